Source: an optimization exercise on an open RTL-to-GDS flow (aim: small area). Production flows keep margins and buffers that such runs may drop. RTL that was checked went through simulation tests only; none was proved equivalent to the original. The runs stand in the order in which they began. Some may have run side by side, so a run need not build on the results above it, and the first need not be the original design. Not every run is shown, and edits may drop behaviour that the tests do not exercise. Only the layout flow was run in run 3; the RTL was not checked for function there.

### flow/design.v
package lpg_pkg;
	typedef enum logic [1:0] {
		MODE_SOLID  = 2'd0,
		MODE_BLINK  = 2'd1,
		MODE_DOUBLE = 2'd2,
		MODE_BREATH = 2'd3
	} mode_t;
	localparam int CFG_INDEX_W = 3;
	localparam int CFG_DATA_W  = 16;
	localparam logic [CFG_INDEX_W-1:0] REG_MODE     = 3'd0;
	localparam logic [CFG_INDEX_W-1:0] REG_RED      = 3'd1;
	localparam logic [CFG_INDEX_W-1:0] REG_GREEN    = 3'd2;
	localparam logic [CFG_INDEX_W-1:0] REG_BLUE     = 3'd3;
	localparam logic [CFG_INDEX_W-1:0] REG_INTERVAL = 3'd4;
	localparam logic [15:0] BLINK_INTERVAL_RESET = 16'd500;
	localparam logic [31:0] DOUBLE_STEP_MS       = 32'd100;
	localparam logic [3:0]  DOUBLE_WRAP          = 4'd8;
	localparam logic [6:0]  RAMP_TOP             = 7'd100;
	localparam logic [6:0]  RAMP_STEP            = 7'd2;
	localparam logic [12:0] RECIP_MUL   = 13'd5243;
	localparam int          RECIP_SHIFT = 19;
	localparam int PROD_W = 15;
	typedef struct packed {
		logic [7:0] red;
		logic [7:0] green;
		logic [7:0] blue;
	} rgb_t;
	typedef struct packed {
		mode_t       mode;
		rgb_t        color;
		logic [15:0] interval;
	} cfg_t;
	typedef struct packed {
		logic s1_go;
		logic s2_free;
		logic s2_go;
	} flow_t;
	typedef struct packed {
		logic              breath;
		rgb_t              color;
		logic [PROD_W-1:0] prod_red;
		logic [PROD_W-1:0] prod_green;
		logic [PROD_W-1:0] prod_blue;
	} stage2_t;
endpackage
import lpg_pkg::*;
module lpg_cfg_regs
(
	input  logic                   clk,
	input  logic                   arst_n,
	input  logic                   cfg_we,
	input  logic [CFG_INDEX_W-1:0] cfg_index,
	input  logic [CFG_DATA_W-1:0]  cfg_wdata,
	output lpg_pkg::cfg_t                   cfg,
	output logic                   ramp_restart
);
	lpg_pkg::cfg_t cfg_q;
	always_ff @(posedge clk or negedge arst_n) begin
		if (!arst_n) begin
			cfg_q.mode     <= MODE_SOLID;
			cfg_q.color    <= '0;
			cfg_q.interval <= BLINK_INTERVAL_RESET;
		end else if (cfg_we) begin
			case (cfg_index)
				REG_MODE:     cfg_q.mode        <= lpg_pkg::mode_t'(cfg_wdata[1:0]);
				REG_RED:      cfg_q.color.red   <= cfg_wdata[7:0];
				REG_GREEN:    cfg_q.color.green <= cfg_wdata[7:0];
				REG_BLUE:     cfg_q.color.blue  <= cfg_wdata[7:0];
				REG_INTERVAL: cfg_q.interval    <= cfg_wdata;
				default: begin
				end
			endcase
		end
	end
	assign cfg = cfg_q;
	assign ramp_restart = cfg_we && (cfg_index == REG_MODE)
		&& (lpg_pkg::mode_t'(cfg_wdata[1:0]) == MODE_BREATH);
endmodule
import lpg_pkg::*;
module lpg_core
(
	input  logic        clk,
	input  logic        arst_n,
	input  lpg_pkg::cfg_t        cfg,
	input  logic        ramp_restart,
	input  lpg_pkg::flow_t       flow,
	input  logic        s1_valid,
	input  logic [31:0] s1_now,
	input  lpg_pkg::rgb_t        final_color,
	output logic        s2_valid,
	output lpg_pkg::stage2_t     s2_data
);
	logic [31:0] blink_last_q;
	logic        blink_on_q;
	logic [31:0] dbl_last_q;
	logic [3:0]  dbl_cnt_q;
	lpg_pkg::rgb_t        dbl_color_q;
	logic [6:0]  ramp_lvl_q;
	logic        ramp_fall_q;
	logic        valid_s2;
	lpg_pkg::stage2_t     data_s2;
	logic        blink_fire;
	logic        dbl_fire;
	logic [3:0]  cnt_inc;
	logic [3:0]  cnt_d;
	logic [6:0]  lvl_d;
	logic        fall_d;
	lpg_pkg::rgb_t        prev_color;
	logic        emit;
	lpg_pkg::stage2_t     data_d;
	assign blink_fire = (s1_now - blink_last_q) > {16'd0, cfg.interval};
	assign dbl_fire   = (s1_now - dbl_last_q) > DOUBLE_STEP_MS;
	assign cnt_inc    = dbl_cnt_q + 4'd1;
	assign cnt_d      = (cnt_inc >= DOUBLE_WRAP) ? 4'd0 : cnt_inc;
	assign prev_color = valid_s2 ? final_color : dbl_color_q;
	always_comb begin
		if (ramp_fall_q) begin
			lvl_d  = (ramp_lvl_q >= RAMP_STEP) ? ramp_lvl_q - RAMP_STEP : 7'd0;
			fall_d = (lvl_d != 7'd0);
		end else begin
			lvl_d  = ramp_lvl_q + RAMP_STEP;
			fall_d = 1'b0;
			if (lvl_d >= RAMP_TOP) begin
				lvl_d  = RAMP_TOP;
				fall_d = 1'b1;
			end
		end
	end
	always_comb begin
		emit              = 1'b0;
		data_d.breath     = 1'b0;
		data_d.color      = cfg.color;
		data_d.prod_red   = PROD_W'(cfg.color.red)   * PROD_W'(lvl_d);
		data_d.prod_green = PROD_W'(cfg.color.green) * PROD_W'(lvl_d);
		data_d.prod_blue  = PROD_W'(cfg.color.blue)  * PROD_W'(lvl_d);
		case (cfg.mode)
			MODE_SOLID: begin
				emit = 1'b1;
			end
			MODE_BLINK: begin
				emit = blink_fire;
				data_d.color = blink_on_q ? '0 : cfg.color;
			end
			MODE_DOUBLE: begin
				emit = dbl_fire;
				case (cnt_inc)
					4'd1, 4'd2: data_d.color = cfg.color;
					4'd3, 4'd4: data_d.color = '0;
					default:    data_d.color = prev_color;
				endcase
			end
			MODE_BREATH: begin
				emit = 1'b1;
				data_d.breath = 1'b1;
			end
			default: begin
			end
		endcase
	end
	always_ff @(posedge clk or negedge arst_n) begin
		if (!arst_n) begin
			blink_last_q <= '0;
			blink_on_q   <= 1'b0;
			dbl_last_q   <= '0;
			dbl_cnt_q    <= '0;
			dbl_color_q  <= '0;
			ramp_lvl_q   <= '0;
			ramp_fall_q  <= 1'b0;
			valid_s2     <= 1'b0;
		end else begin
			if (flow.s2_free) begin
				valid_s2 <= s1_valid && emit;
			end
			if (flow.s2_go) begin
				dbl_color_q <= final_color;
			end
			if (flow.s1_go && (cfg.mode == MODE_BLINK) && blink_fire) begin
				blink_on_q   <= !blink_on_q;
				blink_last_q <= s1_now;
			end
			if (flow.s1_go && (cfg.mode == MODE_DOUBLE) && dbl_fire) begin
				dbl_cnt_q  <= cnt_d;
				dbl_last_q <= s1_now;
			end
			if (ramp_restart) begin
				ramp_lvl_q  <= '0;
				ramp_fall_q <= 1'b0;
			end else if (flow.s1_go && (cfg.mode == MODE_BREATH)) begin
				ramp_lvl_q  <= lvl_d;
				ramp_fall_q <= fall_d;
			end
		end
	end
	always_ff @(posedge clk) begin
		if (flow.s1_go) begin
			data_s2 <= data_d;
		end
	end
	assign s2_valid = valid_s2;
	assign s2_data  = data_s2;
endmodule
import lpg_pkg::*;
module lpg_scale
(
	input  logic        clk,
	input  logic        arst_n,
	input  logic        out_free,
	input  logic        s2_valid,
	input  lpg_pkg::stage2_t     s2_data,
	output lpg_pkg::rgb_t        final_color,
	output logic        out_valid,
	output logic [23:0] out_data
);
	localparam int QW = PROD_W + $bits(RECIP_MUL);
	logic [QW-1:0] q_red;
	logic [QW-1:0] q_green;
	logic [QW-1:0] q_blue;
	logic          valid_q;
	lpg_pkg::rgb_t          color_q;
	assign q_red   = QW'(s2_data.prod_red)   * QW'(RECIP_MUL);
	assign q_green = QW'(s2_data.prod_green) * QW'(RECIP_MUL);
	assign q_blue  = QW'(s2_data.prod_blue)  * QW'(RECIP_MUL);
	always_comb begin
		if (s2_data.breath) begin
			final_color.red   = q_red[RECIP_SHIFT +: 8];
			final_color.green = q_green[RECIP_SHIFT +: 8];
			final_color.blue  = q_blue[RECIP_SHIFT +: 8];
		end else begin
			final_color = s2_data.color;
		end
	end
	always_ff @(posedge clk or negedge arst_n) begin
		if (!arst_n) begin
			valid_q <= 1'b0;
		end else if (out_free) begin
			valid_q <= s2_valid;
		end
	end
	always_ff @(posedge clk) begin
		if (out_free && s2_valid) begin
			color_q <= final_color;
		end
	end
	assign out_valid = valid_q;
	assign out_data  = {color_q.blue, color_q.green, color_q.red};
endmodule
import lpg_pkg::*;
module led_pattern_generator
(
	input  logic                   clk,
	input  logic                   arst_n,
	input  logic                   cfg_we,
	input  logic [CFG_INDEX_W-1:0] cfg_index,
	input  logic [CFG_DATA_W-1:0]  cfg_wdata,
	input  logic                   s_tvalid,
	output logic                   s_tready,
	input  logic [31:0]            s_tdata,   
	output logic                   m_tvalid,
	input  logic                   m_tready,
	output logic [23:0]            m_tdata    
);
	lpg_pkg::cfg_t        cfg;
	logic        ramp_restart;
	lpg_pkg::flow_t       flow;
	logic        valid_s1;
	logic [31:0] now_s1;
	logic        s2_valid;
	lpg_pkg::stage2_t     s2_data;
	lpg_pkg::rgb_t        final_color;
	logic        out_free;
	assign out_free     = !m_tvalid || m_tready;
	assign flow.s2_go   = s2_valid && out_free;
	assign flow.s2_free = !s2_valid || out_free;
	assign flow.s1_go   = valid_s1 && flow.s2_free;
	assign s_tready     = !valid_s1 || flow.s2_free;
	always_ff @(posedge clk or negedge arst_n) begin
		if (!arst_n) begin
			valid_s1 <= 1'b0;
		end else if (s_tready) begin
			valid_s1 <= s_tvalid;
		end
	end
	always_ff @(posedge clk) begin
		if (s_tready && s_tvalid) begin
			now_s1 <= s_tdata;
		end
	end
	lpg_cfg_regs u_cfg (
		.clk          (clk),
		.arst_n       (arst_n),
		.cfg_we       (cfg_we),
		.cfg_index    (cfg_index),
		.cfg_wdata    (cfg_wdata),
		.cfg          (cfg),
		.ramp_restart (ramp_restart)
	);
	lpg_core u_core (
		.clk          (clk),
		.arst_n       (arst_n),
		.cfg          (cfg),
		.ramp_restart (ramp_restart),
		.flow         (flow),
		.s1_valid     (valid_s1),
		.s1_now       (now_s1),
		.final_color  (final_color),
		.s2_valid     (s2_valid),
		.s2_data      (s2_data)
	);
	lpg_scale u_scale (
		.clk         (clk),
		.arst_n      (arst_n),
		.out_free    (out_free),
		.s2_valid    (s2_valid),
		.s2_data     (s2_data),
		.final_color (final_color),
		.out_valid   (m_tvalid),
		.out_data    (m_tdata)
	);
endmodule
### flow/run.sh
#!/bin/bash
# synth_recipe.tcl (not shown) runs the flow's synth.tcl, then flattens the netlist and writes it again
# the make line also repeats each setting of config.mk as NAME=value (left out here)
make -C /OpenROAD-flow-scripts/flow DESIGN_CONFIG=/design/flow/config.mk WORK_HOME=/design/flow/orfs CLKGATE_MAP_FILE= SYNTH_SCRIPT=/design/flow/synth_recipe.tcl finish
### flow/config.mk
export PLATFORM = sky130hd
export DESIGN_NAME = led_pattern_generator
export DESIGN_NICKNAME = led_pattern_generator
export VERILOG_FILES = /design/flow/design.v
export SDC_FILE = /design/flow/constraint.sdc
export NUM_CORES = 4
export LEC_CHECK = 0
export CAP_MARGIN = 20
export CORE_MARGIN = 2
export CORE_UTILIZATION = 40
export SLEW_MARGIN = 20
### flow/constraint.sdc
create_clock -name core_clock -period 10.0 [get_ports {clk}]
set_input_delay 2.0000 -clock core_clock [delete_from_list [all_inputs] [get_ports {clk}]]
set_output_delay 2.0000 -clock core_clock [all_outputs]
set_load 0.01 [all_outputs]
==> tab_implementation.tex, run 1 <==
\begin{tabular}{lr}
\hline
Metric & Value \\
\hline
\multicolumn{2}{l}{\textbf{STA}} \\
\quad Final Hold Viols & 0 \\
\quad Setup repair after global routing missed its margin & no \\
\quad Final critical-path share of the clock period & roughly 67\% \\
\quad FMAX & about 150 MHz \\
\quad Post-route clock skew & between 0.02 and 0.03 ns \\
\quad Max-slew violation count & 0 \\
\quad Tightest slew margin relative to the limit & approximately 29\% \\
\quad Worst Max-Slew Pin Slew & approximately 1.1 ns \\
\quad Number of endpoints failing setup at the final stage & 0 \\
\quad Final critical delay including setup and external delays & around 6.7 ns \\
\quad Total negative setup slack & 0 ns \\
\multicolumn{2}{l}{\textbf{Outcome}} \\
\quad Status & timing/DRC/antenna clean \\
\multicolumn{2}{l}{\textbf{Clock network}} \\
\quad Maximum level of the CTS H-tree & 2 \\
\quad Root buffer cell & clkbuf\_16 \\
\quad Post-cts gate resize count & 0 \\
\quad Clock slew seen by the registers of the worst setup and hold paths & 0.06 ns \\
\quad Clock sink count & roughly 270 \\
\quad Maximum buffer depth of the clock tree & 3 \\
\quad Post-CTS setup repair buffer count & 0 \\
\quad Post-CTS Hold Fix Bufs & 0 \\
\quad Clock latency at the later pin of the worst-skew pair & 0.55 ns \\
\quad Number of CTS-inserted buffers & 34 \\
\quad Clock tree from TritonCTS & done \\
\multicolumn{2}{l}{\textbf{Logic synthesis}} \\
\quad Leading area contributor after synthesis & ha\_1 \\
\quad Mapped Nets & about 3,900 \\
\quad Leading post-synthesis cells by instance count & 643 x inv\_1, 480 x ha\_1, 293 x fa\_1, 203 x nand2\_1, 140 x dfrtp\_1 \\
\quad Most instantiated library cell after synthesis & inv\_1 \\
\quad Post-synth top area share & about 20\% \\
\quad Count of flip-flops with a built-in enable after synthesis & between 100 and 150 \\
\quad \#FFs+latches synth & 272 \\
\quad Yosys warning count & 4 \\
\quad Post-synthesis instance area & a little over 0.03 sq mm \\
\quad Asr flop ratio synth & 53.7\% \\
\quad Mapped Cells & just over 3,000 \\
\quad Top cells by area in the synthesized netlist & ha\_1 20\%, fa\_1 19\%, edfxtp\_1 12\%, dfrtp\_1 11\%, inv\_1 7.9\% \\
\quad Syn\_area\_per\_cell & between 9 and 10 sq um \\
\quad Number of library cell types mapped by synthesis & 76 \\
\quad Sequential share of the synthesized area & 24.3\% \\
\quad Primary FF master, synth & dfrtp\_1 \\
\multicolumn{2}{l}{\textbf{Finish}} \\
\quad Diode insertion count for antenna repair & 0 \\
\quad Fill count & 7,335 \\
\quad Summed area of non-filler cells in the final layout & approximately 0.034 sq mm \\
\quad Net count reported at finish & roughly 4,000 \\
\quad Non-filler instance count after layout & between 4,000 and 5,000 \\
\quad Area overhead of the layout relative to synthesis & 10.0\% \\
\quad Final Util & around 44\% \\
\quad Fraction of layout cells with a size suffix above 1 & under 10\% \\
\multicolumn{2}{l}{\textbf{Place}} \\
\quad Area after DPL & between 0.03 and 0.04 sq mm \\
\quad Port Buffers & between 80 and 90 \\
\quad Inst Count DP & 4,165 \\
\quad Final Wtd Congestion & a little under 0.9 \\
\quad HPWL after DPL & approximately 56,000 um \\
\multicolumn{2}{l}{\textbf{Worst setup path}} \\
\quad Arrival time of the worst setup path & $\sim$7.0 ns \\
\quad Kind of critical path & register to register \\
\quad Reg-to-reg setup timing slack & approximately 3.3 ns \\
\quad Startpoint of the worst setup timing path & u\_core.ramp\_lvl\_q[1] \\
\quad Data required time at the worst endpoint & 10.30 ns \\
\quad Endpoint of the lowest-slack register-to-register path & u\_core.data\_s2[29] \\
\quad Critical register-to-register path startpoint & u\_core.ramp\_lvl\_q[1] \\
\quad Type of destination of the critical path & register \\
\quad Worst-case reg-to-reg path depth & 26 \\
\quad CP Launch Type & register \\
\quad Endpoint of the most critical setup path & u\_core.data\_s2[29] \\
\quad Crit Path Max Fanout & 25 \\
\multicolumn{2}{l}{\textbf{GRT}} \\
\quad Wire length of the first global-routing pass & 116,000 um \\
\quad Number of global-route vias before repair & $\sim$22,000 \\
\quad Routing usage on met3 & under 10\% \\
\quad Overall overflow remaining after global route & 0 \\
\quad Met1 routing resource usage after global routing & between 20\% and 30\% \\
\quad Met2 usage & 29.7\% \\
\quad Number of antenna violations at the first check in global routing & 0 \\
\quad Total global-route track usage & a little under a fifth \\
\quad Largest net degree at the start of global routing & 87 \\
\quad Most heavily used metal layer in global routing & met2 \\
\multicolumn{2}{l}{\textbf{Floorplanning}} \\
\quad Starting density of the core & around two fifths \\
\quad Row cnt & $\sim$100 \\
\quad Die area & just under 0.08 sq mm \\
\quad Placeable core region & roughly 0.076 sq mm \\
\quad Number of I/O pins & about 80 \\
\quad Width of the chip & approximately 280 um \\
\quad Floorplan die height & 281 um \\
\multicolumn{2}{l}{\textbf{Worst hold path}} \\
\quad HP Class & register to register \\
\multicolumn{2}{l}{\textbf{Flow run}} \\
\quad Max cap viols & 0 \\
\multicolumn{2}{l}{\textbf{Route}} \\
\quad Ratio of routed vias to standard cells & 5.02 \\
\quad Total via count in the routed design & 21,210 \\
\quad DR WL/cell & between 15 and 20 um \\
\quad Final wirelength & between 60,000 and 70,000 um \\
\quad Number of iterations in the first detailed-routing pass & 5 \\
\quad Residual DRC count & 0 \\
\quad Residual antenna-violating net count after detailed routing & 0 \\
\quad First DRT Iteration DRCs & between 1,000 and 1,500 \\
\hline
\end{tabular}
metrics by stage:
step                hold slack, ns  setup slack [ns]
finish                       0.476              3.29
global route                 0.498              2.63
CTS                          0.478              3.29
detailed placement           0.462              3.29
global placement             0.457              3.41
floorplan                    0.438              3.93
layout make-up:
type / instances / area, sq um / area share [%]
clock buffer: 51 / 1070 / 3.17
inverter: 643 / 2410 / 7.14
multi-input combinational: 2121 / 20500 / 60.8
clock inverter: 10 / 71.3 / 0.211
sequential: 272 / 7440 / 22.0
tap: 1030 / 1290 / 3.82
timing repair buffer: 99 / 947 / 2.80
state kept, by name (all words and copies together) (netlist names):
name,count
now_s1,32
u_cfg.cfg_q,42
u_core.blink_last_q,32
u_core.blink_on_q,1
u_core.data_s2,70
u_core.dbl_cnt_q,4
u_core.dbl_color_q,24
u_core.dbl_last_q,32
u_core.ramp_fall_q,1
u_core.ramp_lvl_q,7
u_core.valid_s2,1
u_scale.color_q,24
u_scale.valid_q,1
valid_s1,1
critical path, cell delays in order, from the launching register on:
cell and delay [ns]:
dfrtp_1 0.54, ha_1 0.29, nand3_1 0.11, xor2_1 0.18
nor2_1 0.28, o21ai_0 0.21, inv_1 0.09, o31a_1 0.76
and2_1 0.27, fa_1 0.42, ha_1 0.29, inv_1 0.05
fa_1 0.53, inv_1 0.06, fa_1 0.47, ha_1 0.34
inv_1 0.09, nor2_1 0.05, nor2_1 0.15, o21bai_1 0.08
a21oi_1 0.22, o21bai_1 0.09, a21oi_1 0.22, nor2b_1 0.08
o21a_1 0.18, o41ai_1 0.33, xnor2_1 0.10
worst min path at each step:
stage,depth (start not counted),start,to
after floorplan,2,u_core.dbl_color_q[2],u_core.dbl_color_q[2]
after global placement,2,u_core.dbl_color_q[8],u_core.dbl_color_q[8]
after detailed placement,2,u_core.dbl_color_q[2],u_core.dbl_color_q[2]
after CTS,2,u_core.dbl_color_q[8],u_core.dbl_color_q[8]
after global routing,2,u_core.dbl_color_q[8],u_core.dbl_color_q[8]
final,2,u_core.dbl_color_q[8],u_core.dbl_color_q[8]
routing by layer:
metal,share of wire (%),wire (um),up-vias
li1,-,-,10433
met1,48,33500,10282
met2,45,31600,408
met3,4.4,3060,87
met4,2.4,1650,0
met5,0,0,-
cells by family (layout without fill, tap and decap cells):
kind of cell | after synthesis | after routing | share of synthesized area, %
AO/OA/AOI/OAI | 482 | 482 | 10.2
XOR/XNOR | 106 | 106 | 3.02
adder cells (fa/ha/maj) | 773 | 773 | 38.7
buffers and inverters | 725 | 803 | 8.98
flip-flops | 272 | 272 | 24.3
multiplexers | 114 | 114 | 4.42
AND/OR/NAND/NOR | 646 | 646 | 10.5
cell usage in the layout, fill, tap and decap left out, types with 22 or more instances in the layout:
| master | n |
|---|---|
| clkbuf_16 | 40 |
| nor2_1 | 107 |
| edfxtp_1 | 126 |
| xnor2_1 | 68 |
| xor2_1 | 38 |
| mux2i_1 | 26 |
| inv_1 | 642 |
| nand2_1 | 203 |
| a21oi_1 | 118 |
| o21bai_1 | 25 |
| ha_1 | 480 |
| fa_1 | 293 |
| o21a_1 | 22 |
| mux2_2 | 58 |
| nor3_1 | 49 |
| o21ai_0 | 118 |
| a21o_1 | 50 |
| clkdlybuf4s50_1 | 80 |
| nand3_1 | 30 |
| mux2_4 | 28 |
| and2_1 | 129 |
| dfrtp_1 | 140 |
Power of run 1 is left out: the tool's default activity adds up to more than one toggle a clock period on the data nets, which glitch-free logic cannot reach.
==> run 2: changes to the inputs <==
==> flow/design.v (replaced) <==
package lpg_pkg;
	localparam logic [1:0] MODE_SOLID  = 2'd0;
	localparam logic [1:0] MODE_BLINK  = 2'd1;
	localparam logic [1:0] MODE_DOUBLE = 2'd2;
	localparam logic [1:0] MODE_BREATH = 2'd3;
	localparam logic [2:0] REG_MODE     = 3'd0;
	localparam logic [2:0] REG_RED      = 3'd1;
	localparam logic [2:0] REG_GREEN    = 3'd2;
	localparam logic [2:0] REG_BLUE     = 3'd3;
	localparam logic [2:0] REG_INTERVAL = 3'd4;
	localparam logic [15:0] BLINK_INTERVAL_RESET = 16'd500;
endpackage
import lpg_pkg::*;
module lpg_cfg_regs
(
	input  logic        clk,
	input  logic        arst_n,
	input  logic        cfg_we,
	input  logic [2:0]  cfg_index,
	input  logic [15:0] cfg_wdata,
	output logic [1:0]  mode,
	output logic [23:0] color,       
	output logic [15:0] interval,
	output logic        ramp_restart
);
	always_ff @(posedge clk or negedge arst_n) begin
		if (!arst_n) begin
			mode     <= MODE_SOLID;
			color    <= '0;
			interval <= BLINK_INTERVAL_RESET;
		end else if (cfg_we) begin
			case (cfg_index)
				REG_MODE:     mode          <= cfg_wdata[1:0];
				REG_RED:      color[7:0]    <= cfg_wdata[7:0];
				REG_GREEN:    color[15:8]   <= cfg_wdata[7:0];
				REG_BLUE:     color[23:16]  <= cfg_wdata[7:0];
				REG_INTERVAL: interval      <= cfg_wdata;
				default: begin
				end
			endcase
		end
	end
	assign ramp_restart = cfg_we && (cfg_index == REG_MODE) && (cfg_wdata[1:0] == MODE_BREATH);
endmodule
import lpg_pkg::*;
module lpg_core
(
	input  logic        clk,
	input  logic        arst_n,
	input  logic [1:0]  mode,
	input  logic [23:0] color,
	input  logic [15:0] interval,
	input  logic        ramp_restart,
	input  logic        s1_go,
	input  logic [31:0] now,
	input  logic [23:0] prev_color,
	output logic        emit,
	output logic [23:0] result
);
	logic [31:0] blink_last_q;
	logic        blink_on_q;
	logic [31:0] dbl_last_q;
	logic [2:0]  dbl_cnt_q;
	logic [5:0]  ramp_k_q;      
	logic        ramp_fall_q;
	logic        blink_fire;
	logic        dbl_fire;
	logic [5:0]  k_d;
	logic        fall_d;
	logic [23:0] scaled;
	function automatic logic [31:0] sub32(input logic [31:0] a, input logic [31:0] b);
		logic br;
		logic [31:0] d;
		br = 1'b0;
		for (int i = 0; i < 32; i++) begin
			d[i] = a[i] ^ b[i] ^ br;
			br   = (!a[i] & (b[i] | br)) | (b[i] & br);
		end
		sub32 = d;
	endfunction
	function automatic logic gt16(input logic [15:0] a, input logic [15:0] b);
		logic g;
		g = 1'b0;
		for (int i = 0; i < 16; i++)
			g = (a[i] & !b[i]) | (!(a[i] ^ b[i]) & g);
		gt16 = g;
	endfunction
	logic [31:0] blink_diff;
	logic [31:0] dbl_diff;
	assign blink_diff = sub32(now, blink_last_q);
	assign dbl_diff   = sub32(now, dbl_last_q);
	assign blink_fire = (|blink_diff[31:16]) || gt16(blink_diff[15:0], interval);
	assign dbl_fire   = (|dbl_diff[31:7]) || (dbl_diff[6:0] > 7'd100);
	always_comb begin
		if (ramp_fall_q) begin
			k_d    = ramp_k_q - 6'd1;
			fall_d = (ramp_k_q != 6'd1);
		end else begin
			k_d    = ramp_k_q + 6'd1;
			fall_d = (ramp_k_q == 6'd49);
		end
	end
	lpg_scale u_red   (.c(color[7:0]),   .k(k_d), .q(scaled[7:0]));
	lpg_scale u_green (.c(color[15:8]),  .k(k_d), .q(scaled[15:8]));
	lpg_scale u_blue  (.c(color[23:16]), .k(k_d), .q(scaled[23:16]));
	always_comb begin
		case (mode)
			MODE_SOLID: begin
				emit   = 1'b1;
				result = color;
			end
			MODE_BLINK: begin
				emit   = blink_fire;
				result = blink_on_q ? '0 : color;
			end
			MODE_DOUBLE: begin
				emit   = dbl_fire;
				result = dbl_cnt_q[2] ? prev_color : (dbl_cnt_q[1] ? '0 : color);
			end
			default: begin
				emit   = 1'b1;
				result = scaled;
			end
		endcase
	end
	always_ff @(posedge clk or negedge arst_n) begin
		if (!arst_n) begin
			blink_last_q <= '0;
			blink_on_q   <= 1'b0;
			dbl_last_q   <= '0;
			dbl_cnt_q    <= '0;
			ramp_k_q     <= '0;
			ramp_fall_q  <= 1'b0;
		end else begin
			if (s1_go && (mode == MODE_BLINK) && blink_fire) begin
				blink_on_q   <= !blink_on_q;
				blink_last_q <= now;
			end
			if (s1_go && (mode == MODE_DOUBLE) && dbl_fire) begin
				dbl_cnt_q  <= dbl_cnt_q + 3'd1;
				dbl_last_q <= now;
			end
			if (ramp_restart) begin
				ramp_k_q    <= '0;
				ramp_fall_q <= 1'b0;
			end else if (s1_go && (mode == MODE_BREATH)) begin
				ramp_k_q    <= k_d;
				ramp_fall_q <= fall_d;
			end
		end
	end
endmodule
module lpg_scale
(
	input  logic [7:0] c,
	input  logic [5:0] k,
	output logic [7:0] q
);
	localparam logic [6:0] DIV = 7'd50;
	logic [13:0] acc;
	logic [13:0] sum;
	logic [13:0] pp;
	logic        cy;
	logic [6:0]  r;
	logic [6:0]  d;
	logic        b;
	always_comb begin
		acc = '0;
		for (int j = 0; j < 6; j++) begin
			pp = ({6'd0, c} & {14{k[j]}}) << j;
			cy = 1'b0;
			for (int i = 0; i < 14; i++) begin
				sum[i] = acc[i] ^ pp[i] ^ cy;
				cy     = (acc[i] & pp[i]) | (acc[i] & cy) | (pp[i] & cy);
			end
			acc = sum;
		end
		r = {1'b0, acc[13:8]};
		for (int j = 7; j >= 0; j--) begin
			r = {r[5:0], acc[j]};
			b = 1'b0;
			for (int i = 0; i < 7; i++) begin
				d[i] = r[i] ^ DIV[i] ^ b;
				b    = (!r[i] & (DIV[i] | b)) | (DIV[i] & b);
			end
			q[j] = !b;
			if (!b) r = d;
		end
	end
endmodule
import lpg_pkg::*;
module led_pattern_generator
(
	input  logic        clk,
	input  logic        arst_n,
	input  logic        cfg_we,
	input  logic [2:0]  cfg_index,
	input  logic [15:0] cfg_wdata,
	input  logic        s_tvalid,
	output logic        s_tready,
	input  logic [31:0] s_tdata,   
	output logic        m_tvalid,
	input  logic        m_tready,
	output logic [23:0] m_tdata    
);
	logic [1:0]  mode;
	logic [23:0] color;
	logic [15:0] interval;
	logic        ramp_restart;
	logic        valid_s1;
	logic [31:0] now_s1;
	logic        valid_s2;
	logic [23:0] color_s2;
	logic [23:0] color_q;
	logic        out_free;
	logic        s2_free;
	logic        s1_go;
	logic        emit;
	logic [23:0] result;
	assign out_free = !m_tvalid || m_tready;
	assign s2_free  = !valid_s2 || out_free;
	assign s1_go    = valid_s1 && s2_free;
	assign s_tready = !valid_s1 || s2_free;
	always_ff @(posedge clk or negedge arst_n) begin
		if (!arst_n) begin
			valid_s1 <= 1'b0;
		end else if (s_tready) begin
			valid_s1 <= s_tvalid;
		end
	end
	always_ff @(posedge clk) begin
		if (s_tready) begin
			now_s1 <= s_tdata;
		end
	end
	lpg_cfg_regs u_cfg (
		.clk          (clk),
		.arst_n       (arst_n),
		.cfg_we       (cfg_we),
		.cfg_index    (cfg_index),
		.cfg_wdata    (cfg_wdata),
		.mode         (mode),
		.color        (color),
		.interval     (interval),
		.ramp_restart (ramp_restart)
	);
	lpg_core u_core (
		.clk          (clk),
		.arst_n       (arst_n),
		.mode         (mode),
		.color        (color),
		.interval     (interval),
		.ramp_restart (ramp_restart),
		.s1_go        (s1_go),
		.now          (now_s1),
		.prev_color   (color_s2),
		.emit         (emit),
		.result       (result)
	);
	always_ff @(posedge clk or negedge arst_n) begin
		if (!arst_n) begin
			valid_s2 <= 1'b0;
			color_s2 <= '0;
			m_tvalid <= 1'b0;
		end else begin
			if (s2_free) begin
				valid_s2 <= valid_s1 && emit;
			end
			if (s1_go && emit) begin
				color_s2 <= result;
			end
			if (out_free) begin
				m_tvalid <= valid_s2;
			end
		end
	end
	always_ff @(posedge clk) begin
		if (out_free) begin
			color_q <= color_s2;
		end
	end
	assign m_tdata = color_q;
endmodule
==> tab_implementation.tex, run 2 <==
\begin{tabular}{lr}
\hline
Metric & Value \\
\hline
\multicolumn{2}{l}{\textbf{Outcome}} \\
\quad Status & complete, but fails checks \\
\quad Set of violated layout checks & setup timing \\
\multicolumn{2}{l}{\textbf{Clock network}} \\
\quad Clock slew seen by the registers of the worst setup and hold paths & around 0.08 ns \\
\quad Clock tree from TritonCTS & done \\
\quad Root buffer cell & clkbuf\_16 \\
\quad Maximum level of the CTS H-tree & 4 \\
\quad Clock latency at the later pin of the worst-skew pair & approximately 0.47 ns \\
\quad Clock sink count & 200 \\
\quad Maximum buffer depth of the clock tree & 2 \\
\quad Number of CTS-inserted buffers & 17 \\
\multicolumn{2}{l}{\textbf{STA}} \\
\quad Setup repair after global routing missed its margin & yes \\
\quad Max-slew violation count & 0 \\
\quad Number of endpoints failing setup at the final stage & 93 \\
\quad Smallest hold slack & approximately 0.44 ns \\
\quad Final Worst Setup Slack & -5.72 ns \\
\quad FMAX & 63.6 MHz \\
\quad Final critical delay including setup and external delays & between 15 and 20 ns \\
\quad Final critical-path share of the clock period & 157\% \\
\quad Final Hold Viols & 0 \\
\quad Worst Max-Slew Pin Slew & roughly 0.93 ns \\
\quad Post-route clock skew & around 0.014 ns \\
\quad Tightest slew margin relative to the limit & $\sim$38\% \\
\multicolumn{2}{l}{\textbf{Worst setup path}} \\
\quad Endpoint of the most critical setup path & color\_s2[16] \\
\quad Critical path's largest stage delay & roughly 0.55 ns \\
\quad Critical register-to-register path startpoint & u\_core.ramp\_k\_q[0] \\
\quad Type of destination of the critical path & register \\
\quad Most Frequent Cell on Critical Path & ha\_4 \\
\quad Kind of critical path & register to register \\
\quad Slowest cell on the critical path & fa\_2 \\
\quad Crit Path Max Fanout & 4 \\
\quad Data required time at the worst endpoint & 10.35 ns \\
\quad Worst-case reg-to-reg path depth & 75 \\
\quad Reg-to-reg setup timing slack & -5.72 ns \\
\quad Startpoint of the worst setup timing path & u\_core.ramp\_k\_q[0] \\
\quad CP Launch Type & register \\
\quad Endpoint of the lowest-slack register-to-register path & color\_s2[16] \\
\quad Arrival time of the worst setup path & approximately 16 ns \\
\multicolumn{2}{l}{\textbf{Logic synthesis}} \\
\quad Leading post-synthesis cells by instance count & 228 x inv\_1, 162 x fa\_1, 138 x dfrtp\_1, 135 x nand2\_1, 128 x ha\_1 \\
\quad Mapped Nets & between 1,500 and 2,000 \\
\quad Primary FF master, synth & dfrtp\_1 \\
\quad Top cells by area in the synthesized netlist & dfrtp\_1 22\%, fa\_1 20\%, edfxtp\_1 11\%, ha\_1 10\%, mux2\_2 6.1\% \\
\quad Number of library cell types mapped by synthesis & between 80 and 90 \\
\quad \#FFs+latches synth & 200 \\
\quad Post-synth top area share & between 20\% and 30\% \\
\quad Most instantiated library cell after synthesis & inv\_1 \\
\quad Count of flip-flops with a built-in enable after synthesis & 56 \\
\quad Leading area contributor after synthesis & dfrtp\_1 \\
\quad Yosys warning count & 4 \\
\quad Mapped Cells & between 1,000 and 1,500 \\
\quad Asr flop ratio synth & between 70\% and 80\% \\
\quad Post-synthesis instance area & 0.0160 sq mm \\
\quad Syn\_area\_per\_cell & about 11 sq um \\
\quad Sequential share of the synthesized area & approximately 33\% \\
\multicolumn{2}{l}{\textbf{Finish}} \\
\quad Fraction of layout cells with a size suffix above 1 & about half \\
\quad Multi-input logic area & between 0.01 and 0.015 sq mm \\
\quad Fill count & between 3,000 and 4,000 \\
\quad Area of all sequential standard cells & roughly 0.0053 sq mm \\
\quad Commonest non-fill, non-tap cells in the layout & 271 x buf\_4, 164 x inv\_1, 138 x dfrtp\_1 \\
\quad Diode insertion count for antenna repair & 0 \\
\quad Net count reported at finish & about 2,200 \\
\quad Biggest regs & now\_s1: 32 flops, u\_core.blink\_last\_q: 32 flops, u\_core.dbl\_last\_q: 32 flops \\
\quad Commonest non-fill, non-tap cell in the layout & buf\_4 \\
\quad Area overhead of the layout relative to synthesis & 44.3\% \\
\multicolumn{2}{l}{\textbf{Floorplanning}} \\
\quad Starting density of the core & 40.4\% \\
\quad Width of the chip & between 200 and 250 um \\
\quad Placeable core region & 0.0395 sq mm \\
\quad Floorplan die height & 204 um \\
\quad Row cnt & 73 \\
\quad Number of I/O pins & 82 \\
\quad Die area & around 0.042 sq mm \\
\multicolumn{2}{l}{\textbf{Route}} \\
\quad Residual antenna-violating net count after detailed routing & 0 \\
\quad First DRT Iteration DRCs & 530 \\
\quad DR WL/cell & around 17 um \\
\quad Final wirelength & about 40,000 um \\
\quad Number of iterations in the first detailed-routing pass & 5 \\
\quad Ratio of routed vias to standard cells & 4.97 \\
\quad Total via count in the routed design & $\sim$12,000 \\
\quad Residual DRC count & 0 \\
\multicolumn{2}{l}{\textbf{GRT}} \\
\quad Total global-route track usage & between 10\% and 20\% \\
\quad Wire length of the first global-routing pass & 65,000 um \\
\quad Overall overflow remaining after global route & 0 \\
\quad Number of global-route vias before repair & approximately 13,000 \\
\quad Number of antenna violations at the first check in global routing & 2 \\
\quad Largest net degree at the start of global routing & 77 \\
\multicolumn{2}{l}{\textbf{Worst hold path}} \\
\quad Startpoint of the most critical hold path & valid\_s2 \\
\quad HP Class & register to register \\
\multicolumn{2}{l}{\textbf{Place}} \\
\quad HPWL after DPL & around 28,000 um \\
\quad Final Wtd Congestion & approximately 0.89 \\
\quad Port Buffers & just over 80 \\
\multicolumn{2}{l}{\textbf{Flow run}} \\
\quad Max cap viols & 0 \\
\hline
\end{tabular}
## run 2: cells by family after synthesis
kind of cell,Yosys count,share of synthesized area (%)
XOR/XNOR,30,1.65
buffers and inverters,271,6.46
AND/OR/NAND/NOR,378,12.4
AO/OA/AOI/OAI,195,8.52
adder cells (fa/ha/maj),290,30.3
multiplexers,108,7.55
flip-flops,200,33.1
## run 2: through the flow
step                setup WS, ns  TNS, ns  cell area (sq um)  cells  util, %
finish                     -5.72  -215.65              23000   2398     58.3
global route               -6.22  -248.77              23000   2398     58.3
CTS                        -5.58  -275.42              22500   2376     56.9
detailed placement         -6.14  -220.22              20000   2263     50.5
global placement           -5.77  -214.28              20000   2263     50.5
floorplan                  -6.13  -156.26              17100   1472        -
## run 2: worst min path at each step
stage,to,cells after the start,slack (ns)
2_1_floorplan,m_tvalid,2,0.41
3_3_place_gp,m_tvalid,2,0.42
3_5_place_dp,m_tvalid,2,0.43
4_1_cts,m_tvalid,2,0.45
5_1_grt,m_tvalid,2,0.47
6_report,m_tvalid,2,0.44
## run 2: repair_timing
| action | CTS | global route |
|---|---|---|
| setup buffers | 73 | 32 |
| pin swaps | 185 | 127 |
| endpoints found under the setup margin | 93 | 93 |
| hold buffers | 0 | 0 |
| gates cloned | 11 | 3 |
| resized for setup | 264 | 113 |
## run 2: per-layer routing
metal  up-vias  track usage [%]  wire length, um
met5         -                0               27
met4         4             5.97              864
met3        55             3.32             1040
met2       171             35.4            21100
met1      5984             24.9            17200
li1       5698                -                -
## run 2: layout make-up
cell class,count,area share (%)
timing repair buffer,412,16.6
clock inverter,14,0.787
tap,525,2.85
sequential,200,23.0
multi-input combinational,1001,51.2
clock buffer,18,1.91
inverter,228,3.75
## run 2: critical path: cells and delay by family, from the launching register on
kind            cells  cell delay, ns
simple gates        5            0.88
mux                 2            0.43
xor+xnor            6            0.95
compound gates      8            2.12
buf+inv            14            0.82
flops               1            0.40
fa+ha+maj          40            9.96
Power of run 2 is left out for the same reason.
==> run 3: changes to the inputs <==
--- a/flow/design.v
+++ b/flow/design.v
@@ -53,21 +53,21 @@
 	input  logic        ramp_restart,
 	input  logic        s1_go,
 	input  logic [31:0] now,
-	input  logic [23:0] prev_color,
 	output logic        emit,
-	output logic [23:0] result
+	output logic        load,         
+	output logic [38:0] result        
 );
 	logic [31:0] blink_last_q;
 	logic        blink_on_q;
 	logic [31:0] dbl_last_q;
 	logic [2:0]  dbl_cnt_q;
 	logic [5:0]  ramp_k_q;      
-	logic        ramp_fall_q;
+	logic        ramp_fall_q;   
 	logic        blink_fire;
 	logic        dbl_fire;
 	logic [5:0]  k_d;
 	logic        fall_d;
-	logic [23:0] scaled;
+	logic [5:0]  k_sel;
 	function automatic logic [31:0] sub32(input logic [31:0] a, input logic [31:0] b);
 		logic br;
 		logic [31:0] d;
@@ -85,12 +85,16 @@
 			g = (a[i] & !b[i]) | (!(a[i] ^ b[i]) & g);
 		gt16 = g;
 	endfunction
-	logic [31:0] blink_diff;
-	logic [31:0] dbl_diff;
-	assign blink_diff = sub32(now, blink_last_q);
-	assign dbl_diff   = sub32(now, dbl_last_q);
-	assign blink_fire = (|blink_diff[31:16]) || gt16(blink_diff[15:0], interval);
-	assign dbl_fire   = (|dbl_diff[31:7]) || (dbl_diff[6:0] > 7'd100);
+	logic [31:0] last;
+	logic [15:0] limit;
+	logic [31:0] diff;
+	logic        fire;
+	assign last  = mode[0] ? blink_last_q : dbl_last_q;
+	assign limit = mode[0] ? interval : 16'd100;
+	assign diff  = sub32(now, last);
+	assign fire  = (|diff[31:16]) || gt16(diff[15:0], limit);
+	assign blink_fire = fire;
+	assign dbl_fire   = fire;
 	always_comb begin
 		if (ramp_fall_q) begin
 			k_d    = ramp_k_q - 6'd1;
@@ -100,36 +104,38 @@
 			fall_d = (ramp_k_q == 6'd49);
 		end
 	end
-	lpg_scale u_red   (.c(color[7:0]),   .k(k_d), .q(scaled[7:0]));
-	lpg_scale u_green (.c(color[15:8]),  .k(k_d), .q(scaled[15:8]));
-	lpg_scale u_blue  (.c(color[23:16]), .k(k_d), .q(scaled[23:16]));
 	always_comb begin
+		load = 1'b1;
 		case (mode)
 			MODE_SOLID: begin
-				emit   = 1'b1;
-				result = color;
+				emit  = 1'b1;
+				k_sel = 6'd50;
 			end
 			MODE_BLINK: begin
-				emit   = blink_fire;
-				result = blink_on_q ? '0 : color;
+				emit  = blink_fire;
+				k_sel = blink_on_q ? 6'd0 : 6'd50;
 			end
 			MODE_DOUBLE: begin
-				emit   = dbl_fire;
-				result = dbl_cnt_q[2] ? prev_color : (dbl_cnt_q[1] ? '0 : color);
+				emit  = dbl_fire;
+				k_sel = dbl_cnt_q[1] ? 6'd0 : 6'd50;
+				load  = !dbl_cnt_q[2];
 			end
 			default: begin
-				emit   = 1'b1;
-				result = scaled;
+				emit  = 1'b1;
+				k_sel = ramp_k_q;
 			end
 		endcase
 	end
+	lpg_scale_mul u_red   (.c(color[7:0]),   .k(k_sel), .y(result[12:0]));
+	lpg_scale_mul u_green (.c(color[15:8]),  .k(k_sel), .y(result[25:13]));
+	lpg_scale_mul u_blue  (.c(color[23:16]), .k(k_sel), .y(result[38:26]));
 	always_ff @(posedge clk or negedge arst_n) begin
 		if (!arst_n) begin
 			blink_last_q <= '0;
 			blink_on_q   <= 1'b0;
 			dbl_last_q   <= '0;
 			dbl_cnt_q    <= '0;
-			ramp_k_q     <= '0;
+			ramp_k_q     <= 6'd1;
 			ramp_fall_q  <= 1'b0;
 		end else begin
 			if (s1_go && (mode == MODE_BLINK) && blink_fire) begin
@@ -141,7 +147,7 @@
 				dbl_last_q <= now;
 			end
 			if (ramp_restart) begin
-				ramp_k_q    <= '0;
+				ramp_k_q    <= 6'd1;
 				ramp_fall_q <= 1'b0;
 			end else if (s1_go && (mode == MODE_BREATH)) begin
 				ramp_k_q    <= k_d;
@@ -150,20 +156,16 @@
 		end
 	end
 endmodule
-module lpg_scale
-(
-	input  logic [7:0] c,
-	input  logic [5:0] k,
-	output logic [7:0] q
-);
-	localparam logic [6:0] DIV = 7'd50;
+module lpg_scale_mul
+(
+	input  logic [7:0]  c,
+	input  logic [5:0]  k,
+	output logic [12:0] y       
+);
 	logic [13:0] acc;
 	logic [13:0] sum;
 	logic [13:0] pp;
 	logic        cy;
-	logic [6:0]  r;
-	logic [6:0]  d;
-	logic        b;
 	always_comb begin
 		acc = '0;
 		for (int j = 0; j < 6; j++) begin
@@ -175,16 +177,26 @@
 			end
 			acc = sum;
 		end
-		r = {1'b0, acc[13:8]};
+		y = acc[13:1];
+	end
+endmodule
+module lpg_scale_div
+(
+	input  logic [12:0] y,      
+	output logic [7:0]  q       
+);
+	logic [4:0] s;
+	logic [3:0] d;
+	logic       b;
+	logic       qq;
+	always_comb begin
+		s = y[12:8];
 		for (int j = 7; j >= 0; j--) begin
-			r = {r[5:0], acc[j]};
-			b = 1'b0;
-			for (int i = 0; i < 7; i++) begin
-				d[i] = r[i] ^ DIV[i] ^ b;
-				b    = (!r[i] & (DIV[i] | b)) | (DIV[i] & b);
-			end
-			q[j] = !b;
-			if (!b) r = d;
+			b    = y[j];
+			qq   = (s >= 5'd13) || ((s == 5'd12) && b);
+			d    = s[3:0] - 4'd13 + {3'd0, b};
+			q[j] = qq;
+			s    = qq ? {d, !b} : {s[3:0], b};
 		end
 	end
 endmodule
@@ -210,13 +222,15 @@
 	logic        valid_s1;
 	logic [31:0] now_s1;
 	logic        valid_s2;
+	logic [38:0] prod_s2;
 	logic [23:0] color_s2;
 	logic [23:0] color_q;
 	logic        out_free;
 	logic        s2_free;
 	logic        s1_go;
 	logic        emit;
-	logic [23:0] result;
+	logic        load;
+	logic [38:0] result;
 	assign out_free = !m_tvalid || m_tready;
 	assign s2_free  = !valid_s2 || out_free;
 	assign s1_go    = valid_s1 && s2_free;
@@ -253,27 +267,30 @@
 		.ramp_restart (ramp_restart),
 		.s1_go        (s1_go),
 		.now          (now_s1),
-		.prev_color   (color_s2),
 		.emit         (emit),
+		.load         (load),
 		.result       (result)
 	);
 	always_ff @(posedge clk or negedge arst_n) begin
 		if (!arst_n) begin
 			valid_s2 <= 1'b0;
-			color_s2 <= '0;
+			prod_s2  <= '0;
 			m_tvalid <= 1'b0;
 		end else begin
 			if (s2_free) begin
 				valid_s2 <= valid_s1 && emit;
 			end
-			if (s1_go && emit) begin
-				color_s2 <= result;
+			if (s1_go && emit && load) begin
+				prod_s2 <= result;
 			end
 			if (out_free) begin
 				m_tvalid <= valid_s2;
 			end
 		end
 	end
+	lpg_scale_div u_div_red   (.y(prod_s2[12:0]),  .q(color_s2[7:0]));
+	lpg_scale_div u_div_green (.y(prod_s2[25:13]), .q(color_s2[15:8]));
+	lpg_scale_div u_div_blue  (.y(prod_s2[38:26]), .q(color_s2[23:16]));
 	always_ff @(posedge clk) begin
 		if (out_free) begin
 			color_q <= color_s2;
==> tab_implementation.tex, run 3 <==
\begin{tabular}{lr}
\hline
Metric & Value \\
\hline
\multicolumn{2}{l}{\textbf{Outcome}} \\
\quad Status & complete, but fails checks \\
\quad Set of violated layout checks & setup timing \\
\multicolumn{2}{l}{\textbf{Logic synthesis}} \\
\quad Primary FF master, synth & dfrtp\_1 \\
\quad Count of flip-flops with a built-in enable after synthesis & 56 \\
\quad Asr flop ratio synth & around three quarters \\
\quad Most instantiated library cell after synthesis & inv\_1 \\
\quad Leading area contributor after synthesis & dfrtp\_1 \\
\quad Number of library cell types mapped by synthesis & roughly 110 \\
\quad \#FFs+latches synth & about 220 \\
\quad Mapped Nets & between 1,500 and 2,000 \\
\quad Leading post-synthesis cells by instance count & 174 x inv\_1, 152 x dfrtp\_1, 151 x nand2\_1, 149 x mux2\_2, 132 x fa\_1 \\
\quad Mapped Cells & $\sim$1,600 \\
\quad Top cells by area in the synthesized netlist & dfrtp\_1 22\%, fa\_1 16\%, edfxtp\_1 9.9\%, mux2\_2 9.9\%, ha\_1 6.3\% \\
\quad Post-synthesis instance area & $\sim$0.017 sq mm \\
\quad Syn\_area\_per\_cell & $\sim$11 sq um \\
\quad Post-synth top area share & between 20\% and 30\% \\
\quad Sequential share of the synthesized area & $\sim$33\% \\
\quad Yosys warning count & 5 \\
\multicolumn{2}{l}{\textbf{Route}} \\
\quad DR WL/cell & between 15 and 20 um \\
\quad First DRT Iteration DRCs & approximately 530 \\
\quad Ratio of routed vias to standard cells & approximately 5.3 \\
\quad Residual DRC count & 0 \\
\quad Final wirelength & 36,800 um \\
\quad Number of iterations in the first detailed-routing pass & 5 \\
\quad Residual antenna-violating net count after detailed routing & 0 \\
\quad Total via count in the routed design & $\sim$12,000 \\
\multicolumn{2}{l}{\textbf{Worst setup path}} \\
\quad Most Frequent Cell on Critical Path & fa\_2 \\
\quad Crit Path Max Fanout & 6 \\
\quad Data required time at the worst endpoint & 10.43 ns \\
\quad Kind of critical path & register to register \\
\quad Slowest cell on the critical path & fa\_2 \\
\quad CP Launch Type & register \\
\quad Arrival time of the worst setup path & roughly 12 ns \\
\quad Critical path's largest stage delay & approximately 0.52 ns \\
\quad Type of destination of the critical path & register \\
\quad Worst-case reg-to-reg path depth & 50 \\
\multicolumn{2}{l}{\textbf{Finish}} \\
\quad Most flop-heavy register & prod\_s2 \\
\quad Summed area of non-filler cells in the final layout & just over 0.02 sq mm \\
\quad Commonest non-fill, non-tap cell in the layout & inv\_1 \\
\quad Diode insertion count for antenna repair & 0 \\
\quad Final Util & around half \\
\quad Area overhead of the layout relative to synthesis & 18.6\% \\
\quad Net count reported at finish & 1,968 \\
\quad Fraction of layout cells with a size suffix above 1 & 21.0\% \\
\quad Multi-input logic area & approximately 0.011 sq mm \\
\quad Area of all sequential standard cells & 0.00567 sq mm \\
\quad Number of flip-flops under the largest register name & 39 \\
\quad Fill count & $\sim$3,800 \\
\quad Commonest non-fill, non-tap cells in the layout & 164 x inv\_1, 151 x dfrtp\_1, 141 x nand2\_1 \\
\multicolumn{2}{l}{\textbf{Place}} \\
\quad Area after DPL & 0.0187 sq mm \\
\quad HPWL after DPL & $\sim$27,000 um \\
\quad Final Wtd Congestion & just over 0.8 \\
\quad Port Buffers & between 80 and 90 \\
\quad Worst Setup Slack post-DPL & -1.49 ns \\
\multicolumn{2}{l}{\textbf{GRT}} \\
\quad Number of antenna violations at the first check in global routing & 0 \\
\quad Wire length of the first global-routing pass & roughly 61,000 um \\
\quad Number of global-route vias before repair & 12,163 \\
\quad Total global-route track usage & between 10\% and 20\% \\
\quad Largest net degree at the start of global routing & 87 \\
\quad Overall overflow remaining after global route & 0 \\
\multicolumn{2}{l}{\textbf{Clock network}} \\
\quad Maximum buffer depth of the clock tree & 3 \\
\quad Root buffer cell & clkbuf\_16 \\
\quad Clock latency at the later pin of the worst-skew pair & roughly 0.57 ns \\
\quad Maximum level of the CTS H-tree & 1 \\
\quad Clock sink count & roughly 220 \\
\quad Clock slew seen by the registers of the worst setup and hold paths & approximately 0.06 ns \\
\quad Number of CTS-inserted buffers & 27 \\
\quad Clock tree from TritonCTS & done \\
\multicolumn{2}{l}{\textbf{STA}} \\
\quad Final Worst Setup Slack & -1.54 ns \\
\quad Final critical delay including setup and external delays & roughly 12 ns \\
\quad Worst Max-Slew Pin Slew & 1.01 ns \\
\quad Tightest slew margin relative to the limit & a little under a third \\
\quad Max-slew violation count & 0 \\
\quad Number of endpoints failing setup at the final stage & between 100 and 150 \\
\quad Setup repair after global routing missed its margin & yes \\
\quad Total negative setup slack & -154.33 ns \\
\quad Final Hold Viols & 0 \\
\quad FMAX & around 87 MHz \\
\quad Final critical-path share of the clock period & 115\% \\
\quad Post-route clock skew & just over 0.02 ns \\
\multicolumn{2}{l}{\textbf{Flow run}} \\
\quad Max cap viols & 0 \\
\multicolumn{2}{l}{\textbf{Floorplanning}} \\
\quad Starting density of the core & 40.5\% \\
\quad Placeable core region & roughly 0.042 sq mm \\
\quad Row cnt & 75 \\
\quad Die area & between 0.04 and 0.05 sq mm \\
\quad Width of the chip & around 210 um \\
\quad Number of I/O pins & between 80 and 90 \\
\quad Floorplan die height & around 210 um \\
\multicolumn{2}{l}{\textbf{Worst hold path}} \\
\quad HP Class & register to register \\
\quad Number of stages on the worst hold path & 2 \\
\hline
\end{tabular}
-- run 3: timing repair --
action,in CTS,in global routing
hold buffers,0,0
gates cloned,4,7
gates resized for setup,31,35
pin swaps,0,2
setup buffers,2,6
hold endpoints to repair,0,0
endpoints found under the setup margin,108,108
-- run 3: logic make-up (layout without fill, tap and decap cells) --
kind of cell	Yosys count	count (layout)	synth area share, %
adder cells (fa/ha/maj)	217	217	21.8
buffers and inverters	242	352	5.57
multiplexers	176	176	11.5
AND/OR/NAND/NOR	426	426	13.1
flip-flops	215	215	33.4
AO/OA/AOI/OAI	285	285	12.3
XOR/XNOR	45	45	2.36
-- run 3: metrics by stage --
stage	std cells	hold slack [ns]
CTS	2244	0.467
global placement	2188	0.438
detailed placement	2188	0.451
global route	2255	0.499
finish	2255	0.465
floorplan	1606	0.423
-- run 3: final timing paths --
check	slack, ns	start	to
worst max register to register	-1.54	u_cfg.mode[0]	prod_s2[17]
max in group asynchronous	6.97	arst_n	u_cfg.mode[0]
worst max-delay path	-1.54	u_cfg.mode[0]	prod_s2[17]
worst min register to register	0.47	valid_s2	m_tvalid
min in group asynchronous	1.52	arst_n	u_cfg.interval[10]
worst min-delay path	0.47	valid_s2	m_tvalid
-- run 3: cell type report --
cell class,instances,area share [%]
clock buffers,36,3.87
repair buffers,126,7.16
well taps,539,3.35
inverters,176,3.28
flip-flops and latches,215,28.1
multi-input cells,1149,53.4
clock inverters,14,0.838
-- run 3: critical path: cells and delay by family, from the launching register on --
kind,cells,cell delay [ns]
compound gates,3,0.57
fa+ha+maj,31,8.78
buf+inv,12,0.84
flops,1,0.41
mux,2,0.61
simple gates,2,0.20
-- run 3: routing by layer --
metal / up-vias / global-route usage [%] / share of wire, %
met2: 157 / 28.6 / 48
met5: - / 0 / 0
met4: 0 / 3.25 / 2.2
li1: 5812 / - / -
met3: 48 / 2.15 / 2.7
met1: 5992 / 22.7 / 47
Power of run 3 is left out for the same reason.
==> run 4: changes to the inputs <==
--- a/flow/design.v
+++ b/flow/design.v
@@ -68,15 +68,15 @@
 	logic [5:0]  k_d;
 	logic        fall_d;
 	logic [5:0]  k_sel;
-	function automatic logic [31:0] sub32(input logic [31:0] a, input logic [31:0] b);
-		logic br;
-		logic [31:0] d;
-		br = 1'b0;
-		for (int i = 0; i < 32; i++) begin
-			d[i] = a[i] ^ b[i] ^ br;
-			br   = (!a[i] & (b[i] | br)) | (b[i] & br);
+	function automatic logic [16:0] add16(input logic [15:0] a, input logic [15:0] b, input logic cin);
+		logic        c;
+		logic [15:0] sm;
+		c = cin;
+		for (int i = 0; i < 16; i++) begin
+			sm[i] = a[i] ^ b[i] ^ c;
+			c     = (a[i] & b[i]) | (c & (a[i] | b[i]));
 		end
-		sub32 = d;
+		add16 = {c, sm};
 	endfunction
 	function automatic logic gt16(input logic [15:0] a, input logic [15:0] b);
 		logic g;
@@ -87,12 +87,24 @@
 	endfunction
 	logic [31:0] last;
 	logic [15:0] limit;
-	logic [31:0] diff;
+	logic [16:0] lo;
+	logic        c1;
+	logic [15:0] ha;
+	logic [15:0] hb;
+	logic        hi_zero;
 	logic        fire;
 	assign last  = mode[0] ? blink_last_q : dbl_last_q;
 	assign limit = mode[0] ? interval : 16'd100;
-	assign diff  = sub32(now, last);
-	assign fire  = (|diff[31:16]) || gt16(diff[15:0], limit);
+	assign lo = add16(now[15:0], ~last[15:0], 1'b1);
+	assign c1 = lo[16];
+	assign ha = now[31:16];
+	assign hb = ~last[31:16];
+	always_comb begin
+		hi_zero = ((ha[0] ^ hb[0]) == c1);
+		for (int i = 1; i < 16; i++)
+			hi_zero = hi_zero && ((ha[i] ^ hb[i]) == (ha[i-1] | hb[i-1]));
+	end
+	assign fire       = !hi_zero || gt16(lo[15:0], limit);
 	assign blink_fire = fire;
 	assign dbl_fire   = fire;
 	always_comb begin
@@ -162,20 +174,33 @@
 	input  logic [5:0]  k,
 	output logic [12:0] y       
 );
+	function automatic logic [27:0] csa(input logic [13:0] a, input logic [13:0] b,
+		input logic [13:0] d);
+		logic [13:0] sm;
+		logic [13:0] cr;
+		sm = a ^ b ^ d;
+		cr = (a & b) | (a & d) | (b & d);
+		csa = {cr[12:0], 1'b0, sm};
+	endfunction
+	logic [13:0] pp [6];
+	logic [27:0] s1;
+	logic [27:0] s2;
+	logic [27:0] s3;
+	logic [27:0] s4;
 	logic [13:0] acc;
-	logic [13:0] sum;
-	logic [13:0] pp;
 	logic        cy;
 	always_comb begin
-		acc = '0;
 		for (int j = 0; j < 6; j++) begin
-			pp = ({6'd0, c} & {14{k[j]}}) << j;
-			cy = 1'b0;
-			for (int i = 0; i < 14; i++) begin
-				sum[i] = acc[i] ^ pp[i] ^ cy;
-				cy     = (acc[i] & pp[i]) | (acc[i] & cy) | (pp[i] & cy);
-			end
-			acc = sum;
+			pp[j] = ({6'd0, c} & {14{k[j]}}) << j;
+		end
+		s1 = csa(pp[0], pp[1], pp[2]);
+		s2 = csa(pp[3], pp[4], pp[5]);
+		s3 = csa(s1[13:0], s1[27:14], s2[13:0]);
+		s4 = csa(s3[13:0], s3[27:14], s2[27:14]);
+		cy = 1'b0;
+		for (int i = 0; i < 14; i++) begin
+			acc[i] = s4[i] ^ s4[14+i] ^ cy;
+			cy     = (s4[i] & s4[14+i]) | (cy & (s4[i] ^ s4[14+i]));
 		end
 		y = acc[13:1];
 	end
--- a/flow/config.mk
+++ b/flow/config.mk
@@ -5,7 +5,9 @@
 export SDC_FILE = /design/flow/constraint.sdc
 export NUM_CORES = 4
 export LEC_CHECK = 0
+export ABC_AREA = 1
 export CAP_MARGIN = 20
 export CORE_MARGIN = 2
 export CORE_UTILIZATION = 40
+export CTS_BUF_LIST = sky130_fd_sc_hd__clkbuf_4 sky130_fd_sc_hd__clkbuf_8
 export SLEW_MARGIN = 20
==> tab_implementation.tex, run 4 <==
\begin{tabular}{lr}
\hline
Metric & Value \\
\hline
\multicolumn{2}{l}{\textbf{Finish}} \\
\quad Area of all sequential standard cells & approximately 0.0057 sq mm \\
\quad Commonest non-fill, non-tap cells in the layout & 418 x nand2\_1, 278 x inv\_1, 153 x o21ai\_0 \\
\quad Fraction of layout cells with a size suffix above 1 & between 10 and 15\% \\
\quad Diode insertion count for antenna repair & 0 \\
\quad Fill count & 3,957 \\
\quad Most flop-heavy register & prod\_s2 \\
\quad Number of flip-flops under the largest register name & 39 \\
\quad Area overhead of the layout relative to synthesis & 14.2\% \\
\quad Commonest non-fill, non-tap cell in the layout & nand2\_1 \\
\quad Multi-input logic area & slightly below 0.01 sq mm \\
\quad Net count reported at finish & 2,295 \\
\multicolumn{2}{l}{\textbf{Place}} \\
\quad Final Wtd Congestion & between 0.8 and 0.9 \\
\quad HPWL after DPL & 24,400 um \\
\quad Port Buffers & 81 \\
\multicolumn{2}{l}{\textbf{STA}} \\
\quad Post-route clock skew & approximately 0.016 ns \\
\quad Final Hold Viols & 0 \\
\quad Max-slew violation count & 0 \\
\quad Setup repair after global routing missed its margin & no \\
\quad Total negative setup slack & 0 ns \\
\quad FMAX & about 110 MHz \\
\quad Worst Max-Slew Pin Slew & 1.01 ns \\
\quad Smallest hold slack & between 0.4 and 0.5 ns \\
\quad Final critical-path share of the clock period & about nine tenths \\
\quad Number of endpoints failing setup at the final stage & 0 \\
\quad Tightest slew margin relative to the limit & between 30 and 40\% \\
\quad Final critical delay including setup and external delays & slightly below 9 ns \\
\multicolumn{2}{l}{\textbf{Floorplanning}} \\
\quad Starting density of the core & a little over 40\% \\
\quad Row cnt & 74 \\
\quad Width of the chip & roughly 210 um \\
\quad Floorplan die height & 208 um \\
\quad Number of I/O pins & between 80 and 90 \\
\quad Die area & about 0.043 sq mm \\
\quad Placeable core region & just over 0.04 sq mm \\
\multicolumn{2}{l}{\textbf{Logic synthesis}} \\
\quad Combinational family with the most area after synthesis & simple AND/OR/NAND/NOR gates \\
\quad Proportion of synthesized area in mux cells & 1.39\% \\
\quad Post-synthesis instance area & around 0.017 sq mm \\
\quad Leading area contributor after synthesis & dfrtp\_1 \\
\quad Asr flop ratio synth & 74.0\% \\
\quad \#FFs+latches synth & 215 \\
\quad Primary FF master, synth & dfrtp\_1 \\
\quad Area fraction in compound gates after synthesis & about 6.3\% \\
\quad Leading post-synthesis cells by instance count & 418 x nand2\_1, 278 x inv\_1, 153 x o21ai\_0, 152 x dfrtp\_1, 151 x nor2\_1 \\
\quad Most instantiated library cell after synthesis & nand2\_1 \\
\quad Top cells by area in the synthesized netlist & dfrtp\_1 23\%, fa\_1 14\%, edfxtp\_1 10\%, nand2\_1 9.5\%, ha\_1 8.2\% \\
\quad Yosys warning count & 6 \\
\quad Xor/xnor share of the synthesized area & $\sim$2.4\% \\
\quad Synthesized-area fraction occupied by and/or/nand/nor cells & 25.9\% \\
\quad Mapped Cells & $\sim$1,900 \\
\quad Post-synth top area share & between 20\% and 30\% \\
\quad Mapped Nets & 2,204 \\
\quad Adder and majority cell fraction of the synthesized area & a little over a fifth \\
\quad Sequential share of the synthesized area & 34.2\% \\
\quad Syn\_area\_per\_cell & between 8 and 9 sq um \\
\quad Count of flip-flops with a built-in enable after synthesis & between 50 and 60 \\
\quad Number of library cell types mapped by synthesis & 49 \\
\multicolumn{2}{l}{\textbf{GRT}} \\
\quad Wire length of the first global-routing pass & between 50,000 and 60,000 um \\
\quad Total global-route track usage & around 16\% \\
\quad Largest net degree at the start of global routing & 82 \\
\quad Overall overflow remaining after global route & 0 \\
\quad Number of global-route vias before repair & 12,369 \\
\quad Number of antenna violations at the first check in global routing & 0 \\
\multicolumn{2}{l}{\textbf{Clock network}} \\
\quad Post-cts gate resize count & 0 \\
\quad Clock slew seen by the registers of the worst setup and hold paths & about 0.06 ns \\
\quad Maximum buffer depth of the clock tree & 3 \\
\quad Clock tree from TritonCTS & done \\
\quad Maximum level of the CTS H-tree & 2 \\
\quad Number of CTS-inserted buffers & 43 \\
\quad Post-CTS Hold Fix Bufs & 0 \\
\quad Root buffer cell & clkbuf\_8 \\
\quad Clock sink count & approximately 220 \\
\quad Clock latency at the later pin of the worst-skew pair & around 0.6 ns \\
\quad Post-CTS setup repair buffer count & 0 \\
\multicolumn{2}{l}{\textbf{Worst setup path}} \\
\quad CP Launch Type & register \\
\quad Critical path's largest stage delay & roughly 0.64 ns \\
\quad Data required time at the worst endpoint & roughly 10 ns \\
\quad Crit Path Max Fanout & 66 \\
\quad Slowest cell on the critical path & dfrtp\_2 \\
\quad Arrival time of the worst setup path & about 9.4 ns \\
\quad Most Frequent Cell on Critical Path & fa\_1 \\
\quad Type of destination of the critical path & register \\
\quad Kind of critical path & register to register \\
\multicolumn{2}{l}{\textbf{Worst hold path}} \\
\quad HP Class & register to register \\
\multicolumn{2}{l}{\textbf{Route}} \\
\quad Total via count in the routed design & 12,392 \\
\quad Residual DRC count & 0 \\
\quad Number of iterations in the first detailed-routing pass & 4 \\
\quad First DRT Iteration DRCs & about 610 \\
\quad Residual antenna-violating net count after detailed routing & 0 \\
\quad Ratio of routed vias to standard cells & 4.80 \\
\quad DR WL/cell & approximately 13 um \\
\quad Final wirelength & 33,300 um \\
\multicolumn{2}{l}{\textbf{Flow run}} \\
\quad Max cap viols & 0 \\
\multicolumn{2}{l}{\textbf{Outcome}} \\
\quad Status & timing/DRC/antenna clean \\
\hline
\end{tabular}
run 4: changes by cell type after synthesis, moves of 24 or more:
cell | before | now
a21oi_1 | 51 | 12
and2_1 | 49 | 0
and3_1 | 56 | 0
ha_1 | 85 | 109
inv_1 | 174 | 278
mux2_2 | 149 | 8
nand2_1 | 151 | 418
nand2_2 | 0 | 83
nand2_4 | 1 | 41
nand3_1 | 18 | 113
nor2_1 | 56 | 151
o21ai_0 | 59 | 153
run 4: final cells by class:
type	count	share of cell area, %
Multi-Input combinational cell	1363	50.7
Sequential cell	215	29.9
Inverter	301	6.04
Timing Repair Buffer	92	4.80
Clock buffer	69	4.38
Tap cell	532	3.51
Clock inverter	11	0.627
run 4: final timing paths:
check / from / endpoint / slack [ns] / depth (start not counted)
min: valid_s2 / m_tvalid / 0.44 / 2
max in group asynchronous: arst_n / u_cfg.mode[0] / 7.30 / 2
max: u_cfg.mode[0] / prod_s2[34] / 1.08 / 32
min in group asynchronous: arst_n / u_core.blink_last_q[24] / 1.44 / 1
min reg2reg: valid_s2 / m_tvalid / 0.44 / 2
max reg2reg: u_cfg.mode[0] / prod_s2[34] / 1.08 / 32
run 4: kinds of logic after synthesis:
kind of cell,after synthesis
adders and majority gates,223
and+or+nand+nor,878
AOI/OAI and AO/OA,195
xor gates and xnor gates,45
muxes,22
buffers and inverters,347
DFF,215
run 4: stage by stage:
step / utilization, % / instances / area (sq um) / worst slack [ns]
after floorplan: - / 1925 / 16600 / 1.21
after global placement: 44.0 / 2503 / 18000 / 1.19
after detailed placement: 44.0 / 2503 / 18000 / 1.01
after CTS: 46.3 / 2583 / 19000 / 1.01
after global routing: 46.3 / 2583 / 19000 / 0.488
final: 46.3 / 2583 / 19000 / 1.08
run 4: critical path, delay by kind of cell, from the launching register on:
family	cells	cell delay, ns
AO/OA/AOI/OAI	2	0.46
adder cells (fa/ha/maj)	17	5.95
AND/OR/NAND/NOR	7	0.93
flip-flops	1	0.64
buffers and inverters	6	0.73
run 4: per-layer routing:
metal	track usage (%)	part of all wire [%]	vias to the layer above
li1	-	-	6268
met3	2.87	4.1	54
met4	5.72	2.4	0
met2	26.3	46	216
met5	0	0	-
met1	21.3	47	5854
Power of run 4 is left out for the same reason.
==> run 5: changes to the inputs <==
--- a/flow/config.mk
+++ b/flow/config.mk
@@ -8,6 +8,7 @@
 export ABC_AREA = 1
 export CAP_MARGIN = 20
 export CORE_MARGIN = 2
-export CORE_UTILIZATION = 40
-export CTS_BUF_LIST = sky130_fd_sc_hd__clkbuf_4 sky130_fd_sc_hd__clkbuf_8
+export CORE_UTILIZATION = 65
+export CTS_BUF_LIST = sky130_fd_sc_hd__clkbuf_2 sky130_fd_sc_hd__clkbuf_4
+export CTS_CLUSTER_SIZE = 20
 export SLEW_MARGIN = 20
==> tab_implementation.tex, run 5 <==
\begin{tabular}{lr}
\hline
Metric & Value \\
\hline
\multicolumn{2}{l}{\textbf{GRT}} \\
\quad Number of global-route vias before repair & approximately 13,000 \\
\quad Overall overflow remaining after global route & 0 \\
\quad Wire length of the first global-routing pass & between 50,000 and 60,000 um \\
\quad Largest net degree at the start of global routing & 85 \\
\quad Number of antenna violations at the first check in global routing & 1 \\
\quad Total global-route track usage & 25.3\% \\
\multicolumn{2}{l}{\textbf{Worst hold path}} \\
\quad HP Class & register to register \\
\quad Number of stages on the worst hold path & 2 \\
\multicolumn{2}{l}{\textbf{Route}} \\
\quad DR WL/cell & approximately 13 um \\
\quad Number of iterations in the first detailed-routing pass & 5 \\
\quad Ratio of routed vias to standard cells & 5.27 \\
\quad First DRT Iteration DRCs & about 690 \\
\quad Residual DRC count & 0 \\
\quad Total via count in the routed design & $\sim$13,000 \\
\quad Final wirelength & around 32,000 um \\
\quad Residual antenna-violating net count after detailed routing & 0 \\
\multicolumn{2}{l}{\textbf{Clock network}} \\
\quad Clock tree from TritonCTS & done \\
\quad Post-cts gate resize count & 0 \\
\quad Number of CTS-inserted buffers & 58 \\
\quad Maximum buffer depth of the clock tree & 3 \\
\quad Maximum level of the CTS H-tree & 2 \\
\quad Root buffer cell & clkbuf\_4 \\
\quad Post-CTS Hold Fix Bufs & 0 \\
\quad Clock sink count & between 200 and 250 \\
\quad Clock latency at the later pin of the worst-skew pair & 0.71 ns \\
\quad Clock slew seen by the registers of the worst setup and hold paths & 0.07 ns \\
\quad Post-CTS setup repair buffer count & 0 \\
\multicolumn{2}{l}{\textbf{Place}} \\
\quad Port Buffers & 81 \\
\quad Final Wtd Congestion & 0.860 \\
\quad HPWL after DPL & 24,100 um \\
\multicolumn{2}{l}{\textbf{STA}} \\
\quad Post-route clock skew & just under 0.04 ns \\
\quad Final Hold Viols & 0 \\
\quad Worst Max-Slew Pin Slew & between 0.9 and 1 ns \\
\quad Total negative setup slack & 0 ns \\
\quad Number of endpoints failing setup at the final stage & 0 \\
\quad Max-slew violation count & 0 \\
\quad Final critical-path share of the clock period & 90.0\% \\
\quad FMAX & around 110 MHz \\
\quad Setup repair after global routing missed its margin & no \\
\quad Tightest slew margin relative to the limit & between 30\% and 40\% \\
\quad Final critical delay including setup and external delays & about 9.0 ns \\
\multicolumn{2}{l}{\textbf{Finish}} \\
\quad Commonest non-fill, non-tap cells in the layout & 418 x nand2\_1, 278 x inv\_1, 153 x o21ai\_0 \\
\quad Area of all sequential standard cells & 0.00567 sq mm \\
\quad Net count reported at finish & 2,313 \\
\quad Multi-input logic area & 0.00962 sq mm \\
\quad Area overhead of the layout relative to synthesis & 11.8\% \\
\quad Number of flip-flops under the largest register name & 39 \\
\quad Most flop-heavy register & prod\_s2 \\
\quad Commonest non-fill, non-tap cell in the layout & nand2\_1 \\
\quad Fraction of layout cells with a size suffix above 1 & 15.5\% \\
\quad Fill count & 1,971 \\
\multicolumn{2}{l}{\textbf{Worst setup path}} \\
\quad Buffers \& Inverters on Critical Path & 4 \\
\quad Worst-case reg-to-reg path depth & 27 \\
\quad CP Launch Type & register \\
\quad Critical path's largest stage delay & between 0.5 and 0.6 ns \\
\quad Most Frequent Cell on Critical Path & fa\_1 \\
\quad Data required time at the worst endpoint & between 10 and 15 ns \\
\quad Largest delay contributor family on the critical path & adder cells \\
\quad Arrival time of the worst setup path & roughly 9.6 ns \\
\quad Stages on worst setup path & 27 \\
\quad Kind of critical path & register to register \\
\quad Type of destination of the critical path & register \\
\quad Slowest cell on the critical path & dfrtp\_2 \\
\quad Crit Path Max Fanout & 38 \\
\multicolumn{2}{l}{\textbf{Floorplanning}} \\
\quad Floorplan die height & 164 um \\
\quad Starting density of the core & between 60\% and 70\% \\
\quad Width of the chip & $\sim$160 um \\
\quad Row cnt & a little under 60 \\
\quad Placeable core region & $\sim$0.025 sq mm \\
\quad Die area & between 0.02 and 0.03 sq mm \\
\quad Number of I/O pins & between 80 and 90 \\
\multicolumn{2}{l}{\textbf{Logic synthesis}} \\
\quad Mapped Nets & about 2,200 \\
\quad Syn\_area\_per\_cell & $\sim$8.6 sq um \\
\quad Post-synth top area share & a little under a quarter \\
\quad Post-synthesis instance area & roughly 0.017 sq mm \\
\quad Number of library cell types mapped by synthesis & a little under 50 \\
\quad Mapped Cells & 1,925 \\
\quad Primary FF master, synth & dfrtp\_1 \\
\quad Most instantiated library cell after synthesis & nand2\_1 \\
\quad Top cells by area in the synthesized netlist & dfrtp\_1 23\%, fa\_1 14\%, edfxtp\_1 10\%, nand2\_1 9.5\%, ha\_1 8.2\% \\
\quad Count of flip-flops with a built-in enable after synthesis & 56 \\
\quad Asr flop ratio synth & 74.0\% \\
\quad \#FFs+latches synth & around 220 \\
\quad Sequential share of the synthesized area & about a third \\
\quad Leading post-synthesis cells by instance count & 418 x nand2\_1, 278 x inv\_1, 153 x o21ai\_0, 152 x dfrtp\_1, 151 x nor2\_1 \\
\quad Yosys warning count & 6 \\
\quad Leading area contributor after synthesis & dfrtp\_1 \\
\multicolumn{2}{l}{\textbf{Flow run}} \\
\quad Max cap viols & 0 \\
\multicolumn{2}{l}{\textbf{Outcome}} \\
\quad Status & timing/DRC/antenna clean \\
\hline
\end{tabular}
-- run 5: cell counts after synthesis --
Identical to the previous run, type by type.
-- run 5: worst reg2reg max path: cells and delay by family (launching register included) --
family / cells / cell delay [ns]
AO/OA/AOI/OAI: 2 / 0.52
adder cells (fa/ha/maj): 16 / 5.89
buffers and inverters: 4 / 0.83
flip-flops: 1 / 0.52
multiplexers: 1 / 0.14
AND/OR/NAND/NOR: 4 / 0.96
-- run 5: cells by family (layout without fill, tap and decap cells) --
kind of cell	after synthesis	after routing	synth area share, %
other	0	3	0
buffers and inverters	347	502	7.94
and+or+nand+nor	878	878	25.9
xor gates and xnor gates	45	45	2.37
adders and majority gates	223	223	22.0
muxes	22	22	1.39
DFF	215	215	34.2
AOI/OAI and AO/OA	195	195	6.30
-- run 5: layout make-up --
cell class	count	share of cell area (%)
tap	330	2.22
clock inverter	9	0.243
multi-input combinational	1363	51.8
inverter	301	6.17
clock buffer	97	3.92
sequential	215	30.5
antenna	3	0.0404
timing repair buffer	95	5.03
-- run 5: final timing paths --
check | from | endpoint | slack, ns
setup / recovery | u_cfg.mode[0] | u_core.dbl_last_q[22] | 1.00
hold / removal | valid_s2 | m_tvalid | 0.46
setup reg to reg | u_cfg.mode[0] | u_core.dbl_last_q[22] | 1.00
hold reg to reg | valid_s2 | m_tvalid | 0.46
max in group asynchronous | arst_n | prod_s2[23] | 7.45
min in group asynchronous | arst_n | u_core.dbl_last_q[8] | 1.35
-- run 5: layer usage --
layer | global-route usage [%] | vias up | part of all wire, %
met5 | 0 | - | 0
met4 | 7.50 | 0 | 2.3
met3 | 3.54 | 69 | 3.9
met2 | 45.3 | 236 | 51
met1 | 32.0 | 6065 | 43
li1 | - | 6335 | -
-- run 5: through the flow --
step / instances / hold WS (ns) / area (sq um) / utilization [%] / setup slack, ns
after global routing: 2413 / 0.501 / 18600 / 73.9 / 0.386
after floorplan: 1925 / 0.423 / 16600 / - / 1.21
final: 2413 / 0.464 / 18600 / 73.9 / 1.00
after CTS: 2410 / 0.476 / 18600 / 73.9 / 0.968
after global placement: 2304 / 0.459 / 17800 / 70.8 / 1.14
after detailed placement: 2304 / 0.468 / 17800 / 70.8 / 0.976
Power of run 5 is left out for the same reason.
==> run 6: changes to the inputs <==
==> flow/flow/run.sh (new file) <==
#!/bin/bash
# Own layout flow: the standard layout (standard.sh) with
#  - synthesis by flow/synth.tcl (the standard script without adder extraction and with the
#    ABC script flow/area.abc; same registers as the standard synthesis),
#  - port buffers of the smallest buffer cell,
#  - clock tree without dummy loads, in clusters of up to 12 flip-flops.
# The make output goes to flow_make.log in the work folder; ORFS's per-step logs stay under
# orfs/logs/.
set -euo pipefail
W=$(pwd)
export MY_ABC_SCRIPT="$W/flow/area.abc"
export BUFFER_PORTS_ARGS="-buffer_cell sky130_fd_sc_hd__buf_1"
export CTS_ARGS="-sink_clustering_enable -repair_clock_nets -dont_use_dummy_load -buf_list {sky130_fd_sc_hd__clkbuf_4 sky130_fd_sc_hd__clkbuf_8 sky130_fd_sc_hd__clkbuf_16} -sink_clustering_size 12 -sink_clustering_max_diameter 50"
bash "$W/standard.sh" SYNTH_SCRIPT="$W/flow/synth.tcl" finish > "$W/flow_make.log" 2>&1
==> flow/flow/area.abc (new file) <==
strash
&get -n
&fraig -x
&put
scorr
dc2
dretime
strash
&get -n
&dch -f
&nf -R 1000
&put
buffer -c
upsize -c
dnsize -c
==> flow/flow/synth.tcl (new file) <==
# The standard synthesis script (synth_recipe.tcl), with two changes that touch only the
# combinational logic: Yosys's full/half-adder extraction is skipped, and ABC runs the
# area-oriented script in $MY_ABC_SCRIPT instead of ORFS's. Registers are mapped by the same
# dfflibmap step as in the standard synthesis, so their names and cell types are unchanged.
proc synth {args} { yosys synth -nofsm -noshare {*}$args }
proc extract_fa {args} { puts "extract_fa skipped" }
proc abc {args} {
  set i [lsearch $args -script]
  if {$i >= 0} { set args [lreplace $args $i [expr {$i + 1}] -script $::env(MY_ABC_SCRIPT)] }
  yosys abc {*}$args
}
source $::env(SCRIPTS_DIR)/synth.tcl
# left out here: clear keep_hierarchy, flatten, clean up, hide names made inside functions, write 1_2_yosys.v
==> flow/standard.sh (new file) <==
#!/bin/bash
# synth_recipe.tcl (not shown) runs the flow's synth.tcl, then flattens the netlist and writes it again
# the make line also repeats each setting of config.mk as NAME=value (left out here)
make -C /OpenROAD-flow-scripts/flow DESIGN_CONFIG=/design/flow/config.mk WORK_HOME=/design/flow/orfs CLKGATE_MAP_FILE= SYNTH_SCRIPT=/design/flow/synth_recipe.tcl "${@:-finish}"
==> flow/config.mk (replaced) <==
export PLATFORM = sky130hd
export DESIGN_NAME = led_pattern_generator
export DESIGN_NICKNAME = led_pattern_generator
export VERILOG_FILES = /design/flow/design.v
export SDC_FILE = /design/flow/constraint.sdc
export NUM_CORES = 4
export LEC_CHECK = 0
export CAP_MARGIN = 20
export CORE_MARGIN = 2
export CORE_UTILIZATION = 65
export SLEW_MARGIN = 20
removed: flow/run.sh
==> tab_implementation.tex, run 6 <==
\begin{tabular}{lr}
\hline
Metric & Value \\
\hline
\multicolumn{2}{l}{\textbf{Worst setup path}} \\
\quad Crit Path Max Fanout & 41 \\
\quad Critical register-to-register path startpoint & u\_cfg.mode[0] \\
\quad Worst-case reg-to-reg path depth & 26 \\
\quad Kind of critical path & register to register \\
\quad Most Frequent Cell on Critical Path & maj3\_1 \\
\quad Type of destination of the critical path & register \\
\quad Critical path's largest stage delay & about 0.68 ns \\
\quad Arrival time of the worst setup path & between 8 and 9 ns \\
\quad Startpoint of the worst setup timing path & u\_cfg.mode[0] \\
\quad CP Launch Type & register \\
\quad Slowest cell on the critical path & dfrtp\_2 \\
\quad Data required time at the worst endpoint & approximately 10 ns \\
\multicolumn{2}{l}{\textbf{Flow run}} \\
\quad Max cap viols & 0 \\
\multicolumn{2}{l}{\textbf{Logic synthesis}} \\
\quad Number of library cell types mapped by synthesis & 71 \\
\quad Post-synthesis instance area & between 0.01 and 0.015 sq mm \\
\quad Sequential share of the synthesized area & roughly two fifths \\
\quad \#FFs+latches synth & roughly 220 \\
\quad Post-synth top area share & 26.1\% \\
\quad Syn\_area\_per\_cell & $\sim$8.7 sq um \\
\quad Yosys warning count & 6 \\
\quad Count of flip-flops with a built-in enable after synthesis & 56 \\
\quad Most instantiated library cell after synthesis & nand2\_1 \\
\quad Leading post-synthesis cells by instance count & 327 x nand2\_1, 204 x nor2\_1, 168 x xnor2\_1, 152 x dfrtp\_1, 80 x mux2\_2 \\
\quad Leading area contributor after synthesis & dfrtp\_1 \\
\quad Mapped Cells & about 1,700 \\
\quad Mapped Nets & approximately 1,700 \\
\quad Primary FF master, synth & dfrtp\_1 \\
\quad Asr flop ratio synth & 74.0\% \\
\quad Top cells by area in the synthesized netlist & dfrtp\_1 26\%, edfxtp\_1 12\%, xnor2\_1 10\%, nand2\_1 8.4\%, mux2\_2 6.2\% \\
\multicolumn{2}{l}{\textbf{Worst hold path}} \\
\quad HP Class & register to register \\
\quad Startpoint of the most critical hold path & u\_core.dbl\_last\_q[30] \\
\quad Number of stages on the worst hold path & 2 \\
\multicolumn{2}{l}{\textbf{Finish}} \\
\quad Summed area of non-filler cells in the final layout & roughly 0.016 sq mm \\
\quad Net count reported at finish & around 1,800 \\
\quad Commonest non-fill, non-tap cells in the layout & 327 x nand2\_1, 204 x nor2\_1, 168 x xnor2\_1 \\
\quad Fraction of layout cells with a size suffix above 1 & 8.80\% \\
\quad Number of flip-flops under the largest register name & 39 \\
\quad Most flop-heavy register & prod\_s2 \\
\quad Commonest non-fill, non-tap cell in the layout & nand2\_1 \\
\quad Area overhead of the layout relative to synthesis & 7.93\% \\
\quad Diode insertion count for antenna repair & 0 \\
\multicolumn{2}{l}{\textbf{Route}} \\
\quad First DRT Iteration DRCs & 636 \\
\quad Ratio of routed vias to standard cells & about 5.6 \\
\quad Final wirelength & between 20,000 and 30,000 um \\
\quad Residual antenna-violating net count after detailed routing & 0 \\
\quad Total via count in the routed design & about 11,000 \\
\quad Number of iterations in the first detailed-routing pass & 7 \\
\quad DR WL/cell & around 14 um \\
\quad Residual DRC count & 0 \\
\multicolumn{2}{l}{\textbf{STA}} \\
\quad Final Hold Viols & 0 \\
\quad Final critical delay including setup and external delays & around 7.9 ns \\
\quad Total negative setup slack & 0 ns \\
\quad Setup repair after global routing missed its margin & no \\
\quad Tightest slew margin relative to the limit & approximately 37\% \\
\quad Final Worst Setup Slack & between 2 and 2.5 ns \\
\quad FMAX & 127 MHz \\
\quad Number of endpoints failing setup at the final stage & 0 \\
\quad Max-slew violation count & 0 \\
\quad Final critical-path share of the clock period & between 70\% and 80\% \\
\quad Worst Max-Slew Pin Slew & roughly 0.95 ns \\
\quad Post-route clock skew & 0.0325 ns \\
\quad Smallest hold slack & about 0.47 ns \\
\multicolumn{2}{l}{\textbf{Floorplanning}} \\
\quad Starting density of the core & between 60\% and 70\% \\
\quad Floorplan die height & between 150 and 200 um \\
\quad Row cnt & 54 \\
\quad Width of the chip & between 150 and 200 um \\
\quad Placeable core region & 0.0219 sq mm \\
\quad Number of I/O pins & 82 \\
\quad Die area & between 0.02 and 0.025 sq mm \\
\multicolumn{2}{l}{\textbf{Clock network}} \\
\quad Post-cts gate resize count & 0 \\
\quad Clock latency at the later pin of the worst-skew pair & 0.52 ns \\
\quad Maximum level of the CTS H-tree & 1 \\
\quad Maximum buffer depth of the clock tree & 3 \\
\quad Post-CTS Hold Fix Bufs & 0 \\
\quad Root buffer cell & clkbuf\_16 \\
\quad Clock tree from TritonCTS & done \\
\quad Post-CTS setup repair buffer count & 0 \\
\quad Number of CTS-inserted buffers & 25 \\
\quad Clock sink count & roughly 220 \\
\quad Clock slew seen by the registers of the worst setup and hold paths & around 0.060 ns \\
\multicolumn{2}{l}{\textbf{Place}} \\
\quad Port Buffers & 81 \\
\quad HPWL after DPL & 20,900 um \\
\quad Area after DPL & about 0.015 sq mm \\
\quad Final Wtd Congestion & slightly above 0.8 \\
\quad Worst Setup Slack post-DPL & between 2 and 2.5 ns \\
\multicolumn{2}{l}{\textbf{GRT}} \\
\quad Largest net degree at the start of global routing & 73 \\
\quad Number of antenna violations at the first check in global routing & 0 \\
\quad Overall overflow remaining after global route & 0 \\
\quad Wire length of the first global-routing pass & approximately 50,000 um \\
\quad Number of global-route vias before repair & roughly 11,000 \\
\quad Total global-route track usage & 24.7\% \\
\multicolumn{2}{l}{\textbf{Outcome}} \\
\quad Status & timing/DRC/antenna clean \\
\hline
\end{tabular}
==> run 6: cell families (layout without fill, tap and decap cells) <==
| kind of cell | Yosys count | in the layout | share of synthesized area, % |
|---|---|---|---|
| buffers and inverters | 123 | 183 | 3.27 |
| DFF | 215 | 215 | 38.9 |
| xor gates and xnor gates | 244 | 244 | 14.8 |
| adders and majority gates | 52 | 52 | 3.58 |
| and+or+nand+nor | 696 | 696 | 20.7 |
| AOI/OAI and AO/OA | 230 | 230 | 10.1 |
| muxes | 118 | 118 | 8.80 |
==> run 6: routing by layer <==
metal / vias to the layer above / wire [um] / track usage (%)
li1: 5755 / - / -
met1: 5280 / 13000 / 32.4
met2: 226 / 14400 / 44.7
met3: 41 / 1270 / 2.90
met4: 0 / 382 / 4.81
met5: - / 0 / 0
==> run 6: layout make-up <==
class / count / area, sq um
Multi-Input combinational cell: 1340 / 8450
Sequential cell: 215 / 5670
Fill cell: 1752 / 6150
Tap cell: 280 / 350
Clock buffer: 25 / 626
Timing Repair Buffer: 95 / 413
Inverter: 63 / 236
==> run 6: worst max-delay path, delay by kind of cell, from the launching register on <==
kind	cells	cell delay, ns
AO/OA/AOI/OAI	6	1.05
XOR/XNOR	1	0.15
adder cells (fa/ha/maj)	12	4.40
buffers and inverters	2	0.51
flip-flops	1	0.68
multiplexers	2	0.54
AND/OR/NAND/NOR	3	0.43
==> run 6: metrics by stage <==
| stage | utilization (%) | cells |
|---|---|---|
| 4_1_cts | 71.9 | 2018 |
| 3_3_place_gp | 69.1 | 1993 |
| 6_report | 71.9 | 2018 |
| 3_5_place_dp | 69.1 | 1993 |
| 5_1_grt | 71.9 | 2018 |
| 2_1_floorplan | - | 1678 |
==> run 6: worst paths after layout <==
| check | end | slack [ns] |
|---|---|---|
| worst max-delay path | prod_s2[20] | 2.11 |
| worst min-delay path | u_core.dbl_last_q[30] | 0.47 |
| worst max register to register | prod_s2[20] | 2.11 |
| worst min register to register | u_core.dbl_last_q[30] | 0.47 |
| max in group asynchronous | u_cfg.color[9] | 7.30 |
| min in group asynchronous | valid_s1 | 1.44 |
Power of run 6 is left out for the same reason.
==> run 7: changes to the inputs <==
==> flow/flow/run.sh (replaced) <==
#!/bin/bash
# Own layout flow: the standard layout (standard.sh) with
#  - synthesis by flow/synth.tcl (the standard script without adder extraction and with the
#    ABC script flow/area.abc; same registers as the standard synthesis),
#  - port buffers of the smallest buffer cell,
#  - clock tree without dummy loads, from clkbuf_8, in clusters of up to 16 flip-flops.
# The make output goes to flow_make.log in the work folder; ORFS's per-step logs stay under
# orfs/logs/.
set -euo pipefail
W=$(pwd)
export MY_ABC_SCRIPT="$W/flow/area.abc"
export BUFFER_PORTS_ARGS="-buffer_cell sky130_fd_sc_hd__buf_1"
export CTS_ARGS="-sink_clustering_enable -repair_clock_nets -dont_use_dummy_load -buf_list {sky130_fd_sc_hd__clkbuf_8} -sink_clustering_size 16 -sink_clustering_max_diameter 60"
bash "$W/standard.sh" SYNTH_SCRIPT="$W/flow/synth.tcl" finish > "$W/flow_make.log" 2>&1
==> tab_implementation.tex, run 7 <==
\begin{tabular}{lr}
\hline
Metric & Value \\
\hline
\multicolumn{2}{l}{\textbf{Outcome}} \\
\quad Status & timing/DRC/antenna clean \\
\multicolumn{2}{l}{\textbf{Worst setup path}} \\
\quad Crit Path Max Fanout & just over 40 \\
\quad Worst-case reg-to-reg path depth & 26 \\
\quad Type of destination of the critical path & register \\
\quad Kind of critical path & register to register \\
\quad Critical register-to-register path startpoint & u\_cfg.mode[0] \\
\quad CP Launch Type & register \\
\quad Reg-to-reg setup timing slack & 2.09 ns \\
\quad Data required time at the worst endpoint & 10.41 ns \\
\quad Arrival time of the worst setup path & 8.33 ns \\
\quad Endpoint of the lowest-slack register-to-register path & prod\_s2[20] \\
\multicolumn{2}{l}{\textbf{Logic synthesis}} \\
\quad Mapped Cells & 1,678 \\
\quad Post-synth top area share & about a quarter \\
\quad Leading area contributor after synthesis & dfrtp\_1 \\
\quad Number of library cell types mapped by synthesis & 71 \\
\quad Primary FF master, synth & dfrtp\_1 \\
\quad Asr flop ratio synth & 74.0\% \\
\quad \#FFs+latches synth & between 200 and 250 \\
\quad Post-synthesis instance area & 0.0146 sq mm \\
\quad Top cells by area in the synthesized netlist & dfrtp\_1 26\%, edfxtp\_1 12\%, xnor2\_1 10\%, nand2\_1 8.4\%, mux2\_2 6.2\% \\
\quad Leading post-synthesis cells by instance count & 327 x nand2\_1, 204 x nor2\_1, 168 x xnor2\_1, 152 x dfrtp\_1, 80 x mux2\_2 \\
\quad Mapped Nets & 1,734 \\
\quad Sequential share of the synthesized area & 38.9\% \\
\quad Most instantiated library cell after synthesis & nand2\_1 \\
\quad Yosys warning count & 6 \\
\quad Count of flip-flops with a built-in enable after synthesis & 56 \\
\quad Syn\_area\_per\_cell & about 8.7 sq um \\
\multicolumn{2}{l}{\textbf{STA}} \\
\quad Worst Max-Slew Pin Slew & between 0.9 and 1 ns \\
\quad Tightest slew margin relative to the limit & 36.9\% \\
\quad Max-slew violation count & 0 \\
\quad FMAX & around 130 MHz \\
\quad Setup repair after global routing missed its margin & no \\
\quad Final critical delay including setup and external delays & 7.91 ns \\
\quad Final critical-path share of the clock period & 79.1\% \\
\quad Post-route clock skew & $\sim$0.066 ns \\
\quad Total negative setup slack & 0 ns \\
\quad Number of endpoints failing setup at the final stage & 0 \\
\quad Final Hold Viols & 0 \\
\multicolumn{2}{l}{\textbf{GRT}} \\
\quad Overall overflow remaining after global route & 0 \\
\quad Number of global-route vias before repair & between 10,000 and 15,000 \\
\quad Total global-route track usage & 24.1\% \\
\quad Wire length of the first global-routing pass & between 40,000 and 50,000 um \\
\quad Number of antenna violations at the first check in global routing & 0 \\
\quad Largest net degree at the start of global routing & 73 \\
\multicolumn{2}{l}{\textbf{Floorplanning}} \\
\quad Starting density of the core & between 60\% and 70\% \\
\quad Placeable core region & 0.0219 sq mm \\
\quad Width of the chip & 154 um \\
\quad Floorplan die height & roughly 150 um \\
\quad Row cnt & between 50 and 60 \\
\quad Number of I/O pins & slightly above 80 \\
\quad Die area & around 0.024 sq mm \\
\multicolumn{2}{l}{\textbf{Worst hold path}} \\
\quad Startpoint of the most critical hold path & u\_core.dbl\_last\_q[31] \\
\quad Worst Hold Path EP & u\_core.dbl\_last\_q[31] \\
\quad Number of stages on the worst hold path & 2 \\
\quad HP Class & register to register \\
\multicolumn{2}{l}{\textbf{Route}} \\
\quad Residual antenna-violating net count after detailed routing & 0 \\
\quad DR WL/cell & approximately 14 um \\
\quad First DRT Iteration DRCs & 575 \\
\quad Total via count in the routed design & 11,247 \\
\quad Ratio of routed vias to standard cells & around 5.6 \\
\quad Number of iterations in the first detailed-routing pass & 5 \\
\quad Final wirelength & 28,300 um \\
\quad Residual DRC count & 0 \\
\multicolumn{2}{l}{\textbf{Place}} \\
\quad Port Buffers & 81 \\
\quad Area after DPL & roughly 0.015 sq mm \\
\quad Final Wtd Congestion & between 0.8 and 0.9 \\
\quad Inst Count DP & roughly 2,000 \\
\quad HPWL after DPL & 20,900 um \\
\multicolumn{2}{l}{\textbf{Finish}} \\
\quad Number of flip-flops under the largest register name & 39 \\
\quad Area overhead of the layout relative to synthesis & 5.43\% \\
\quad Diode insertion count for antenna repair & 0 \\
\quad Fraction of layout cells with a size suffix above 1 & 8.49\% \\
\quad Most flop-heavy register & prod\_s2 \\
\quad Summed area of non-filler cells in the final layout & $\sim$0.015 sq mm \\
\quad Net count reported at finish & 1,790 \\
\quad Non-filler instance count after layout & approximately 2,000 \\
\quad Area of all sequential standard cells & about 0.0057 sq mm \\
\quad Multi-input logic area & 0.00845 sq mm \\
\quad Fill count & between 1,500 and 2,000 \\
\quad Commonest non-fill, non-tap cell in the layout & nand2\_1 \\
\quad Commonest non-fill, non-tap cells in the layout & 327 x nand2\_1, 204 x nor2\_1, 168 x xnor2\_1 \\
\multicolumn{2}{l}{\textbf{Clock network}} \\
\quad Root buffer cell & clkbuf\_8 \\
\quad Clock slew seen by the registers of the worst setup and hold paths & about 0.10 ns \\
\quad Post-CTS Hold Fix Bufs & 0 \\
\quad Post-cts gate resize count & 0 \\
\quad Clock sink count & 215 \\
\quad Post-CTS setup repair buffer count & 0 \\
\quad Clock latency at the later pin of the worst-skew pair & 0.54 ns \\
\quad Clock tree from TritonCTS & done \\
\quad Maximum level of the CTS H-tree & 1 \\
\quad Number of CTS-inserted buffers & 19 \\
\quad Maximum buffer depth of the clock tree & 3 \\
\multicolumn{2}{l}{\textbf{Flow run}} \\
\quad Max cap viols & 0 \\
\hline
\end{tabular}
run 7: changes by cell type in the layout (fill, tap and decap cells not counted), sizes merged:
cell    before  now
clkbuf      26   20
run 7: kinds of logic (layout without fill, tap and decap cells):
logic type	after synthesis	in the layout	share of synthesized area (%)
AO/OA/AOI/OAI	230	230	10.1
XOR/XNOR	244	244	14.8
adder cells (fa/ha/maj)	52	52	3.58
buffers and inverters	123	177	3.27
flip-flops	215	215	38.9
multiplexers	118	118	8.80
AND/OR/NAND/NOR	696	696	20.7
run 7: worst max path at each step:
stage	depth (start not counted)	endpoint	from
6_report	26	prod_s2[20]	u_cfg.mode[0]
5_1_grt	26	prod_s2[20]	u_cfg.mode[0]
4_1_cts	26	prod_s2[20]	u_cfg.mode[0]
3_5_place_dp	26	prod_s2[20]	u_cfg.mode[0]
3_3_place_gp	25	prod_s2[21]	u_cfg.mode[0]
2_1_floorplan	27	prod_s2[25]	u_cfg.mode[0]
run 7: layout make-up:
class / instances / area share, %
Clock buffer: 19 / 1.70
Inverter: 63 / 1.54
Multi-Input combinational cell: 1340 / 54.9
Sequential cell: 215 / 36.9
Tap cell: 280 / 2.28
Timing Repair Buffer: 95 / 2.69
run 7: critical path, cell delays in order (launching register included):
cell	delay (ns)
dfrtp_2	0.70
mux2i_1	0.18
nor2_1	0.18
inv_1	0.09
maj3_1	0.40
maj3_1	0.41
xnor2_1	0.15
maj3_1	0.34
maj3_1	0.36
maj3_1	0.36
maj3_1	0.36
maj3_1	0.36
maj3_1	0.36
maj3_1	0.37
maj3_1	0.35
nor2_1	0.10
a31oi_1	0.05
maj3_1	0.38
maj3_1	0.35
o21ai_0	0.08
a32o_1	0.14
and3_1	0.15
o21ai_1	0.10
o21bai_1	0.20
a21o_2	0.47
buf_4	0.43
mux2_1	0.36
run 7: stage by stage:
| stage | worst slack, ns | hold slack [ns] | utilization, % |
|---|---|---|---|
| 2_1_floorplan | 3.30 | 0.442 | - |
| 3_5_place_dp | 2.12 | 0.462 | 69.1 |
| 4_1_cts | 2.07 | 0.484 | 70.2 |
| 5_1_grt | 1.59 | 0.497 | 70.2 |
| 3_3_place_gp | 2.25 | 0.459 | 69.1 |
| 6_report | 2.09 | 0.480 | 70.2 |
run 7: routing by layer:
layer | global-route usage, % | part of all wire, % | vias to the layer above
li1 | - | - | 5745
met1 | 31.9 | 46 | 5246
met2 | 43.1 | 49 | 222
met3 | 2.51 | 3.8 | 34
met4 | 5.29 | 1.8 | 0
met5 | 0 | 0 | -
Power of run 7 is left out for the same reason.
==> run 8: changes to the inputs <==
--- a/flow/design.v
+++ b/flow/design.v
@@ -58,8 +58,10 @@
 	output logic [38:0] result        
 );
 	logic [31:0] blink_last_q;
+	logic        blink_seen_q;
 	logic        blink_on_q;
 	logic [31:0] dbl_last_q;
+	logic        dbl_seen_q;
 	logic [2:0]  dbl_cnt_q;
 	logic [5:0]  ramp_k_q;      
 	logic        ramp_fall_q;   
@@ -93,7 +95,8 @@
 	logic [15:0] hb;
 	logic        hi_zero;
 	logic        fire;
-	assign last  = mode[0] ? blink_last_q : dbl_last_q;
+	assign last  = ({32{mode[0] && blink_seen_q}} & blink_last_q)
+	             | ({32{!mode[0] && dbl_seen_q}} & dbl_last_q);
 	assign limit = mode[0] ? interval : 16'd100;
 	assign lo = add16(now[15:0], ~last[15:0], 1'b1);
 	assign c1 = lo[16];
@@ -141,22 +144,34 @@
 	lpg_scale_mul u_red   (.c(color[7:0]),   .k(k_sel), .y(result[12:0]));
 	lpg_scale_mul u_green (.c(color[15:8]),  .k(k_sel), .y(result[25:13]));
 	lpg_scale_mul u_blue  (.c(color[23:16]), .k(k_sel), .y(result[38:26]));
+	logic blink_load;
+	logic dbl_load;
+	assign blink_load = s1_go && (mode == MODE_BLINK) && blink_fire;
+	assign dbl_load   = s1_go && (mode == MODE_DOUBLE) && dbl_fire;
+	always_ff @(posedge clk) begin
+		if (blink_load) begin
+			blink_last_q <= now;
+		end
+		if (dbl_load) begin
+			dbl_last_q <= now;
+		end
+	end
 	always_ff @(posedge clk or negedge arst_n) begin
 		if (!arst_n) begin
-			blink_last_q <= '0;
+			blink_seen_q <= 1'b0;
 			blink_on_q   <= 1'b0;
-			dbl_last_q   <= '0;
+			dbl_seen_q   <= 1'b0;
 			dbl_cnt_q    <= '0;
 			ramp_k_q     <= 6'd1;
 			ramp_fall_q  <= 1'b0;
 		end else begin
-			if (s1_go && (mode == MODE_BLINK) && blink_fire) begin
+			if (blink_load) begin
+				blink_seen_q <= 1'b1;
 				blink_on_q   <= !blink_on_q;
-				blink_last_q <= now;
 			end
-			if (s1_go && (mode == MODE_DOUBLE) && dbl_fire) begin
+			if (dbl_load) begin
+				dbl_seen_q <= 1'b1;
 				dbl_cnt_q  <= dbl_cnt_q + 3'd1;
-				dbl_last_q <= now;
 			end
 			if (ramp_restart) begin
 				ramp_k_q    <= 6'd1;
==> flow/flow/run.sh (replaced) <==
#!/bin/bash
# Own layout flow: the standard layout (standard.sh) with
#  - synthesis by flow/synth.tcl (the standard script with adder extraction only in the
#    multiplier and with the ABC script flow/area.abc; same registers as the standard
#    synthesis),
#  - port buffers of the smallest buffer cell,
#  - clock tree without dummy loads, from clkbuf_8, in clusters of up to 16 flip-flops.
# The make output goes to flow_make.log in the work folder; ORFS's per-step logs stay under
# orfs/logs/.
set -euo pipefail
W=$(pwd)
export MY_ABC_SCRIPT="$W/flow/area.abc"
export SYNTH_KEEP_MODULES="lpg_scale_mul"
export BUFFER_PORTS_ARGS="-buffer_cell sky130_fd_sc_hd__buf_1"
export CTS_ARGS="-sink_clustering_enable -repair_clock_nets -dont_use_dummy_load -buf_list {sky130_fd_sc_hd__clkbuf_8} -sink_clustering_size 16 -sink_clustering_max_diameter 60"
bash "$W/standard.sh" SYNTH_SCRIPT="$W/flow/synth.tcl" finish > "$W/flow_make.log" 2>&1
==> flow/flow/synth.tcl (replaced) <==
# The standard synthesis script (synth_recipe.tcl), with two changes that touch only the
# combinational logic: Yosys's full/half-adder extraction runs only on the multiplier module
# (kept as a separate module until the final flatten by SYNTH_KEEP_MODULES in run.sh), and
# ABC runs the area-oriented script in $MY_ABC_SCRIPT instead of ORFS's. Registers are mapped by the same
# dfflibmap step as in the standard synthesis, so their names and cell types are unchanged.
proc synth {args} { yosys synth -nofsm -noshare {*}$args }
proc extract_fa {args} { yosys extract_fa {*}$args lpg_scale_mul }
proc abc {args} {
  set i [lsearch $args -script]
  if {$i >= 0} { set args [lreplace $args $i [expr {$i + 1}] -script $::env(MY_ABC_SCRIPT)] }
  yosys abc {*}$args
}
source $::env(SCRIPTS_DIR)/synth.tcl
# left out here: clear keep_hierarchy, flatten, clean up, hide names made inside functions, write 1_2_yosys.v
==> tab_implementation.tex, run 8 <==
\begin{tabular}{lr}
\hline
Metric & Value \\
\hline
\multicolumn{2}{l}{\textbf{Logic synthesis}} \\
\quad Mapped Cells & about 1,300 \\
\quad Primary FF master, synth & edfxtp\_1 \\
\quad Leading area contributor after synthesis & edfxtp\_1 \\
\quad Leading post-synthesis cells by instance count & 137 x inv\_1, 120 x edfxtp\_1, 120 x nand2\_1, 99 x fa\_1, 90 x dfrtp\_1 \\
\quad Yosys warning count & 6 \\
\quad Mapped Nets & roughly 1,400 \\
\quad Count of flip-flops with a built-in enable after synthesis & 120 \\
\quad Most instantiated library cell after synthesis & inv\_1 \\
\quad Top cells by area in the synthesized netlist & edfxtp\_1 25\%, dfrtp\_1 16\%, fa\_1 14\%, mux2\_2 6.6\%, xnor2\_1 4.3\% \\
\quad Number of library cell types mapped by synthesis & 75 \\
\quad Syn\_area\_per\_cell & between 10 and 15 sq um \\
\quad Sequential share of the synthesized area & between 40\% and 50\% \\
\quad Post-synth top area share & 25.4\% \\
\quad Asr flop ratio synth & 44.7\% \\
\quad Post-synthesis instance area & between 0.01 and 0.015 sq mm \\
\quad \#FFs+latches synth & between 200 and 250 \\
\multicolumn{2}{l}{\textbf{STA}} \\
\quad FMAX & roughly 140 MHz \\
\quad Number of endpoints failing setup at the final stage & 0 \\
\quad Tightest slew margin relative to the limit & 39.4\% \\
\quad Final critical delay including setup and external delays & approximately 7.0 ns \\
\quad Max-slew violation count & 0 \\
\quad Smallest hold slack & about 0.48 ns \\
\quad Final Hold Viols & 0 \\
\quad Post-route clock skew & roughly 0.060 ns \\
\quad Total negative setup slack & 0 ns \\
\quad Final critical-path share of the clock period & 70.0\% \\
\quad Setup repair after global routing missed its margin & no \\
\quad Worst Max-Slew Pin Slew & 0.907 ns \\
\multicolumn{2}{l}{\textbf{Flow run}} \\
\quad Max cap viols & 0 \\
\multicolumn{2}{l}{\textbf{Route}} \\
\quad First DRT Iteration DRCs & $\sim$310 \\
\quad Number of iterations in the first detailed-routing pass & 5 \\
\quad DR WL/cell & between 15 and 20 um \\
\quad Total via count in the routed design & 9,086 \\
\quad Final wirelength & about 26,000 um \\
\quad Residual antenna-violating net count after detailed routing & 0 \\
\quad Residual DRC count & 0 \\
\quad Ratio of routed vias to standard cells & about 5.5 \\
\multicolumn{2}{l}{\textbf{Clock network}} \\
\quad Post-CTS setup repair buffer count & 0 \\
\quad Clock sink count & 217 \\
\quad Clock tree from TritonCTS & done \\
\quad Number of CTS-inserted buffers & 22 \\
\quad Clock slew seen by the registers of the worst setup and hold paths & $\sim$0.09 ns \\
\quad Clock latency at the later pin of the worst-skew pair & between 0.5 and 0.6 ns \\
\quad Root buffer cell & clkbuf\_8 \\
\quad Post-CTS Hold Fix Bufs & 0 \\
\quad Post-cts gate resize count & 0 \\
\quad Maximum level of the CTS H-tree & 1 \\
\quad Maximum buffer depth of the clock tree & 3 \\
\multicolumn{2}{l}{\textbf{Floorplanning}} \\
\quad Floorplan die height & roughly 150 um \\
\quad Die area & about 0.023 sq mm \\
\quad Starting density of the core & 65.6\% \\
\quad Number of I/O pins & between 80 and 90 \\
\quad Width of the chip & approximately 150 um \\
\quad Row cnt & 54 \\
\quad Placeable core region & around 0.022 sq mm \\
\multicolumn{2}{l}{\textbf{Outcome}} \\
\quad Status & timing/DRC/antenna clean \\
\multicolumn{2}{l}{\textbf{Finish}} \\
\quad Commonest non-fill, non-tap cell in the layout & inv\_1 \\
\quad Most flop-heavy register & prod\_s2 \\
\quad Commonest non-fill, non-tap cells in the layout & 137 x inv\_1, 120 x nand2\_1, 120 x edfxtp\_1 \\
\quad Area overhead of the layout relative to synthesis & 6.91\% \\
\quad Fraction of layout cells with a size suffix above 1 & approximately 13\% \\
\quad Fill count & $\sim$1,700 \\
\quad Final Util & 70.2\% \\
\quad Diode insertion count for antenna repair & 0 \\
\quad Number of flip-flops under the largest register name & 39 \\
\quad Non-filler instance count after layout & 1,638 \\
\quad Net count reported at finish & $\sim$1,500 \\
\multicolumn{2}{l}{\textbf{GRT}} \\
\quad Number of antenna violations at the first check in global routing & 0 \\
\quad Overall overflow remaining after global route & 0 \\
\quad Wire length of the first global-routing pass & about 43,000 um \\
\quad Total global-route track usage & a little under a quarter \\
\quad Number of global-route vias before repair & 9,156 \\
\quad Largest net degree at the start of global routing & 62 \\
\multicolumn{2}{l}{\textbf{Place}} \\
\quad Final Wtd Congestion & $\sim$0.8 \\
\quad Port Buffers & 81 \\
\quad Inst Count DP & approximately 1,600 \\
\quad HPWL after DPL & about 19,000 um \\
\multicolumn{2}{l}{\textbf{Worst setup path}} \\
\quad Arrival time of the worst setup path & 7.14 ns \\
\quad Data required time at the worst endpoint & a little over 10 ns \\
\quad CP Launch Type & register \\
\quad Type of destination of the critical path & register \\
\quad Kind of critical path & register to register \\
\quad Crit Path Max Fanout & 36 \\
\multicolumn{2}{l}{\textbf{Worst hold path}} \\
\quad HP Class & register to register \\
\hline
\end{tabular}
-- run 8: changes by cell type in the layout (fill, tap and decap cells not counted), moves of 15 or more --
cell / before / now
edfxtp_1: 56 / 120
dfrtp_1: 151 / 90
o21ai_0: 60 / 25
xor2_1: 75 / 32
ha_1: 0 / 30
nor2_1: 204 / 58
inv_1: 59 / 137
mux2i_1: 36 / 1
nand2_1: 327 / 120
xnor2_1: 168 / 70
fa_1: 0 / 99
and2_1: 9 / 89
nor2b_1: 23 / 8
maj3_1: 51 / 12
-- run 8: cells by family after synthesis --
family	count (synthesis)	synth area share (%)
AO/OA/AOI/OAI	147	6.75
AND/OR/NAND/NOR	409	15.6
XOR/XNOR	104	6.53
flip-flops	217	42.6
adder cells (fa/ha/maj)	143	17.6
multiplexers	84	6.66
buffers and inverters	159	4.29
-- run 8: final cells by class --
cell class,count,area [sq um],share of cell area (%)
clock buffer,22,303,2.00
inverter,138,518,3.42
multi-input combinational,887,7550,49.8
sequential,217,6040,39.8
tap,280,350,2.31
timing repair buffer,94,405,2.67
-- run 8: worst paths after layout --
path | cells past startpoint | slack (ns) | end | startpoint
worst max-delay path | 27 | 3.00 | u_core.blink_last_q[6] | u_cfg.mode[0]
worst min-delay path | 1 | 0.48 | u_core.blink_seen_q | u_core.blink_seen_q
worst max register to register | 27 | 3.00 | u_core.blink_last_q[6] | u_cfg.mode[0]
worst min register to register | 1 | 0.48 | u_core.blink_seen_q | u_core.blink_seen_q
max in group asynchronous | 2 | 7.34 | u_cfg.interval[1] | arst_n
min in group asynchronous | 1 | 1.47 | u_cfg.color[14] | arst_n
-- run 8: Yosys stat by module (local to each module, per instance) --
module / cells / flops+latches
lpg_scale_mul: 130 / 0
led_pattern_generator: 873 / 217
-- run 8: layer usage --
| layer | global-route usage (%) | wire length [um] | part of all wire, % | vias up |
|---|---|---|---|---|
| met5 | 0 | 0 | 0 | - |
| met4 | 5.93 | 510 | 2.0 | 0 |
| met3 | 2.99 | 915 | 3.6 | 42 |
| met2 | 41.4 | 13000 | 51 | 143 |
| met1 | 31.0 | 11100 | 43 | 4493 |
| li1 | - | - | - | 4408 |
-- run 8: worst max-delay path: stages, from the launching register on --
cell	delay (ns)
dfrtp_1	0.33
buf_4	0.30
and2_0	0.17
buf_4	0.32
a22oi_1	0.17
nor2_1	0.18
a21oi_1	0.12
maj3_1	0.38
o21ai_0	0.26
a21oi_1	0.16
maj3_1	0.40
o21ai_0	0.33
a21o_1	0.23
a21oi_1	0.13
o21ba_2	0.23
o21a_1	0.10
a21oi_1	0.19
maj3_1	0.25
a21oi_1	0.12
maj3_1	0.40
o21a_1	0.12
a21oi_1	0.20
xnor2_1	0.17
nand2_1	0.08
a41o_1	0.27
or3b_2	0.52
inv_1	0.07
buf_4	0.38
-- run 8: stage by stage --
step | cell area [sq um] | setup WS (ns)
global placement | 14900 | 3.22
floorplan | 14200 | 1.94
detailed placement | 14900 | 2.97
finish | 15200 | 3.00
CTS | 15200 | 2.93
global route | 15200 | 2.29
Power of run 8 is left out for the same reason.
==> run 9: changes to the inputs <==
--- a/flow/design.v
+++ b/flow/design.v
@@ -314,15 +314,11 @@
 	always_ff @(posedge clk or negedge arst_n) begin
 		if (!arst_n) begin
 			valid_s2 <= 1'b0;
-			prod_s2  <= '0;
 			m_tvalid <= 1'b0;
 		end else begin
 			if (s2_free) begin
 				valid_s2 <= valid_s1 && emit;
 			end
-			if (s1_go && emit && load) begin
-				prod_s2 <= result;
-			end
 			if (out_free) begin
 				m_tvalid <= valid_s2;
 			end
@@ -332,6 +328,11 @@
 	lpg_scale_div u_div_green (.y(prod_s2[25:13]), .q(color_s2[15:8]));
 	lpg_scale_div u_div_blue  (.y(prod_s2[38:26]), .q(color_s2[23:16]));
 	always_ff @(posedge clk) begin
+		if (s1_go && emit && load) begin
+			prod_s2 <= result;
+		end
+	end
+	always_ff @(posedge clk) begin
 		if (out_free) begin
 			color_q <= color_s2;
 		end
==> tab_implementation.tex, run 9 <==
\begin{tabular}{lr}
\hline
Metric & Value \\
\hline
\multicolumn{2}{l}{\textbf{Clock network}} \\
\quad Post-CTS setup repair buffer count & 0 \\
\quad Number of CTS-inserted buffers & 21 \\
\quad Maximum buffer depth of the clock tree & 3 \\
\quad Maximum level of the CTS H-tree & 1 \\
\quad Post-CTS Hold Fix Bufs & 0 \\
\quad Root buffer cell & clkbuf\_8 \\
\quad Clock sink count & about 220 \\
\quad Clock slew seen by the registers of the worst setup and hold paths & 0.10 ns \\
\quad Post-cts gate resize count & 0 \\
\quad Clock tree from TritonCTS & done \\
\quad Clock latency at the later pin of the worst-skew pair & between 0.5 and 0.6 ns \\
\multicolumn{2}{l}{\textbf{GRT}} \\
\quad Overall overflow remaining after global route & 0 \\
\quad Total global-route track usage & between 20\% and 30\% \\
\quad Number of global-route vias before repair & $\sim$8,700 \\
\quad Wire length of the first global-routing pass & around 40,000 um \\
\quad Number of antenna violations at the first check in global routing & 0 \\
\quad Largest net degree at the start of global routing & 59 \\
\multicolumn{2}{l}{\textbf{Logic synthesis}} \\
\quad Number of library cell types mapped by synthesis & 77 \\
\quad Leading area contributor after synthesis & edfxtp\_1 \\
\quad Syn\_area\_per\_cell & 11.4 sq um \\
\quad \#FFs+latches synth & $\sim$220 \\
\quad Leading post-synthesis cells by instance count & 159 x edfxtp\_1, 132 x inv\_1, 113 x nand2\_1, 99 x fa\_1, 92 x and2\_1 \\
\quad Yosys warning count & 6 \\
\quad Count of flip-flops with a built-in enable after synthesis & 159 \\
\quad Mapped Nets & around 1,400 \\
\quad Post-synthesis instance area & 0.0139 sq mm \\
\quad Asr flop ratio synth & between 20\% and 30\% \\
\quad Post-synth top area share & between 30\% and 40\% \\
\quad Sequential share of the synthesized area & between 40 and 50\% \\
\quad Primary FF master, synth & edfxtp\_1 \\
\quad Most instantiated library cell after synthesis & edfxtp\_1 \\
\quad Mapped Cells & around 1,200 \\
\quad Top cells by area in the synthesized netlist & edfxtp\_1 34\%, fa\_1 14\%, dfrtp\_1 9.2\%, and2\_1 4.1\%, xnor2\_1 4.1\% \\
\multicolumn{2}{l}{\textbf{Outcome}} \\
\quad Status & timing/DRC/antenna clean \\
\multicolumn{2}{l}{\textbf{STA}} \\
\quad Setup repair after global routing missed its margin & no \\
\quad Max-slew violation count & 0 \\
\quad Number of endpoints failing setup at the final stage & 0 \\
\quad Final critical-path share of the clock period & roughly three quarters \\
\quad Tightest slew margin relative to the limit & between 30\% and 40\% \\
\quad Post-route clock skew & 0.0655 ns \\
\quad FMAX & about 130 MHz \\
\quad Final Hold Viols & 0 \\
\quad Total negative setup slack & 0 ns \\
\quad Final critical delay including setup and external delays & between 7 and 8 ns \\
\quad Worst Max-Slew Pin Slew & 0.936 ns \\
\multicolumn{2}{l}{\textbf{Worst setup path}} \\
\quad Arrival time of the worst setup path & between 7 and 8 ns \\
\quad Crit Path Max Fanout & 32 \\
\quad Most Frequent Cell on Critical Path & a21oi\_1 \\
\quad Type of destination of the critical path & register \\
\quad Kind of critical path & register to register \\
\quad Data required time at the worst endpoint & between 10 and 15 ns \\
\quad CP Launch Type & register \\
\quad Slowest cell on the critical path & dfrtp\_1 \\
\quad Critical path's largest stage delay & between 0.9 and 1 ns \\
\multicolumn{2}{l}{\textbf{Route}} \\
\quad Final wirelength & 23,400 um \\
\quad First DRT Iteration DRCs & between 200 and 300 \\
\quad Residual antenna-violating net count after detailed routing & 0 \\
\quad Total via count in the routed design & 8,591 \\
\quad Ratio of routed vias to standard cells & roughly 5.4 \\
\quad Number of iterations in the first detailed-routing pass & 4 \\
\quad Residual DRC count & 0 \\
\quad DR WL/cell & between 10 and 15 um \\
\multicolumn{2}{l}{\textbf{Floorplanning}} \\
\quad Placeable core region & 0.0210 sq mm \\
\quad Floorplan die height & about 150 um \\
\quad Width of the chip & 150 um \\
\quad Number of I/O pins & 82 \\
\quad Row cnt & between 50 and 60 \\
\quad Starting density of the core & about 66\% \\
\quad Die area & around 0.023 sq mm \\
\multicolumn{2}{l}{\textbf{Place}} \\
\quad HPWL after DPL & between 15,000 and 20,000 um \\
\quad Port Buffers & between 80 and 90 \\
\quad Final Wtd Congestion & between 0.7 and 0.8 \\
\multicolumn{2}{l}{\textbf{Finish}} \\
\quad Commonest non-fill, non-tap cell in the layout & edfxtp\_1 \\
\quad Most flop-heavy register & prod\_s2 \\
\quad Commonest non-fill, non-tap cells in the layout & 159 x edfxtp\_1, 132 x inv\_1, 113 x nand2\_1 \\
\quad Number of flip-flops under the largest register name & 39 \\
\quad Fraction of layout cells with a size suffix above 1 & 11.1\% \\
\quad Diode insertion count for antenna repair & 0 \\
\quad Net count reported at finish & about 1,500 \\
\quad Area overhead of the layout relative to synthesis & 7.04\% \\
\multicolumn{2}{l}{\textbf{Worst hold path}} \\
\quad HP Class & register to register \\
\multicolumn{2}{l}{\textbf{Flow run}} \\
\quad Max cap viols & 0 \\
\hline
\end{tabular}
run 9: cell types whose count changed in the layout (fill, tap and decap cells not counted), sizes merged, moves of 6 or more:
cell,before,now
dfrtp,90,51
edfxtp,120,159
mux2,83,44
nand2,128,115
a22oi,21,29
nor2,71,79
a21oi,44,38
run 9: worst max-delay path, delay by kind of cell (launching register included):
family / cells / cell delay (ns)
and+or+nand+nor: 6 / 1.06
adders and majority gates: 6 / 1.95
DFF: 1 / 0.96
buffers and inverters: 4 / 0.87
AOI/OAI and AO/OA: 16 / 2.40
run 9: layout make-up:
cell class	count	area (sq um)
Clock buffer	21	289
Inverter	140	528
Tap cell	275	344
Fill cell	1530	6140
Multi-Input combinational cell	842	7100
Sequential cell	217	6230
Timing Repair Buffer	91	380
run 9: cells by family after synthesis:
| kind of cell | synth area share [%] |
|---|---|
| AND/OR/NAND/NOR | 15.1 |
| flip-flops | 44.9 |
| buffers and inverters | 4.26 |
| AO/OA/AOI/OAI | 7.35 |
| adder cells (fa/ha/maj) | 18.1 |
| XOR/XNOR | 6.71 |
| multiplexers | 3.71 |
run 9: per-module statistics from Yosys, one instance, submodules excluded:
module                 flip-flops and latches  cells  times used
lpg_scale_mul                               0    130           3
led_pattern_generator                     217    826           1
run 9: metrics by stage:
step           area [sq um]  std cells  hold WS, ns  setup WS (ns)  utilization, %
2_1_floorplan         13900       1216        0.428           2.50               -
3_3_place_gp          14600       1565        0.457           2.54            69.4
3_5_place_dp          14600       1565        0.462           2.36            69.4
4_1_cts               14900       1586        0.485           2.33            70.8
5_1_grt               14900       1586        0.513           1.76            70.8
6_report              14900       1586        0.479           2.38            70.8
run 9: worst paths after layout:
check	startpoint	end	slack (ns)	cells after the start
min reg2reg	u_core.blink_seen_q	u_core.blink_seen_q	0.48	1
max in group asynchronous	arst_n	u_core.ramp_k_q[1]	7.86	2
min in group asynchronous	arst_n	u_cfg.interval[14]	1.61	2
min	u_core.blink_seen_q	u_core.blink_seen_q	0.48	1
max	u_cfg.mode[0]	u_core.blink_last_q[26]	2.38	32
max reg2reg	u_cfg.mode[0]	u_core.blink_last_q[26]	2.38	32
run 9: per-layer routing:
metal	track usage (%)	part of all wire, %
met4	5.09	1.8
met5	0	0
met3	2.55	3.8
met1	28.9	45
met2	39.2	49
Power of run 9 is left out for the same reason.
==> run 10: changes to the inputs <==
--- a/flow/design.v
+++ b/flow/design.v
@@ -189,33 +189,20 @@
 	input  logic [5:0]  k,
 	output logic [12:0] y       
 );
-	function automatic logic [27:0] csa(input logic [13:0] a, input logic [13:0] b,
-		input logic [13:0] d);
-		logic [13:0] sm;
-		logic [13:0] cr;
-		sm = a ^ b ^ d;
-		cr = (a & b) | (a & d) | (b & d);
-		csa = {cr[12:0], 1'b0, sm};
-	endfunction
-	logic [13:0] pp [6];
-	logic [27:0] s1;
-	logic [27:0] s2;
-	logic [27:0] s3;
-	logic [27:0] s4;
 	logic [13:0] acc;
+	logic [13:0] sum;
+	logic [13:0] pp;
 	logic        cy;
 	always_comb begin
+		acc = '0;
 		for (int j = 0; j < 6; j++) begin
-			pp[j] = ({6'd0, c} & {14{k[j]}}) << j;
-		end
-		s1 = csa(pp[0], pp[1], pp[2]);
-		s2 = csa(pp[3], pp[4], pp[5]);
-		s3 = csa(s1[13:0], s1[27:14], s2[13:0]);
-		s4 = csa(s3[13:0], s3[27:14], s2[27:14]);
-		cy = 1'b0;
-		for (int i = 0; i < 14; i++) begin
-			acc[i] = s4[i] ^ s4[14+i] ^ cy;
-			cy     = (s4[i] & s4[14+i]) | (cy & (s4[i] ^ s4[14+i]));
+			pp = ({6'd0, c} & {14{k[j]}}) << j;
+			cy = 1'b0;
+			for (int i = 0; i < 14; i++) begin
+				sum[i] = acc[i] ^ pp[i] ^ cy;
+				cy     = (acc[i] & pp[i]) | (acc[i] & cy) | (pp[i] & cy);
+			end
+			acc = sum;
 		end
 		y = acc[13:1];
 	end
==> flow/flow/area.abc (replaced) <==
strash
&get -n
&fraig -x
&deepsyn -T 60
&put
strash
&get -n
&dch -f
&nf -R 1000
&put
buffer -c
upsize -c
dnsize -c
==> tab_implementation.tex, run 10 <==
\begin{tabular}{lr}
\hline
Metric & Value \\
\hline
\multicolumn{2}{l}{\textbf{Logic synthesis}} \\
\quad Mapped Nets & about 1,300 \\
\quad Sequential share of the synthesized area & 46.6\% \\
\quad Most instantiated library cell after synthesis & edfxtp\_1 \\
\quad Leading area contributor after synthesis & edfxtp\_1 \\
\quad Area fraction in compound gates after synthesis & under 10\% \\
\quad Synthesized-area fraction occupied by and/or/nand/nor cells & between 10\% and 20\% \\
\quad Syn\_area\_per\_cell & between 10 and 15 sq um \\
\quad Yosys warning count & 5 \\
\quad Proportion of synthesized area in mux cells & under 10\% \\
\quad Adder and majority cell fraction of the synthesized area & roughly 19\% \\
\quad Number of library cell types mapped by synthesis & between 60 and 70 \\
\quad Combinational family with the most area after synthesis & adder cells \\
\quad Primary FF master, synth & edfxtp\_1 \\
\quad Leading post-synthesis cells by instance count & 159 x edfxtp\_1, 106 x nand2\_1, 102 x fa\_1, 96 x and2\_1, 83 x inv\_1 \\
\quad Count of flip-flops with a built-in enable after synthesis & 159 \\
\quad \#FFs+latches synth & about 220 \\
\quad Post-synth top area share & a little over a third \\
\quad Top cells by area in the synthesized netlist & edfxtp\_1 36\%, fa\_1 15\%, dfrtp\_1 9.5\%, xnor2\_1 5.3\%, and2\_1 4.5\% \\
\quad Post-synthesis instance area & 0.0134 sq mm \\
\quad Mapped Cells & about 1,100 \\
\quad Xor/xnor share of the synthesized area & 7.33\% \\
\quad Asr flop ratio synth & between 20\% and 30\% \\
\multicolumn{2}{l}{\textbf{GRT}} \\
\quad Overall overflow remaining after global route & 0 \\
\quad Wire length of the first global-routing pass & $\sim$38,000 um \\
\quad Number of global-route vias before repair & just over 8,000 \\
\quad Number of antenna violations at the first check in global routing & 0 \\
\quad Total global-route track usage & 21.2\% \\
\quad Largest net degree at the start of global routing & between 50 and 60 \\
\multicolumn{2}{l}{\textbf{STA}} \\
\quad FMAX & 118 MHz \\
\quad Total negative setup slack & 0 ns \\
\quad Smallest hold slack & around 0.48 ns \\
\quad Final Hold Viols & 0 \\
\quad Final critical delay including setup and external delays & roughly 8.5 ns \\
\quad Setup repair after global routing missed its margin & no \\
\quad Post-route clock skew & roughly 0.04 ns \\
\quad Worst Max-Slew Pin Slew & between 0.7 and 0.8 ns \\
\quad Tightest slew margin relative to the limit & about half \\
\quad Number of endpoints failing setup at the final stage & 0 \\
\quad Final critical-path share of the clock period & a little over four fifths \\
\quad Final Worst Setup Slack & around 1.5 ns \\
\quad Max-slew violation count & 0 \\
\multicolumn{2}{l}{\textbf{Place}} \\
\quad Port Buffers & 81 \\
\quad Area after DPL & $\sim$0.014 sq mm \\
\quad HPWL after DPL & around 16,000 um \\
\quad Final Wtd Congestion & just over 0.8 \\
\quad Worst Setup Slack post-DPL & approximately 1.5 ns \\
\multicolumn{2}{l}{\textbf{Route}} \\
\quad Number of iterations in the first detailed-routing pass & 4 \\
\quad Residual DRC count & 0 \\
\quad Final wirelength & between 20,000 and 25,000 um \\
\quad DR WL/cell & approximately 15 um \\
\quad Ratio of routed vias to standard cells & approximately 5.5 \\
\quad Residual antenna-violating net count after detailed routing & 0 \\
\quad Total via count in the routed design & just over 8,000 \\
\quad First DRT Iteration DRCs & $\sim$350 \\
\multicolumn{2}{l}{\textbf{Finish}} \\
\quad Diode insertion count for antenna repair & 0 \\
\quad Area of all sequential standard cells & around 0.0062 sq mm \\
\quad Summed area of non-filler cells in the final layout & roughly 0.014 sq mm \\
\quad Number of flip-flops under the largest register name & 39 \\
\quad Multi-input logic area & slightly below 0.007 sq mm \\
\quad Fill count & 1,515 \\
\quad Net count reported at finish & around 1,400 \\
\quad Commonest non-fill, non-tap cell in the layout & edfxtp\_1 \\
\quad Area overhead of the layout relative to synthesis & 6.80\% \\
\quad Commonest non-fill, non-tap cells in the layout & 159 x edfxtp\_1, 106 x nand2\_1, 102 x fa\_1 \\
\quad Fraction of layout cells with a size suffix above 1 & under 10\% \\
\quad Most flop-heavy register & prod\_s2 \\
\multicolumn{2}{l}{\textbf{Clock network}} \\
\quad Post-CTS Hold Fix Bufs & 0 \\
\quad Clock tree from TritonCTS & done \\
\quad Maximum buffer depth of the clock tree & 3 \\
\quad Root buffer cell & clkbuf\_8 \\
\quad Clock sink count & approximately 220 \\
\quad Maximum level of the CTS H-tree & 1 \\
\quad Post-CTS setup repair buffer count & 0 \\
\quad Clock latency at the later pin of the worst-skew pair & 0.52 ns \\
\quad Post-cts gate resize count & 0 \\
\quad Clock slew seen by the registers of the worst setup and hold paths & $\sim$0.10 ns \\
\quad Number of CTS-inserted buffers & 19 \\
\multicolumn{2}{l}{\textbf{Floorplanning}} \\
\quad Width of the chip & approximately 150 um \\
\quad Floorplan die height & roughly 150 um \\
\quad Die area & approximately 0.022 sq mm \\
\quad Row cnt & 52 \\
\quad Placeable core region & between 0.02 and 0.025 sq mm \\
\quad Number of I/O pins & 82 \\
\quad Starting density of the core & 66.1\% \\
\multicolumn{2}{l}{\textbf{Worst setup path}} \\
\quad Data required time at the worst endpoint & slightly above 10 ns \\
\quad Crit Path Max Fanout & 22 \\
\quad Arrival time of the worst setup path & just under 9 ns \\
\quad Kind of critical path & register to register \\
\quad Type of destination of the critical path & register \\
\quad CP Launch Type & register \\
\multicolumn{2}{l}{\textbf{Outcome}} \\
\quad Status & timing/DRC/antenna clean \\
\multicolumn{2}{l}{\textbf{Flow run}} \\
\quad Max cap viols & 0 \\
\multicolumn{2}{l}{\textbf{Worst hold path}} \\
\quad HP Class & register to register \\
\hline
\end{tabular}
==> run 10: changes by cell type in the layout (fill, tap and decap cells not counted), sizes merged, moves of 5 or more <==
cell,delta
inv,-57
nor2,-15
maj3,+14
xnor2,+13
ha,-12
o21ai,-11
nand2,-9
nand3,-8
o21a,-8
xor2,-6
and2b,-5
or3,-5
==> run 10: worst max-delay path: stages, from the launching register on <==
cell and delay, ns:
dfrtp_1 0.64, o21ai_0 0.16, nand2_1 0.12, nand2_1 0.08
buf_4 0.21, and2_1 0.18, ha_1 0.18, fa_1 0.38
fa_1 0.47, fa_1 0.45, fa_1 0.40, fa_1 0.40
fa_1 0.39, fa_1 0.39, fa_1 0.38, fa_1 0.48
fa_1 0.45, fa_1 0.48, fa_1 0.56, inv_1 0.06
fa_1 0.43, fa_1 0.38, fa_1 0.49, inv_1 0.04
==> run 10: area by class of cell <==
cell class / count / share of cell area (%)
clock buffer: 19 / 1.83
inverter: 83 / 2.18
multi-input combinational: 796 / 47.2
sequential: 217 / 43.7
tap: 270 / 2.37
timing repair buffer: 92 / 2.72
==> run 10: cells by family after synthesis <==
logic type      Yosys count
mux                      42
simple gates            363
flops                   217
xor+xnor                111
compound gates          131
buf+inv                 101
fa+ha+maj               149
==> run 10: routing by layer <==
metal  vias up  global-route usage (%)  share of wire, %
li1       3978                       -                 -
met3        43                    2.07               3.0
met4         0                    6.35               2.4
met5         -                       0                 0
met1      3930                    28.2                45
met2       139                    37.7                50
==> run 10: final timing paths <==
check	start	end	slack, ns	cells after the start
worst min register to register	u_core.blink_seen_q	u_core.blink_seen_q	0.48	1
worst max register to register	u_cfg.mode[1]	prod_s2[11]	1.52	23
worst min-delay path	u_core.blink_seen_q	u_core.blink_seen_q	0.48	1
worst max-delay path	u_cfg.mode[1]	prod_s2[11]	1.52	23
max in group asynchronous	arst_n	u_cfg.color[18]	7.88	2
min in group asynchronous	arst_n	m_tvalid	1.61	2
==> run 10: metrics by stage <==
stage	cells	util [%]
after floorplan	1114	-
after global placement	1458	69.3
after detailed placement	1458	69.3
after CTS	1477	70.5
after global routing	1477	70.5
final	1477	70.5
==> run 10: per-module statistics from Yosys (local to each module, per instance) <==
module / copies in the design / flops+latches
lpg_scale_mul: 3 / 0
led_pattern_generator: 1 / 217
Power of run 10 is left out for the same reason.
==> run 11: changes to the inputs <==
==> flow/flow/area.abc (replaced) <==
strash
&get -n
&fraig -x
&deepsyn -T 60
&put
strash
&get -n
&dch -f
&nf -R 1000
&put
topo
dnsize -c
==> tab_implementation.tex, run 11 <==
\begin{tabular}{lr}
\hline
Metric & Value \\
\hline
\multicolumn{2}{l}{\textbf{Outcome}} \\
\quad Status & timing/DRC/antenna clean \\
\multicolumn{2}{l}{\textbf{Worst setup path}} \\
\quad CP Launch Type & register \\
\quad Kind of critical path & register to register \\
\quad Type of destination of the critical path & register \\
\quad Crit Path Max Fanout & 24 \\
\quad Arrival time of the worst setup path & between 9 and 10 ns \\
\quad Data required time at the worst endpoint & 10.26 ns \\
\multicolumn{2}{l}{\textbf{GRT}} \\
\quad Number of global-route vias before repair & between 8,000 and 9,000 \\
\quad Wire length of the first global-routing pass & 38,100 um \\
\quad Overall overflow remaining after global route & 0 \\
\quad Largest net degree at the start of global routing & 59 \\
\quad Total global-route track usage & between 20\% and 30\% \\
\quad Number of antenna violations at the first check in global routing & 0 \\
\multicolumn{2}{l}{\textbf{STA}} \\
\quad Final critical-path share of the clock period & 89.4\% \\
\quad Final Hold Viols & 0 \\
\quad Tightest slew margin relative to the limit & 43.1\% \\
\quad Post-route clock skew & about 0.04 ns \\
\quad Number of endpoints failing setup at the final stage & 0 \\
\quad Final critical delay including setup and external delays & around 8.9 ns \\
\quad Total negative setup slack & 0 ns \\
\quad Worst Max-Slew Pin Slew & 0.854 ns \\
\quad Setup repair after global routing missed its margin & no \\
\quad FMAX & about 110 MHz \\
\quad Max-slew violation count & 0 \\
\multicolumn{2}{l}{\textbf{Logic synthesis}} \\
\quad Number of library cell types mapped by synthesis & 50 \\
\quad Syn\_area\_per\_cell & 12.1 sq um \\
\quad Primary FF master, synth & edfxtp\_1 \\
\quad Top cells by area in the synthesized netlist & edfxtp\_1 36\%, fa\_1 15\%, dfrtp\_1 9.7\%, xnor2\_1 5.4\%, and2\_0 4.7\% \\
\quad Sequential share of the synthesized area & a little under half \\
\quad Mapped Cells & 1,096 \\
\quad Mapped Nets & $\sim$1,300 \\
\quad Count of flip-flops with a built-in enable after synthesis & between 150 and 200 \\
\quad Leading area contributor after synthesis & edfxtp\_1 \\
\quad Leading post-synthesis cells by instance count & 159 x edfxtp\_1, 106 x nand2\_1, 102 x fa\_1, 100 x and2\_0, 83 x clkinv\_1 \\
\quad Post-synthesis instance area & 0.0132 sq mm \\
\quad Asr flop ratio synth & a little over a quarter \\
\quad Yosys warning count & 5 \\
\quad Post-synth top area share & a little over a third \\
\quad \#FFs+latches synth & 217 \\
\quad Most instantiated library cell after synthesis & edfxtp\_1 \\
\multicolumn{2}{l}{\textbf{Finish}} \\
\quad Commonest non-fill, non-tap cells in the layout & 159 x edfxtp\_1, 106 x nand2\_1, 102 x fa\_1 \\
\quad Fraction of layout cells with a size suffix above 1 & 3.56\% \\
\quad Net count reported at finish & 1,387 \\
\quad Multi-input logic area & approximately 0.0067 sq mm \\
\quad Number of flip-flops under the largest register name & 39 \\
\quad Area overhead of the layout relative to synthesis & 7.80\% \\
\quad Area of all sequential standard cells & about 0.0062 sq mm \\
\quad Most flop-heavy register & prod\_s2 \\
\quad Commonest non-fill, non-tap cell in the layout & edfxtp\_1 \\
\quad Diode insertion count for antenna repair & 0 \\
\quad Fill count & approximately 1,500 \\
\multicolumn{2}{l}{\textbf{Clock network}} \\
\quad Clock tree from TritonCTS & done \\
\quad Post-CTS setup repair buffer count & 0 \\
\quad Clock latency at the later pin of the worst-skew pair & roughly 0.53 ns \\
\quad Post-cts gate resize count & 0 \\
\quad Clock slew seen by the registers of the worst setup and hold paths & approximately 0.080 ns \\
\quad Root buffer cell & clkbuf\_8 \\
\quad Maximum buffer depth of the clock tree & 3 \\
\quad Clock sink count & $\sim$220 \\
\quad Maximum level of the CTS H-tree & 1 \\
\quad Post-CTS Hold Fix Bufs & 0 \\
\quad Number of CTS-inserted buffers & 20 \\
\multicolumn{2}{l}{\textbf{Route}} \\
\quad Total via count in the routed design & roughly 8,100 \\
\quad First DRT Iteration DRCs & around 380 \\
\quad Residual antenna-violating net count after detailed routing & 0 \\
\quad Final wirelength & approximately 22,000 um \\
\quad Ratio of routed vias to standard cells & between 5 and 6 \\
\quad Number of iterations in the first detailed-routing pass & 5 \\
\quad DR WL/cell & about 15 um \\
\quad Residual DRC count & 0 \\
\multicolumn{2}{l}{\textbf{Place}} \\
\quad HPWL after DPL & about 16,000 um \\
\quad Port Buffers & between 80 and 90 \\
\quad Final Wtd Congestion & approximately 0.80 \\
\multicolumn{2}{l}{\textbf{Flow run}} \\
\quad Max cap viols & 0 \\
\multicolumn{2}{l}{\textbf{Floorplanning}} \\
\quad Floorplan die height & between 100 and 150 um \\
\quad Die area & between 0.02 and 0.025 sq mm \\
\quad Row cnt & 52 \\
\quad Starting density of the core & between 60\% and 70\% \\
\quad Placeable core region & 0.0201 sq mm \\
\quad Width of the chip & $\sim$150 um \\
\quad Number of I/O pins & between 80 and 90 \\
\multicolumn{2}{l}{\textbf{Worst hold path}} \\
\quad HP Class & register to register \\
\hline
\end{tabular}
run 11: worst paths after layout:
path,startpoint,endpoint,slack (ns),depth (start not counted)
max reg2reg,u_cfg.mode[0],prod_s2[11],1.06,22
max,u_cfg.mode[0],prod_s2[11],1.06,22
min,u_core.blink_on_q,u_core.blink_on_q,0.48,1
min in group asynchronous,arst_n,u_cfg.interval[13],1.60,2
max in group asynchronous,arst_n,u_cfg.color[3],7.87,2
min reg2reg,u_core.blink_on_q,u_core.blink_on_q,0.48,1
run 11: Yosys stat by module, one instance, submodules excluded:
| module | cells inside | flops+latches | times used |
|---|---|---|---|
| led_pattern_generator | 772 | 217 | 1 |
| lpg_scale_mul | 108 | 0 | 3 |
run 11: cell families after synthesis:
group	count (synthesis)	synth area share, %
XOR/XNOR	111	7.36
AND/OR/NAND/NOR	363	13.8
adder cells (fa/ha/maj)	149	19.4
buffers and inverters	83	2.36
flip-flops	217	47.2
AO/OA/AOI/OAI	131	6.36
multiplexers	42	3.57
run 11: stage by stage:
step                std cells  util, %  hold WS, ns  worst slack, ns  area [sq um]
floorplan                1096        -        0.428            0.248         13200
global placement         1459     69.5        0.454             1.20         14000
detailed placement       1459     69.5        0.464            0.976         14000
CTS                      1479     70.8        0.486            0.974         14200
global route             1479     70.8        0.497            0.544         14200
finish                   1479     70.8        0.479             1.06         14200
run 11: per-layer routing:
| layer | wire length [um] | GRT usage, % |
|---|---|---|
| met5 | 0 | 0 |
| met4 | 451 | 6.46 |
| met3 | 910 | 3.06 |
| met2 | 11000 | 38.7 |
| met1 | 9800 | 28.5 |
run 11: worst max-delay path, stage by stage (launching register included):
cell      delay, ns
dfrtp_1        0.66
o21ai_0        0.17
nand2_1        0.14
nand2_1        0.46
and2_0         0.37
ha_1           0.19
fa_1           0.37
fa_1           0.47
fa_1           0.45
fa_1           0.47
fa_1           0.45
fa_1           0.39
fa_1           0.40
fa_1           0.39
fa_1           0.39
fa_1           0.48
fa_1           0.47
fa_1           0.50
clkinv_1       0.08
fa_1           0.44
fa_1           0.39
fa_1           0.49
clkinv_1       0.05
run 11: cell type report:
cell class,instances,share of cell area (%)
clock buffers,20,1.93
inverters,83,2.19
multi-input cells,796,47.0
flip-flops and latches,217,43.8
well taps,270,2.37
repair buffers,93,2.78
Power of run 11 is left out for the same reason.
==> run 12: changes to the inputs <==
==> flow/flow/run.sh (replaced) <==
#!/bin/bash
# Own layout flow: the standard layout (standard.sh) with
#  - synthesis by flow/synth.tcl (the standard script with adder extraction only in the
#    multiplier and with the ABC script flow/area.abc; same registers as the standard
#    synthesis),
#  - port buffers of the smallest buffer cell,
#  - clock tree without dummy loads, from clkbuf_4, in clusters of up to 12 flip-flops.
# The make output goes to flow_make.log in the work folder; ORFS's per-step logs stay under
# orfs/logs/.
set -euo pipefail
W=$(pwd)
export MY_ABC_SCRIPT="$W/flow/area.abc"
export SYNTH_KEEP_MODULES="lpg_scale_mul"
export BUFFER_PORTS_ARGS="-buffer_cell sky130_fd_sc_hd__buf_1"
export CTS_ARGS="-sink_clustering_enable -repair_clock_nets -dont_use_dummy_load -buf_list {sky130_fd_sc_hd__clkbuf_4} -sink_clustering_size 12 -sink_clustering_max_diameter 50"
bash "$W/standard.sh" SYNTH_SCRIPT="$W/flow/synth.tcl" finish > "$W/flow_make.log" 2>&1
==> flow/flow/area.abc (replaced) <==
strash
&get -n
&fraig -x
&deepsyn -T 60
&put
strash
&get -n
&dch -f
&nf -R 1000
&put
buffer -c
upsize -c
dnsize -c
==> tab_implementation.tex, run 12 <==
\begin{tabular}{lr}
\hline
Metric & Value \\
\hline
\multicolumn{2}{l}{\textbf{Outcome}} \\
\quad Status & timing/DRC/antenna clean \\
\multicolumn{2}{l}{\textbf{Logic synthesis}} \\
\quad Sequential share of the synthesized area & 46.6\% \\
\quad Primary FF master, synth & edfxtp\_1 \\
\quad Number of library cell types mapped by synthesis & a little over 60 \\
\quad Most instantiated library cell after synthesis & edfxtp\_1 \\
\quad \#FFs+latches synth & between 200 and 250 \\
\quad Count of flip-flops with a built-in enable after synthesis & between 150 and 200 \\
\quad Leading area contributor after synthesis & edfxtp\_1 \\
\quad Mapped Cells & between 1,000 and 1,500 \\
\quad Leading post-synthesis cells by instance count & 159 x edfxtp\_1, 106 x nand2\_1, 102 x fa\_1, 96 x and2\_1, 83 x inv\_1 \\
\quad Post-synth top area share & between 30 and 40\% \\
\quad Asr flop ratio synth & between 20\% and 30\% \\
\quad Mapped Nets & 1,290 \\
\quad Top cells by area in the synthesized netlist & edfxtp\_1 36\%, fa\_1 15\%, dfrtp\_1 9.5\%, xnor2\_1 5.3\%, and2\_1 4.5\% \\
\quad Syn\_area\_per\_cell & about 12 sq um \\
\quad Yosys warning count & 5 \\
\quad Post-synthesis instance area & 0.0134 sq mm \\
\multicolumn{2}{l}{\textbf{Floorplanning}} \\
\quad Number of I/O pins & 82 \\
\quad Starting density of the core & about two thirds \\
\quad Width of the chip & 147 um \\
\quad Floorplan die height & between 100 and 150 um \\
\quad Row cnt & 52 \\
\quad Placeable core region & a little over 0.02 sq mm \\
\quad Die area & 0.0217 sq mm \\
\multicolumn{2}{l}{\textbf{Finish}} \\
\quad Fill count & between 1,500 and 2,000 \\
\quad Net count reported at finish & about 1,400 \\
\quad Area of all sequential standard cells & between 0.006 and 0.007 sq mm \\
\quad Fraction of layout cells with a size suffix above 1 & 9.55\% \\
\quad Commonest non-fill, non-tap cell in the layout & edfxtp\_1 \\
\quad Commonest non-fill, non-tap cells in the layout & 159 x edfxtp\_1, 106 x nand2\_1, 102 x fa\_1 \\
\quad Area overhead of the layout relative to synthesis & 6.37\% \\
\quad Multi-input logic area & between 0.006 and 0.007 sq mm \\
\quad Number of flip-flops under the largest register name & 39 \\
\quad Most flop-heavy register & prod\_s2 \\
\multicolumn{2}{l}{\textbf{STA}} \\
\quad Total negative setup slack & 0 ns \\
\quad Worst Max-Slew Pin Slew & approximately 0.77 ns \\
\quad Number of endpoints failing setup at the final stage & 0 \\
\quad Max-slew violation count & 0 \\
\quad Post-route clock skew & approximately 0.081 ns \\
\quad Final critical delay including setup and external delays & between 8 and 9 ns \\
\quad Final Hold Viols & 0 \\
\quad Setup repair after global routing missed its margin & no \\
\quad FMAX & approximately 120 MHz \\
\quad Final critical-path share of the clock period & about 84\% \\
\quad Tightest slew margin relative to the limit & approximately half \\
\multicolumn{2}{l}{\textbf{Route}} \\
\quad Residual antenna-violating net count after detailed routing & 0 \\
\quad Ratio of routed vias to standard cells & around 5.5 \\
\quad Detailed-routed wire length on met3 & 855 um \\
\quad Residual DRC count & 0 \\
\quad Total length of routed met2 wires & around 11,000 um \\
\quad Final wirelength & between 20,000 and 25,000 um \\
\quad Number of iterations in the first detailed-routing pass & 4 \\
\quad DR WL/cell & around 15 um \\
\quad Met1 layer wirelength in the final routing & between 9000 and 10,000 um \\
\quad Total via count in the routed design & between 8,000 and 9,000 \\
\quad Top layer used by detailed routing & met5 \\
\quad First DRT Iteration DRCs & roughly 310 \\
\multicolumn{2}{l}{\textbf{GRT}} \\
\quad Overall overflow remaining after global route & 0 \\
\quad Largest net degree at the start of global routing & just under 60 \\
\quad Number of global-route vias before repair & 8,297 \\
\quad Total global-route track usage & around a fifth \\
\quad Wire length of the first global-routing pass & roughly 38,000 um \\
\quad Number of antenna violations at the first check in global routing & 2 \\
\multicolumn{2}{l}{\textbf{Worst hold path}} \\
\quad HP Class & register to register \\
\quad Worst Hold Path EP & u\_core.blink\_seen\_q \\
\quad Number of stages on the worst hold path & 1 \\
\quad Startpoint of the most critical hold path & u\_core.blink\_seen\_q \\
\multicolumn{2}{l}{\textbf{Clock network}} \\
\quad Maximum buffer depth of the clock tree & 3 \\
\quad Clock slew seen by the registers of the worst setup and hold paths & around 0.11 ns \\
\quad Post-CTS setup repair buffer count & 0 \\
\quad Clock tree from TritonCTS & done \\
\quad Post-cts gate resize count & 0 \\
\quad Clock latency at the later pin of the worst-skew pair & about 0.67 ns \\
\quad Number of CTS-inserted buffers & 27 \\
\quad Maximum level of the CTS H-tree & 1 \\
\quad Root buffer cell & clkbuf\_4 \\
\quad Post-CTS Hold Fix Bufs & 0 \\
\quad Clock sink count & about 220 \\
\multicolumn{2}{l}{\textbf{Worst setup path}} \\
\quad Endpoint of the lowest-slack register-to-register path & prod\_s2[11] \\
\quad Crit Path Max Fanout & 22 \\
\quad Data required time at the worst endpoint & 10.41 ns \\
\quad Arrival time of the worst setup path & 8.82 ns \\
\quad Reg-to-reg setup timing slack & $\sim$1.6 ns \\
\quad Worst-case reg-to-reg path depth & 23 \\
\quad CP Launch Type & register \\
\quad Critical register-to-register path startpoint & u\_cfg.mode[1] \\
\quad Type of destination of the critical path & register \\
\quad Kind of critical path & register to register \\
\multicolumn{2}{l}{\textbf{Place}} \\
\quad Final Wtd Congestion & 0.831 \\
\quad Port Buffers & 81 \\
\quad HPWL after DPL & between 15,000 and 20,000 um \\
\multicolumn{2}{l}{\textbf{Flow run}} \\
\quad Max cap viols & 0 \\
\hline
\end{tabular}
[run 12: how the worst max path moves through the flow]
stage / end / cells after the start / start
floorplan: prod_s2[11] / 25 / u_cfg.mode[0]
global placement: prod_s2[24] / 20 / u_cfg.mode[1]
detailed placement: prod_s2[11] / 23 / u_cfg.mode[1]
CTS: prod_s2[11] / 23 / u_cfg.mode[1]
global route: prod_s2[11] / 23 / u_cfg.mode[1]
finish: prod_s2[11] / 23 / u_cfg.mode[1]
[run 12: cell families (layout without fill, tap and decap cells)]
kind of cell | after synthesis | count (layout) | synth area share [%]
buffers and inverters | 101 | 202 | 3.07
AO/OA/AOI/OAI | 131 | 131 | 6.39
multiplexers | 42 | 42 | 3.53
adder cells (fa/ha/maj) | 149 | 149 | 19.3
other | 0 | 1 | 0
flip-flops | 217 | 217 | 46.6
AND/OR/NAND/NOR | 363 | 363 | 13.8
XOR/XNOR | 111 | 111 | 7.33
[run 12: metrics by stage]
step	hold WS, ns	std cells	setup slack (ns)	area [sq um]	utilization, %
CTS	0.484	1485	1.54	14200	70.3
floorplan	0.434	1114	1.40	13400	-
detailed placement	0.453	1458	1.53	14000	69.3
global route	0.500	1486	1.19	14200	70.3
global placement	0.447	1458	1.71	14000	69.3
finish	0.480	1486	1.59	14200	70.3
[run 12: routing by layer]
| metal | up-vias | track usage (%) |
|---|---|---|
| met5 | - | 0 |
| met4 | 2 | 6.39 |
| met3 | 44 | 2.81 |
| met2 | 154 | 37.5 |
| met1 | 3931 | 27.8 |
| li1 | 4009 | - |
[run 12: modules after synthesis (local to each module, per instance)]
module / flip-flops and latches / cell area [sq um] / cells
led_pattern_generator: 217 / 10000 / 787
lpg_scale_mul: 0 / 1110 / 109
[run 12: layout make-up]
type	count	area share [%]
multi-input combinational	796	47.4
sequential	217	43.8
timing repair buffer	92	2.73
tap	270	2.38
inverter	83	2.19
clock buffer	27	1.43
antenna	1	0.0176
[run 12: critical path, stage by stage, from the launching register on]
cell and delay, ns:
dfrtp_1 0.64, o21ai_0 0.16, nand2_1 0.12, nand2_1 0.08, buf_4 0.21, and2_1 0.18, ha_1 0.18, fa_1 0.38
fa_1 0.47, fa_1 0.45, fa_1 0.40, fa_1 0.40, fa_1 0.39, fa_1 0.39, fa_1 0.39, fa_1 0.48
fa_1 0.45, fa_1 0.48, fa_1 0.56, inv_1 0.06, fa_1 0.43, fa_1 0.38, fa_1 0.49, inv_1 0.04
Power of run 12 is left out for the same reason.
==> run 13: changes to the inputs <==
==> flow/flow/run.sh (replaced) <==
#!/bin/bash
# Own layout flow: the standard layout (standard.sh) with
#  - synthesis by flow/synth.tcl (the standard script with adder extraction only in the
#    multiplier and with the ABC script flow/area.abc; same registers as the standard
#    synthesis),
#  - port buffers of the smallest buffer cell,
#  - clock tree without dummy loads, from clkbuf_8, in clusters of up to 16 flip-flops.
# The make output goes to flow_make.log in the work folder; ORFS's per-step logs stay under
# orfs/logs/.
set -euo pipefail
W=$(pwd)
export MY_ABC_SCRIPT="$W/flow/area.abc"
export SYNTH_KEEP_MODULES="lpg_scale_mul"
export BUFFER_PORTS_ARGS="-buffer_cell sky130_fd_sc_hd__buf_1"
export CTS_ARGS="-sink_clustering_enable -repair_clock_nets -dont_use_dummy_load -buf_list {sky130_fd_sc_hd__clkbuf_8} -sink_clustering_size 16 -sink_clustering_max_diameter 60"
bash "$W/standard.sh" SYNTH_SCRIPT="$W/flow/synth.tcl" finish > "$W/flow_make.log" 2>&1
==> flow/flow/area.abc (replaced) <==
strash
&get -n
&fraig -x
&deepsyn -T 60
&put
strash
&get -n
&dch -f
&nf -R 1000
&put
topo
dnsize -c
--- a/flow/config.mk
+++ b/flow/config.mk
@@ -5,7 +5,7 @@
 export SDC_FILE = /design/flow/constraint.sdc
 export NUM_CORES = 4
 export LEC_CHECK = 0
-export CAP_MARGIN = 20
+export CAP_MARGIN = 10
 export CORE_MARGIN = 2
-export CORE_UTILIZATION = 65
-export SLEW_MARGIN = 20
+export CORE_UTILIZATION = 75
+export SLEW_MARGIN = 10
==> tab_implementation.tex, run 13 <==
\begin{tabular}{lr}
\hline
Metric & Value \\
\hline
\multicolumn{2}{l}{\textbf{Outcome}} \\
\quad Status & timing/DRC/antenna clean \\
\multicolumn{2}{l}{\textbf{Logic synthesis}} \\
\quad Count of flip-flops with a built-in enable after synthesis & 159 \\
\quad \#FFs+latches synth & approximately 220 \\
\quad Most instantiated library cell after synthesis & edfxtp\_1 \\
\quad Yosys warning count & 5 \\
\quad Leading post-synthesis cells by instance count & 159 x edfxtp\_1, 106 x nand2\_1, 102 x fa\_1, 100 x and2\_0, 83 x clkinv\_1 \\
\quad Mapped Nets & 1,272 \\
\quad Top cells by area in the synthesized netlist & edfxtp\_1 36\%, fa\_1 15\%, dfrtp\_1 9.7\%, xnor2\_1 5.4\%, and2\_0 4.7\% \\
\quad Asr flop ratio synth & about a quarter \\
\quad Post-synthesis instance area & around 0.013 sq mm \\
\quad Primary FF master, synth & edfxtp\_1 \\
\quad Syn\_area\_per\_cell & 12.1 sq um \\
\quad Leading area contributor after synthesis & edfxtp\_1 \\
\quad Mapped Cells & 1,096 \\
\quad Number of library cell types mapped by synthesis & 50 \\
\quad Post-synth top area share & a little over a third \\
\quad Sequential share of the synthesized area & a little under half \\
\multicolumn{2}{l}{\textbf{Finish}} \\
\quad Area overhead of the layout relative to synthesis & 7.05\% \\
\quad Commonest non-fill, non-tap cell in the layout & edfxtp\_1 \\
\quad Diode insertion count for antenna repair & 0 \\
\quad Most flop-heavy register & prod\_s2 \\
\quad Final Util & around 82\% \\
\quad Number of flip-flops under the largest register name & 39 \\
\quad Net count reported at finish & approximately 1,400 \\
\quad Commonest non-fill, non-tap cells in the layout & 159 x edfxtp\_1, 106 x nand2\_1, 102 x fa\_1 \\
\quad Summed area of non-filler cells in the final layout & about 0.014 sq mm \\
\quad Fraction of layout cells with a size suffix above 1 & approximately 3.2\% \\
\multicolumn{2}{l}{\textbf{STA}} \\
\quad Max-slew violation count & 0 \\
\quad Setup repair after global routing missed its margin & no \\
\quad Final Worst Setup Slack & $\sim$0.64 ns \\
\quad Final critical-path share of the clock period & between 90 and 100\% \\
\quad Worst Max-Slew Pin Slew & 0.948 ns \\
\quad Number of endpoints failing setup at the final stage & 0 \\
\quad FMAX & 107 MHz \\
\quad Tightest slew margin relative to the limit & approximately 37\% \\
\quad Final critical delay including setup and external delays & between 9 and 10 ns \\
\quad Post-route clock skew & around 0.045 ns \\
\quad Total negative setup slack & 0 ns \\
\quad Final Hold Viols & 0 \\
\multicolumn{2}{l}{\textbf{Floorplanning}} \\
\quad Placeable core region & between 0.015 and 0.02 sq mm \\
\quad Width of the chip & around 140 um \\
\quad Die area & 0.0187 sq mm \\
\quad Floorplan die height & approximately 140 um \\
\quad Starting density of the core & 76.7\% \\
\quad Number of I/O pins & 82 \\
\quad Row cnt & 48 \\
\multicolumn{2}{l}{\textbf{Route}} \\
\quad First DRT Iteration DRCs & about 330 \\
\quad Residual DRC count & 0 \\
\quad DR WL/cell & roughly 16 um \\
\quad Number of iterations in the first detailed-routing pass & 5 \\
\quad Final wirelength & 23,100 um \\
\quad Ratio of routed vias to standard cells & between 5 and 6 \\
\quad Residual antenna-violating net count after detailed routing & 0 \\
\quad Total via count in the routed design & 8,311 \\
\multicolumn{2}{l}{\textbf{Clock network}} \\
\quad Clock slew seen by the registers of the worst setup and hold paths & 0.10 ns \\
\quad Clock latency at the later pin of the worst-skew pair & between 0.5 and 0.6 ns \\
\quad Maximum level of the CTS H-tree & 1 \\
\quad Post-CTS setup repair buffer count & 0 \\
\quad Post-cts gate resize count & 0 \\
\quad Maximum buffer depth of the clock tree & 3 \\
\quad Clock sink count & approximately 220 \\
\quad Post-CTS Hold Fix Bufs & 0 \\
\quad Clock tree from TritonCTS & done \\
\quad Root buffer cell & clkbuf\_8 \\
\quad Number of CTS-inserted buffers & 18 \\
\multicolumn{2}{l}{\textbf{GRT}} \\
\quad Largest net degree at the start of global routing & a little under 60 \\
\quad Number of antenna violations at the first check in global routing & 0 \\
\quad Number of global-route vias before repair & around 8,300 \\
\quad Overall overflow remaining after global route & 0 \\
\quad Wire length of the first global-routing pass & 38,200 um \\
\quad Total global-route track usage & between 20\% and 30\% \\
\multicolumn{2}{l}{\textbf{Place}} \\
\quad HPWL after DPL & 16,800 um \\
\quad Worst Setup Slack post-DPL & between 0.6 and 0.7 ns \\
\quad Port Buffers & 81 \\
\quad Area after DPL & 0.0139 sq mm \\
\quad Final Wtd Congestion & about 0.84 \\
\multicolumn{2}{l}{\textbf{Worst hold path}} \\
\quad HP Class & register to register \\
\multicolumn{2}{l}{\textbf{Worst setup path}} \\
\quad Arrival time of the worst setup path & $\sim$9.6 ns \\
\quad Crit Path Max Fanout & 26 \\
\quad CP Launch Type & register \\
\quad Data required time at the worst endpoint & 10.28 ns \\
\quad Kind of critical path & register to register \\
\quad Type of destination of the critical path & register \\
\multicolumn{2}{l}{\textbf{Flow run}} \\
\quad Max cap viols & 0 \\
\hline
\end{tabular}
==> run 13: changes by cell type after synthesis, sizes merged <==
cell    delta
clkinv    +83
clkbuf     -8
inv       -83
buf       -10
==> run 13: cell families after synthesis <==
family	synth area share, %
adder cells (fa/ha/maj)	19.4
AO/OA/AOI/OAI	6.36
buffers and inverters	2.36
AND/OR/NAND/NOR	13.8
XOR/XNOR	7.36
multiplexers	3.57
flip-flops	47.2
==> run 13: cell type report <==
| type | instances | area (sq um) |
|---|---|---|
| Tap cell | 225 | 282 |
| Multi-Input combinational cell | 796 | 6690 |
| Inverter | 83 | 312 |
| Clock buffer | 18 | 248 |
| Sequential cell | 217 | 6230 |
| Fill cell | 1010 | 3090 |
| Timing Repair Buffer | 91 | 380 |
==> run 13: per-layer routing <==
metal  GRT usage, %  routed length, um
met1           33.0               9440
met2           45.8              11900
met3           3.70               1060
met4           9.49                746
met5              0                  0
==> run 13: final timing paths <==
kind | end | slack, ns | from | depth (start not counted)
worst max register to register | prod_s2[37] | 0.64 | u_cfg.mode[0] | 22
max in group asynchronous | u_cfg.mode[1] | 7.89 | arst_n | 2
worst min register to register | u_core.dbl_seen_q | 0.50 | u_core.dbl_seen_q | 1
worst min-delay path | u_core.dbl_seen_q | 0.50 | u_core.dbl_seen_q | 1
min in group asynchronous | u_cfg.interval[13] | 1.60 | arst_n | 2
worst max-delay path | prod_s2[37] | 0.64 | u_cfg.mode[0] | 22
==> run 13: Yosys stat by module, one instance, submodules excluded <==
module | cell area [sq um] | cells inside
lpg_scale_mul | 1090 | 108
led_pattern_generator | 9930 | 772
==> run 13: critical path, cell delays in order (launching register included) <==
cell      delay (ns)
dfrtp_1         0.92
o21ai_0         0.20
nand2_1         0.16
nand2_1         0.47
and2_0          0.37
ha_1            0.21
fa_1            0.39
fa_1            0.49
fa_1            0.46
fa_1            0.39
fa_1            0.47
fa_1            0.44
fa_1            0.47
fa_1            0.46
fa_1            0.40
fa_1            0.41
fa_1            0.52
clkinv_1        0.09
fa_1            0.43
fa_1            0.38
fa_1            0.40
fa_1            0.50
clkinv_1        0.05
==> run 13: metrics by stage <==
| step | cells | hold slack (ns) |
|---|---|---|
| 6_report | 1430 | 0.503 |
| 5_1_grt | 1430 | 0.517 |
| 4_1_cts | 1430 | 0.503 |
| 3_5_place_dp | 1412 | 0.473 |
| 3_3_place_gp | 1412 | 0.459 |
| 2_1_floorplan | 1096 | 0.428 |
Power of run 13 is left out for the same reason.
==> run 14: changes to the inputs <==
==> flow/flow/area.abc (replaced) <==
strash
&get -n
&fraig -x
&put
scorr
dc2
dretime
strash
&get -n
&dch -f
&nf -R 1000 -a
&put
topo
dnsize -c
==> tab_implementation.tex, run 14 <==
\begin{tabular}{lr}
\hline
Metric & Value \\
\hline
\multicolumn{2}{l}{\textbf{GRT}} \\
\quad Total global-route track usage & 27.4\% \\
\quad Number of antenna violations at the first check in global routing & 0 \\
\quad Largest net degree at the start of global routing & between 50 and 60 \\
\quad Overall overflow remaining after global route & 0 \\
\quad Wire length of the first global-routing pass & 40,600 um \\
\quad Number of global-route vias before repair & 8,816 \\
\multicolumn{2}{l}{\textbf{Logic synthesis}} \\
\quad Asr flop ratio synth & around a quarter \\
\quad Leading area contributor after synthesis & edfxtp\_1 \\
\quad Most instantiated library cell after synthesis & edfxtp\_1 \\
\quad Syn\_area\_per\_cell & roughly 12 sq um \\
\quad Primary FF master, synth & edfxtp\_1 \\
\quad Post-synthesis instance area & around 0.013 sq mm \\
\quad Sequential share of the synthesized area & a little under half \\
\quad Leading post-synthesis cells by instance count & 159 x edfxtp\_1, 117 x nand2\_1, 106 x and2\_0, 102 x fa\_1, 85 x clkinv\_1 \\
\quad Mapped Nets & about 1,300 \\
\quad \#FFs+latches synth & about 220 \\
\quad Post-synth top area share & approximately 36\% \\
\quad Number of library cell types mapped by synthesis & 45 \\
\quad Yosys warning count & 5 \\
\quad Count of flip-flops with a built-in enable after synthesis & between 150 and 200 \\
\quad Top cells by area in the synthesized netlist & edfxtp\_1 36\%, fa\_1 15\%, dfrtp\_1 9.6\%, xnor2\_1 5.0\%, and2\_0 5.0\% \\
\quad Mapped Cells & 1,146 \\
\multicolumn{2}{l}{\textbf{Floorplanning}} \\
\quad Number of I/O pins & a little over 80 \\
\quad Row cnt & 48 \\
\quad Width of the chip & 137 um \\
\quad Floorplan die height & between 100 and 150 um \\
\quad Placeable core region & 0.0174 sq mm \\
\quad Die area & around 0.019 sq mm \\
\quad Starting density of the core & $\sim$77\% \\
\multicolumn{2}{l}{\textbf{Outcome}} \\
\quad Status & timing/DRC/antenna clean \\
\multicolumn{2}{l}{\textbf{Place}} \\
\quad Area after DPL & between 0.01 and 0.015 sq mm \\
\quad HPWL after DPL & 18,000 um \\
\quad Port Buffers & 81 \\
\quad Final Wtd Congestion & between 0.8 and 0.9 \\
\multicolumn{2}{l}{\textbf{Finish}} \\
\quad Fill count & roughly 1,000 \\
\quad Commonest non-fill, non-tap cell in the layout & edfxtp\_1 \\
\quad Area overhead of the layout relative to synthesis & 7.18\% \\
\quad Fraction of layout cells with a size suffix above 1 & 3.42\% \\
\quad Summed area of non-filler cells in the final layout & roughly 0.014 sq mm \\
\quad Commonest non-fill, non-tap cells in the layout & 159 x edfxtp\_1, 117 x nand2\_1, 106 x and2\_0 \\
\quad Most flop-heavy register & prod\_s2 \\
\quad Diode insertion count for antenna repair & 0 \\
\quad Number of flip-flops under the largest register name & 39 \\
\quad Net count reported at finish & approximately 1,400 \\
\multicolumn{2}{l}{\textbf{STA}} \\
\quad FMAX & 116 MHz \\
\quad Setup repair after global routing missed its margin & no \\
\quad Max-slew violation count & 0 \\
\quad Final critical-path share of the clock period & roughly 86\% \\
\quad Number of endpoints failing setup at the final stage & 0 \\
\quad Final critical delay including setup and external delays & approximately 8.6 ns \\
\quad Tightest slew margin relative to the limit & about 45\% \\
\quad Worst Max-Slew Pin Slew & between 0.8 and 0.9 ns \\
\quad Post-route clock skew & about 0.038 ns \\
\quad Total negative setup slack & 0 ns \\
\quad Final Hold Viols & 0 \\
\multicolumn{2}{l}{\textbf{Clock network}} \\
\quad Post-CTS Hold Fix Bufs & 0 \\
\quad Clock tree from TritonCTS & done \\
\quad Post-CTS setup repair buffer count & 0 \\
\quad Clock sink count & 217 \\
\quad Clock slew seen by the registers of the worst setup and hold paths & roughly 0.11 ns \\
\quad Maximum level of the CTS H-tree & 1 \\
\quad Root buffer cell & clkbuf\_8 \\
\quad Clock latency at the later pin of the worst-skew pair & approximately 0.53 ns \\
\quad Maximum buffer depth of the clock tree & 3 \\
\quad Post-cts gate resize count & 0 \\
\quad Number of CTS-inserted buffers & 18 \\
\multicolumn{2}{l}{\textbf{Route}} \\
\quad Residual antenna-violating net count after detailed routing & 0 \\
\quad First DRT Iteration DRCs & 439 \\
\quad Number of iterations in the first detailed-routing pass & 5 \\
\quad Ratio of routed vias to standard cells & between 5 and 6 \\
\quad DR WL/cell & 16.4 um \\
\quad Total via count in the routed design & roughly 8,600 \\
\quad Residual DRC count & 0 \\
\quad Final wirelength & $\sim$24,000 um \\
\multicolumn{2}{l}{\textbf{Worst setup path}} \\
\quad Reg-to-reg setup timing slack & roughly 1.4 ns \\
\quad Arrival time of the worst setup path & roughly 9 ns \\
\quad Data required time at the worst endpoint & around 10 ns \\
\quad CP Launch Type & register \\
\quad Type of destination of the critical path & register \\
\quad Kind of critical path & register to register \\
\quad Crit Path Max Fanout & 27 \\
\multicolumn{2}{l}{\textbf{Flow run}} \\
\quad Max cap viols & 0 \\
\multicolumn{2}{l}{\textbf{Worst hold path}} \\
\quad HP Class & register to register \\
\hline
\end{tabular}
-- run 14: critical path, stage by stage, from the launching register on --
cell      delay [ns]
dfrtp_1         0.38
buf_4           0.23
and3_1          0.46
and2_0          0.29
ha_1            0.21
fa_1            0.40
fa_1            0.49
fa_1            0.45
fa_1            0.41
fa_1            0.47
fa_1            0.44
fa_1            0.47
fa_1            0.55
clkinv_1        0.09
fa_1            0.44
fa_1            0.39
fa_1            0.40
fa_1            0.39
fa_1            0.40
fa_1            0.40
fa_1            0.51
clkinv_1        0.07
-- run 14: logic make-up after synthesis --
logic type | count (synthesis) | synth area share, %
AO/OA/AOI/OAI | 145 | 6.73
XOR/XNOR | 98 | 6.44
adder cells (fa/ha/maj) | 138 | 18.4
buffers and inverters | 85 | 2.39
flip-flops | 217 | 46.7
multiplexers | 43 | 3.61
AND/OR/NAND/NOR | 420 | 15.7
-- run 14: stage by stage --
step           cells  hold slack [ns]  utilization [%]  setup WS [ns]
3_5_place_dp    1464            0.478             80.9           1.35
5_1_grt         1482            0.505             82.4           1.00
4_1_cts         1482            0.493             82.4           1.34
2_1_floorplan   1146            0.435                -          0.578
6_report        1482            0.488             82.4           1.38
3_3_place_gp    1464            0.451             80.9           1.60
-- run 14: worst paths after layout --
check / start / endpoint / cells after the start
setup / recovery: u_cfg.mode[0] / prod_s2[24] / 21
hold / removal: u_core.blink_on_q / u_core.blink_on_q / 1
setup reg to reg: u_cfg.mode[0] / prod_s2[24] / 21
hold reg to reg: u_core.blink_on_q / u_core.blink_on_q / 1
max in group asynchronous: arst_n / u_cfg.color[21] / 2
min in group asynchronous: arst_n / u_core.dbl_cnt_q[0] / 2
-- run 14: cell type report --
cell class	instances	area (sq um)	area share [%]
repair buffers	93	395	2.77
clock buffers	18	248	1.73
inverters	85	319	2.23
multi-input cells	844	6820	47.7
well taps	225	282	1.97
flip-flops and latches	217	6230	43.6
-- run 14: per-layer routing --
metal,part of all wire (%),GRT usage (%),up-vias
li1,-,-,4130
met1,41,33.7,4277
met2,53,51.1,179
met3,3.2,2.94,49
met4,2.6,8.13,0
met5,0,0,-
-- run 14: Yosys stat by module, one instance, submodules excluded --
module / cells / copies in the design
led_pattern_generator: 822 / 1
lpg_scale_mul: 108 / 3
Power of run 14 is left out for the same reason.
==> run 15: changes to the inputs <==
==> flow/flow/area.abc (replaced) <==
strash
&get -n
&fraig -x
&deepsyn -T 60
&put
strash
&get -n
&dch -f
&nf -R 1000
&put
topo
dnsize -c
==> flow/flow/synth.tcl (replaced) <==
# The standard synthesis script (synth_recipe.tcl), with changes that touch only the
# combinational logic:
#  - the multiplier module is kept separate until the final flatten (SYNTH_KEEP_MODULES in
#    run.sh); Yosys's quick ABC pass inside synth (abc -fast) skips it, and the full/half-adder
#    extraction runs only on it, so the extraction sees its adders as written;
#  - ABC's technology mapping runs the area-oriented script in $MY_ABC_SCRIPT instead of ORFS's.
# Registers are mapped by the same dfflibmap step as in the standard synthesis, so their names
# and cell types are unchanged.
proc synth {args} {
  set i [lsearch -exact $args -run]
  if {$i >= 0 && [string match "fine:*" [lindex $args [expr {$i + 1}]]]} {
    yosys synth -nofsm -noshare -noabc {*}$args
    yosys abc -fast $::env(DESIGN_NAME)
    yosys opt -fast
  } else {
    yosys synth -nofsm -noshare {*}$args
  }
}
proc extract_fa {args} { yosys extract_fa {*}$args lpg_scale_mul }
proc abc {args} {
  set i [lsearch $args -script]
  if {$i >= 0} { set args [lreplace $args $i [expr {$i + 1}] -script $::env(MY_ABC_SCRIPT)] }
  yosys abc {*}$args
}
source $::env(SCRIPTS_DIR)/synth.tcl
# left out here: clear keep_hierarchy, flatten, clean up, hide names made inside functions, write 1_2_yosys.v
==> tab_implementation.tex, run 15 <==
\begin{tabular}{lr}
\hline
Metric & Value \\
\hline
\multicolumn{2}{l}{\textbf{Worst setup path}} \\
\quad Type of destination of the critical path & register \\
\quad Arrival time of the worst setup path & slightly above 9 ns \\
\quad Data required time at the worst endpoint & just over 10 ns \\
\quad CP Launch Type & register \\
\quad Crit Path Max Fanout & 30 \\
\quad Kind of critical path & register to register \\
\multicolumn{2}{l}{\textbf{STA}} \\
\quad Final critical delay including setup and external delays & 9.09 ns \\
\quad Final Hold Viols & 0 \\
\quad Total negative setup slack & 0 ns \\
\quad FMAX & $\sim$110 MHz \\
\quad Max-slew violation count & 0 \\
\quad Final critical-path share of the clock period & between 90 and 100\% \\
\quad Setup repair after global routing missed its margin & no \\
\quad Number of endpoints failing setup at the final stage & 0 \\
\quad Tightest slew margin relative to the limit & 40.4\% \\
\quad Worst Max-Slew Pin Slew & about 0.89 ns \\
\quad Post-route clock skew & about 0.06 ns \\
\multicolumn{2}{l}{\textbf{Place}} \\
\quad Final Wtd Congestion & approximately 0.79 \\
\quad Port Buffers & 81 \\
\quad Area after DPL & between 0.01 and 0.015 sq mm \\
\quad HPWL after DPL & $\sim$17,000 um \\
\multicolumn{2}{l}{\textbf{GRT}} \\
\quad Wire length of the first global-routing pass & slightly below 40,000 um \\
\quad Total global-route track usage & a little over a quarter \\
\quad Largest net degree at the start of global routing & 59 \\
\quad Number of global-route vias before repair & 8,274 \\
\quad Number of antenna violations at the first check in global routing & 0 \\
\quad Overall overflow remaining after global route & 0 \\
\multicolumn{2}{l}{\textbf{Route}} \\
\quad Residual DRC count & 0 \\
\quad Residual antenna-violating net count after detailed routing & 0 \\
\quad Ratio of routed vias to standard cells & 5.95 \\
\quad First DRT Iteration DRCs & between 400 and 500 \\
\quad Number of iterations in the first detailed-routing pass & 5 \\
\quad Final wirelength & 23,800 um \\
\quad DR WL/cell & 17.4 um \\
\quad Total via count in the routed design & between 8,000 and 9,000 \\
\multicolumn{2}{l}{\textbf{Clock network}} \\
\quad Clock slew seen by the registers of the worst setup and hold paths & around 0.1 ns \\
\quad Maximum buffer depth of the clock tree & 3 \\
\quad Clock latency at the later pin of the worst-skew pair & between 0.5 and 0.6 ns \\
\quad Maximum level of the CTS H-tree & 1 \\
\quad Post-CTS Hold Fix Bufs & 0 \\
\quad Root buffer cell & clkbuf\_8 \\
\quad Post-CTS setup repair buffer count & 0 \\
\quad Clock tree from TritonCTS & done \\
\quad Post-cts gate resize count & 0 \\
\quad Number of CTS-inserted buffers & 18 \\
\quad Clock sink count & roughly 220 \\
\multicolumn{2}{l}{\textbf{Floorplanning}} \\
\quad Starting density of the core & around three quarters \\
\quad Floorplan die height & about 140 um \\
\quad Die area & around 0.019 sq mm \\
\quad Width of the chip & 136 um \\
\quad Row cnt & 48 \\
\quad Placeable core region & roughly 0.017 sq mm \\
\quad Number of I/O pins & 82 \\
\multicolumn{2}{l}{\textbf{Worst hold path}} \\
\quad HP Class & register to register \\
\multicolumn{2}{l}{\textbf{Flow run}} \\
\quad Max cap viols & 0 \\
\multicolumn{2}{l}{\textbf{Finish}} \\
\quad Net count reported at finish & around 1,300 \\
\quad Number of flip-flops under the largest register name & 39 \\
\quad Commonest non-fill, non-tap cell in the layout & edfxtp\_1 \\
\quad Most flop-heavy register & prod\_s2 \\
\quad Summed area of non-filler cells in the final layout & roughly 0.014 sq mm \\
\quad Fraction of layout cells with a size suffix above 1 & 3.58\% \\
\quad Commonest non-fill, non-tap cells in the layout & 159 x edfxtp\_1, 142 x and2\_0, 102 x fa\_1 \\
\quad Area overhead of the layout relative to synthesis & 7.24\% \\
\quad Diode insertion count for antenna repair & 0 \\
\multicolumn{2}{l}{\textbf{Logic synthesis}} \\
\quad Most instantiated library cell after synthesis & edfxtp\_1 \\
\quad Asr flop ratio synth & a little over a quarter \\
\quad \#FFs+latches synth & about 220 \\
\quad Leading area contributor after synthesis & edfxtp\_1 \\
\quad Sequential share of the synthesized area & 47.7\% \\
\quad Primary FF master, synth & edfxtp\_1 \\
\quad Mapped Nets & roughly 1,200 \\
\quad Number of library cell types mapped by synthesis & 50 \\
\quad Top cells by area in the synthesized netlist & edfxtp\_1 36\%, fa\_1 16\%, dfrtp\_1 9.8\%, and2\_0 6.8\%, xnor2\_1 5.4\% \\
\quad Post-synthesis instance area & 0.0131 sq mm \\
\quad Syn\_area\_per\_cell & around 13 sq um \\
\quad Post-synth top area share & 36.5\% \\
\quad Mapped Cells & roughly 1,000 \\
\quad Count of flip-flops with a built-in enable after synthesis & 159 \\
\quad Yosys warning count & 5 \\
\quad Leading post-synthesis cells by instance count & 159 x edfxtp\_1, 142 x and2\_0, 102 x fa\_1, 81 x xnor2\_1 \\
\multicolumn{2}{l}{\textbf{Outcome}} \\
\quad Status & timing/DRC/antenna clean \\
\hline
\end{tabular}
## run 15: modules after synthesis (local to each module, per instance)
| module | copies in the design | cells inside | flip-flops and latches | area [sq um] |
|---|---|---|---|---|
| led_pattern_generator | 1 | 772 | 217 | 9930 |
| lpg_scale_mul | 3 | 87 | 0 | 1050 |
## run 15: path summary, 6_finish.rpt
kind | from | slack, ns | cells past startpoint | endpoint
setup reg to reg | u_cfg.mode[0] | 0.91 | 24 | u_core.blink_last_q[26]
hold / removal | u_cfg.interval[0] | 0.50 | 1 | u_cfg.interval[0]
min in group asynchronous | arst_n | 1.62 | 2 | u_cfg.interval[13]
hold reg to reg | u_cfg.interval[0] | 0.50 | 1 | u_cfg.interval[0]
setup / recovery | u_cfg.mode[0] | 0.91 | 24 | u_core.blink_last_q[26]
max in group asynchronous | arst_n | 7.85 | 2 | u_cfg.color[18]
## run 15: metal layers
metal	part of all wire, %	global-route usage, %
met1	41	34.5
met2	53	48.6
met3	4.2	3.91
met4	2.1	7.47
met5	0	0
## run 15: critical path: stages (launching register included)
cell      delay, ns
dfrtp_1        0.90
and2_0         0.28
buf_4          0.34
a22oi_1        0.17
xnor2_1        0.17
a21oi_1        0.15
nor2_1         0.09
maj3_1         0.41
maj3_1         0.42
maj3_1         0.42
maj3_1         0.41
maj3_1         0.40
maj3_1         0.41
maj3_1         0.42
maj3_1         0.41
maj3_1         0.41
maj3_1         0.41
maj3_1         0.41
maj3_1         0.40
maj3_1         0.37
xnor2_1        0.14
o211a_1        0.14
or4_1          0.48
clkinv_1       0.35
buf_4          0.28
## run 15: final cells by class
type                       count  area (sq um)
multi-input combinational    796          6790
inverter                      20          75.1
fill                        1020          3150
sequential                   217          6230
tap                          225           282
clock buffer                  18           248
timing repair buffer          93           395
## run 15: cell families (layout without fill, tap and decap cells)
family | after synthesis | in the layout | synth area share [%]
xor+xnor | 111 | 111 | 7.43
compound gates | 131 | 131 | 6.43
buf+inv | 20 | 131 | 0.574
simple gates | 363 | 363 | 14.7
mux | 42 | 42 | 3.61
flops | 217 | 217 | 47.7
fa+ha+maj | 149 | 149 | 19.6
## run 15: stage by stage
| step | setup slack [ns] | std cells | utilization, % | hold slack (ns) |
|---|---|---|---|---|
| detailed placement | 0.950 | 1351 | 80.2 | 0.478 |
| CTS | 0.920 | 1369 | 81.7 | 0.500 |
| global route | 0.533 | 1369 | 81.7 | 0.521 |
| finish | 0.913 | 1369 | 81.7 | 0.500 |
| floorplan | 0.248 | 1033 | - | 0.428 |
| global placement | 1.17 | 1351 | 80.2 | 0.458 |
Power of run 15 is left out for the same reason.

==> port drivers added, routing unchanged <==
The results above use ideal ports. As a check the final layouts listed here were re-extracted and re-timed, cells and wires unchanged.
Step 1 (the two cells are an assumption about what drives the block):
set clk [get_ports {clk}]
set_driving_cell -lib_cell sky130_fd_sc_hd__clkbuf_16 $clk
set_driving_cell -lib_cell sky130_fd_sc_hd__buf_2 [delete_from_list [all_inputs] $clk]
Step 2 moves the port delays by t, midway between the first and last clock arrival at a register: inputs arrive t later, outputs are due t later. That takes back most of the time a late clock gives input paths.
Three values: ideal, step 1, step 2; two values: the first two.
| run | t (ns) | setup WS [ns] | worst setup path at the end |
|---|---|---|---|
| run 1 | 0.600 | 3.291 / 3.291 / 3.291 | register to register |
| run 2 | 0.509 | -5.720 / -5.720 / -5.720 | register to register |
| run 3 | 0.604 | -1.543 / -1.543 / -1.543 | register to register |
| run 4 | 0.643 | 1.084 / 1.084 / 1.084 | register to register |
| run 5 | 0.736 | 1.001 / 1.001 / 1.001 | register to register |
| run 6 | 0.552 | 2.108 / 2.108 / 2.108 | register to register |
| run 7 | 0.553 | 2.086 / 2.086 / 2.086 | register to register |
| run 8 | 0.558 | 3.004 / 3.004 / 3.004 | register to register |
| run 9 | 0.554 | 2.380 / 2.380 / 2.380 | register to register |
| run 10 | 0.536 | 1.523 / 1.523 / 1.523 | register to register |
| run 11 | 0.556 | 1.056 / 1.056 / 1.056 | register to register |
| run 12 | 0.667 | 1.586 / 1.586 / 1.586 | register to register |
| run 13 | 0.553 | 0.644 / 0.644 / 0.644 | register to register |
| run 14 | 0.556 | 1.383 / 1.383 / 1.383 | register to register |
| run 15 | 0.544 | 0.913 / 0.913 / 0.913 | register to register |
